Context: an optimization exercise on an open-source flow, tuned for small area, a short achievable clock period and few clock cycles per item. The choices shown serve that exercise and are no tape-out recipe. At most, simulation tests tie the RTL to the original design; equivalence was not proved. Runs are listed by start time; runs that overlapped did not see each other's results, and the first one shown may already differ from the original design. Not every run is shown, and edits may drop behaviour that the tests do not exercise. The RTL of runs 2 to 5 was laid out without a check of its function. Power figures rest on the tool's default switching activity, not on a simulated workload.

===== flow/design.v =====
package tps_pkg;
  localparam int unsigned FREQ_W   = 24;
  localparam int unsigned PRESC_W  = 8;
  localparam int unsigned PERIOD_W = 16;
  localparam int unsigned MATCH_W  = 15;
  localparam int unsigned HZ_W     = 32;
  localparam int unsigned CFG_IDX_W  = 2;
  localparam int unsigned CFG_DATA_W = 32;
  localparam int unsigned X_W = 32;
  localparam int unsigned D_W = 24;
  localparam int unsigned ACT_W = 25;
  localparam logic [1:0] REG_CLOCK_HZ  = 2'd0;
  localparam logic [1:0] REG_PERIOD_LO = 2'd1;
  localparam logic [1:0] REG_PERIOD_HI = 2'd2;
  localparam logic [HZ_W-1:0]     CLOCK_HZ_RST  = 32'd80000000;
  localparam logic [PERIOD_W-1:0] PERIOD_LO_RST = 16'd50;
  localparam logic [PERIOD_W-1:0] PERIOD_HI_RST = 16'd65535;
endpackage
module tps_div (
  input  logic        clk,
  input  logic        rst,
  input  logic        ld,
  input  logic [31:0] ld_x,
  input  logic [23:0] ld_d,
  output logic        busy,
  output logic [31:0] quo,
  output logic [23:0] rem,
  output logic [23:0] dvs
);
  logic [5:0] cnt;
  function automatic logic [5:0] bitlen32(input logic [31:0] v);
    bitlen32 = 6'd0;
    for (int i = 0; i < 32; i++)
      if (v[i]) bitlen32 = 6'(i + 1);
  endfunction
  function automatic logic [5:0] bitlen24(input logic [23:0] v);
    bitlen24 = 6'd0;
    for (int i = 0; i < 24; i++)
      if (v[i]) bitlen24 = 6'(i + 1);
  endfunction
  logic [6:0]  steps;
  logic        none;
  logic [4:0]  sh;
  logic [55:0] aligned;
  assign steps   = {1'b0, bitlen32(ld_x)} - {1'b0, bitlen24(ld_d)} + 7'd1;
  assign none    = steps[6] || (steps == 7'd0);
  assign sh      = 5'(7'd32 - steps);
  assign aligned = {24'd0, ld_x} << sh;
  logic [24:0] rem_sh;
  logic [25:0] diff;
  assign rem_sh = {rem, quo[31]};
  assign diff   = {1'b0, rem_sh} - {2'b0, dvs};
  always_ff @(posedge clk) begin
    if (rst) begin
      cnt <= '0;
    end else if (ld) begin
      dvs <= ld_d;
      if (none) begin
        quo <= '0;
        cnt <= '0;
      end else begin
        rem <= aligned[55:32];
        quo <= aligned[31:0];
        cnt <= steps[5:0];
      end
    end else if (cnt != 0) begin
      cnt <= cnt - 6'd1;
      if (!diff[25]) begin
        rem <= diff[23:0];
        quo <= {quo[30:0], 1'b1};
      end else begin
        rem <= rem_sh[23:0];
        quo <= {quo[30:0], 1'b0};
      end
    end
  end
  assign busy = (cnt != 0);
endmodule
module tone_prescaler_period_search_unit (
  input  logic                           clk,
  input  logic                           rst,
  input  logic                           wr_en,
  input  logic [tps_pkg::CFG_IDX_W-1:0]  wr_index,
  input  logic [tps_pkg::CFG_DATA_W-1:0] wr_data,
  input  logic                           req_valid,
  output logic                           req_ready,
  input  logic [tps_pkg::FREQ_W-1:0]     req_frequency,
  output logic                           rsp_valid,
  input  logic                           rsp_ready,
  output logic [tps_pkg::PRESC_W-1:0]    rsp_prescaler,
  output logic [tps_pkg::PERIOD_W-1:0]   rsp_period,
  output logic [tps_pkg::MATCH_W-1:0]    rsp_match,
  output logic [tps_pkg::HZ_W-1:0]       rsp_achieved_hz,
  output logic                           rsp_clamped,
  output logic                           rsp_silent
);
  localparam int unsigned ACT_W = tps_pkg::ACT_W;
  typedef enum logic [3:0] {
    S_IDLE, S_LOAD, S_Q0, S_FIN, S_SIL, S_K, S_LOOP, S_PCLK, S_PER, S_ERR, S_END
  } state_t;
  state_t state;
  logic [31:0] clock_hz;
  logic [15:0] period_lo;
  logic [15:0] period_hi;
  logic [23:0] freq;
  logic [7:0]  p_cnt;
  logic        nofit;    
  logic        clamp;    
  logic [ACT_W-1:0] act_q;
  logic        div_ld;
  logic [31:0] div_x;
  logic [23:0] div_d;
  logic        div_busy;
  logic [31:0] quo;
  logic [23:0] rem;
  logic [23:0] dvs;
  tps_div u_div (
    .clk  (clk),
    .rst  (rst),
    .ld   (div_ld),
    .ld_x (div_x),
    .ld_d (div_d),
    .busy (div_busy),
    .quo  (quo),
    .rem  (rem),
    .dvs  (dvs)
  );
  logic             out_free;
  logic             hi16;       
  logic             ge_lo;      
  logic             le_hi;      
  logic             q_zero;
  logic             can_fit;    
  logic [ACT_W-1:0] act;
  logic [16:0]      hi_p1;
  assign out_free = !rsp_valid || rsp_ready;
  assign hi16     = (quo[31:16] != '0);
  assign q_zero   = (quo == '0);
  assign ge_lo    = hi16 || (quo[15:0] >= period_lo);
  assign le_hi    = !hi16 && (quo[15:0] <= period_hi);
  assign can_fit  = (period_lo <= period_hi);
  assign act      = {1'b0, freq} + ACT_W'(quo);
  assign hi_p1    = {1'b0, period_hi} + 17'd1;
  assign req_ready = (state == S_IDLE) ||
                     ((state == S_FIN || state == S_SIL) && !rsp_valid && !div_busy);
  assign rsp_match = rsp_period[15:1];
  assign rsp_achieved_hz = {7'd0, act_q};
  logic main_path;    
  assign main_path = le_hi || nofit || !can_fit || !ge_lo;
  always_comb begin
    div_ld = 1'b0;
    div_x  = clock_hz;
    div_d  = freq;
    if (!div_busy) begin
      unique case (state)
        S_LOAD: div_ld = (freq != '0);
        S_Q0: begin
          if (!q_zero) begin
            if (main_path) begin
              div_ld = 1'b1;
              div_x  = {8'd0, rem};
              div_d  = hi16 ? '1 : {8'd0, quo[15:0]};
            end else if (out_free) begin
              div_ld = 1'b1;
              div_x  = quo;
              div_d  = {7'd0, hi_p1};
            end
          end
        end
        S_LOOP: begin
          div_ld = 1'b1;
          div_x  = clock_hz;
          div_d  = {15'd0, {1'b0, p_cnt} + 9'd1};
        end
        S_PCLK: begin
          div_ld = 1'b1;
          div_x  = quo;
          div_d  = freq;
        end
        S_PER: begin
          div_ld = !q_zero && ge_lo;
          div_x  = {8'd0, rem};
          div_d  = {8'd0, quo[15:0]};
        end
        default: ;
      endcase
    end
  end
  always_ff @(posedge clk) begin
    if (rst) begin
      clock_hz  <= tps_pkg::CLOCK_HZ_RST;
      period_lo <= tps_pkg::PERIOD_LO_RST;
      period_hi <= tps_pkg::PERIOD_HI_RST;
    end else if (wr_en) begin
      case (wr_index)
        tps_pkg::REG_CLOCK_HZ:  clock_hz  <= wr_data;
        tps_pkg::REG_PERIOD_LO: period_lo <= wr_data[15:0];
        tps_pkg::REG_PERIOD_HI: period_hi <= wr_data[15:0];
        default: ;
      endcase
    end
  end
  logic accept;
  assign accept = req_valid && req_ready;
  always_ff @(posedge clk) begin
    if (rst) begin
      state     <= S_IDLE;
      rsp_valid <= 1'b0;
    end else begin
      if (rsp_valid && rsp_ready) rsp_valid <= 1'b0;
      if (accept) begin
        freq  <= req_frequency;
        nofit <= 1'b0;
      end
      unique case (state)
        S_IDLE: if (accept) state <= S_LOAD;
        S_LOAD: state <= (freq == '0) ? S_SIL : S_Q0;
        S_Q0: begin
          if (!div_busy) begin
            if (q_zero) begin
              state <= S_SIL;
            end else if (main_path) begin
              clamp <= hi16;
              state <= S_FIN;
            end else if (out_free) begin
              act_q <= '1;
              state <= S_K;
            end
          end
        end
        S_FIN: begin
          if (!div_busy && out_free) begin
            rsp_valid     <= 1'b1;
            rsp_prescaler <= '0;
            rsp_period    <= clamp ? 16'hFFFF : dvs[15:0];
            rsp_clamped   <= clamp;
            rsp_silent    <= 1'b0;
            act_q         <= act;
            state         <= accept ? S_LOAD : S_IDLE;
          end
        end
        S_SIL: begin
          if (out_free) begin
            rsp_valid     <= 1'b1;
            rsp_prescaler <= '0;
            rsp_period    <= '0;
            rsp_clamped   <= 1'b0;
            rsp_silent    <= 1'b1;
            act_q         <= '0;
            state         <= accept ? S_LOAD : S_IDLE;
          end
        end
        S_K: begin
          if (!div_busy) begin
            if (quo[31:8] != '0) begin
              nofit <= 1'b1;
              state <= S_LOAD;
            end else begin
              p_cnt <= quo[7:0];
              state <= S_LOOP;
            end
          end
        end
        S_LOOP: state <= S_PCLK;
        S_PCLK: if (!div_busy) state <= S_PER;
        S_PER: begin
          if (!div_busy) state <= (q_zero || !ge_lo) ? S_END : S_ERR;
        end
        S_ERR: begin
          if (!div_busy) begin
            if (act < act_q) begin
              act_q         <= act;
              rsp_period    <= dvs[15:0];
              rsp_prescaler <= p_cnt;
            end
            if (q_zero || p_cnt == 8'd255) begin
              state <= S_END;
            end else begin
              p_cnt <= p_cnt + 8'd1;
              state <= S_LOOP;
            end
          end
        end
        S_END: begin
          if (act_q == '1) begin
            nofit <= 1'b1;
            state <= S_LOAD;
          end else begin
            rsp_valid   <= 1'b1;
            rsp_clamped <= 1'b0;
            rsp_silent  <= 1'b0;
            state       <= S_IDLE;
          end
        end
        default: state <= S_IDLE;
      endcase
    end
  end
endmodule

===== flow/run.sh =====
#!/bin/bash
# synth_recipe.tcl (not shown) runs the flow's synth.tcl, then flattens the netlist and writes it again
# the make line also repeats each setting of config.mk as NAME=value (left out here)
make -C /OpenROAD-flow-scripts/flow DESIGN_CONFIG=/design/flow/config.mk WORK_HOME=/design/flow/orfs CLKGATE_MAP_FILE= SYNTH_SCRIPT=/design/flow/synth_recipe.tcl finish

===== flow/config.mk =====
export PLATFORM = sky130hd
export DESIGN_NAME = tone_prescaler_period_search_unit
export DESIGN_NICKNAME = tone_prescaler_period_search_unit
export VERILOG_FILES = /design/flow/design.v
export SDC_FILE = /design/flow/constraint.sdc
export NUM_CORES = 4
export LEC_CHECK = 0
export CAP_MARGIN = 20
export CORE_MARGIN = 2
export CORE_UTILIZATION = 40
export SLEW_MARGIN = 20

===== flow/constraint.sdc =====
create_clock -name core_clock -period 7.0 [get_ports {clk}]
set_input_delay 1.4000 -clock core_clock [delete_from_list [all_inputs] [get_ports {clk}]]
set_output_delay 1.4000 -clock core_clock [all_outputs]
set_load 0.01 [all_outputs]

==> run summary, run 1 <==
Status:
- The run finished with no timing, DRC or antenna violations.

Critical path:
- Measured in cells, the most critical reg-to-reg path has a length of 27.
- Data on the critical path is required at its endpoint by 7420 ps.
- The kind of capture point of the worst setup path is a flop.
- The endpoint of the most critical register-to-register path is u_div.quo[25].
- The worst setup path is of the flop to flop kind.
- For the worst setup path, the data arrival time is 7250 ps.
- The stage delay of the slowest cell on the critical path is between 500 and 600 ps.
- STA classifies the critical path startpoint as a flop.
- The source of the worst register-to-register timing path is u_div.quo[10].
- The reg-to-reg setup timing slack is 170 ps.
- Along the worst path, the maximum fanout reaches 32.
- The slowest stage of the critical path belongs to the cell sky130_fd_sc_hd__or4_1.
- The cell repeated most along the worst path is sky130_fd_sc_hd__ha_1.

Place:
- The final RePlAce weighted congestion is 0.982.
- The wire-length estimate of the detail-placed layout is 64900 µm.
- In this run the cell area measured after placement is 0.0234 mm².
- The number of buffers added on ports is between 100 and 150.
- The worst setup slack after placement is -73.7 ps.

Synthesis:
- The sequential fraction of the synthesis area is 0.331.
- The synthesis-stage register bit count is 240.
- The number of library cell types mapped by synthesis is 108.
- The share of the synthesized area in the top cell type is 0.254.
- Among all flip-flop cells after synthesis, the most frequent one is sky130_fd_sc_hd__edfxtp_1.
- The synthesized design contains between 150 and 200 enable-type register cells.
- Of all flip-flops after synthesis, the portion carrying an async set or reset was 0.
- The area of the mapped netlist is 0.0195 mm².
- The warning count from the yosys run is 2.
- By area the synthesized netlist is led by sky130_fd_sc_hd__edfxtp_1 25%, sky130_fd_sc_hd__ha_1 8.6%, sky130_fd_sc_hd__dfxtp_1 7.7%.
- The most frequent cell after synthesis is sky130_fd_sc_hd__nand2_1.
- The post-synthesis area per instance is 8.54 µm².
- By count the netlist is led by 320 x sky130_fd_sc_hd__nand2_1, 203 x sky130_fd_sc_hd__nor2_1, 191 x sky130_fd_sc_hd__a21oi_1.
- The synthesized design spends more area on one cell type than any other, namely sky130_fd_sc_hd__edfxtp_1.
- The number of cells produced by synthesis is 2286.

Hold path:
- The worst min-delay path startpoint is clock_hz[25].
- The cell depth of the worst hold path is 2.
- The worst hold path terminates at clock_hz[25].
- The type of the tightest min-delay check is flop to flop.

STA:
- The count of final hold-check violations is 0.
- Setup repair after global routing could not meet its margin everywhere.
- Hold timing on the final database bottoms out at a slack of 474 ps.
- The worst slew slack as a fraction of its limit is 0.376.
- Of the available clock period, the critical path in the final layout requires 0.976.
- Setup violations remaining at the end of the flow were counted as 0.
- Static timing analysis puts the maximum clock frequency at roughly 150 MHz.
- The slack of the critical path is approximately 170 ps.
- The final max-slew violation count is 0.
- The worst path needs 6830 ps of the cycle, external delays included.
- Across the routed clock network, the largest skew measured is 16.7 ps.
- The transition at the pin with the smallest max-transition slack is 930 ps.

Global route:
- For this run, the total global-route usage over all layers was measured as 0.319.
- The pin count of the biggest net entering global routing is 38.
- The final global-route overflow total is 0.
- The number of antenna violations at the first check in global routing is 0.
- The number of global-route vias before repair is roughly 19k.
- The first global-routing pass estimated 121000 µm of wire.

Routing:
- The routed wire length is 81900 µm.
- The post-detailed-route wirelength per cell is 25.2 µm.
- The post-detailed-route count of antenna-violating nets is 0.
- For this run, the detailed router's first-pass iteration total came to 5.
- The remaining routing DRC violations is 0.
- Using the TritonRoute via totals, the vias-per-cell ratio works out to 6.08.
- The routed layout has 19.7k vias.
- For this block, the initial DRC count from the detailed router was roughly 2.0k.

Layout:
- The fraction of layout cells with a size suffix above 1 is 0.189.
- The number of antenna diodes in the final layout is 0.
- After routing the design area is 0.0245 mm².
- The number of filler instances in the final layout is roughly 4.5k.
- The area overhead of the layout relative to synthesis is 25.7%.
- The area taken by multi-input logic gates is 0.0122 mm².
- The area taken by flip-flops and latches is approximately 0.0065 mm².
- The number of nets at the end of the flow is 2808.

Clocking:
- Counting the buffers created by CTS gives 30.
- The number of buffers added to fix hold violations after cts is 0.
- Clock tree synthesis selected as its root buffer the cell sky130_fd_sc_hd__clkbuf_16.
- The largest buffer count on any clock path is 3.
- CTS built an H-tree with a depth of 1.
- The clock drives 240 sinks.
- The clock tree from TritonCTS is built.
- The clock-pin slew reported for the worst setup and hold paths after clock tree synthesis is 60 ps.
- Clock latency on the worst-skew pair, taken at its later pin, is between 500 and 600 ps.

Floorplan:
- The placeable core region is 0.0479 mm².
- The height of the chip is 225 µm.
- The floorplan die width is 225 µm.
- The effective utilization at floorplan is 0.407.
- The number of top-level pins is between 100 and 150.
- After floorplanning, the core was divided into 80 placement rows.
- The floorplan step defined a die boundary enclosing 0.0506 mm².

Power and ir drop:
- Across the VDD grid, the largest voltage drop is around 400 µV.
- The cell leakage power is 9.88 nW.
- The post-route total power is 13.4 mW.
- Power spread over the standard cell area amounts to 546 mW/mm².

Flow run:
- The max-cap violation count is 0.
[power by group]
group | total (mW) | leakage [nW] | switching (mW) | internal [mW]
Clock | 1.54 | 0.476 | 0.656 | 0.884
Sequential | 2.52 | 2.11 | 0.490 | 2.03
Combinational | 9.35 | 7.29 | 5.33 | 4.03
Total | 13.4 | 9.88 | 6.47 | 6.94
[worst max-delay path by stage]
stage                    end  slack, ps  depth (start not counted)           from
3_5_place_dp    u_div.rem[5]        -70                         23      rsp_ready
3_3_place_gp    u_div.rem[6]         50                         24      rsp_ready
6_report       u_div.quo[25]        170                         27  u_div.quo[10]
4_1_cts        u_div.rem[14]         10                         29  u_div.quo[13]
5_1_grt         u_div.quo[0]        -70                         29   period_hi[7]
2_1_floorplan  u_div.quo[29]        190                         25      rsp_ready
[layout make-up]
type | count | share of cell area
multi-input cells | 1781 | 0.496
flip-flops and latches | 240 | 0.263
inverters | 126 | 0.0194
repair buffers | 429 | 0.151
well taps | 615 | 0.0313
clock inverters | 20 | 0.00683
clock buffers | 36 | 0.0324
[metrics by stage]
stage               setup TNS, ps  cells   util
floorplan                       0   2292      -
detailed placement           -259   3186  0.487
finish                          0   3247  0.512
global route                -1020   3247  0.512
global placement                0   3186  0.487
CTS                             0   3242  0.507
[flip-flops by register name, summed over array words and instances, names as in the netlist]
register / count
period_lo: 16
rsp_silent: 1
rsp_period: 16
nofit: 1
rsp_valid: 1
u_div.cnt: 6
rsp_clamped: 1
state: 4
clock_hz: 32
period_hi: 16
u_div.rem: 24
p_cnt: 8
act_q: 25
clamp: 1
u_div.dvs: 24
u_div.quo: 32
freq: 24
rsp_prescaler: 8
[placed cells by master (no fill, tap or decap), drive strengths merged, types with 20 or more instances in the layout]
cell type        n
nand2          323
buf            300
nor2           205
a21oi          193
edfxtp         165
ha             134
clkdlybuf4s50  129
inv            127
o21ai          112
dfxtp           75
nand3           54
mux2i           44
and2            42
xnor2           42
a22oi           42
nor3            40
o211ai          37
clkbuf          36
xor2            32
a2111oi         29
nand4           28
a31oi           26
a21o            25
nor4            25
o31a            24
o31ai           24
a211oi          23
mux4            21
mux2            21
nand2b          20
[critical path: cells and delay by family (launching register included)]
family,cells,cell delay (ps)
AOI/OAI and AO/OA,7,1500
and+or+nand+nor,7,1420
adders and majority gates,4,1240
muxes,3,1150
buffers and inverters,6,850
DFF,1,490
[repair_timing]
action                     4_1_cts  5_1_grt
gates resized for setup          2       45
pin swaps                        0        8
setup endpoints to repair       18       86
setup buffers                    0        5
cloned                           0        0
[cells by family (layout without fill, tap and decap cells)]
group	count (synthesis)	after routing	synth area share
flops	240	240	0.331
compound gates	665	665	0.234
simple gates	812	812	0.194
xor+xnor	74	74	0.0332
fa+ha+maj	137	137	0.0889
mux	86	86	0.0591
buf+inv	271	611	0.0600
other cells	1	7	0.000192
[layer usage]
layer,global-route usage,up-vias,wire (µm)
met5,0,-,0
met3,0.0447,220,6000
met1,0.407,9556,33300
met2,0.528,874,37700
met4,0.159,0,4920
li1,-,9095,-
Testbench counts, summed over its fixed seeds: cycles 12,659, items 576.
==> run 2, diff against run 1 <==
==> flow/design.v (replaced) <==
package tps_pkg;
  localparam int unsigned FREQ_W   = 24;
  localparam int unsigned PRESC_W  = 8;
  localparam int unsigned PERIOD_W = 16;
  localparam int unsigned MATCH_W  = 15;
  localparam int unsigned HZ_W     = 32;
  localparam int unsigned CFG_IDX_W  = 2;
  localparam int unsigned CFG_DATA_W = 32;
  localparam int unsigned X_W = 32;
  localparam int unsigned D_W = 24;
  localparam int unsigned ACT_W = 25;
  localparam logic [1:0] REG_CLOCK_HZ  = 2'd0;
  localparam logic [1:0] REG_PERIOD_LO = 2'd1;
  localparam logic [1:0] REG_PERIOD_HI = 2'd2;
  localparam logic [HZ_W-1:0]     CLOCK_HZ_RST  = 32'd80000000;
  localparam logic [PERIOD_W-1:0] PERIOD_LO_RST = 16'd50;
  localparam logic [PERIOD_W-1:0] PERIOD_HI_RST = 16'd65535;
endpackage
module tps_div (
  input  logic        clk,
  input  logic        rst,
  input  logic        ld,
  input  logic [31:0] ld_x,
  input  logic [23:0] ld_d,
  input  logic        ld_p1,
  input  logic        sh_wr,       
  input  logic [4:0]  sh_in,
  input  logic        none_in,
  input  logic [15:0] hi,
  input  logic [4:0]  bl_hi,
  input  logic [4:0]  bl_f,
  output logic        busy,
  output logic [31:0] quo,
  output logic [23:0] rem,
  output logic [23:0] dvs,
  output logic        nz,
  output logic        h16,
  output logic        gt
);
  logic [5:0] cnt;
  logic       p1;
  logic [4:0] sh;
  logic       none;
  logic       lt;
  logic [55:0] aligned;
  logic [5:0]  steps;
  assign aligned = {24'd0, ld_x} << sh;
  assign steps   = 6'd32 - {1'b0, sh};
  logic [24:0] rem_sh;
  logic [26:0] diff2;
  logic [25:0] diff;
  logic        qbit;
  assign rem_sh = {rem, quo[31]};
  assign diff2  = {1'b0, rem_sh, !p1} - {2'b0, dvs, 1'b1};
  assign diff   = diff2[26:1];
  assign qbit   = !diff[25];
  logic [47:0] hi_ext;
  logic        hb;
  assign hi_ext = {31'd0, hi, 1'b0} >> cnt;
  assign hb     = hi_ext[0];
  logic [6:0] nsh;
  assign nsh = 7'd31 - {2'b0, bl_f} + {1'b0, cnt};
  always_ff @(posedge clk) begin
    if (rst) begin
      cnt <= '0;
    end else if (ld) begin
      dvs <= ld_d;
      p1  <= ld_p1;
      nz  <= 1'b0;
      h16 <= 1'b0;
      gt  <= 1'b0;
      lt  <= ({1'b0, bl_hi} > steps);
      if (none) begin
        quo <= '0;
        cnt <= '0;
      end else begin
        rem <= aligned[55:32];
        quo <= aligned[31:0];
        cnt <= steps;
      end
    end else if (cnt != 0) begin
      cnt <= cnt - 6'd1;
      if (qbit) begin
        rem <= diff[23:0];
        quo <= {quo[30:0], 1'b1};
      end else begin
        rem <= rem_sh[23:0];
        quo <= {quo[30:0], 1'b0};
      end
      nz <= nz | qbit;
      if (qbit && cnt > 6'd16) h16 <= 1'b1;
      if (!gt && !lt) begin
        if (qbit && !hb) gt <= 1'b1;
        if (!qbit && hb) lt <= 1'b1;
      end
      if (qbit && !nz) begin
        sh   <= nsh[4:0];
        none <= (cnt > {1'b0, bl_f});
      end
    end
    if (sh_wr) begin
      sh   <= sh_in;
      none <= none_in;
    end
  end
  assign busy = (cnt != 0);
endmodule
module tone_prescaler_period_search_unit (
  input  logic                           clk,
  input  logic                           rst,
  input  logic                           wr_en,
  input  logic [tps_pkg::CFG_IDX_W-1:0]  wr_index,
  input  logic [tps_pkg::CFG_DATA_W-1:0] wr_data,
  input  logic                           req_valid,
  output logic                           req_ready,
  input  logic [tps_pkg::FREQ_W-1:0]     req_frequency,
  output logic                           rsp_valid,
  input  logic                           rsp_ready,
  output logic [tps_pkg::PRESC_W-1:0]    rsp_prescaler,
  output logic [tps_pkg::PERIOD_W-1:0]   rsp_period,
  output logic [tps_pkg::MATCH_W-1:0]    rsp_match,
  output logic [tps_pkg::HZ_W-1:0]       rsp_achieved_hz,
  output logic                           rsp_clamped,
  output logic                           rsp_silent
);
  localparam int unsigned ACT_W = tps_pkg::ACT_W;
  typedef enum logic [2:0] {
    S_IDLE, S_LOAD, S_WAIT, S_PREP, S_FIN, S_END
  } state_t;
  typedef enum logic [2:0] {
    J_C,      
    J_K,      
    J_PK,     
    J_PCLK,   
    J_PER,    
    J_ERR     
  } job_t;
  state_t state;
  job_t   job;
  logic [31:0] clock_hz;
  logic [15:0] period_lo;
  logic [15:0] period_hi;
  logic [23:0] freq;
  logic [4:0]  bl_f;
  logic [7:0]  p_cnt;
  logic        nofit;    
  logic        clamp;    
  logic        sil;      
  logic [ACT_W-1:0] act_q;
  function automatic logic [5:0] bitlen32(input logic [31:0] v);
    bitlen32 = 6'd0;
    for (int i = 0; i < 32; i++)
      if (v[i]) bitlen32 = 6'(i + 1);
  endfunction
  function automatic logic [4:0] bitlen24(input logic [23:0] v);
    bitlen24 = 5'd0;
    for (int i = 0; i < 24; i++)
      if (v[i]) bitlen24 = 5'(i + 1);
  endfunction
  function automatic logic [4:0] bitlen16(input logic [15:0] v);
    bitlen16 = 5'd0;
    for (int i = 0; i < 16; i++)
      if (v[i]) bitlen16 = 5'(i + 1);
  endfunction
  logic        div_ld;
  logic [31:0] div_x;
  logic [23:0] div_d;
  logic        div_p1;
  logic        sh_wr;
  logic [4:0]  sh_in;
  logic        none_in;
  logic        div_busy;
  logic [31:0] quo;
  logic [23:0] rem;
  logic [23:0] dvs;
  logic        q_nz;
  logic        q_h16;
  logic        q_gt;
  tps_div u_div (
    .clk     (clk),
    .rst     (rst),
    .ld      (div_ld),
    .ld_x    (div_x),
    .ld_d    (div_d),
    .ld_p1   (div_p1),
    .sh_wr   (sh_wr),
    .sh_in   (sh_in),
    .none_in (none_in),
    .hi      (period_hi),
    .bl_hi   (bitlen16(period_hi)),
    .bl_f    (bl_f),
    .busy    (div_busy),
    .quo     (quo),
    .rem     (rem),
    .dvs     (dvs),
    .nz      (q_nz),
    .h16     (q_h16),
    .gt      (q_gt)
  );
  logic out_free;
  logic accept;
  logic fin_go;      
  logic q0_main;     
  logic per_lo;      
  logic per_ge_f;    
  assign out_free = !rsp_valid || rsp_ready;
  assign fin_go   = (state == S_FIN) && (sil || clamp || !div_busy);
  assign req_ready = (state == S_IDLE) || (fin_go && !rsp_valid);
  assign accept   = req_valid && req_ready;
  assign q0_main  = !q_gt || nofit;
  assign per_lo   = !q_nz || (quo[15:0] < period_lo);
  assign per_ge_f = (freq[23:16] == '0) && (quo[15:0] >= freq[15:0]);
  assign rsp_match = rsp_period[15:1];
  assign rsp_achieved_hz = {7'd0, act_q};
  always_comb begin
    div_x  = clock_hz;
    div_d  = freq;
    div_p1 = 1'b0;
    if (state == S_WAIT && job == J_C) begin
      div_x = {8'd0, rem};
      div_d = quo[23:0];
    end else if (state == S_PREP || state == S_LOAD) begin
      unique case (job)
        J_K:    begin div_x = quo; div_d = {8'd0, period_hi}; div_p1 = 1'b1; end
        J_PK:   begin div_x = {8'd0, act_q[23:0]}; div_d = {16'd0, p_cnt}; div_p1 = 1'b1; end
        J_PCLK: begin div_d = {16'd0, p_cnt}; div_p1 = 1'b1; end
        J_PER:  begin div_x = quo; end
        J_ERR:  begin div_x = {8'd0, rem}; div_d = {8'd0, quo[15:0]}; end
        default: ;
      endcase
    end
  end
  logic [5:0] bl_x;
  logic [4:0] bl_rq;
  logic [6:0] s_prep;
  logic [6:0] s_acc;
  assign bl_x   = bitlen32(div_x);
  assign bl_rq  = bitlen24(req_frequency);
  assign s_prep = {1'b0, bl_x} - {2'b0, bitlen24(div_d)} + 7'd1;
  assign s_acc  = {1'b0, bl_x} - {2'b0, bl_rq} + 7'd1;
  always_comb begin
    sh_wr   = 1'b0;
    sh_in   = 5'(7'd32 - s_acc);
    none_in = s_acc[6] || (s_acc == 7'd0);
    if (state == S_PREP) begin
      sh_wr   = 1'b1;
      sh_in   = s_prep[5] ? 5'd0 : 5'(7'd32 - s_prep);
      none_in = s_prep[6] || (s_prep == 7'd0);
    end else if (accept) begin
      sh_wr = 1'b1;
    end
  end
  assign div_ld = (state == S_LOAD) ||
                  (state == S_WAIT && job == J_C && !div_busy && q_nz && q0_main && !q_h16);
  always_ff @(posedge clk) begin
    if (rst) begin
      clock_hz  <= tps_pkg::CLOCK_HZ_RST;
      period_lo <= tps_pkg::PERIOD_LO_RST;
      period_hi <= tps_pkg::PERIOD_HI_RST;
    end else if (wr_en) begin
      case (wr_index)
        tps_pkg::REG_CLOCK_HZ:  clock_hz  <= wr_data;
        tps_pkg::REG_PERIOD_LO: period_lo <= wr_data[15:0];
        tps_pkg::REG_PERIOD_HI: period_hi <= wr_data[15:0];
        default: ;
      endcase
    end
  end
  logic [ACT_W-1:0] add_b;
  logic [ACT_W-1:0] act;
  assign add_b = (state == S_END) ? act_q : ((state == S_FIN && !clamp) ? ACT_W'(quo) : '0);
  assign act   = {1'b0, freq} + add_b;
  always_ff @(posedge clk) begin
    if (rst) begin
      state     <= S_IDLE;
      rsp_valid <= 1'b0;
    end else begin
      if (rsp_valid && rsp_ready) rsp_valid <= 1'b0;
      if (accept) begin
        freq  <= req_frequency;
        bl_f  <= bl_rq;
        nofit <= 1'b0;
        job   <= J_C;
        sil   <= (req_frequency == '0);
      end
      unique case (state)
        S_IDLE: if (accept) state <= (req_frequency == '0) ? S_FIN : S_LOAD;
        S_LOAD: state <= S_WAIT;
        S_PREP: state <= S_LOAD;
        S_FIN: begin
          if (fin_go && out_free) begin
            rsp_valid     <= 1'b1;
            rsp_prescaler <= '0;
            rsp_period    <= sil ? 16'd0 : (clamp ? 16'hFFFF : dvs[15:0]);
            rsp_clamped   <= !sil && clamp;
            rsp_silent    <= sil;
            act_q         <= sil ? '0 : act;
            state         <= !accept ? S_IDLE :
                             (req_frequency == '0) ? S_FIN : S_LOAD;
          end
        end
        S_END: begin
          if (act_q == '1) begin
            nofit <= 1'b1;
            job   <= J_C;
            state <= S_PREP;
          end else begin
            rsp_valid   <= 1'b1;
            rsp_clamped <= 1'b0;
            rsp_silent  <= 1'b0;
            act_q       <= act;
            state       <= S_IDLE;
          end
        end
        S_WAIT: begin
          if (!div_busy) begin
            unique case (job)
              J_C: begin
                clamp <= q_h16;
                if (!q_nz) begin
                  sil   <= 1'b1;
                  state <= S_FIN;
                end else if (q0_main) begin
                  state <= S_FIN;
                end else if (quo[31:24] != '0) begin
                  nofit <= 1'b1;
                  state <= S_PREP;
                end else if (out_free) begin
                  act_q <= quo[24:0];
                  job   <= J_K;
                  state <= S_PREP;
                end
              end
              J_K: begin
                if (quo[31:8] != '0) begin
                  nofit <= 1'b1;
                  job   <= J_C;
                end else begin
                  p_cnt <= quo[7:0];
                  job   <= J_PK;
                end
                state <= S_PREP;
              end
              J_PK: begin
                if (per_lo) begin
                  nofit <= 1'b1;
                  job   <= J_C;
                  state <= S_PREP;
                end else if (per_ge_f) begin
                  rsp_valid     <= 1'b1;
                  rsp_prescaler <= p_cnt;
                  rsp_period    <= quo[15:0];
                  rsp_clamped   <= 1'b0;
                  rsp_silent    <= 1'b0;
                  act_q         <= {1'b0, freq};
                  state         <= S_IDLE;
                end else begin
                  act_q <= '1;
                  job   <= J_PCLK;
                  state <= S_PREP;
                end
              end
              J_PCLK: begin
                job   <= J_PER;
                state <= S_PREP;
              end
              J_PER: begin
                if (per_lo) begin
                  state <= S_END;
                end else begin
                  job   <= J_ERR;
                  state <= S_PREP;
                end
              end
              J_ERR: begin
                if (ACT_W'(quo) < act_q) begin
                  act_q         <= ACT_W'(quo);
                  rsp_period    <= dvs[15:0];
                  rsp_prescaler <= p_cnt;
                end
                if (!q_nz || p_cnt == 8'd255) begin
                  state <= S_END;
                end else begin
                  p_cnt <= p_cnt + 8'd1;
                  job   <= J_PCLK;
                  state <= S_PREP;
                end
              end
              default: state <= S_IDLE;
            endcase
          end
        end
        default: state <= S_IDLE;
      endcase
    end
  end
endmodule
==> run summary, run 2 <==
Status:
- The flow ran to the end and the layout has no timing, DRC or antenna violations.

STA:
- The total negative slack for setup checks came to 0 ps (unchanged).
- The final max-slew violation count is 0 (unchanged).
- The final critical-path share of the clock period is 0.888 (-0.0885).
- The slack of the critical path is 786 ps (+620 ps).
- Setup repair after global routing left no endpoint under its margin.
- The worst slew slack as a fraction of its limit is 0.267 (-0.110).
- The time the worst path needs with I/O delays and setup is 6210 ps (-620 ps).
- The transition at the pin with the smallest max-transition slack is 1100 ps (+169 ps).
- The maximum clock skew at final layout was 21.5 ps (+4.76 ps).
- The number of setup violations in the final report was 0 (unchanged).
- The maximum frequency from static timing analysis is 161 MHz (+10%).
- The count of final hold-check violations is 0 (unchanged).

Synthesis:
- Ranked by total cell area, the synthesized netlist is headed by sky130_fd_sc_hd__edfxtp_1 27%, sky130_fd_sc_hd__ha_1 8.5%, sky130_fd_sc_hd__dfxtp_1 7.2%.
- The prevailing post-synth register cell is sky130_fd_sc_hd__edfxtp_1.
- The warning count from the yosys run came to 2 (unchanged).
- The async set-or-reset flop fraction in the synthesized netlist was 0 (unchanged).
- The share of the synthesized area in the top cell type is 0.269 (+0.0148).
- The number of cells produced by synthesis came to 2420 (+5.9%).
- The most frequent cell after synthesis is sky130_fd_sc_hd__nand2_1.
- The number of flops mapped to enable cells by yosys is 185 (+12%).
- The sequential fraction of the synthesis area came to 0.340 (+0.00955).
- The synthesis-stage register bit count came to 259 (+7.9%).
- The post-synthesis area per instance is 8.55 µm² (about the same).
- The number of library cell types mapped by synthesis is 94 (-13%).
- In the synthesized netlist, the cells that appear most often are 310 x sky130_fd_sc_hd__nand2_1, 185 x sky130_fd_sc_hd__edfxtp_1, 166 x sky130_fd_sc_hd__a21oi_1.
- The area of the mapped netlist is 0.0207 mm² (+5.9%).
- The largest total area in the synthesized netlist belongs to sky130_fd_sc_hd__edfxtp_1.

Clocking:
- The count of instances resized after the clock tree is built was 0 (-2).
- The total number of H-tree levels was 1 (unchanged).
- The number of buffers added to fix hold violations after cts is 0 (unchanged).
- The worst-skew pair later-pin latency is 610 ps (+20 ps).
- The TritonCTS buffer count is 31 (+3.3%).
- The clock-pin slew reported for the worst setup and hold paths after clock tree synthesis is 70 ps (about the same).
- The total clock sinks is 259 (+7.9%).
- The largest buffer count on any clock path came to 3 (unchanged).
- The post-CTS setup-driven buffer insertion count is 0 (unchanged).
- The root buffer selected by CTS is sky130_fd_sc_hd__clkbuf_16.
- The clock tree from TritonCTS is built.

Routing:
- The vias per cell is 6.45 (+6.0%).
- The number of vias in the routed layout is 20.6k (+4.4%).
- The remaining routing DRC violations is 0 (unchanged).
- The number of DRC markers in iteration 0 is 2901 (+42%).
- The post-detailed-route wirelength per cell was 28.8 µm (+14%).
- The routed wire length is 92000 µm (+12%).
- The post-detailed-route count of antenna-violating nets is 0 (unchanged).
- The number of iterations in the first detailed-routing pass is 7 (+2).

Floorplan:
- The number of top-level pins was 138 (unchanged).
- The floorplan die width is 231 µm (+2.9%).
- The height of the chip is 231 µm (+2.9%).
- The site row count is 83 (+3.8%).
- The effective utilization at floorplan is 0.404 (-0.00324).
- The floorplan die area is 0.0536 mm² (+5.8%).
- The placeable core region came to 0.0512 mm² (+6.8%).

Critical path:
- The most critical setup path has its endpoint at u_div.none.
- The highest fanout seen on the critical path came to 36 (+13%).
- The endpoint of the most critical register-to-register path is u_div.none.
- The worst path required time is 7310 ps (-110 ps).
- The number of buffer and inverter stages on the critical path is 4 (-2).
- STA classifies the critical path startpoint as a flop.
- Tracing the worst setup path back leads to its startpoint at job[1].
- The stage delay of the slowest cell on the critical path is 810 ps (+240 ps).
- The critical path in this run is classified as flop to flop.
- The count of cell instances traversed by the critical path is 21 (-22%).
- Walking the worst path, the cells encountered are nor2_1 > o21a_1 > a2bb2oi_1 > nor2b_1 > o311ai_1 > nand3_1 > a2111oi_0 > o31a_1 > ha_1 > inv_1 > ha_1 > inv_1 > fa_1 > inv_1 > a21o_1 > a21oi_1 > xnor2_1 > inv_1 > and3_1 > o21ai_0 > o211ai_1.
- The number of cells on the worst reg-to-reg path is 21 (-22%).
- The source of the worst register-to-register timing path is job[1].
- The reg-to-reg setup timing slack is 790 ps (+620 ps).
- The largest delay contributor family on the critical path is compound AO/OA/AOI/OAI gates.
- The kind of capture point of the worst setup path is a flop.
- The worst path arrival time was 6520 ps (-730 ps).
- For this design, the slowest cell found on the critical path is sky130_fd_sc_hd__edfxtp_1.
- The cell that appears most often on the critical path is sky130_fd_sc_hd__inv_1.

Layout:
- The fraction of layout cells with a size suffix above 1 is 0.0818 (-0.107).
- The most common cell after layout, fill and taps aside is sky130_fd_sc_hd__nand2_1.
- The number of filler instances in the final layout is 4962 (+9.4%).
- The number of antenna diodes came to 0 (unchanged).
- Leaving out fill and tap cells, the most frequent cells in the layout are 310 x sky130_fd_sc_hd__nand2_1, 185 x sky130_fd_sc_hd__edfxtp_1, 165 x sky130_fd_sc_hd__a21oi_1.
- The area overhead of the layout relative to synthesis is 14.5%.
- The area taken by multi-input logic gates was 0.0124 mm² (+2.0%).
- The area taken by flip-flops and latches is 0.00704 mm² (+8.9%).
- The final standard cell count with taps included and fillers excluded came to 3198 (-1.5%).
- The number of nets at the end of the flow is 2701 (-3.8%).
- The largest registers in the layout are clock_hz: 32 flops, u_div.quo: 32 flops, act_q: 25 flops.

Place:
- The worst setup slack after placement is 958 ps (+1030 ps).
- The HPWL after detailed placement came to 69900 µm (+7.6%).
- The number of buffers added on ports is 130 (unchanged).
- The number of cells in the design after placement was 3139 (-1.5%).
- The final RePlAce weighted congestion is 1.03 (+5.1%).

Flow run:
- The max-cap violation count is 0 (unchanged).

Global route:
- The pin count of the biggest net entering global routing came to 46 (+21%).
- The number of global-route vias before repair came to 19.1k (+1.0%).
- The first-pass GRT wire length came to 132000 µm (+9.2%).
- The overall global routing resource usage is 0.335 (+0.0165).
- The number of antenna violations at the first check in global routing came to 0 (unchanged).
- The final global-route overflow total is 0 (unchanged).

Power and ir drop:
- The power per unit of standard cell area is 439 mW/mm² (-20%).
- The cell leakage power is 9.25 nW (-6.3%).
- The worst ir drop on vdd is 242 µV (-39%).

Hold path:
- The type of the tightest min-delay check is flop to flop.
-- run 2: cell types whose count changed after synthesis, sizes merged, moves of 16 or more --
cell | previous run | this run
a2111oi | 29 | 6
a21o | 25 | 51
a21oi | 193 | 166
a32oi | 4 | 20
and2 | 42 | 23
edfxtp | 165 | 185
inv | 125 | 159
nor2 | 205 | 153
nor3 | 40 | 72
o21ai | 112 | 178
o221a | 0 | 21
o22ai | 19 | 39
o31a | 24 | 7
-- run 2: metal layers --
| layer | global-route usage | vias up | routed length, µm |
|---|---|---|---|
| met3 | 0.0667 | 245 | 10100 |
| met1 | 0.471 | 9947 | 38700 |
| met5 | 0 | - | 0 |
| li1 | - | 9160 | - |
| met4 | 0.144 | 0 | 4540 |
| met2 | 0.500 | 1271 | 38700 |
-- run 2: cells by family after synthesis --
group,synth area share
flip-flops,0.340
other,0.000181
AND/OR/NAND/NOR,0.172
adder cells (fa/ha/maj),0.0895
multiplexers,0.0519
XOR/XNOR,0.0292
AO/OA/AOI/OAI,0.254
buffers and inverters,0.0633
-- run 2: how the worst min path moves through the flow --
stage	from	endpoint	slack, ps	cells past startpoint
floorplan	u_div.h16	clamp	420	0
global placement	period_lo[6]	period_lo[6]	450	2
detailed placement	clock_hz[17]	clock_hz[17]	450	2
CTS	period_lo[8]	period_lo[8]	460	2
global route	period_lo[13]	period_lo[13]	480	2
finish	period_lo[8]	period_lo[8]	460	2
-- run 2: power by group --
group	total (mW)	switching, mW	internal, mW	leakage (nW)
Combinational	5.93	3.81	2.12	6.39
Sequential	2.81	0.660	2.15	2.33
Clock	1.67	0.708	0.959	0.527
Total	10.4	5.18	5.22	9.25
-- run 2: layout make-up --
class | count | share of cell area
Clock buffer | 46 | 0.0409
Timing Repair Buffer | 187 | 0.0730
Tap cell | 680 | 0.0359
Multi-Input combinational cell | 1854 | 0.524
Inverter | 160 | 0.0254
Clock inverter | 12 | 0.00328
Sequential cell | 259 | 0.297
-- run 2: metrics by stage --
| step | util | total power, mW | hold WS, ps | instance area, µm² |
|---|---|---|---|---|
| finish | 0.463 | 10.4 | 459 | 23700 |
| global route | 0.463 | 10.8 | 477 | 23700 |
| detailed placement | 0.442 | 8.48 | 451 | 22600 |
| global placement | 0.442 | 8.45 | 446 | 22600 |
| floorplan | - | 6.29 | 420 | 20700 |
| CTS | 0.462 | 10.2 | 461 | 23700 |
-- run 2: tightest hold or removal path: stages (launching register included) --
cell and delay [ps]:
sky130_fd_sc_hd__dfxtp_1 310, sky130_fd_sc_hd__nand2_1 50, sky130_fd_sc_hd__a21oi_1 50
==> run 3, diff against run 2 <==
--- a/flow/config.mk
+++ b/flow/config.mk
@@ -5,7 +5,9 @@
 export SDC_FILE = /design/flow/constraint.sdc
 export NUM_CORES = 4
 export LEC_CHECK = 0
+export ABC_CLOCK_PERIOD_IN_PS = 3000
 export CAP_MARGIN = 20
 export CORE_MARGIN = 2
 export CORE_UTILIZATION = 40
+export SETUP_SLACK_MARGIN = 3.5
 export SLEW_MARGIN = 20
==> run summary, run 3 <==
STA:
- The final max-slew violation count is 0 (unchanged).
- The final critical-path share of the clock period is 0.696 (-0.192).
- The transition at the pin with the smallest max-transition slack is 1100 ps (-0.989 ps).
- The maximum clock skew at final layout is 40.6 ps (+19.1 ps).
- Setup repair after global routing could not meet its margin everywhere.
- The worst slew slack as a fraction of its limit is 0.267 (+0.000488).
- The number of setup violations in the final report is 0 (unchanged).
- The count of final hold-check violations is 0 (unchanged).
- The maximum frequency from static timing analysis is 205 MHz (+28%).
- The total negative slack for setup checks is 0 ps (unchanged).
- The time the worst path needs with I/O delays and setup is 4870 ps (-1340 ps).

Place:
- The number of cells in the design after placement is 3133 (-0.19%).
- The number of buffers added on ports came to 130 (unchanged).
- The instance area after placement is 0.0227 mm² (+0.20%).
- The HPWL after detailed placement is 68000 µm (-2.7%).
- The final RePlAce weighted congestion is 1.03 (-0.40%).

Critical path:
- Grouping stages by cell kind, the critical path spends the most delay in compound AO/OA/AOI/OAI gates.
- The worst setup path is launched from a flop.
- The critical path goes through buf_6 > buf_12 > buf_12 > xor2_2 > a32oi_1 > o21a_2 > and3_1 > a211oi_1 > o21ai_1 > a21boi_1 > o21ai_2 > buf_4 > ha_1 > inv_2 > ha_4 > inv_2 > fa_2 > nand3_1 > xnor2_1 > nand2_1 > o21ai_2 > o22ai_1.
- The stage delay of the slowest cell on the critical path is 560 ps (-250 ps).
- STA classifies the critical path endpoint as a flop.
- The slowest stage of the critical path belongs to the cell sky130_fd_sc_hd__fa_2.
- The source of the worst register-to-register timing path is job[2].
- The highest fanout seen on the critical path is 7 (-81%).
- The worst path required time is 7240 ps (-70 ps).
- The endpoint of the most critical register-to-register path is u_div.sh[3].
- The critical path is of the flop to flop type.
- The reg-to-reg setup timing slack is 2130 ps (+1340 ps).
- The number of buffer and inverter stages on the critical path is 6 (+2).
- The worst path arrival time was 5110 ps (-1410 ps).
- The number of cells on the worst reg-to-reg path is 22 (+4.8%).

Routing:
- The remaining routing DRC violations is 0 (unchanged).
- The post-detailed-route wirelength per cell is 28.4 µm (-1.2%).
- The number of vias in the routed layout is 21.8k (+5.7%).
- The vias per cell is 6.43 (-0.25%).
- The routed wire length is 96300 µm (+4.7%).
- The post-detailed-route count of antenna-violating nets is 0 (unchanged).
- The number of iterations in the first detailed-routing pass is 9 (+2).
- The number of DRC markers in iteration 0 is 2986 (+2.9%).

Global route:
- The overall global routing resource usage is 0.347 (+0.0121).
- The final global-route overflow total was 0 (unchanged).
- The number of global-route vias before repair was 20.0k (+4.3%).
- The number of antenna violations at the first check in global routing is 5 (+5).
- The first-pass GRT wire length is 137000 µm (+3.7%).
- The pin count of the biggest net entering global routing is 54 (+17%).

Floorplan:
- The height of the chip was 231 µm (unchanged).
- The site row count is 83 (unchanged).
- The number of top-level pins was 138 (unchanged).
- The floorplan die area is 0.0536 mm² (unchanged).
- The effective utilization at floorplan is 0.404 (unchanged).
- The floorplan die width is 231 µm (unchanged).
- The placeable core region is 0.0512 mm² (unchanged).

Synthesis:
- The xor/xnor cell area share of the yosys netlist came to 0.0292 (unchanged).
- The post-synthesis area per instance is 8.55 µm² (unchanged).
- The number of library cell types mapped by synthesis is 94 (unchanged).
- The prevailing post-synth register cell is sky130_fd_sc_hd__edfxtp_1.
- The number of flops mapped to enable cells by yosys is 185 (unchanged).
- The synthesis-stage register bit count came to 259 (unchanged).
- The sequential fraction of the synthesis area is 0.340 (unchanged).
- In the post-synthesis netlist, the biggest area contributors are sky130_fd_sc_hd__edfxtp_1 27%, sky130_fd_sc_hd__ha_1 8.5%, sky130_fd_sc_hd__dfxtp_1 7.2%.
- The most frequent cell after synthesis is sky130_fd_sc_hd__nand2_1.
- The warning count from the yosys run is 2 (unchanged).
- The share of synthesized area spent on multiplexers is 0.0520 (unchanged).
- The commonest cells after synthesis are 310 x sky130_fd_sc_hd__nand2_1, 185 x sky130_fd_sc_hd__edfxtp_1, 166 x sky130_fd_sc_hd__a21oi_1.
- The share of the synthesized area in the top cell type is 0.269 (unchanged).
- The fraction of the mapped netlist area in compound gates is 0.254 (unchanged).
- The synthesized-area fraction occupied by adder cells is 0.0895 (unchanged).
- The dominant cell type by area after synthesis is sky130_fd_sc_hd__edfxtp_1.
- The async set-or-reset flop fraction in the synthesized netlist was 0 (unchanged).
- The main combinational cell family by area after synthesis is compound AO/OA/AOI/OAI gates.
- The number of cells produced by synthesis is 2420 (unchanged).
- The fraction of the mapped netlist area in simple logic gates is 0.172 (unchanged).
- The area of the mapped netlist is 0.0207 mm² (unchanged).

Power and ir drop:
- The worst ir drop on vdd is 332 µV (+37%).
- The power per unit of standard cell area was 452 mW/mm² (+2.9%).
- The post-route total power came to 12.4 mW (+19%).
- The cell leakage power is 10.7 nW (+16%).

Layout:
- The fraction of layout cells with a size suffix above 1 is 0.240 (+0.159).
- Leaving out fill and tap cells, the most frequent cell in the layout is sky130_fd_sc_hd__nand2_1.
- In the final layout, the registers with the most flip-flops are clock_hz: 32 flops, u_div.quo: 32 flops, act_q: 25 flops.
- The area overhead of the layout relative to synthesis is 32.9%.
- The number of nets at the end of the flow is 2893 (+7.1%).
- In the layout the commonest cells are 300 x sky130_fd_sc_hd__nand2_1, 185 x sky130_fd_sc_hd__edfxtp_1, 177 x sky130_fd_sc_hd__buf_4.
- The area of all placed cells without fillers is 0.0275 mm² (+16%).
- The final standard cell count with taps included and fillers excluded is 3390 (+6.0%).

Hold path:
- The cell depth of the worst hold path is 2 (unchanged).
- The worst hold path terminates at period_lo[3].
- The type of the tightest min-delay check is flop to flop.
- The worst min-delay path startpoint is period_lo[3].

Clocking:
- The TritonCTS buffer count is 34 (+9.7%).
- The clock-pin slew reported for the worst setup and hold paths after clock tree synthesis is 60 ps (about the same).
- In this run the clock root is driven by a sky130_fd_sc_hd__clkbuf_16.
- The total clock sinks is 259 (unchanged).
- The largest buffer count on any clock path is 3 (unchanged).
- The worst-skew pair later-pin latency is 570 ps (-40 ps).
- The number of buffers added to fix hold violations after cts is 0 (unchanged).
- TritonCTS built the clock tree.
- The total number of H-tree levels is 2 (+1).

Status:
- The run finished with no timing, DRC or antenna violations.

Flow run:
- The max-cap violation count was 0 (unchanged).
[run 3: cells by family after synthesis]
family / count (synthesis)
AO/OA/AOI/OAI: 774
buffers and inverters: 313
multiplexers: 89
adder cells (fa/ha/maj): 145
XOR/XNOR: 68
flip-flops: 259
AND/OR/NAND/NOR: 771
other: 1
[run 3: how the worst max path moves through the flow]
stage / cells past startpoint / end / start / slack, ps
floorplan: 24 / u_div.none / job[1] / 2450
global placement: 22 / u_div.none / state[1] / 1020
detailed placement: 22 / u_div.none / state[1] / 900
CTS: 21 / u_div.sh[4] / job[1] / 2230
global route: 23 / u_div.none / job[2] / 1970
finish: 22 / u_div.sh[3] / job[2] / 2130
[run 3: cell type report]
class                           instances  area (µm²)
Multi-Input combinational cell       1864       14200
Inverter                              160         633
Antenna cell                            2        5.00
Clock inverter                         19         200
Tap cell                              680         851
Fill cell                            4521       23700
Timing Repair Buffer                  365        3630
Clock buffer                           40         947
Timing Repair inverter                  1        7.51
Sequential cell                       259        7050
[run 3: where the power goes]
part | total, mW | internal, mW | switching [mW]
Combinational | 7.82 | 3.22 | 4.59
Sequential | 2.78 | 2.15 | 0.628
Clock | 1.83 | 1.09 | 0.744
[run 3: tightest hold or removal path, stage by stage (launching register included)]
cell and delay, ps:
sky130_fd_sc_hd__dfxtp_1 310, sky130_fd_sc_hd__nand2_1 50, sky130_fd_sc_hd__a21oi_1 50
[run 3: what timing repair did]
action | 4_1_cts | 5_1_grt
pin swaps | 78 | 99
setup endpoints to repair | 270 | 173
gates resized for setup | 242 | 209
gates cloned | 17 | 3
setup buffers | 99 | 77
[run 3: per-stage QoR]
stage,setup WS (ps),hold WS [ps],utilization
finish,2130,459,0.537
global placement,1020,444,0.443
detailed placement,897,452,0.443
floorplan,2450,420,-
CTS,2230,460,0.504
global route,1970,469,0.537
[run 3: layer usage]
metal | global-route usage | routed length, µm | vias to the layer above
li1 | - | - | 9569
met1 | 0.467 | 37900 | 10400
met2 | 0.512 | 40200 | 1483
met3 | 0.0871 | 11600 | 348
met4 | 0.185 | 6540 | 10
met5 | 0.00827 | 126 | -
==> run 4, diff against run 3 <==
--- a/flow/design.v
+++ b/flow/design.v
@@ -58,8 +58,8 @@
   logic        hb;
   assign hi_ext = {31'd0, hi, 1'b0} >> cnt;
   assign hb     = hi_ext[0];
-  logic [6:0] nsh;
-  assign nsh = 7'd31 - {2'b0, bl_f} + {1'b0, cnt};
+  logic [5:0] nsh;
+  assign nsh = 6'd31 - {1'b0, bl_f} + cnt;
   always_ff @(posedge clk) begin
     if (rst) begin
       cnt <= '0;
@@ -142,6 +142,8 @@
   logic [15:0] period_hi;
   logic [23:0] freq;
   logic [4:0]  bl_f;
+  logic [5:0]  bl_c;     
+  logic [4:0]  bl_hi;
   logic [7:0]  p_cnt;
   logic        nofit;    
   logic        clamp;    
@@ -187,7 +189,7 @@
     .sh_in   (sh_in),
     .none_in (none_in),
     .hi      (period_hi),
-    .bl_hi   (bitlen16(period_hi)),
+    .bl_hi   (bl_hi),
     .bl_f    (bl_f),
     .busy    (div_busy),
     .quo     (quo),
@@ -230,23 +232,29 @@
       endcase
     end
   end
-  logic [5:0] bl_x;
   logic [4:0] bl_rq;
-  logic [6:0] s_prep;
   logic [6:0] s_acc;
-  assign bl_x   = bitlen32(div_x);
-  assign bl_rq  = bitlen24(req_frequency);
-  assign s_prep = {1'b0, bl_x} - {2'b0, bitlen24(div_d)} + 7'd1;
-  assign s_acc  = {1'b0, bl_x} - {2'b0, bl_rq} + 7'd1;
+  logic [6:0] s_prep;
+  assign bl_rq = bitlen24(req_frequency);
+  assign s_acc = {1'b0, bitlen32(clock_hz)} - {2'b0, bl_rq} + 7'd1;
+  always_comb begin
+    unique case (job)
+      J_K:     s_prep = {1'b0, bl_c} - {2'b0, bl_f} - {2'b0, bl_hi} + 7'd2;
+      J_PK,
+      J_PER:   s_prep = {2'b0, bl_hi};
+      J_PCLK:  s_prep = {1'b0, bl_c};
+      default: s_prep = {1'b0, bl_c} - {2'b0, bl_f} + 7'd1;
+    endcase
+  end
   always_comb begin
     sh_wr   = 1'b0;
     sh_in   = 5'(7'd32 - s_acc);
     none_in = s_acc[6] || (s_acc == 7'd0);
     if (state == S_PREP) begin
-      sh_wr   = 1'b1;
+      sh_wr   = (job != J_ERR);
       sh_in   = s_prep[5] ? 5'd0 : 5'(7'd32 - s_prep);
       none_in = s_prep[6] || (s_prep == 7'd0);
-    end else if (accept) begin
+    end else if (req_ready) begin
       sh_wr = 1'b1;
     end
   end
@@ -276,7 +284,9 @@
       rsp_valid <= 1'b0;
     end else begin
       if (rsp_valid && rsp_ready) rsp_valid <= 1'b0;
-      if (accept) begin
+      bl_c  <= bitlen32(clock_hz);
+      bl_hi <= bitlen16(period_hi);
+      if (req_ready) begin
         freq  <= req_frequency;
         bl_f  <= bl_rq;
         nofit <= 1'b0;
--- a/flow/config.mk
+++ b/flow/config.mk
@@ -9,5 +9,5 @@
 export CAP_MARGIN = 20
 export CORE_MARGIN = 2
 export CORE_UTILIZATION = 40
-export SETUP_SLACK_MARGIN = 3.5
+export SETUP_SLACK_MARGIN = 4.0
 export SLEW_MARGIN = 20
==> run summary, run 4 <==
Power and ir drop:
- The cell leakage power came to 11.9 nW (+11%).
- The power per unit of standard cell area is 454 mW/mm² (+0.41%).
- The worst ir drop on vdd is 223 µV (-33%).

Place:
- The final RePlAce weighted congestion is 1.01 (-2.1%).
- The worst setup slack after placement is 1780 ps (+887 ps).
- The number of buffers added on ports is 130 (unchanged).
- The number of cells in the design after placement was 3134 (+0.032%).
- The HPWL after detailed placement is 68000 µm (+0.10%).

Layout:
- The number of nets at the end of the flow is 3067 (+6.0%).
- The fraction of layout cells with a size suffix above 1 came to 0.314 (+0.0736).
- Relative to the synthesized area, the layout overhead comes to 41.0%.
- In the layout the commonest cells are 299 x sky130_fd_sc_hd__nand2_1, 279 x sky130_fd_sc_hd__buf_4, 196 x sky130_fd_sc_hd__edfxtp_1.
- The largest registers in the layout are clock_hz: 32 flops, u_div.quo: 32 flops, act_q: 25 flops.
- The number of antenna diodes is 0 (-2).
- The most common cell after layout, fill and taps aside is sky130_fd_sc_hd__nand2_1.
- The final standard cell count with taps included and fillers excluded is 3564 (+5.1%).

Critical path:
- The highest fanout seen on the critical path is 3 (-4).
- The number of buffer and inverter stages on the critical path came to 4 (-2).
- The stage delay of the slowest cell on the critical path was 370 ps (-190 ps).
- The reg-to-reg setup timing slack is 2850 ps (+720 ps).
- The worst path required time was 7310 ps (+70 ps).
- The category of the worst setup path launch point is an input port.
- The largest delay contributor family on the critical path is compound AO/OA/AOI/OAI gates.
- The category of the critical setup timing path is input port to flop.
- The master of the slowest instance on the critical path is sky130_fd_sc_hd__a221o_1.
- STA classifies the critical path endpoint as a flop.
- The count of cell instances traversed by the critical path is 21 (-4.5%).
- The startpoint identified for the worst register-to-register timing path is clock_hz[0].
- The signal on the critical path passes through buf_8 > nand2b_4 > a21oi_2 > o21bai_1 > a21oi_1 > o21bai_1 > a21oi_1 > o31ai_1 > a221o_1 > a221o_1 > ha_2 > ha_4 > inv_2 > fa_2 > buf_4 > buf_6 > xor2_4 > nand3_2 > xor2_1 > a22oi_1 > o21ai_1.
- The endpoint identified for the worst register-to-register timing path is u_div.sh[3].
- The number of cells on the worst reg-to-reg path is 22 (unchanged).
- The worst path arrival time was 4510 ps (-600 ps).

Synthesis:
- The number of library cell types mapped by synthesis came to 97 (+3.2%).
- The most used flip-flop cell after synthesis is sky130_fd_sc_hd__edfxtp_1.
- The async set-or-reset flop fraction in the synthesized netlist was 0 (unchanged).
- The dominant cell type by area after synthesis is sky130_fd_sc_hd__edfxtp_1.
- The warning count from the yosys run came to 2 (unchanged).
- The share of the synthesized area in the top cell type is 0.276 (+0.00779).
- The sequential fraction of the synthesis area is 0.346 (+0.00574).
- The area of the mapped netlist is 0.0213 mm² (+3.0%).
- After synthesis, the most frequently instantiated cells are 319 x sky130_fd_sc_hd__nand2_1, 196 x sky130_fd_sc_hd__edfxtp_1, 170 x sky130_fd_sc_hd__a21oi_1, 170 x sky130_fd_sc_hd__o21ai_0, 158 x sky130_fd_sc_hd__inv_1.
- The number of flops mapped to enable cells by yosys came to 196 (+5.9%).
- The most frequent cell after synthesis is sky130_fd_sc_hd__nand2_1.
- The synthesis-stage register bit count is 270 (+4.2%).
- The post-synthesis area per instance came to 8.75 µm² (+2.4%).
- The number of cells produced by synthesis came to 2434 (+0.58%).
- By area the synthesized netlist is led by sky130_fd_sc_hd__edfxtp_1 28%, sky130_fd_sc_hd__ha_1 8.6%, sky130_fd_sc_hd__dfxtp_1 7.0%.

STA:
- Setup repair after global routing could not meet its margin everywhere.
- The total negative slack for setup checks came to 0 ps (unchanged).
- The maximum frequency from static timing analysis is 238 MHz (+16%).
- The final max-slew violation count is 0 (unchanged).
- The time the worst path needs with I/O delays and setup was 4200 ps (-671 ps).
- The slack of the critical path was 2800 ps (+671 ps).
- The maximum clock skew at final layout is 42.2 ps (+1.55 ps).
- The final critical-path share of the clock period came to 0.600 (-0.0959).
- The worst slew slack as a fraction of its limit is 0.218 (-0.0491).
- The number of setup violations in the final report came to 0 (unchanged).
- The transition at the pin with the smallest max-transition slack is 1170 ps (+74.9 ps).
- The count of final hold-check violations is 0 (unchanged).

Routing:
- The post-detailed-route wirelength per cell is 28.3 µm (-0.27%).
- The post-detailed-route count of antenna-violating nets is 0 (unchanged).
- The number of iterations in the first detailed-routing pass is 7 (-2).
- The number of vias in the routed layout is 23.2k (+6.2%).
- The number of DRC markers in iteration 0 is 3284 (+10%).
- The routed wire length was 101000 µm (+4.8%).
- The remaining routing DRC violations came to 0 (unchanged).
- The vias per cell came to 6.50 (+1.0%).

Floorplan:
- The number of top-level pins came to 138 (unchanged).
- The floorplan die width is 235 µm (+1.4%).
- The height of the chip is 235 µm (+1.4%).
- The placeable core region was 0.0527 mm² (+2.8%).
- The site row count is 84 (+1.2%).
- The floorplan die area is 0.0551 mm² (+2.9%).
- The effective utilization at floorplan is 0.405 (+0.000433).

Clocking:
- The total clock sinks is 270 (+4.2%).
- The TritonCTS buffer count was 35 (+2.9%).
- The clock-pin slew reported for the worst setup and hold paths after clock tree synthesis is 60 ps (about the same).
- The clock tree from TritonCTS is built.
- The worst-skew pair later-pin latency was 570 ps (about the same).
- The tree is rooted in a sky130_fd_sc_hd__clkbuf_16.
- The total number of H-tree levels is 2 (unchanged).
- The number of buffers added to fix hold violations after cts is 0 (unchanged).
- The largest buffer count on any clock path is 3 (unchanged).

Status:
- The flow ran to the end and the layout has no timing, DRC or antenna violations.

Flow run:
- The max-cap violation count is 0 (unchanged).

Global route:
- The first-pass GRT wire length is 142000 µm (+3.5%).
- The pin count of the biggest net entering global routing is 51 (-5.6%).
- The number of global-route vias before repair is 21.5k (+7.8%).
- The overall global routing resource usage came to 0.342 (-0.00506).
- The final global-route overflow total is 0 (unchanged).
- The number of antenna violations at the first check in global routing was 2 (-3).

Hold path:
- The worst hold path begins at period_lo[10].
- The cell depth of the worst hold path came to 2 (unchanged).
- The path with the worst hold slack has its endpoint at period_lo[10].
- The tightest min-delay check is of the flop to flop type.
## run 4: cell types whose count changed in the layout (fill, tap and decap cells not counted), sizes merged, moves of 12 or more
cell and change:
a21o -12, a22o +28, buf +158, clkdlybuf4s50 -22, dlygate4sd2 +14, mux4 +17
o211ai -14, o22ai -13, o31ai +12, xnor2 +12, xor2 -12
## run 4: cells by family after synthesis
| family | synth area share |
|---|---|
| and+or+nand+nor | 0.166 |
| AOI/OAI and AO/OA | 0.245 |
| buffers and inverters | 0.0634 |
| other | 0.000176 |
| muxes | 0.0583 |
| xor gates and xnor gates | 0.0302 |
| adders and majority gates | 0.0914 |
| DFF | 0.346 |
## run 4: final cells by class
cell class | count | area (µm²)
well taps | 688 | 861
repair buffers | 520 | 5030
flip-flops and latches | 270 | 7390
inverters | 163 | 661
clock inverters | 12 | 168
fillers | 4442 | 22600
repair inverters | 3 | 20.0
clock buffers | 49 | 990
multi-input cells | 1859 | 14900
## run 4: through the flow
| stage | cell area (µm²) | power, mW | utilization | hold slack (ps) |
|---|---|---|---|---|
| after detailed placement | 23300 | 8.89 | 0.443 | 447 |
| final | 30000 | 13.6 | 0.571 | 456 |
| after global routing | 30000 | 14.1 | 0.571 | 478 |
| after global placement | 23300 | 8.80 | 0.443 | 445 |
| after CTS | 28200 | 12.4 | 0.536 | 454 |
| after floorplan | 21700 | 6.78 | - | 406 |
## run 4: worst register-to-register path, stage by stage (launching register included)
cell                        delay, ps
sky130_fd_sc_hd__dfxtp_2          370
sky130_fd_sc_hd__nor2b_1          140
sky130_fd_sc_hd__o21bai_1          70
sky130_fd_sc_hd__a21oi_1          150
sky130_fd_sc_hd__o21bai_1          80
sky130_fd_sc_hd__a21oi_1          160
sky130_fd_sc_hd__o21bai_1         100
sky130_fd_sc_hd__a2111oi_2        390
sky130_fd_sc_hd__o221ai_1         210
sky130_fd_sc_hd__a311oi_2         280
sky130_fd_sc_hd__buf_4            230
sky130_fd_sc_hd__ha_2             210
sky130_fd_sc_hd__ha_4             130
sky130_fd_sc_hd__inv_2             40
sky130_fd_sc_hd__fa_2             370
sky130_fd_sc_hd__buf_4            150
sky130_fd_sc_hd__buf_6            110
sky130_fd_sc_hd__xor2_4           150
sky130_fd_sc_hd__buf_6            120
sky130_fd_sc_hd__xor2_1           140
sky130_fd_sc_hd__nor3_1            70
sky130_fd_sc_hd__a21oi_1          150
sky130_fd_sc_hd__o21ai_1           80
## run 4: timing repair
action,4_1_cts,5_1_grt
setup buffers,243,98
cloned,21,6
gates resized for setup,405,216
pin swaps,175,163
endpoints found under the setup margin,310,223
## run 4: worst max-delay path by stage
stage | start | end | slack [ps]
floorplan | req_frequency[1] | u_div.none | 2660
global route | req_frequency[1] | u_div.none | 2640
finish | req_frequency[1] | u_div.sh[4] | 2800
global placement | req_frequency[0] | u_div.none | 1790
detailed placement | req_frequency[2] | u_div.none | 1780
CTS | u_div.cnt[0] | req_ready | 2680
## run 4: layer usage
metal,GRT usage,routed length [µm],share of wire
met5,0,0,0
met4,0.222,8080,0.080
met2,0.516,43000,0.43
met3,0.0905,12200,0.12
met1,0.433,37700,0.37
## run 4: where the power goes
part / internal, mW / total (mW) / leakage, nW / switching (mW)
clock network: 1.11 / 1.87 / 0.562 / 0.761
registers: 2.33 / 2.89 / 2.45 / 0.563
logic: 3.81 / 8.87 / 8.92 / 5.06
==> run 5, diff against run 4 <==
--- a/flow/config.mk
+++ b/flow/config.mk
@@ -5,7 +5,7 @@
 export SDC_FILE = /design/flow/constraint.sdc
 export NUM_CORES = 4
 export LEC_CHECK = 0
-export ABC_CLOCK_PERIOD_IN_PS = 3000
+export ABC_AREA = 1
 export CAP_MARGIN = 20
 export CORE_MARGIN = 2
 export CORE_UTILIZATION = 40
==> run summary, run 5 <==
Clocking:
- The clock tree from TritonCTS is built.
- The total clock sinks is 270 (unchanged).
- The cell sitting at the root of the clock tree is a sky130_fd_sc_hd__clkbuf_16.
- The clock-pin slew reported for the worst setup and hold paths after clock tree synthesis is 60 ps (about the same).
- The worst-skew pair later-pin latency is 580 ps (about the same).
- The largest buffer count on any clock path is 3 (unchanged).
- The total number of H-tree levels is 2 (unchanged).
- The TritonCTS buffer count is 34 (-2.9%).
- The number of buffers added to fix hold violations after cts is 0 (unchanged).

Critical path:
- Walking the worst path, the cells encountered are clkdlybuf4s15_1 > nor2_2 > o21ai_1 > a311oi_2 > o31ai_1 > nand3_1 > nand2_1 > nand3_1 > nand3_2 > a31oi_4 > ha_4 > inv_2 > ha_4 > inv_2 > fa_2 > xnor2_2 > nor3_2 > inv_1 > o21ai_1 > inv_1 > buf_6 > nand2_2 > a31oi_1.
- The category of the critical setup timing path is input port to flop.
- The kind of capture point of the worst setup path is a flop.
- STA classifies the critical path startpoint as an input port.
- The worst path required time came to 7290 ps (-20 ps).
- The highest fanout seen on the critical path is 3 (unchanged).
- The master of the slowest instance on the critical path is sky130_fd_sc_hd__fa_2.
- The worst path arrival time was 4620 ps (+110 ps).
- The stage delay of the slowest cell on the critical path was 380 ps (about the same).

Hold path:
- In this run the worst hold path is classified as flop to flop.

Layout:
- The most common cell after layout, fill and taps aside is sky130_fd_sc_hd__nand2_1.
- The number of nets at the end of the flow is 3365 (+9.7%).
- In the final layout, the registers with the most flip-flops are clock_hz: 32 flops, u_div.quo: 32 flops, act_q: 25 flops.
- The number of filler instances in the final layout is 4246 (-4.4%).
- Compared with the post-synthesis result, the final layout area differs by 53.1%.
- The post-route core utilization was 0.617 (+0.0463).
- Leaving out fill and tap cells, the most frequent cells in the layout are 419 x sky130_fd_sc_hd__nand2_1, 317 x sky130_fd_sc_hd__inv_1, 221 x sky130_fd_sc_hd__buf_4.
- The area of all placed cells without fillers was 0.0316 mm² (+5.1%).
- The fraction of layout cells with a size suffix above 1 is 0.328 (+0.0137).

Power and ir drop:
- The cell leakage power is 13.1 nW (+10%).
- The worst ir drop on vdd came to 263 µV (+18%).
- The post-route total power is 15.3 mW (+12%).
- The power per unit of standard cell area is 484 mW/mm² (+6.6%).

Routing:
- The vias per cell is 6.29 (-3.2%).
- The post-detailed-route count of antenna-violating nets is 0 (unchanged).
- The post-detailed-route wirelength per cell is 27.5 µm (-2.9%).
- The number of iterations in the first detailed-routing pass is 10 (+3).
- The remaining routing DRC violations was 0 (unchanged).
- The number of DRC markers in iteration 0 is 3428 (+4.4%).
- The routed wire length is 106000 µm (+5.2%).
- The number of vias in the routed layout is 24.3k (+4.8%).

Place:
- The HPWL after detailed placement is 68800 µm (+1.2%).
- The final RePlAce weighted congestion came to 1.03 (+2.6%).
- The instance area after placement is 0.0227 mm² (-2.8%).
- The number of buffers added on ports came to 130 (unchanged).

Floorplan:
- The placeable core region is 0.0512 mm² (-2.8%).
- The site row count is 83 (-1.2%).
- The floorplan die area is 0.0534 mm² (-3.1%).
- The effective utilization at floorplan is 0.403 (-0.00158).
- The number of top-level pins is 138 (unchanged).
- The height of the chip was 231 µm (-1.6%).
- The floorplan die width is 231 µm (-1.6%).

Global route:
- The pin count of the biggest net entering global routing is 55 (+7.8%).
- The overall global routing resource usage came to 0.373 (+0.0302).
- The number of antenna violations at the first check in global routing is 5 (+3).
- The final global-route overflow total is 0 (unchanged).
- The first-pass GRT wire length came to 146000 µm (+3.0%).
- The number of global-route vias before repair is 22.7k (+5.3%).

STA:
- The final critical-path share of the clock period is 0.618 (+0.0177).
- The transition at the pin with the smallest max-transition slack is 1020 ps (-155 ps).
- The time the worst path needs with I/O delays and setup is 4320 ps (+124 ps).
- The count of final hold-check violations is 0 (unchanged).
- The number of setup violations in the final report is 0 (unchanged).
- Setup repair after global routing could not meet its margin everywhere.
- The total negative slack for setup checks is 0 ps (unchanged).
- The final max-slew violation count is 0 (unchanged).
- The worst slew slack as a fraction of its limit is 0.321 (+0.103).
- The maximum clock skew at final layout was 23.0 ps (-19.1 ps).
- The maximum frequency from static timing analysis was 231 MHz (-2.9%).

Synthesis:
- By area the synthesized netlist is led by sky130_fd_sc_hd__edfxtp_1 29%, sky130_fd_sc_hd__nand2_1 8.9%, sky130_fd_sc_hd__ha_1 8.9%.
- The share of synthesized area spent on multiplexers was 0.0116 (-0.0467).
- The async set-or-reset flop fraction in the synthesized netlist was 0 (unchanged).
- The dominant cell type by area after synthesis is sky130_fd_sc_hd__edfxtp_1.
- The xor/xnor cell area share of the yosys netlist came to 0.0242 (-0.00599).
- The area of the mapped netlist is 0.0206 mm² (-3.1%).
- The fraction of the mapped netlist area in simple logic gates was 0.181 (+0.0150).
- The number of library cell types mapped by synthesis is 69 (-29%).
- The commonest cells after synthesis are 490 x sky130_fd_sc_hd__nand2_1, 350 x sky130_fd_sc_hd__inv_1, 220 x sky130_fd_sc_hd__o21ai_0.
- The number of cells produced by synthesis is 2697 (+11%).
- The fraction of the mapped netlist area in compound gates is 0.232 (-0.0131).
- The sequential fraction of the synthesis area came to 0.357 (+0.0112).
- Yosys instantiated no cell more often than sky130_fd_sc_hd__nand2_1.
- In the synthesized netlist the dominant register cell turns out to be sky130_fd_sc_hd__edfxtp_1.
- The warning count from the yosys run is 2 (unchanged).
- The synthesized-area fraction occupied by adder cells came to 0.0944 (+0.00297).
- The synthesis-stage register bit count is 270 (unchanged).
- The post-synthesis area per instance was 7.65 µm² (-13%).
- After synthesis, the largest family of logic cells by area is compound AO/OA/AOI/OAI gates.
- The number of flops mapped to enable cells by yosys is 196 (unchanged).
- The share of the synthesized area in the top cell type is 0.285 (+0.00898).

Flow run:
- The max-cap violation count is 0 (unchanged).

Status:
- The run finished with no timing, DRC or antenna violations.
[run 5: worst max-delay path: cells and delay by family]
kind	cells	cell delay (ps)
simple gates	7	690
fa+ha+maj	3	770
compound gates	6	990
buf+inv	6	590
xor+xnor	1	170
[run 5: cell families after synthesis]
group | Yosys count
other | 1
xor gates and xnor gates | 57
AOI/OAI and AO/OA | 800
buffers and inverters | 508
adders and majority gates | 152
muxes | 24
and+or+nand+nor | 885
DFF | 270
[run 5: layout make-up]
class                      instances  area [µm²]  area share
clock inverter                    13        98.8     0.00313
inverter                         373        1610      0.0508
timing repair buffer             529        5920       0.187
multi-input combinational       1937       14700       0.465
clock buffer                      47         992      0.0314
tap                              680         851      0.0269
sequential                       270        7390       0.234
antenna                            5        12.5    0.000396
timing repair inverter             5        41.3     0.00131
[run 5: through the flow]
stage / cells / setup WS [ps] / hold WS, ps
3_3_place_gp: 3412 / 1380 / 449
2_1_floorplan: 2703 / 2740 / 406
3_5_place_dp: 3412 / 1400 / 455
4_1_cts: 3775 / 2650 / 464
5_1_grt: 3854 / 2350 / 493
6_report: 3859 / 2680 / 461
[run 5: worst paths after layout]
kind                                       start             to  slack, ps  cells past startpoint
worst max-delay path            req_frequency[4]    u_div.sh[4]       2680                     23
worst min-delay path               period_lo[11]  period_lo[11]        460                      2
worst max register to register          state[1]  u_div.rem[11]       2840                     31
worst min register to register     period_lo[11]  period_lo[11]        460                      2
[run 5: power by group]
part	internal [mW]	total (mW)	switching, mW
Clock	1.03	1.78	0.754
Combinational	4.25	10.6	6.35
Sequential	2.38	2.90	0.518
[run 5: timing repair]
| action | 4_1_cts | 5_1_grt |
|---|---|---|
| resized for setup | 646 | 387 |
| hold endpoints to repair | 0 | 0 |
| endpoints found under the setup margin | 324 | 296 |
| pin swaps | 170 | 184 |
| gates cloned | 40 | 7 |
| setup buffers | 263 | 72 |
[run 5: layer usage]
layer	up-vias	track usage	wire (µm)
met5	-	0.00827	99
met4	8	0.216	7980
met3	495	0.125	14900
met2	1751	0.544	44100
met1	11600	0.478	39200
li1	10400	-	-
==> run 6, diff against run 5 <==
--- a/flow/design.v
+++ b/flow/design.v
@@ -37,29 +37,47 @@
   output logic        h16,
   output logic        gt
 );
-  logic [5:0] cnt;
+  logic [4:0] cnt;       
   logic       p1;
   logic [4:0] sh;
   logic       none;
   logic       lt;
+  logic [3:0]  sh2;
   logic [55:0] aligned;
   logic [5:0]  steps;
-  assign aligned = {24'd0, ld_x} << sh;
-  assign steps   = 6'd32 - {1'b0, sh};
-  logic [24:0] rem_sh;
-  logic [26:0] diff2;
-  logic [25:0] diff;
-  logic        qbit;
-  assign rem_sh = {rem, quo[31]};
-  assign diff2  = {1'b0, rem_sh, !p1} - {2'b0, dvs, 1'b1};
-  assign diff   = diff2[26:1];
-  assign qbit   = !diff[25];
-  logic [47:0] hi_ext;
-  logic        hb;
-  assign hi_ext = {31'd0, hi, 1'b0} >> cnt;
-  assign hb     = hi_ext[0];
+  assign sh2     = sh[4:1];
+  assign aligned = {24'd0, ld_x} << {sh2, 1'b0};
+  assign steps   = 6'd32 - {1'b0, sh2, 1'b0};
+  logic [24:0] rs1, rs2;
+  logic [26:0] d1w, d2w;
+  logic        qa, qb;
+  logic [23:0] r1, r2;
+  assign rs1 = {rem, quo[31]};
+  assign d1w = {1'b0, rs1, !p1} - {2'b0, dvs, 1'b1};
+  assign qa  = !d1w[26];
+  assign r1  = qa ? d1w[24:1] : rs1[23:0];
+  assign rs2 = {r1, quo[30]};
+  assign d2w = {1'b0, rs2, !p1} - {2'b0, dvs, 1'b1};
+  assign qb  = !d2w[26];
+  assign r2  = qb ? d2w[24:1] : rs2[23:0];
+  logic [49:0] hi_ext;
+  logic        hba, hbb;
+  assign hi_ext = {32'd0, hi, 2'b0} >> {cnt, 1'b0};
+  assign hba    = hi_ext[1];
+  assign hbb    = hi_ext[0];
+  logic [5:0] blq;
   logic [5:0] nsh;
-  assign nsh = 6'd31 - {1'b0, bl_f} + cnt;
+  assign blq = {cnt, 1'b0} - {5'd0, !qa};
+  assign nsh = 6'd31 - {1'b0, bl_f} + {cnt, 1'b0} - {5'd0, !qa};
+  logic gt1, lt1;
+  always_comb begin
+    gt1 = gt;
+    lt1 = lt;
+    if (!gt1 && !lt1) begin
+      if (qa && !hba) gt1 = 1'b1;
+      if (!qa && hba) lt1 = 1'b1;
+    end
+  end
   always_ff @(posedge clk) begin
     if (rst) begin
       cnt <= '0;
@@ -76,26 +94,23 @@
       end else begin
         rem <= aligned[55:32];
         quo <= aligned[31:0];
-        cnt <= steps;
+        cnt <= steps[5:1];
       end
     end else if (cnt != 0) begin
-      cnt <= cnt - 6'd1;
-      if (qbit) begin
-        rem <= diff[23:0];
-        quo <= {quo[30:0], 1'b1};
-      end else begin
-        rem <= rem_sh[23:0];
-        quo <= {quo[30:0], 1'b0};
-      end
-      nz <= nz | qbit;
-      if (qbit && cnt > 6'd16) h16 <= 1'b1;
-      if (!gt && !lt) begin
-        if (qbit && !hb) gt <= 1'b1;
-        if (!qbit && hb) lt <= 1'b1;
+      cnt <= cnt - 5'd1;
+      rem <= r2;
+      quo <= {quo[29:0], qa, qb};
+      nz  <= nz | qa | qb;
+      if ((qa || qb) && cnt > 5'd8) h16 <= 1'b1;
+      gt <= gt1;
+      lt <= lt1;
+      if (!gt1 && !lt1) begin
+        if (qb && !hbb) gt <= 1'b1;
+        if (!qb && hbb) lt <= 1'b1;
       end
-      if (qbit && !nz) begin
+      if ((qa || qb) && !nz) begin
         sh   <= nsh[4:0];
-        none <= (cnt > {1'b0, bl_f});
+        none <= (blq > {1'b0, bl_f});
       end
     end
     if (sh_wr) begin
@@ -149,20 +164,33 @@
   logic        clamp;    
   logic        sil;      
   logic [ACT_W-1:0] act_q;
-  function automatic logic [5:0] bitlen32(input logic [31:0] v);
-    bitlen32 = 6'd0;
-    for (int i = 0; i < 32; i++)
-      if (v[i]) bitlen32 = 6'(i + 1);
-  endfunction
-  function automatic logic [4:0] bitlen24(input logic [23:0] v);
-    bitlen24 = 5'd0;
-    for (int i = 0; i < 24; i++)
-      if (v[i]) bitlen24 = 5'(i + 1);
+  function automatic logic [5:0] msb32(input logic [31:0] v);
+    logic [15:0] n1; logic        p1 [16];
+    logic [7:0]  n2; logic [1:0]  p2 [8];
+    logic [3:0]  n3; logic [2:0]  p3 [4];
+    logic [1:0]  n4; logic [3:0]  p4 [2];
+    for (int i = 0; i < 16; i++) begin
+      n1[i] = v[2*i+1] | v[2*i];
+      p1[i] = v[2*i+1];
+    end
+    for (int i = 0; i < 8; i++) begin
+      n2[i] = n1[2*i+1] | n1[2*i];
+      p2[i] = n1[2*i+1] ? {1'b1, p1[2*i+1]} : {1'b0, p1[2*i]};
+    end
+    for (int i = 0; i < 4; i++) begin
+      n3[i] = n2[2*i+1] | n2[2*i];
+      p3[i] = n2[2*i+1] ? {1'b1, p2[2*i+1]} : {1'b0, p2[2*i]};
+    end
+    for (int i = 0; i < 2; i++) begin
+      n4[i] = n3[2*i+1] | n3[2*i];
+      p4[i] = n3[2*i+1] ? {1'b1, p3[2*i+1]} : {1'b0, p3[2*i]};
+    end
+    msb32 = {n4[1] | n4[0], n4[1] ? {1'b1, p4[1]} : {1'b0, p4[0]}};
   endfunction
-  function automatic logic [4:0] bitlen16(input logic [15:0] v);
-    bitlen16 = 5'd0;
-    for (int i = 0; i < 16; i++)
-      if (v[i]) bitlen16 = 5'(i + 1);
+  function automatic logic [5:0] bitlen32(input logic [31:0] v);
+    logic [5:0] m;
+    m = msb32(v);
+    bitlen32 = m[5] ? {1'b0, m[4:0]} + 6'd1 : 6'd0;
   endfunction
   logic        div_ld;
   logic [31:0] div_x;
@@ -232,11 +260,15 @@
       endcase
     end
   end
-  logic [4:0] bl_rq;
-  logic [6:0] s_acc;
+  logic [5:0] m_rq;
+  logic [5:0] m_c;
+  logic [4:0] sh_acc;
+  logic       none_acc;
+  assign m_rq     = msb32({8'd0, req_frequency});
+  assign m_c      = msb32(clock_hz);
+  assign sh_acc   = ~m_c[4:0] + m_rq[4:0];
+  assign none_acc = !m_c[5] || (m_rq[4:0] > m_c[4:0]);
   logic [6:0] s_prep;
-  assign bl_rq = bitlen24(req_frequency);
-  assign s_acc = {1'b0, bitlen32(clock_hz)} - {2'b0, bl_rq} + 7'd1;
   always_comb begin
     unique case (job)
       J_K:     s_prep = {1'b0, bl_c} - {2'b0, bl_f} - {2'b0, bl_hi} + 7'd2;
@@ -248,8 +280,8 @@
   end
   always_comb begin
     sh_wr   = 1'b0;
-    sh_in   = 5'(7'd32 - s_acc);
-    none_in = s_acc[6] || (s_acc == 7'd0);
+    sh_in   = sh_acc;
+    none_in = none_acc;
     if (state == S_PREP) begin
       sh_wr   = (job != J_ERR);
       sh_in   = s_prep[5] ? 5'd0 : 5'(7'd32 - s_prep);
@@ -285,10 +317,10 @@
     end else begin
       if (rsp_valid && rsp_ready) rsp_valid <= 1'b0;
       bl_c  <= bitlen32(clock_hz);
-      bl_hi <= bitlen16(period_hi);
+      bl_hi <= 5'(bitlen32({16'd0, period_hi}));
       if (req_ready) begin
         freq  <= req_frequency;
-        bl_f  <= bl_rq;
+        bl_f  <= m_rq[4:0] + 5'd1;
         nofit <= 1'b0;
         job   <= J_C;
         sil   <= (req_frequency == '0);
--- a/flow/config.mk
+++ b/flow/config.mk
@@ -5,7 +5,7 @@
 export SDC_FILE = /design/flow/constraint.sdc
 export NUM_CORES = 4
 export LEC_CHECK = 0
-export ABC_AREA = 1
+export ABC_CLOCK_PERIOD_IN_PS = 3000
 export CAP_MARGIN = 20
 export CORE_MARGIN = 2
 export CORE_UTILIZATION = 40
==> run summary, run 6 <==
Floorplan:
- The height of the chip is 239 µm (+3.5%).
- The placeable core region is 0.0549 mm² (+7.2%).
- The floorplan die width is 239 µm (+3.5%).
- The site row count was 86 (+3.6%).
- The effective utilization at floorplan was 0.403 (about the same).
- The number of top-level pins is 138 (unchanged).
- The floorplan die area is 0.0572 mm² (+7.1%).

Status:
- The flow ran to the end and the layout has no timing, DRC or antenna violations.

Synthesis:
- The warning count from the yosys run is 18 (+16).
- By area, the combinational part of the netlist is dominated by compound AO/OA/AOI/OAI gates.
- Yosys attributes the largest share of cell area to sky130_fd_sc_hd__edfxtp_1 26%, sky130_fd_sc_hd__ha_1 9.8%, sky130_fd_sc_hd__dfxtp_1 6.6%.
- The number of cells produced by synthesis is 2640 (-2.1%).
- The sequential fraction of the synthesis area came to 0.331 (-0.0262).
- The area of the mapped netlist is 0.0221 mm² (+7.2%).
- The synthesized-area fraction occupied by adder cells is 0.105 (+0.0104).
- The async set-or-reset flop fraction in the synthesized netlist is 0 (unchanged).
- The dominant cell type by area after synthesis is sky130_fd_sc_hd__edfxtp_1.
- The post-synthesis area per instance is 8.38 µm² (+9.5%).
- The fraction of the mapped netlist area in simple logic gates is 0.181 (+0.000279).
- The share of the synthesized area in the top cell type is 0.265 (-0.0205).
- The xor/xnor cell area share of the yosys netlist is 0.0396 (+0.0154).
- The number of flops mapped to enable cells by yosys is 195 (-0.51%).
- The synthesis-stage register bit count is 268 (-0.74%).
- Among all cell types in the netlist, the one instantiated most often is sky130_fd_sc_hd__nand2_1.
- The share of synthesized area spent on multiplexers came to 0.0406 (+0.0290).
- The prevailing post-synth register cell is sky130_fd_sc_hd__edfxtp_1.
- The fraction of the mapped netlist area in compound gates is 0.242 (+0.0102).
- The commonest cells after synthesis are 342 x sky130_fd_sc_hd__nand2_1, 223 x sky130_fd_sc_hd__a21oi_1, 223 x sky130_fd_sc_hd__nor2_1.
- The number of library cell types mapped by synthesis is 97 (+41%).

Routing:
- The remaining routing DRC violations is 0 (unchanged).
- The number of iterations in the first detailed-routing pass is 6 (-4).
- The post-detailed-route wirelength per cell came to 27.9 µm (+1.2%).
- The number of DRC markers in iteration 0 is 3332 (-2.8%).
- The post-detailed-route count of antenna-violating nets is 0 (unchanged).
- The vias per cell came to 6.38 (+1.5%).
- The routed wire length is 106000 µm (-0.54%).
- The number of vias in the routed layout is 24.2k (-0.32%).

Global route:
- The final global-route overflow total came to 0 (unchanged).
- The number of global-route vias before repair is 22.3k (-1.7%).
- The overall global routing resource usage was 0.351 (-0.0221).
- The pin count of the biggest net entering global routing is 68 (+24%).
- The first-pass GRT wire length was 148000 µm (+1.3%).
- The number of antenna violations at the first check in global routing is 6 (+1).

STA:
- The time the worst path needs with I/O delays and setup is 5250 ps (+929 ps).
- The transition at the pin with the smallest max-transition slack was 1110 ps (+96.2 ps).
- Setup repair after global routing could not meet its margin everywhere.
- The maximum clock skew at final layout is 24.6 ps (+1.58 ps).
- The worst slew slack as a fraction of its limit is 0.249 (-0.0720).
- The slack of the critical path is 1750 ps (-929 ps).
- The final critical-path share of the clock period is 0.751 (+0.133).
- The number of setup violations in the final report is 0 (unchanged).
- The final max-slew violation count is 0 (unchanged).
- The count of final hold-check violations is 0 (unchanged).
- The total negative slack for setup checks was 0 ps (unchanged).
- The maximum frequency from static timing analysis came to 190 MHz (-18%).

Clocking:
- TritonCTS built the clock tree.
- The worst-skew pair later-pin latency was 570 ps (about the same).
- The total number of H-tree levels is 2 (unchanged).
- The largest buffer count on any clock path is 3 (unchanged).
- The root buffer selected by CTS is sky130_fd_sc_hd__clkbuf_16.
- The total clock sinks is 268 (-0.74%).
- The TritonCTS buffer count is 35 (+2.9%).
- The clock-pin slew reported for the worst setup and hold paths after clock tree synthesis is 60 ps (about the same).

Critical path:
- STA classifies the critical path endpoint as a flop.
- The category of the worst setup path launch point is a flop.
- The worst path arrival time is 5550 ps (+930 ps).
- The worst path required time was 7300 ps (about the same).
- The critical path is of the flop to flop type.
- The highest fanout seen on the critical path is 5 (+2).

Power and ir drop:
- The switching component of the power was 8.88 mW (+16%).
- The share of total power in combinational logic was 0.732 (+0.038).
- The post-route total power came to 18.4 mW (+20%).
- The cell leakage power was 12.6 nW (-4.3%).
- The worst ir drop on vdd came to 326 µV (+24%).
- The power per unit of standard cell area is 588 mW/mm² (+22%).
- The clock network power share is 0.103 (-0.014).
- The internal cell power came to 9.50 mW (+24%).
- The switching share of total power came to 0.483 (-0.0157).
- The fraction of power consumed by sequential logic is 0.165 (-0.025).

Layout:
- The fraction of layout cells with a size suffix above 1 came to 0.303 (-0.0243).
- Leaving out fill and tap cells, the most frequent cells in the layout are 313 x sky130_fd_sc_hd__nand2_1, 305 x sky130_fd_sc_hd__buf_4, 198 x sky130_fd_sc_hd__nor2_1.
- The most common cell after layout, fill and taps aside is sky130_fd_sc_hd__nand2_1.
- The number of nets at the end of the flow is 3301 (-1.9%).
- The area overhead of the layout relative to synthesis is 41.2%.
- The final standard cell count with taps included and fillers excluded came to 3791 (-1.8%).
- In the final layout, the registers with the most flip-flops are clock_hz: 32 flops, u_div.quo: 32 flops, act_q: 25 flops.

Place:
- The HPWL after detailed placement is 72000 µm (+4.6%).
- The final RePlAce weighted congestion is 1.01 (-2.2%).
- The worst setup slack after placement was 863 ps (-532 ps).
- The number of buffers added on ports came to 130 (unchanged).
- The number of cells in the design after placement is 3358 (-1.6%).

Flow run:
- The max-cap violation count is 0 (unchanged).

Hold path:
- The tightest min-delay check is of the flop to flop type.
[run 6: cell type report]
class	count	area [µm²]
clock buffers	45	976
multi-input cells	2064	16000
well taps	704	881
inverters	159	641
repair buffers	529	5130
diodes	2	5.00
repair inverters	1	7.51
clock inverters	19	200
flip-flops and latches	268	7340
fillers	4784	23600
[run 6: final timing paths]
| path | start | cells after the start | to | slack (ps) |
|---|---|---|---|---|
| setup / recovery | u_div.rem[15] | 23 | u_div.rem[23] | 1750 |
| hold / removal | period_lo[3] | 2 | period_lo[3] | 460 |
| setup reg to reg | u_div.rem[15] | 23 | u_div.rem[23] | 1750 |
| hold reg to reg | period_lo[3] | 2 | period_lo[3] | 460 |
[run 6: logic make-up (layout without fill, tap and decap cells)]
logic type                 after synthesis  in the layout
buffers and inverters                  318            753
other                                    1              9
and+or+nand+nor                        877            879
xor gates and xnor gates               100            100
AOI/OAI and AO/OA                      817            819
adders and majority gates              181            181
muxes                                   78             78
DFF                                    268            268
[run 6: worst max-delay path, cell delays in order (launching register included)]
cell                       delay, ps
sky130_fd_sc_hd__edfxtp_1        520
sky130_fd_sc_hd__ha_1            450
sky130_fd_sc_hd__and3_1          270
sky130_fd_sc_hd__nand4_1         110
sky130_fd_sc_hd__o211ai_1        180
sky130_fd_sc_hd__buf_4           160
sky130_fd_sc_hd__a31oi_4         120
sky130_fd_sc_hd__buf_4           180
sky130_fd_sc_hd__o21ai_4         240
sky130_fd_sc_hd__buf_4           180
sky130_fd_sc_hd__mux2_2          380
sky130_fd_sc_hd__ha_4            310
sky130_fd_sc_hd__and3_4          210
sky130_fd_sc_hd__o211ai_1        140
sky130_fd_sc_hd__a21boi_2        210
sky130_fd_sc_hd__o31ai_4         110
sky130_fd_sc_hd__a21oi_2         240
sky130_fd_sc_hd__a311oi_4         60
sky130_fd_sc_hd__buf_6           160
sky130_fd_sc_hd__buf_4           130
sky130_fd_sc_hd__buf_8           130
sky130_fd_sc_hd__nand4_1         120
sky130_fd_sc_hd__o41ai_2         100
sky130_fd_sc_hd__a311o_1         280
[run 6: power groups by stage]
stage / logic (mW) / clock network [mW] / registers (mW)
6_report: 13.5 / 1.89 / 3.03
5_1_grt: 14.2 / 1.96 / 3.03
2_1_floorplan: 6.54 / 0 / 2.73
3_5_place_dp: 8.74 / 0 / 3.26
4_1_cts: 11.4 / 1.91 / 2.95
3_3_place_gp: 8.66 / 0 / 3.25
[run 6: layer usage]
metal / track usage / up-vias / share of wire
li1: - / 10600 / -
met1: 0.453 / 11500 / 0.39
met2: 0.533 / 1634 / 0.42
met3: 0.0852 / 467 / 0.11
met4: 0.202 / 6 / 0.075
met5: 0 / - / 0.0012
[run 6: timing repair]
action                                  in CTS  in global routing
endpoints found under the hold margin        0                  0
setup buffers                              235                113
endpoints found under the setup margin     341                220
pin swaps                                  124                131
cloned                                      14                  5
resized for setup                          366                314
hold buffers                                 0                  0
[run 6: per-stage QoR]
stage               instance area (µm²)   util  hold WS, ps
floorplan                         22600      -          421
global placement                  24300  0.442          444
detailed placement                24300  0.442          449
CTS                               28900  0.527          457
global route                      31200  0.569          481
finish                            31200  0.569          455
Testbench counts for the RTL of run 6, summed over its fixed seeds: cycles 7,632, items 576.
==> run 7, diff against run 6 <==
--- a/flow/config.mk
+++ b/flow/config.mk
@@ -5,9 +5,9 @@
 export SDC_FILE = /design/flow/constraint.sdc
 export NUM_CORES = 4
 export LEC_CHECK = 0
-export ABC_CLOCK_PERIOD_IN_PS = 3000
+export ABC_CLOCK_PERIOD_IN_PS = 4000
 export CAP_MARGIN = 20
 export CORE_MARGIN = 2
 export CORE_UTILIZATION = 40
-export SETUP_SLACK_MARGIN = 4.0
+export SETUP_SLACK_MARGIN = 3.0
 export SLEW_MARGIN = 20
==> run summary, run 7 <==
STA:
- The number of setup violations in the final report came to 0 (unchanged).
- The maximum frequency from static timing analysis is 190 MHz (about the same).
- The final max-slew violation count is 0 (unchanged).
- The time the worst path needs with I/O delays and setup was 5260 ps (+2.56 ps).
- The tightest hold margin is 454 ps (-1.70 ps).
- The final critical-path share of the clock period is 0.751 (about the same).
- The maximum clock skew at final layout is 21.4 ps (-3.22 ps).
- The count of final hold-check violations is 0 (unchanged).
- The transition at the pin with the smallest max-transition slack was 1030 ps (-80.4 ps).
- Setup repair after global routing could not meet its margin everywhere.
- The worst slew slack as a fraction of its limit is 0.311 (+0.0615).
- The total negative slack for setup checks is 0 ps (unchanged).

Critical path:
- The setup path with the least slack is of type flop to flop.
- The worst path required time is 7310 ps (about the same).
- The highest fanout seen on the critical path came to 7 (+2).
- The category of the worst setup path launch point is a flop.
- The kind of capture point of the worst setup path is a flop.
- The worst path arrival time was 5560 ps (about the same).
- The stage delay of the slowest cell on the critical path is 400 ps (-120 ps).
- On the critical path, the stage with the largest delay is an instance of sky130_fd_sc_hd__edfxtp_1.
- The number of buffer and inverter stages on the critical path is 8 (+2).
- The largest delay contributor family on the critical path is compound AO/OA/AOI/OAI gates.

Floorplan:
- The site row count is 86 (unchanged).
- The height of the chip was 239 µm (unchanged).
- The floorplan die width is 239 µm (unchanged).
- The floorplan die area is 0.0572 mm² (unchanged).
- The placeable core region is 0.0549 mm² (unchanged).
- The number of top-level pins is 138 (unchanged).
- The effective utilization at floorplan was 0.403 (unchanged).

Synthesis:
- The largest total area in the synthesized netlist belongs to sky130_fd_sc_hd__edfxtp_1.
- The post-synthesis area per instance is 8.38 µm² (unchanged).
- The number of cells produced by synthesis is 2640 (unchanged).
- The async set-or-reset flop fraction in the synthesized netlist came to 0 (unchanged).
- The sequential fraction of the synthesis area is 0.331 (unchanged).
- The number of flops mapped to enable cells by yosys is 195 (unchanged).
- sky130_fd_sc_hd__nand2_1 is the most common cell in the netlist.
- The synthesis-stage register bit count is 268 (unchanged).
- The prevailing post-synth register cell is sky130_fd_sc_hd__edfxtp_1.
- The warning count from the yosys run is 18 (unchanged).
- By count the netlist is led by 342 x sky130_fd_sc_hd__nand2_1, 223 x sky130_fd_sc_hd__a21oi_1, 223 x sky130_fd_sc_hd__nor2_1.
- The number of library cell types mapped by synthesis is 97 (unchanged).
- By area the synthesized netlist is led by sky130_fd_sc_hd__edfxtp_1 26%, sky130_fd_sc_hd__ha_1 9.8%, sky130_fd_sc_hd__dfxtp_1 6.6%.
- The area of the mapped netlist is 0.0221 mm² (unchanged).
- The share of the synthesized area in the top cell type came to 0.265 (unchanged).

Clocking:
- The total clock sinks came to 268 (unchanged).
- The clock-pin slew reported for the worst setup and hold paths after clock tree synthesis came to 60 ps (about the same).
- The root buffer selected by CTS is sky130_fd_sc_hd__clkbuf_16.
- The worst-skew pair later-pin latency was 570 ps (about the same).
- The largest buffer count on any clock path is 3 (unchanged).
- The clock tree from TritonCTS is built.
- The total number of H-tree levels is 2 (unchanged).
- The number of buffers added to fix hold violations after cts was 0 (unchanged).
- The TritonCTS buffer count was 36 (+2.9%).

Global route:
- The number of antenna violations at the first check in global routing is 4 (-2).
- The final global-route overflow total came to 0 (unchanged).
- The pin count of the biggest net entering global routing is 61 (-10%).
- The overall global routing resource usage is 0.331 (-0.0200).
- The first-pass GRT wire length came to 140000 µm (-5.2%).
- The number of global-route vias before repair is 21.3k (-4.2%).

Place:
- The number of cells in the design after placement is 3363 (+0.15%).
- The HPWL after detailed placement was 71400 µm (-0.79%).
- The number of buffers added on ports is 130 (unchanged).
- The final RePlAce weighted congestion is 1.00 (-0.75%).

Routing:
- The remaining routing DRC violations is 0 (unchanged).
- The routed wire length is 97200 µm (-8.0%).
- The post-detailed-route count of antenna-violating nets is 0 (unchanged).
- The post-detailed-route wirelength per cell was 27.3 µm (-2.0%).
- The number of DRC markers in iteration 0 came to 2922 (-12%).
- The vias per cell came to 6.40 (+0.30%).
- The number of vias in the routed layout is 22.8k (-5.8%).
- The number of iterations in the first detailed-routing pass was 7 (+1).

Status:
- The flow ran to the end and the layout has no timing, DRC or antenna violations.

Layout:
- The largest registers in the layout are clock_hz: 32 flops, u_div.quo: 32 flops, act_q: 25 flops.
- In the layout the commonest cells are 331 x sky130_fd_sc_hd__nand2_1, 209 x sky130_fd_sc_hd__nor2_1, 195 x sky130_fd_sc_hd__edfxtp_1.
- Leaving out fill and tap cells, the most frequent cell in the layout is sky130_fd_sc_hd__nand2_1.
- The area overhead of the layout relative to synthesis is 25.0%.
- The number of nets at the end of the flow is 3070 (-7.0%).
- The final standard cell count with taps included and fillers excluded was 3559 (-6.1%).
- The fraction of layout cells with a size suffix above 1 is 0.181 (-0.122).
- The post-route core utilization is 0.504 (-0.0653).

Power and ir drop:
- The worst ir drop on vdd was 325 µV (-0.26%).
- The cell leakage power is 11.0 nW (-13%).
- The power per unit of standard cell area is 602 mW/mm² (+2.3%).

Hold path:
- The path class of the tightest hold or removal check is flop to flop.

Flow run:
- The max-cap violation count is 0 (unchanged).
-- run 7: cell counts after synthesis --
Identical to the previous run, type by type.
-- run 7: per-stage QoR --
step / area, µm² / power (mW) / setup WS (ps)
2_1_floorplan: 22300 / 9.19 / 2400
4_1_cts: 26700 / 15.5 / 1870
3_5_place_dp: 24100 / 11.9 / 977
3_3_place_gp: 24100 / 11.8 / 1140
5_1_grt: 27600 / 17.4 / 1550
6_report: 27600 / 16.6 / 1740
-- run 7: area by class of cell --
class	count	area [µm²]
antenna	1	2.50
tap	704	881
inverter	159	606
fill	5152	27200
clock inverter	18	218
multi-input combinational	2061	14700
clock buffer	47	1060
sequential	268	7340
timing repair buffer	301	2830
-- run 7: logic make-up (layout without fill, tap and decap cells) --
| kind of cell | count (synthesis) | count (layout) | synth area share |
|---|---|---|---|
| other cells | 1 | 8 | 0.000170 |
| xor+xnor | 100 | 100 | 0.0396 |
| flops | 268 | 268 | 0.331 |
| buf+inv | 318 | 525 | 0.0609 |
| simple gates | 877 | 878 | 0.181 |
| compound gates | 817 | 817 | 0.242 |
| mux | 78 | 78 | 0.0406 |
| fa+ha+maj | 181 | 181 | 0.105 |
-- run 7: repair_timing --
action                     CTS  global route
hold endpoints to repair     0             0
gates cloned                 7             0
pin swaps                   41            92
setup endpoints to repair  176            86
setup buffers               73            50
gates resized for setup    173           130
-- run 7: tightest hold or removal path: cells and delay by family (launching register included) --
family	cells	cell delay [ps]
AO/OA/AOI/OAI	1	50
AND/OR/NAND/NOR	1	50
flip-flops	1	300
-- run 7: routing by layer --
layer | routed length, µm | track usage
met1 | 39500 | 0.441
met2 | 42600 | 0.512
met3 | 10100 | 0.0706
met4 | 5010 | 0.153
met5 | 13 | 0
-- run 7: path summary, 6_finish.rpt --
kind / cells after the start / slack, ps / end / from
worst max-delay path: 26 / 1740 / u_div.rem[21] / u_div.dvs[6]
worst min-delay path: 2 / 450 / period_lo[3] / period_lo[3]
worst max register to register: 26 / 1740 / u_div.rem[21] / u_div.dvs[6]
worst min register to register: 2 / 450 / period_lo[3] / period_lo[3]
-- run 7: where the power goes --
| group | internal, mW | total, mW | switching (mW) |
|---|---|---|---|
| clock | 1.22 | 2.02 | 0.795 |
| sequential | 2.44 | 3.20 | 0.762 |
| combinational | 4.94 | 11.4 | 6.47 |
==> run 8, diff against run 7 <==
--- a/flow/design.v
+++ b/flow/design.v
@@ -48,18 +48,28 @@
   assign sh2     = sh[4:1];
   assign aligned = {24'd0, ld_x} << {sh2, 1'b0};
   assign steps   = 6'd32 - {1'b0, sh2, 1'b0};
-  logic [24:0] rs1, rs2;
-  logic [26:0] d1w, d2w;
-  logic        qa, qb;
-  logic [23:0] r1, r2;
+  logic [24:0] rs1, rsa, rsb;
+  logic [26:0] d1w, daw, dbw;
+  logic        qa, qb, qba, qbb;
+  logic [23:0] r2;
   assign rs1 = {rem, quo[31]};
   assign d1w = {1'b0, rs1, !p1} - {2'b0, dvs, 1'b1};
   assign qa  = !d1w[26];
-  assign r1  = qa ? d1w[24:1] : rs1[23:0];
-  assign rs2 = {r1, quo[30]};
-  assign d2w = {1'b0, rs2, !p1} - {2'b0, dvs, 1'b1};
-  assign qb  = !d2w[26];
-  assign r2  = qb ? d2w[24:1] : rs2[23:0];
+  assign rsa = {d1w[24:1], quo[30]};
+  assign rsb = {rs1[23:0], quo[30]};
+  assign daw = {1'b0, rsa, !p1} - {2'b0, dvs, 1'b1};
+  assign dbw = {1'b0, rsb, !p1} - {2'b0, dvs, 1'b1};
+  assign qba = !daw[26];
+  assign qbb = !dbw[26];
+  assign qb  = qa ? qba : qbb;
+  always_comb begin
+    unique case ({qa, qb})
+      2'b11:   r2 = daw[24:1];
+      2'b10:   r2 = rsa[23:0];
+      2'b01:   r2 = dbw[24:1];
+      default: r2 = rsb[23:0];
+    endcase
+  end
   logic [49:0] hi_ext;
   logic        hba, hbb;
   assign hi_ext = {32'd0, hi, 2'b0} >> {cnt, 1'b0};
--- a/flow/config.mk
+++ b/flow/config.mk
@@ -9,5 +9,5 @@
 export CAP_MARGIN = 20
 export CORE_MARGIN = 2
 export CORE_UTILIZATION = 40
-export SETUP_SLACK_MARGIN = 3.0
+export SETUP_SLACK_MARGIN = 2.5
 export SLEW_MARGIN = 20
==> run summary, run 8 <==
Status:
- The flow ran to the end and the layout has no timing, DRC or antenna violations.

Critical path:
- The startpoint identified for the worst register-to-register timing path is u_div.quo[31].
- The critical path is of the flop to flop type.
- The master of the slowest instance on the critical path is sky130_fd_sc_hd__or4b_1.
- The stage delay of the slowest cell on the critical path was 530 ps (+130 ps).
- The reg-to-reg setup timing slack is 2170 ps (+430 ps).
- The cell repeated most along the worst path is sky130_fd_sc_hd__ha_1.
- On the critical path the largest part of the delay comes from compound AO/OA/AOI/OAI gates.
- Walking the worst path, the cells encountered are ha_1 > nor2b_4 > nor3_1 > a2bb2oi_1 > ha_1 > a21o_1 > and2_1 > o311ai_1 > a31o_2 > o41ai_4 > a311oi_2 > o22a_2 > nor2_4 > or4b_1 > a22oi_1.
- The number of cells on the worst reg-to-reg path was 15 (-42%).
- The number of buffer and inverter stages on the critical path is 0 (-8).
- The endpoint of the most critical register-to-register path is u_div.lt.
- The highest fanout seen on the critical path was 4 (-3).
- The worst path arrival time was 5230 ps (-330 ps).
- The worst path required time is 7400 ps (+90 ps).
- The worst setup path is captured at a flop.
- STA classifies the critical path startpoint as a flop.

STA:
- The transition at the pin with the smallest max-transition slack is 1140 ps (+111 ps).
- The maximum frequency from static timing analysis is 207 MHz (+8.9%).
- Setup repair after global routing could not meet its margin everywhere.
- The final critical-path share of the clock period is 0.690 (-0.0611).
- The number of setup violations in the final report is 0 (unchanged).
- The count of final hold-check violations was 0 (unchanged).
- The worst slew slack as a fraction of its limit is 0.237 (-0.0737).
- The final max-slew violation count is 0 (unchanged).
- The time the worst path needs with I/O delays and setup came to 4830 ps (-428 ps).
- The tightest hold margin came to 456 ps (+2.61 ps).
- The maximum clock skew at final layout is 23.6 ps (+2.24 ps).
- The total negative slack for setup checks is 0 ps (unchanged).

Synthesis:
- The most frequent cell after synthesis is sky130_fd_sc_hd__nand2_1.
- The area of the mapped netlist is 0.0233 mm² (+5.3%).
- The dominant cell type by area after synthesis is sky130_fd_sc_hd__edfxtp_1.
- By area, the combinational part of the netlist is dominated by compound AO/OA/AOI/OAI gates.
- Counting instances in the post-synthesis netlist gives the leading cell types as 317 x sky130_fd_sc_hd__nand2_1, 243 x sky130_fd_sc_hd__a21oi_1, 202 x sky130_fd_sc_hd__nor2_1.
- The share of the synthesized area in the top cell type is 0.251 (-0.0134).
- The warning count from the yosys run is 18 (unchanged).
- The number of flops mapped to enable cells by yosys was 195 (unchanged).
- The number of cells produced by synthesis is 2768 (+4.8%).
- The synthesis-stage register bit count is 268 (unchanged).
- The synthesized-area fraction occupied by adder cells was 0.112 (+0.00701).
- Yosys attributes the largest share of cell area to sky130_fd_sc_hd__edfxtp_1 25%, sky130_fd_sc_hd__ha_1 11%, sky130_fd_sc_hd__dfxtp_1 6.3%.
- For this run, the leading register cell type out of synthesis is sky130_fd_sc_hd__edfxtp_1.
- The number of library cell types mapped by synthesis was 97 (unchanged).
- The fraction of the mapped netlist area in simple logic gates was 0.177 (-0.00410).
- The sequential fraction of the synthesis area is 0.314 (-0.0167).
- The fraction of the mapped netlist area in compound gates is 0.258 (+0.0162).
- The async set-or-reset flop fraction in the synthesized netlist is 0 (unchanged).
- The share of synthesized area spent on multiplexers came to 0.0362 (-0.00442).
- The xor/xnor cell area share of the yosys netlist is 0.0444 (+0.00477).
- The post-synthesis area per instance is 8.41 µm² (+0.45%).

Power and ir drop:
- The post-route total power came to 16.4 mW (-1.3%).
- The worst ir drop on vdd is 308 µV (-5.2%).
- The power per unit of standard cell area is 592 mW/mm² (-1.6%).
- The cell leakage power was 10.9 nW (-0.21%).

Layout:
- The area overhead of the layout relative to synthesis is 19.0%.
- Leaving out fill and tap cells, the most frequent cell in the layout is sky130_fd_sc_hd__nand2_1.
- The final standard cell count with taps included and fillers excluded is 3693 (+3.8%).
- The post-route core utilization is 0.481 (-0.0225).
- The number of nets at the end of the flow is 3168 (+3.2%).
- The fraction of layout cells with a size suffix above 1 is 0.125 (-0.0565).
- The top cell types in the final layout, fill and taps aside, are 312 x sky130_fd_sc_hd__nand2_1, 235 x sky130_fd_sc_hd__a21oi_1, 195 x sky130_fd_sc_hd__edfxtp_1.
- The largest registers in the layout are clock_hz: 32 flops, u_div.quo: 32 flops, act_q: 25 flops.
- The number of filler instances in the final layout came to 5617 (+9.0%).

Clocking:
- The largest buffer count on any clock path is 3 (unchanged).
- The clock-pin slew reported for the worst setup and hold paths after clock tree synthesis is 60 ps (about the same).
- The TritonCTS buffer count is 34 (-5.6%).
- The worst-skew pair later-pin latency was 570 ps (about the same).
- The clock tree from TritonCTS is built.
- The total clock sinks was 268 (unchanged).
- In this run the clock root is driven by a sky130_fd_sc_hd__clkbuf_16.
- The total number of H-tree levels was 2 (unchanged).

Routing:
- The number of iterations in the first detailed-routing pass is 7 (unchanged).
- The post-detailed-route count of antenna-violating nets is 0 (unchanged).
- The routed wire length is 103000 µm (+6.1%).
- The number of vias in the routed layout came to 23.7k (+4.1%).
- The post-detailed-route wirelength per cell is 27.9 µm (+2.3%).
- The number of DRC markers in iteration 0 is 3035 (+3.9%).
- The remaining routing DRC violations came to 0 (unchanged).
- The vias per cell is 6.42 (+0.31%).

Place:
- The number of buffers added on ports came to 130 (unchanged).
- The HPWL after detailed placement was 76400 µm (+7.1%).
- The number of cells in the design after placement came to 3555 (+5.7%).
- The final RePlAce weighted congestion is 0.992 (-1.0%).

Global route:
- The first-pass GRT wire length is 148000 µm (+5.8%).
- The overall global routing resource usage is 0.331 (+0.000680).
- The pin count of the biggest net entering global routing is 53 (-13%).
- The number of antenna violations at the first check in global routing is 2 (-2).
- The number of global-route vias before repair is 22.2k (+4.2%).
- The final global-route overflow total is 0 (unchanged).

Floorplan:
- The placeable core region was 0.0576 mm² (+4.9%).
- The site row count is 88 (+2.3%).
- The height of the chip is 245 µm (+2.6%).
- The floorplan die width is 245 µm (+2.6%).
- The effective utilization at floorplan is 0.404 (+0.00150).
- The number of top-level pins is 138 (unchanged).
- The floorplan die area is 0.0602 mm² (+5.2%).

Hold path:
- The tightest min-delay check is of the flop to flop type.
- The cell depth of the worst hold path is 2 (unchanged).
- The worst min-delay path startpoint is period_lo[13].
- The path with the worst hold slack has its endpoint at period_lo[13].

Flow run:
- The max-cap violation count was 0 (unchanged).
[run 8: kinds of logic after synthesis]
logic type	count (synthesis)
AO/OA/AOI/OAI	900
flip-flops	268
buffers and inverters	327
other	1
adder cells (fa/ha/maj)	204
multiplexers	70
XOR/XNOR	118
AND/OR/NAND/NOR	880
[run 8: timing repair]
| action | 4_1_cts | 5_1_grt |
|---|---|---|
| cloned | 3 | 3 |
| resized for setup | 82 | 81 |
| setup buffers | 48 | 22 |
| endpoints found under the hold margin | 0 | 0 |
| hold buffers | 0 | 0 |
| pin swaps | 41 | 58 |
| endpoints found under the setup margin | 59 | 46 |
[run 8: worst max-delay path by stage]
stage                  start             to  slack (ps)  depth (start not counted)
6_report       u_div.quo[31]       u_div.lt        2170                         15
5_1_grt        u_div.quo[31]       u_div.lt        2060                         15
4_1_cts        u_div.quo[31]       u_div.lt        2340                         19
3_5_place_dp   u_div.quo[31]  u_div.rem[14]        1100                         18
3_3_place_gp   u_div.quo[31]  u_div.rem[14]        1280                         18
2_1_floorplan   u_div.dvs[0]       u_div.lt        2590                         19
[run 8: per-stage QoR]
stage               area, µm²  setup slack [ps]
global route            27700              2060
detailed placement      25300              1100
floorplan               23300              2590
finish                  27700              2170
global placement        25200              1280
CTS                     27200              2340
[run 8: power by group]
| part | switching, mW | internal (mW) |
|---|---|---|
| clock network | 0.767 | 1.09 |
| registers | 0.762 | 2.37 |
| logic | 6.76 | 4.66 |
[run 8: layer usage]
metal,part of all wire,track usage,up-vias
met2,0.44,0.518,1335
met4,0.059,0.161,6
met3,0.099,0.0679,287
met1,0.40,0.435,11500
li1,-,-,10600
met5,0.00053,0,-
[run 8: area by class of cell]
class / count / area [µm²] / area share
Clock buffer: 37 / 862 / 0.0311
Antenna cell: 1 / 2.50 / 0.0000903
Tap cell: 765 / 957 / 0.0345
Sequential cell: 268 / 7330 / 0.264
Multi-Input combinational cell: 2185 / 15400 / 0.556
Clock inverter: 24 / 277 / 0.00998
Timing Repair Buffer: 247 / 2250 / 0.0812
Inverter: 166 / 628 / 0.0227
[run 8: worst register-to-register path, stage by stage, from the launching register on]
cell and delay [ps]:
sky130_fd_sc_hd__edfxtp_1 500, sky130_fd_sc_hd__ha_1 330, sky130_fd_sc_hd__nor2b_4 150, sky130_fd_sc_hd__nor3_1 240
sky130_fd_sc_hd__a2bb2oi_1 340, sky130_fd_sc_hd__ha_1 340, sky130_fd_sc_hd__a21o_1 220, sky130_fd_sc_hd__and2_1 180
sky130_fd_sc_hd__o311ai_1 480, sky130_fd_sc_hd__a31o_2 340, sky130_fd_sc_hd__o41ai_4 120, sky130_fd_sc_hd__a311oi_2 270
sky130_fd_sc_hd__o22a_2 340, sky130_fd_sc_hd__nor2_4 110, sky130_fd_sc_hd__or4b_1 530, sky130_fd_sc_hd__a22oi_1 180
Testbench counts for the RTL of run 8, summed over its fixed seeds: cycles 7,632, items 576.
==> run 9, diff against run 8 <==
--- a/flow/design.v
+++ b/flow/design.v
@@ -42,10 +42,13 @@
   logic [4:0] sh;
   logic       none;
   logic       lt;
+  logic       first;     
   logic [3:0]  sh2;
   logic [55:0] aligned;
   logic [5:0]  steps;
-  assign sh2     = sh[4:1];
+  logic        none_ld;
+  assign sh2     = sh_wr ? sh_in[4:1] : sh[4:1];
+  assign none_ld = sh_wr ? none_in : none;
   assign aligned = {24'd0, ld_x} << {sh2, 1'b0};
   assign steps   = 6'd32 - {1'b0, sh2, 1'b0};
   logic [24:0] rs1, rsa, rsb;
@@ -82,7 +85,7 @@
   logic gt1, lt1;
   always_comb begin
     gt1 = gt;
-    lt1 = lt;
+    lt1 = lt || (first && ({1'b0, bl_hi} > {cnt, 1'b0}));
     if (!gt1 && !lt1) begin
       if (qa && !hba) gt1 = 1'b1;
       if (!qa && hba) lt1 = 1'b1;
@@ -97,8 +100,9 @@
       nz  <= 1'b0;
       h16 <= 1'b0;
       gt  <= 1'b0;
-      lt  <= ({1'b0, bl_hi} > steps);
-      if (none) begin
+      lt  <= 1'b0;
+      first <= 1'b1;
+      if (none_ld) begin
         quo <= '0;
         cnt <= '0;
       end else begin
@@ -108,6 +112,7 @@
       end
     end else if (cnt != 0) begin
       cnt <= cnt - 5'd1;
+      first <= 1'b0;
       rem <= r2;
       quo <= {quo[29:0], qa, qb};
       nz  <= nz | qa | qb;
@@ -167,8 +172,6 @@
   logic [15:0] period_hi;
   logic [23:0] freq;
   logic [4:0]  bl_f;
-  logic [5:0]  bl_c;     
-  logic [4:0]  bl_hi;
   logic [7:0]  p_cnt;
   logic        nofit;    
   logic        clamp;    
@@ -202,6 +205,11 @@
     m = msb32(v);
     bitlen32 = m[5] ? {1'b0, m[4:0]} + 6'd1 : 6'd0;
   endfunction
+  logic [5:0] m_c;        
+  logic [4:0] bl_hi;
+  logic [5:0] bl_c;
+  logic       cfg_wr;     
+  assign bl_c = m_c[5] ? {1'b0, m_c[4:0]} + 6'd1 : 6'd0;
   logic        div_ld;
   logic [31:0] div_x;
   logic [23:0] div_d;
@@ -245,7 +253,7 @@
   logic per_ge_f;    
   assign out_free = !rsp_valid || rsp_ready;
   assign fin_go   = (state == S_FIN) && (sil || clamp || !div_busy);
-  assign req_ready = (state == S_IDLE) || (fin_go && !rsp_valid);
+  assign req_ready = !cfg_wr && ((state == S_IDLE) || (fin_go && !rsp_valid));
   assign accept   = req_valid && req_ready;
   assign q0_main  = !q_gt || nofit;
   assign per_lo   = !q_nz || (quo[15:0] < period_lo);
@@ -256,7 +264,9 @@
     div_x  = clock_hz;
     div_d  = freq;
     div_p1 = 1'b0;
-    if (state == S_WAIT && job == J_C) begin
+    if (req_ready) begin
+      div_d = req_frequency;
+    end else if (state == S_WAIT && job == J_C) begin
       div_x = {8'd0, rem};
       div_d = quo[23:0];
     end else if (state == S_PREP || state == S_LOAD) begin
@@ -271,11 +281,9 @@
     end
   end
   logic [5:0] m_rq;
-  logic [5:0] m_c;
   logic [4:0] sh_acc;
   logic       none_acc;
   assign m_rq     = msb32({8'd0, req_frequency});
-  assign m_c      = msb32(clock_hz);
   assign sh_acc   = ~m_c[4:0] + m_rq[4:0];
   assign none_acc = !m_c[5] || (m_rq[4:0] > m_c[4:0]);
   logic [6:0] s_prep;
@@ -300,9 +308,12 @@
       sh_wr = 1'b1;
     end
   end
-  assign div_ld = (state == S_LOAD) ||
+  assign div_ld = req_ready || (state == S_LOAD) ||
                   (state == S_WAIT && job == J_C && !div_busy && q_nz && q0_main && !q_h16);
   always_ff @(posedge clk) begin
+    m_c    <= msb32(clock_hz);
+    bl_hi  <= 5'(bitlen32({16'd0, period_hi}));
+    cfg_wr <= wr_en && !rst;
     if (rst) begin
       clock_hz  <= tps_pkg::CLOCK_HZ_RST;
       period_lo <= tps_pkg::PERIOD_LO_RST;
@@ -326,8 +337,6 @@
       rsp_valid <= 1'b0;
     end else begin
       if (rsp_valid && rsp_ready) rsp_valid <= 1'b0;
-      bl_c  <= bitlen32(clock_hz);
-      bl_hi <= 5'(bitlen32({16'd0, period_hi}));
       if (req_ready) begin
         freq  <= req_frequency;
         bl_f  <= m_rq[4:0] + 5'd1;
@@ -336,7 +345,7 @@
         sil   <= (req_frequency == '0);
       end
       unique case (state)
-        S_IDLE: if (accept) state <= (req_frequency == '0) ? S_FIN : S_LOAD;
+        S_IDLE: if (accept) state <= (req_frequency == '0) ? S_FIN : S_WAIT;
         S_LOAD: state <= S_WAIT;
         S_PREP: state <= S_LOAD;
         S_FIN: begin
@@ -348,7 +357,7 @@
             rsp_silent    <= sil;
             act_q         <= sil ? '0 : act;
             state         <= !accept ? S_IDLE :
-                             (req_frequency == '0) ? S_FIN : S_LOAD;
+                             (req_frequency == '0) ? S_FIN : S_WAIT;
           end
         end
         S_END: begin
--- a/flow/config.mk
+++ b/flow/config.mk
@@ -8,6 +8,6 @@
 export ABC_CLOCK_PERIOD_IN_PS = 4000
 export CAP_MARGIN = 20
 export CORE_MARGIN = 2
-export CORE_UTILIZATION = 40
+export CORE_UTILIZATION = 50
 export SETUP_SLACK_MARGIN = 2.5
 export SLEW_MARGIN = 20
==> run summary, run 9 <==
Clocking:
- TritonCTS built the clock tree.
- The total number of H-tree levels came to 2 (unchanged).
- The clock-pin slew reported for the worst setup and hold paths after clock tree synthesis is 60 ps (about the same).
- The worst-skew pair later-pin latency is 600 ps (+30 ps).
- The total clock sinks is 270 (+0.75%).
- The largest buffer count on any clock path was 3 (unchanged).
- The TritonCTS buffer count is 35 (+2.9%).
- The root buffer selected by CTS is sky130_fd_sc_hd__clkbuf_16.

Synthesis:
- The number of cells produced by synthesis is 2716 (-1.9%).
- The dominant cell type by area after synthesis is sky130_fd_sc_hd__edfxtp_1.
- The fraction of the mapped netlist area in compound gates is 0.263 (+0.00436).
- The synthesis-stage register bit count is 270 (+0.75%).
- The number of library cell types mapped by synthesis is 89 (-8.2%).
- The warning count from the yosys run was 14 (-4).
- The prevailing post-synth register cell is sky130_fd_sc_hd__edfxtp_1.
- The xor/xnor cell area share of the yosys netlist is 0.0449 (+0.000508).
- After synthesis, the cell types taking the most area are sky130_fd_sc_hd__edfxtp_1 24%, sky130_fd_sc_hd__ha_1 11%, sky130_fd_sc_hd__dfxtp_1 7.4%.
- The number of flops mapped to enable cells by yosys is 185 (-5.1%).
- The sequential fraction of the synthesis area is 0.316 (+0.00137).
- The async set-or-reset flop fraction in the synthesized netlist is 0 (unchanged).
- The post-synthesis area per instance is 8.47 µm² (+0.64%).
- The share of synthesized area spent on multiplexers is 0.0400 (+0.00378).
- The area of the mapped netlist was 0.0230 mm² (-1.3%).
- The most common cell in the synthesized netlist is sky130_fd_sc_hd__nand2_1.
- The fraction of the mapped netlist area in simple logic gates is 0.165 (-0.0117).
- By area, the combinational part of the netlist is dominated by compound AO/OA/AOI/OAI gates.
- The synthesized-area fraction occupied by adder cells was 0.113 (+0.000981).
- Ranked by instance count, the synthesized netlist is headed by 295 x sky130_fd_sc_hd__nand2_1, 222 x sky130_fd_sc_hd__a21oi_1, 196 x sky130_fd_sc_hd__ha_1.
- The share of the synthesized area in the top cell type came to 0.242 (-0.00987).

Global route:
- The final global-route overflow total is 0 (unchanged).
- The pin count of the biggest net entering global routing was 40 (-25%).
- The overall global routing resource usage came to 0.432 (+0.101).
- The number of antenna violations at the first check in global routing is 2 (unchanged).
- The first-pass GRT wire length is 153000 µm (+3.0%).
- The number of global-route vias before repair is 23.7k (+6.7%).

STA:
- Setup repair after global routing could not meet its margin everywhere.
- The maximum frequency from static timing analysis is 191 MHz (-7.6%).
- The count of final hold-check violations came to 0 (unchanged).
- The slack of the critical path is 1780 ps (-395 ps).
- The final critical-path share of the clock period is 0.746 (+0.0565).
- The tightest hold margin is 458 ps (+1.62 ps).
- The transition at the pin with the smallest max-transition slack is 1170 ps (+28.2 ps).
- The total negative slack for setup checks was 0 ps (unchanged).
- The final max-slew violation count was 0 (unchanged).
- The maximum clock skew at final layout is 30.8 ps (+7.19 ps).
- The time the worst path needs with I/O delays and setup is 5220 ps (+395 ps).
- The number of setup violations in the final report is 0 (unchanged).
- The worst slew slack as a fraction of its limit is 0.208 (-0.0291).

Routing:
- The vias per cell came to 6.86 (+6.8%).
- The number of DRC markers in iteration 0 is 3338 (+10%).
- The remaining routing DRC violations is 0 (unchanged).
- The post-detailed-route count of antenna-violating nets was 0 (unchanged).
- The post-detailed-route wirelength per cell is 29.5 µm (+5.5%).
- The number of iterations in the first detailed-routing pass came to 10 (+3).
- The routed wire length was 107000 µm (+3.4%).
- The number of vias in the routed layout is 24.8k (+4.7%).

Place:
- The HPWL after detailed placement was 74500 µm (-2.6%).
- The worst setup slack after placement is 400 ps (-701 ps).
- The final RePlAce weighted congestion came to 1.06 (+6.5%).
- The number of buffers added on ports was 130 (unchanged).

Status:
- The flow ran to the end and the layout has no timing, DRC or antenna violations.

Layout:
- The number of filler instances in the final layout is 3687 (-34%).
- The largest registers in the layout are clock_hz: 32 flops, u_div.quo: 32 flops, act_q: 25 flops.
- In the layout the commonest cells are 276 x sky130_fd_sc_hd__nand2_1, 193 x sky130_fd_sc_hd__a21oi_1, 185 x sky130_fd_sc_hd__edfxtp_1.
- The fraction of layout cells with a size suffix above 1 is 0.233 (+0.108).
- The most common cell after layout, fill and taps aside is sky130_fd_sc_hd__nand2_1.
- The number of nets at the end of the flow is 3258 (+2.8%).
- The area overhead of the layout relative to synthesis is 31.9%.

Floorplan:
- The effective utilization at floorplan is 0.507 (+0.102).
- The placeable core region is 0.0454 mm² (-21%).
- The floorplan die area came to 0.0477 mm² (-21%).
- The site row count was 78 (-11%).
- The number of top-level pins is 138 (unchanged).
- The floorplan die width is 218 µm (-11%).
- The height of the chip is 218 µm (-11%).

Hold path:
- The type of the tightest min-delay check is flop to flop.

Critical path:
- The kind of capture point of the worst setup path is a flop.
- The worst path required time is 7320 ps (-80 ps).
- The category of the worst setup path launch point is a flop.
- The highest fanout seen on the critical path is 7 (+3).
- The category of the critical setup timing path is flop to flop.
- The worst path arrival time is 5550 ps (+320 ps).

Flow run:
- The max-cap violation count is 0 (unchanged).

Power and ir drop:
- The power per unit of standard cell area is 635 mW/mm² (+7.3%).
- The worst ir drop on vdd came to 638 µV (+110%).
- The cell leakage power was 12.2 nW (+12%).
[run 9: final cells by class]
cell class	count	area [µm²]	share of cell area
Tap cell	600	751	0.0247
Sequential cell	270	7280	0.240
Clock inverter	18	219	0.00722
Antenna cell	2	5.00	0.000165
Clock buffer	45	933	0.0308
Timing Repair inverter	1	11.3	0.000371
Inverter	173	682	0.0225
Multi-Input combinational cell	2128	16700	0.550
Timing Repair Buffer	383	3790	0.125
[run 9: metal layers]
| metal | wire length [µm] | vias to the layer above | track usage |
|---|---|---|---|
| li1 | - | 10700 | - |
| met1 | 39800 | 11800 | 0.543 |
| met2 | 45000 | 1785 | 0.645 |
| met3 | 13500 | 500 | 0.132 |
| met4 | 8310 | 0 | 0.273 |
| met5 | 0 | - | 0 |
[run 9: path summary, 6_finish.rpt]
| path | start | end | slack (ps) | cells past startpoint |
|---|---|---|---|---|
| worst max-delay path | u_div.dvs[7] | u_div.rem[11] | 1780 | 25 |
| worst min-delay path | period_lo[11] | period_lo[11] | 460 | 2 |
| worst max register to register | u_div.dvs[7] | u_div.rem[11] | 1780 | 25 |
| worst min register to register | period_lo[11] | period_lo[11] | 460 | 2 |
[run 9: timing repair]
item                                   4_1_cts  5_1_grt
gates cloned                                13        3
pin swaps                                  127       88
setup buffers                              119       58
endpoints found under the hold margin        0        0
gates resized for setup                    396      169
setup endpoints to repair                  109      130
hold buffers                                 0        0
[run 9: per-stage QoR]
| stage | instance area, µm² | std cells | power, mW | utilization |
|---|---|---|---|---|
| floorplan | 23300 | 2722 | 9.45 | - |
| global placement | 25200 | 3362 | 12.4 | 0.555 |
| detailed placement | 25200 | 3362 | 12.6 | 0.555 |
| CTS | 29000 | 3557 | 17.2 | 0.638 |
| global route | 30300 | 3618 | 20.0 | 0.669 |
| finish | 30300 | 3620 | 19.3 | 0.669 |
[run 9: worst max-delay path, cell delays in order, from the launching register on]
cell                       delay [ps]
sky130_fd_sc_hd__edfxtp_1         450
sky130_fd_sc_hd__inv_4            150
sky130_fd_sc_hd__ha_2             340
sky130_fd_sc_hd__a21o_1           260
sky130_fd_sc_hd__nor4_2           240
sky130_fd_sc_hd__nand3_2          150
sky130_fd_sc_hd__nand2_2          160
sky130_fd_sc_hd__o21ai_4          100
sky130_fd_sc_hd__a21o_1           210
sky130_fd_sc_hd__a21oi_1          220
sky130_fd_sc_hd__xnor2_1          190
sky130_fd_sc_hd__ha_1             280
sky130_fd_sc_hd__nand2_1           80
sky130_fd_sc_hd__or3b_4           150
sky130_fd_sc_hd__nor2_4            30
sky130_fd_sc_hd__a311oi_2         200
sky130_fd_sc_hd__o21ai_2           90
sky130_fd_sc_hd__a31o_2           300
sky130_fd_sc_hd__a21oi_4          180
sky130_fd_sc_hd__nor3b_4          240
sky130_fd_sc_hd__a211oi_4          70
sky130_fd_sc_hd__buf_12           140
sky130_fd_sc_hd__buf_12           130
sky130_fd_sc_hd__a221o_1          320
sky130_fd_sc_hd__o211ai_1         130
sky130_fd_sc_hd__o221ai_2         130
[run 9: power breakdown]
part	switching [mW]	internal (mW)
Combinational	8.01	6.30
Sequential	0.754	2.32
Clock	0.815	1.07
Total	9.58	9.70
[run 9: cells by family after synthesis]
logic type	Yosys count
AOI/OAI and AO/OA	899
and+or+nand+nor	813
buffers and inverters	328
DFF	270
adders and majority gates	203
xor gates and xnor gates	117
muxes	85
other	1
Testbench counts for the RTL of run 9, summed over its fixed seeds: cycles 7,105, items 576.
==> run 10, diff against run 9 <==
--- a/flow/design.v
+++ b/flow/design.v
@@ -30,6 +30,8 @@
   input  logic [4:0]  bl_hi,
   input  logic [4:0]  bl_f,
   output logic        busy,
+  output logic        last,        
+  output logic [31:0] quo_next,    
   output logic [31:0] quo,
   output logic [23:0] rem,
   output logic [23:0] dvs,
@@ -114,7 +116,7 @@
       cnt <= cnt - 5'd1;
       first <= 1'b0;
       rem <= r2;
-      quo <= {quo[29:0], qa, qb};
+      quo <= quo_next;
       nz  <= nz | qa | qb;
       if ((qa || qb) && cnt > 5'd8) h16 <= 1'b1;
       gt <= gt1;
@@ -133,7 +135,9 @@
       none <= none_in;
     end
   end
-  assign busy = (cnt != 0);
+  assign busy     = (cnt != 0);
+  assign last     = (cnt == 5'd1);
+  assign quo_next = {quo[29:0], qa, qb};
 endmodule
 module tone_prescaler_period_search_unit (
   input  logic                           clk,
@@ -176,7 +180,8 @@
   logic        nofit;    
   logic        clamp;    
   logic        sil;      
-  logic [ACT_W-1:0] act_q;
+  logic [23:0] f_q;
+  logic [23:0] err_q;
   function automatic logic [5:0] msb32(input logic [31:0] v);
     logic [15:0] n1; logic        p1 [16];
     logic [7:0]  n2; logic [1:0]  p2 [8];
@@ -218,6 +223,8 @@
   logic [4:0]  sh_in;
   logic        none_in;
   logic        div_busy;
+  logic        div_last;
+  logic [31:0] quo_next;
   logic [31:0] quo;
   logic [23:0] rem;
   logic [23:0] dvs;
@@ -238,6 +245,8 @@
     .bl_hi   (bl_hi),
     .bl_f    (bl_f),
     .busy    (div_busy),
+    .last    (div_last),
+    .quo_next(quo_next),
     .quo     (quo),
     .rem     (rem),
     .dvs     (dvs),
@@ -252,14 +261,14 @@
   logic per_lo;      
   logic per_ge_f;    
   assign out_free = !rsp_valid || rsp_ready;
-  assign fin_go   = (state == S_FIN) && (sil || clamp || !div_busy);
+  assign fin_go   = (state == S_FIN) && (sil || clamp || !div_busy || div_last);
   assign req_ready = !cfg_wr && ((state == S_IDLE) || (fin_go && !rsp_valid));
   assign accept   = req_valid && req_ready;
   assign q0_main  = !q_gt || nofit;
   assign per_lo   = !q_nz || (quo[15:0] < period_lo);
   assign per_ge_f = (freq[23:16] == '0) && (quo[15:0] >= freq[15:0]);
   assign rsp_match = rsp_period[15:1];
-  assign rsp_achieved_hz = {7'd0, act_q};
+  assign rsp_achieved_hz = {7'd0, {1'b0, f_q} + {1'b0, err_q}};
   always_comb begin
     div_x  = clock_hz;
     div_d  = freq;
@@ -272,7 +281,7 @@
     end else if (state == S_PREP || state == S_LOAD) begin
       unique case (job)
         J_K:    begin div_x = quo; div_d = {8'd0, period_hi}; div_p1 = 1'b1; end
-        J_PK:   begin div_x = {8'd0, act_q[23:0]}; div_d = {16'd0, p_cnt}; div_p1 = 1'b1; end
+        J_PK:   begin div_x = {8'd0, err_q}; div_d = {16'd0, p_cnt}; div_p1 = 1'b1; end
         J_PCLK: begin div_d = {16'd0, p_cnt}; div_p1 = 1'b1; end
         J_PER:  begin div_x = quo; end
         J_ERR:  begin div_x = {8'd0, rem}; div_d = {8'd0, quo[15:0]}; end
@@ -327,10 +336,6 @@
       endcase
     end
   end
-  logic [ACT_W-1:0] add_b;
-  logic [ACT_W-1:0] act;
-  assign add_b = (state == S_END) ? act_q : ((state == S_FIN && !clamp) ? ACT_W'(quo) : '0);
-  assign act   = {1'b0, freq} + add_b;
   always_ff @(posedge clk) begin
     if (rst) begin
       state     <= S_IDLE;
@@ -355,13 +360,14 @@
             rsp_period    <= sil ? 16'd0 : (clamp ? 16'hFFFF : dvs[15:0]);
             rsp_clamped   <= !sil && clamp;
             rsp_silent    <= sil;
-            act_q         <= sil ? '0 : act;
+            f_q           <= sil ? '0 : freq;
+            err_q         <= (sil || clamp) ? '0 : (div_busy ? quo_next[23:0] : quo[23:0]);
             state         <= !accept ? S_IDLE :
                              (req_frequency == '0) ? S_FIN : S_WAIT;
           end
         end
         S_END: begin
-          if (act_q == '1) begin
+          if (err_q == '1) begin
             nofit <= 1'b1;
             job   <= J_C;
             state <= S_PREP;
@@ -369,7 +375,7 @@
             rsp_valid   <= 1'b1;
             rsp_clamped <= 1'b0;
             rsp_silent  <= 1'b0;
-            act_q       <= act;
+            f_q         <= freq;
             state       <= S_IDLE;
           end
         end
@@ -387,7 +393,7 @@
                   nofit <= 1'b1;
                   state <= S_PREP;
                 end else if (out_free) begin
-                  act_q <= quo[24:0];
+                  err_q <= quo[23:0];
                   job   <= J_K;
                   state <= S_PREP;
                 end
@@ -413,10 +419,11 @@
                   rsp_period    <= quo[15:0];
                   rsp_clamped   <= 1'b0;
                   rsp_silent    <= 1'b0;
-                  act_q         <= {1'b0, freq};
+                  f_q           <= freq;
+                  err_q         <= '0;
                   state         <= S_IDLE;
                 end else begin
-                  act_q <= '1;
+                  err_q <= '1;
                   job   <= J_PCLK;
                   state <= S_PREP;
                 end
@@ -434,8 +441,8 @@
                 end
               end
               J_ERR: begin
-                if (ACT_W'(quo) < act_q) begin
-                  act_q         <= ACT_W'(quo);
+                if (quo[23:0] < err_q) begin
+                  err_q         <= quo[23:0];
                   rsp_period    <= dvs[15:0];
                   rsp_prescaler <= p_cnt;
                 end
--- a/flow/config.mk
+++ b/flow/config.mk
@@ -8,6 +8,6 @@
 export ABC_CLOCK_PERIOD_IN_PS = 4000
 export CAP_MARGIN = 20
 export CORE_MARGIN = 2
-export CORE_UTILIZATION = 50
+export CORE_UTILIZATION = 40
 export SETUP_SLACK_MARGIN = 2.5
 export SLEW_MARGIN = 20
==> run summary, run 10 <==
Synthesis:
- The number of library cell types mapped by synthesis was 96 (+7.9%).
- After synthesis, the most frequently instantiated cells are 301 x sky130_fd_sc_hd__nand2_1, 229 x sky130_fd_sc_hd__a21oi_1, 209 x sky130_fd_sc_hd__nor2_1.
- The area of the mapped netlist is 0.0240 mm² (+4.5%).
- The number of flops mapped to enable cells by yosys is 208 (+12%).
- The most frequent cell after synthesis is sky130_fd_sc_hd__nand2_1.
- Ranked by total cell area, the synthesized netlist is headed by sky130_fd_sc_hd__edfxtp_1 26%, sky130_fd_sc_hd__ha_1 10%, sky130_fd_sc_hd__dfxtp_1 7.1%.
- For this run, the leading register cell type out of synthesis is sky130_fd_sc_hd__edfxtp_1.
- The synthesis-stage register bit count is 293 (+8.5%).
- The async set-or-reset flop fraction in the synthesized netlist is 0 (unchanged).
- The sequential fraction of the synthesis area is 0.331 (+0.0151).
- The number of cells produced by synthesis is 2805 (+3.3%).
- The post-synthesis area per instance was 8.57 µm² (+1.2%).
- The warning count from the yosys run was 14 (unchanged).
- Summed over all instances, the cell type with the most area after synthesis is sky130_fd_sc_hd__edfxtp_1.
- The share of the synthesized area in the top cell type is 0.260 (+0.0183).

Clocking:
- The clock-pin slew reported for the worst setup and hold paths after clock tree synthesis came to 60 ps (about the same).
- The largest buffer count on any clock path is 3 (unchanged).
- The total number of H-tree levels is 2 (unchanged).
- The worst-skew pair later-pin latency is 580 ps (-20 ps).
- The root buffer selected by CTS is sky130_fd_sc_hd__clkbuf_16.
- The clock tree from TritonCTS is built.
- The total clock sinks was 293 (+8.5%).
- The number of buffers added to fix hold violations after cts is 0 (unchanged).
- The TritonCTS buffer count is 36 (+2.9%).

STA:
- Setup repair after global routing could not meet its margin everywhere.
- The maximum frequency from static timing analysis is 189 MHz (-1.2%).
- The maximum clock skew at final layout came to 36.9 ps (+6.05 ps).
- The total negative slack for setup checks is 0 ps (unchanged).
- The time the worst path needs with I/O delays and setup came to 5290 ps (+64.0 ps).
- The final max-slew violation count is 0 (unchanged).
- The transition at the pin with the smallest max-transition slack is 1230 ps (+55.5 ps).
- The slack of the critical path is 1710 ps (-64.0 ps).
- The worst slew slack as a fraction of its limit came to 0.172 (-0.0354).
- The count of final hold-check violations was 0 (unchanged).
- The final critical-path share of the clock period came to 0.755 (+0.00914).
- The number of setup violations in the final report is 0 (unchanged).

Routing:
- The number of vias in the routed layout is 25.4k (+2.3%).
- The number of DRC markers in iteration 0 came to 3361 (+0.69%).
- The routed wire length is 112000 µm (+5.5%).
- The amount of wire on met3 after detailed routing was 13400 µm (-0.70%).
- The remaining routing DRC violations is 0 (unchanged).
- The routed length on met2 is 46000 µm (+2.3%).
- The vias per cell is 6.53 (-4.7%).
- The met1 wire length is 46000 µm (+16%).
- The top routing layer in use is met5.
- The number of iterations in the first detailed-routing pass came to 8 (-2).
- The post-detailed-route count of antenna-violating nets is 0 (unchanged).
- The post-detailed-route wirelength per cell came to 29.0 µm (-1.7%).

Status:
- The run finished with no timing, DRC or antenna violations.

Layout:
- The largest registers in the layout are clock_hz: 32 flops, u_div.quo: 32 flops.
- The fraction of layout cells with a size suffix above 1 is 0.239 (+0.00623).
- The number of nets at the end of the flow came to 3350 (+2.8%).
- From synthesis to final layout, the design area changed by 32.2%.
- The most common cell after layout, fill and taps aside is sky130_fd_sc_hd__nand2_1.
- In the layout the commonest cells are 290 x sky130_fd_sc_hd__nand2_1, 208 x sky130_fd_sc_hd__edfxtp_1, 203 x sky130_fd_sc_hd__a21oi_1.
- The number of filler instances in the final layout is 5296 (+44%).
- The final standard cell count with taps included and fillers excluded is 3885 (+7.3%).

Hold path:
- The cell depth of the worst hold path is 0 (-2).
- The worst hold path endpoint is clamp.
- In this run the most critical hold path is launched from u_div.h16.
- The type of the tightest min-delay check is flop to flop.

Global route:
- The overall global routing resource usage was 0.347 (-0.0851).
- The number of antenna violations at the first check in global routing was 4 (+2).
- The first-pass GRT wire length is 160000 µm (+5.0%).
- The final global-route overflow total is 0 (unchanged).
- The pin count of the biggest net entering global routing is 46 (+15%).
- The number of global-route vias before repair is 23.8k (+0.34%).

Power and ir drop:
- The power per unit of standard cell area is 614 mW/mm² (-3.4%).
- The worst ir drop on vdd is 389 µV (-39%).
- The cell leakage power is 12.5 nW (+2.6%).
- The post-route total power came to 19.5 mW (+1.2%).

Floorplan:
- The height of the chip is 249 µm (+14%).
- The effective utilization at floorplan is 0.406 (-0.101).
- The placeable core region came to 0.0592 mm² (+31%).
- The floorplan die width came to 249 µm (+14%).
- The number of top-level pins is 138 (unchanged).
- The floorplan die area is 0.0621 mm² (+30%).
- The site row count was 89 (+14%).

Place:
- The final RePlAce weighted congestion is 1.02 (-3.8%).
- The HPWL after detailed placement is 80200 µm (+7.6%).
- The worst setup slack after placement is 711 ps (+310 ps).
- The number of cells in the design after placement was 3600 (+7.1%).
- The number of buffers added on ports came to 130 (unchanged).

Critical path:
- The master of the slowest instance on the critical path is sky130_fd_sc_hd__edfxtp_1.
- The category of the critical setup timing path is flop to flop.
- The worst path required time is 7300 ps (-20 ps).
- The highest fanout seen on the critical path came to 8 (+1).
- STA classifies the critical path startpoint as a flop.
- The number of cells on the worst reg-to-reg path is 22 (-12%).
- The reg-to-reg setup timing slack was 1710 ps (-60 ps).
- The source of the worst register-to-register timing path is bl_f[0].
- In this design, the largest share of critical-path delay is due to adder cells.
- The stage delay of the slowest cell on the critical path came to 610 ps (+160 ps).
- The endpoint of the most critical register-to-register path is u_div.rem[5].
- The worst setup path is captured at a flop.
- The number of buffer and inverter stages on the critical path is 7 (+4).
- The worst path arrival time is 5580 ps (+30 ps).
- Traced cell by cell, the critical path runs through ha_4 > inv_2 > fa_2 > inv_2 > ha_4 > inv_2 > ha_4 > fa_2 > nor4b_2 > a31oi_1 > o21ai_1 > or2_4 > xor2_2 > o2111ai_4 > a31oi_4 > buf_6 > buf_6 > buf_12 > inv_16 > mux2i_4 > a211oi_2 > o31ai_1.

Flow run:
- The max-cap violation count is 0 (unchanged).
==> run 10: cell types whose count changed in the layout (fill, tap and decap cells not counted), moves of 17 or more <==
cell / delta
sky130_fd_sc_hd__mux2_4: -18
sky130_fd_sc_hd__nor2_1: +23
sky130_fd_sc_hd__xor2_1: -17
sky130_fd_sc_hd__a22o_1: -26
sky130_fd_sc_hd__o21ai_4: +18
sky130_fd_sc_hd__o211ai_1: +18
sky130_fd_sc_hd__edfxtp_1: +23
==> run 10: where the power goes <==
part | internal, mW | switching [mW]
combinational | 6.06 | 8.33
clock | 1.16 | 0.848
sequential | 2.47 | 0.644
total | 9.68 | 9.83
==> run 10: area by class of cell <==
cell class	count	area, µm²	area share
repair inverters	3	40.0	0.00126
clock buffers	41	930	0.0293
diodes	1	2.50	0.0000788
clock inverters	24	294	0.00925
repair buffers	387	3900	0.123
well taps	773	967	0.0304
flip-flops and latches	293	7960	0.251
inverters	163	644	0.0203
multi-input cells	2200	17000	0.536
==> run 10: cells by family (layout without fill, tap and decap cells) <==
kind of cell,Yosys count,count (layout),share of synthesized area
and+or+nand+nor,906,911,0.178
adders and majority gates,203,203,0.108
other,1,8,0.000156
DFF,293,293,0.331
muxes,50,50,0.0281
AOI/OAI and AO/OA,916,916,0.258
buffers and inverters,323,618,0.0563
xor gates and xnor gates,113,113,0.0418
==> run 10: metrics by stage <==
| stage | util | hold slack (ps) | area [µm²] |
|---|---|---|---|
| floorplan | - | 417 | 24200 |
| global route | 0.536 | 437 | 31800 |
| detailed placement | 0.441 | 428 | 26100 |
| CTS | 0.520 | 420 | 30800 |
| global placement | 0.441 | 438 | 26100 |
| finish | 0.536 | 430 | 31800 |
==> run 10: layer usage <==
metal	vias up	track usage
met5	-	0
met4	4	0.176
met3	350	0.0836
met2	1725	0.506
met1	12300	0.477
li1	11000	-
==> run 10: worst reg2reg max path: stages, from the launching register on <==
cell and delay [ps]:
sky130_fd_sc_hd__edfxtp_1 610, sky130_fd_sc_hd__ha_4 220, sky130_fd_sc_hd__inv_2 40, sky130_fd_sc_hd__fa_2 550, sky130_fd_sc_hd__inv_2 50, sky130_fd_sc_hd__ha_4 250
sky130_fd_sc_hd__inv_2 40, sky130_fd_sc_hd__ha_4 160, sky130_fd_sc_hd__fa_2 550, sky130_fd_sc_hd__nor4b_2 50, sky130_fd_sc_hd__a31oi_1 240, sky130_fd_sc_hd__o21ai_1 150
sky130_fd_sc_hd__or2_4 270, sky130_fd_sc_hd__xor2_2 170, sky130_fd_sc_hd__o2111ai_4 180, sky130_fd_sc_hd__a31oi_4 290, sky130_fd_sc_hd__buf_6 140, sky130_fd_sc_hd__buf_6 100
sky130_fd_sc_hd__buf_12 170, sky130_fd_sc_hd__inv_16 60, sky130_fd_sc_hd__mux2i_4 230, sky130_fd_sc_hd__a211oi_2 370, sky130_fd_sc_hd__o31ai_1 120
==> run 10: worst max-delay path by stage <==
stage	start	depth (start not counted)	slack, ps	end
6_report	bl_f[0]	22	1710	u_div.rem[5]
5_1_grt	err_q[0]	15	1650	rsp_achieved_hz[24]
4_1_cts	err_q[0]	15	1660	rsp_achieved_hz[24]
3_5_place_dp	req_frequency[13]	17	710	u_div.quo[4]
3_3_place_gp	req_frequency[13]	16	810	u_div.quo[27]
2_1_floorplan	req_frequency[13]	18	2310	u_div.rem[0]
==> run 10: repair_timing <==
item                                    CTS  global route
cloned                                   25             1
endpoints found under the setup margin  155           115
setup buffers                           141            52
endpoints found under the hold margin     0             0
pin swaps                               171           124
gates resized for setup                 434           134
Testbench counts for the RTL of run 10, summed over its fixed seeds: cycles 6,685, items 576.
==> run 11, diff against run 10 <==
--- a/flow/design.v
+++ b/flow/design.v
@@ -28,7 +28,6 @@
   input  logic        none_in,
   input  logic [15:0] hi,
   input  logic [4:0]  bl_hi,
-  input  logic [4:0]  bl_f,
   output logic        busy,
   output logic        last,        
   output logic [31:0] quo_next,    
@@ -80,10 +79,6 @@
   assign hi_ext = {32'd0, hi, 2'b0} >> {cnt, 1'b0};
   assign hba    = hi_ext[1];
   assign hbb    = hi_ext[0];
-  logic [5:0] blq;
-  logic [5:0] nsh;
-  assign blq = {cnt, 1'b0} - {5'd0, !qa};
-  assign nsh = 6'd31 - {1'b0, bl_f} + {cnt, 1'b0} - {5'd0, !qa};
   logic gt1, lt1;
   always_comb begin
     gt1 = gt;
@@ -125,10 +120,6 @@
         if (qb && !hbb) gt <= 1'b1;
         if (!qb && hbb) lt <= 1'b1;
       end
-      if ((qa || qb) && !nz) begin
-        sh   <= nsh[4:0];
-        none <= (blq > {1'b0, bl_f});
-      end
     end
     if (sh_wr) begin
       sh   <= sh_in;
@@ -243,7 +234,6 @@
     .none_in (none_in),
     .hi      (period_hi),
     .bl_hi   (bl_hi),
-    .bl_f    (bl_f),
     .busy    (div_busy),
     .last    (div_last),
     .quo_next(quo_next),
@@ -305,12 +295,24 @@
       default: s_prep = {1'b0, bl_c} - {2'b0, bl_f} + 7'd1;
     endcase
   end
+  logic [5:0] m_r;
+  logic [5:0] m_q;
+  logic [4:0] sh_rq;
+  logic       none_rq;
+  assign m_r     = msb32({8'd0, rem});
+  assign m_q     = msb32({16'd0, quo[15:0]});
+  assign sh_rq   = ~m_r[4:0] + m_q[4:0];
+  assign none_rq = !m_r[5] || (m_r[4:0] < m_q[4:0]);
   always_comb begin
     sh_wr   = 1'b0;
     sh_in   = sh_acc;
     none_in = none_acc;
-    if (state == S_PREP) begin
-      sh_wr   = (job != J_ERR);
+    if ((state == S_PREP && job == J_ERR) || (state == S_WAIT && job == J_C)) begin
+      sh_wr   = 1'b1;
+      sh_in   = sh_rq;
+      none_in = none_rq;
+    end else if (state == S_PREP) begin
+      sh_wr   = 1'b1;
       sh_in   = s_prep[5] ? 5'd0 : 5'(7'd32 - s_prep);
       none_in = s_prep[6] || (s_prep == 7'd0);
     end else if (req_ready) begin
==> run summary, run 11 <==
Status:
- The flow ran to the end and the layout has no timing, DRC or antenna violations.

Global route:
- The number of antenna violations at the first check in global routing was 4 (unchanged).
- The overall global routing resource usage came to 0.352 (+0.00540).
- The number of global-route vias before repair is 25.2k (+5.9%).
- The first-pass GRT wire length is 168000 µm (+5.0%).
- The final global-route overflow total is 0 (unchanged).
- The pin count of the biggest net entering global routing is 49 (+6.5%).

Layout:
- The number of nets at the end of the flow is 3550 (+6.0%).
- The area overhead of the layout relative to synthesis came to 32.1% (about the same).
- The fraction of layout cells with a size suffix above 1 was 0.228 (-0.0104).
- The number of filler instances in the final layout was 5625 (+6.2%).
- The final standard cell count with taps included and fillers excluded is 4156 (+7.0%).
- The post-route core utilization came to 0.534 (-0.00181).
- The area taken by flip-flops and latches was 0.00795 mm² (about the same).
- The area of all placed cells without fillers came to 0.0330 mm² (+4.0%).
- In the layout the commonest cells are 281 x sky130_fd_sc_hd__nand2_1, 251 x sky130_fd_sc_hd__nor2_1, 218 x sky130_fd_sc_hd__a21oi_1.
- The largest registers in the layout are clock_hz: 32 flops, u_div.quo: 32 flops.
- The library cell used most frequently in the layout, excluding fill and tap cells, is sky130_fd_sc_hd__nand2_1.
- The area taken by multi-input logic gates is 0.0178 mm² (+4.6%).

Place:
- The HPWL after detailed placement came to 85000 µm (+6.0%).
- The number of buffers added on ports is 130 (unchanged).
- The final RePlAce weighted congestion is 1.00 (-1.6%).
- The worst setup slack after placement is 473 ps (-237 ps).
- The instance area after placement is 0.0275 mm² (+5.4%).
- The number of cells in the design after placement was 3878 (+7.7%).

Synthesis:
- The sequential fraction of the synthesis area is 0.317 (-0.0134).
- The post-synthesis area per instance is 8.39 µm² (-2.0%).
- The share of the synthesized area in the top cell type is 0.248 (-0.0114).
- The number of flops mapped to enable cells by yosys came to 207 (-0.48%).
- Ranked by instance count, the synthesized netlist is headed by 301 x sky130_fd_sc_hd__nand2_1, 273 x sky130_fd_sc_hd__nor2_1, 247 x sky130_fd_sc_hd__a21oi_1.
- Summed over all instances, the cell type with the most area after synthesis is sky130_fd_sc_hd__edfxtp_1.
- The synthesis-stage register bit count was 293 (unchanged).
- In the post-synthesis netlist, the biggest area contributors are sky130_fd_sc_hd__edfxtp_1 25%, sky130_fd_sc_hd__ha_1 9.5%, sky130_fd_sc_hd__dfxtp_1 6.9%.
- The number of library cell types mapped by synthesis was 108 (+13%).
- The warning count from the yosys run is 22 (+8).
- The number of cells produced by synthesis came to 2981 (+6.3%).
- The async set-or-reset flop fraction in the synthesized netlist is 0 (unchanged).
- In the synthesized netlist the dominant register cell turns out to be sky130_fd_sc_hd__edfxtp_1.
- Among all cell types in the netlist, the one instantiated most often is sky130_fd_sc_hd__nand2_1.
- The area of the mapped netlist is 0.0250 mm² (+4.1%).

Floorplan:
- The floorplan die width came to 254 µm (+2.0%).
- The height of the chip is 254 µm (+2.0%).
- The site row count came to 91 (+2.2%).
- The number of top-level pins was 138 (unchanged).
- The effective utilization at floorplan came to 0.405 (-0.00101).
- The floorplan die area is 0.0646 mm² (+4.0%).
- The placeable core region came to 0.0618 mm² (+4.4%).

Clocking:
- The total clock sinks is 293 (unchanged).
- The worst-skew pair later-pin latency is 590 ps (about the same).
- The total number of H-tree levels was 2 (unchanged).
- The largest buffer count on any clock path is 3 (unchanged).
- The number of buffers added to fix hold violations after cts is 0 (unchanged).
- The TritonCTS buffer count came to 36 (unchanged).
- TritonCTS built the clock tree.
- CTS placed an instance of sky130_fd_sc_hd__clkbuf_16 at the clock tree root.
- The clock-pin slew reported for the worst setup and hold paths after clock tree synthesis is 60 ps (about the same).

Routing:
- The remaining routing DRC violations is 0 (unchanged).
- The post-detailed-route wirelength per cell was 28.1 µm (-2.8%).
- The post-detailed-route count of antenna-violating nets is 0 (unchanged).
- The vias per cell is 6.43 (-1.6%).
- The number of iterations in the first detailed-routing pass is 8 (unchanged).
- The number of vias in the routed layout is 26.7k (+5.3%).
- The routed wire length was 117000 µm (+3.9%).
- The number of DRC markers in iteration 0 came to 3480 (+3.5%).

STA:
- The worst slew slack as a fraction of its limit is 0.302 (+0.130).
- The final critical-path share of the clock period is 0.757 (+0.00207).
- The final max-slew violation count is 0 (unchanged).
- The maximum frequency from static timing analysis is 189 MHz (-0.27%).
- The maximum clock skew at final layout came to 46.9 ps (+10.0 ps).
- The slack of the critical path is 1700 ps (-14.5 ps).
- The count of final hold-check violations is 0 (unchanged).
- The transition at the pin with the smallest max-transition slack came to 1050 ps (-183 ps).
- The number of setup violations in the final report is 0 (unchanged).
- The time the worst path needs with I/O delays and setup came to 5300 ps (+14.5 ps).
- Setup repair after global routing could not meet its margin everywhere.
- The total negative slack for setup checks is 0 ps (unchanged).
- The tightest hold margin came to 464 ps (+33.8 ps).

Flow run:
- The max-cap violation count was 0 (unchanged).

Critical path:
- The count of cell instances traversed by the critical path is 24 (+9.1%).
- The worst path arrival time is 5610 ps (+30 ps).
- The worst path required time came to 7310 ps (about the same).
- The number of cells on the worst reg-to-reg path is 24 (+9.1%).
- The launching instance or port of the critical path is u_div.dvs[0].
- The setup path with the least slack is of type flop to flop.
- The largest delay contributor family on the critical path is compound AO/OA/AOI/OAI gates.
- STA classifies the critical path endpoint as a flop.
- The endpoint of the most critical register-to-register path is u_div.rem[12].
- The worst register-to-register path begins at u_div.dvs[0].
- The reg-to-reg setup timing slack is 1700 ps (about the same).
- The largest individual stage delay along the critical path comes from the cell sky130_fd_sc_hd__or4b_4.
- The number of buffer and inverter stages on the critical path is 6 (-1).
- Following the worst setup path forward leads to its endpoint at u_div.rem[12].
- The stage delay of the slowest cell on the critical path came to 490 ps (-120 ps).
- STA classifies the critical path startpoint as a flop.
- The signal on the critical path passes through inv_2 > ha_4 > nor2b_4 > o21ai_4 > o22ai_2 > o22a_2 > a221oi_4 > o31ai_4 > o211ai_1 > o22ai_2 > or4b_4 > o211ai_1 > ha_2 > nor3b_4 > a221oi_2 > buf_4 > buf_6 > a21oi_4 > buf_8 > buf_12 > a22oi_2 > a21oi_2 > buf_4 > a221o_1.
- The highest fanout seen on the critical path is 5 (-3).

Hold path:
- The min-delay analysis places its worst path in the category flop to flop.

Power and ir drop:
- The power per unit of standard cell area is 647 mW/mm² (+5.4%).
- The post-route total power is 21.4 mW (+9.6%).
- The cell leakage power came to 13.2 nW (+5.3%).
- The worst ir drop on vdd is 408 µV (+5.0%).
[run 11: changes by cell type after synthesis, moves of 18 or more]
cell | previous run | this run
sky130_fd_sc_hd__a21oi_1 | 229 | 247
sky130_fd_sc_hd__nor2_1 | 209 | 273
sky130_fd_sc_hd__mux2i_1 | 22 | 106
sky130_fd_sc_hd__o22ai_1 | 22 | 63
sky130_fd_sc_hd__o21ai_0 | 147 | 189
sky130_fd_sc_hd__nand3_1 | 102 | 65
sky130_fd_sc_hd__o21ai_1 | 40 | 6
sky130_fd_sc_hd__a221oi_1 | 38 | 15
sky130_fd_sc_hd__and3_1 | 41 | 19
sky130_fd_sc_hd__inv_1 | 161 | 182
sky130_fd_sc_hd__nor3_1 | 53 | 77
[run 11: worst min-delay path by stage]
stage / from / slack [ps] / depth (start not counted) / to
2_1_floorplan: u_div.h16 / 430 / 0 / clamp
3_3_place_gp: period_lo[2] / 440 / 2 / period_lo[2]
3_5_place_dp: period_lo[11] / 460 / 2 / period_lo[11]
4_1_cts: period_lo[11] / 460 / 2 / period_lo[11]
5_1_grt: period_lo[11] / 480 / 2 / period_lo[11]
6_report: period_lo[15] / 460 / 2 / period_lo[15]
[run 11: final cells by class]
class | count | share of cell area
flip-flops and latches | 293 | 0.241
clock buffers | 43 | 0.0287
clock inverters | 23 | 0.00719
repair buffers | 436 | 0.131
multi-input cells | 2337 | 0.539
diodes | 1 | 0.0000757
well taps | 837 | 0.0317
inverters | 186 | 0.0217
[run 11: logic make-up after synthesis]
| logic type | share of synthesized area |
|---|---|
| adders and majority gates | 0.101 |
| other | 0.000150 |
| AOI/OAI and AO/OA | 0.250 |
| muxes | 0.0510 |
| DFF | 0.317 |
| buffers and inverters | 0.0598 |
| and+or+nand+nor | 0.182 |
| xor gates and xnor gates | 0.0393 |
[run 11: tightest hold or removal path, delay by kind of cell, from the launching register on]
kind / cells / cell delay, ps
AOI/OAI and AO/OA: 1 / 50
DFF: 1 / 310
and+or+nand+nor: 1 / 50
[run 11: repair_timing]
item,4_1_cts,5_1_grt
pin swaps,162,123
setup buffers,147,52
resized for setup,474,156
setup endpoints to repair,135,159
endpoints found under the hold margin,0,0
cloned,11,1
[run 11: where the power goes]
group	total, mW	internal (mW)	leakage (nW)	switching [mW]
Clock	1.91	1.09	0.585	0.817
Sequential	3.25	2.53	2.67	0.722
Combinational	16.2	7.11	9.95	9.11
Total	21.4	10.7	13.2	10.7
[run 11: layer usage]
metal | share of wire | routed length [µm] | track usage
met2 | 0.44 | 51000 | 0.551
met1 | 0.40 | 46600 | 0.469
met5 | 0.00022 | 26 | 0
met4 | 0.056 | 6520 | 0.163
met3 | 0.11 | 12800 | 0.0684
Testbench counts for the RTL of run 11, summed over its fixed seeds: cycles 6,506, items 576.
==> run 12, diff against run 11 <==
--- a/flow/design.v
+++ b/flow/design.v
@@ -28,6 +28,7 @@
   input  logic        none_in,
   input  logic [15:0] hi,
   input  logic [4:0]  bl_hi,
+  input  logic [4:0]  bl_f,
   output logic        busy,
   output logic        last,        
   output logic [31:0] quo_next,    
@@ -43,13 +44,10 @@
   logic [4:0] sh;
   logic       none;
   logic       lt;
-  logic       first;     
   logic [3:0]  sh2;
   logic [55:0] aligned;
   logic [5:0]  steps;
-  logic        none_ld;
-  assign sh2     = sh_wr ? sh_in[4:1] : sh[4:1];
-  assign none_ld = sh_wr ? none_in : none;
+  assign sh2     = sh[4:1];
   assign aligned = {24'd0, ld_x} << {sh2, 1'b0};
   assign steps   = 6'd32 - {1'b0, sh2, 1'b0};
   logic [24:0] rs1, rsa, rsb;
@@ -79,10 +77,14 @@
   assign hi_ext = {32'd0, hi, 2'b0} >> {cnt, 1'b0};
   assign hba    = hi_ext[1];
   assign hbb    = hi_ext[0];
+  logic [5:0] blq;
+  logic [5:0] nsh;
+  assign blq = {cnt, 1'b0} - {5'd0, !qa};
+  assign nsh = 6'd31 - {1'b0, bl_f} + {cnt, 1'b0} - {5'd0, !qa};
   logic gt1, lt1;
   always_comb begin
     gt1 = gt;
-    lt1 = lt || (first && ({1'b0, bl_hi} > {cnt, 1'b0}));
+    lt1 = lt;
     if (!gt1 && !lt1) begin
       if (qa && !hba) gt1 = 1'b1;
       if (!qa && hba) lt1 = 1'b1;
@@ -97,9 +99,8 @@
       nz  <= 1'b0;
       h16 <= 1'b0;
       gt  <= 1'b0;
-      lt  <= 1'b0;
-      first <= 1'b1;
-      if (none_ld) begin
+      lt  <= ({1'b0, bl_hi} > steps);
+      if (none) begin
         quo <= '0;
         cnt <= '0;
       end else begin
@@ -109,7 +110,6 @@
       end
     end else if (cnt != 0) begin
       cnt <= cnt - 5'd1;
-      first <= 1'b0;
       rem <= r2;
       quo <= quo_next;
       nz  <= nz | qa | qb;
@@ -120,6 +120,10 @@
         if (qb && !hbb) gt <= 1'b1;
         if (!qb && hbb) lt <= 1'b1;
       end
+      if ((qa || qb) && !nz) begin
+        sh   <= nsh[4:0];
+        none <= (blq > {1'b0, bl_f});
+      end
     end
     if (sh_wr) begin
       sh   <= sh_in;
@@ -167,6 +171,8 @@
   logic [15:0] period_hi;
   logic [23:0] freq;
   logic [4:0]  bl_f;
+  logic [5:0]  bl_c;     
+  logic [4:0]  bl_hi;
   logic [7:0]  p_cnt;
   logic        nofit;    
   logic        clamp;    
@@ -201,11 +207,6 @@
     m = msb32(v);
     bitlen32 = m[5] ? {1'b0, m[4:0]} + 6'd1 : 6'd0;
   endfunction
-  logic [5:0] m_c;        
-  logic [4:0] bl_hi;
-  logic [5:0] bl_c;
-  logic       cfg_wr;     
-  assign bl_c = m_c[5] ? {1'b0, m_c[4:0]} + 6'd1 : 6'd0;
   logic        div_ld;
   logic [31:0] div_x;
   logic [23:0] div_d;
@@ -234,6 +235,7 @@
     .none_in (none_in),
     .hi      (period_hi),
     .bl_hi   (bl_hi),
+    .bl_f    (bl_f),
     .busy    (div_busy),
     .last    (div_last),
     .quo_next(quo_next),
@@ -252,7 +254,7 @@
   logic per_ge_f;    
   assign out_free = !rsp_valid || rsp_ready;
   assign fin_go   = (state == S_FIN) && (sil || clamp || !div_busy || div_last);
-  assign req_ready = !cfg_wr && ((state == S_IDLE) || (fin_go && !rsp_valid));
+  assign req_ready = (state == S_IDLE) || (fin_go && !rsp_valid);
   assign accept   = req_valid && req_ready;
   assign q0_main  = !q_gt || nofit;
   assign per_lo   = !q_nz || (quo[15:0] < period_lo);
@@ -263,9 +265,7 @@
     div_x  = clock_hz;
     div_d  = freq;
     div_p1 = 1'b0;
-    if (req_ready) begin
-      div_d = req_frequency;
-    end else if (state == S_WAIT && job == J_C) begin
+    if (state == S_WAIT && job == J_C) begin
       div_x = {8'd0, rem};
       div_d = quo[23:0];
     end else if (state == S_PREP || state == S_LOAD) begin
@@ -280,9 +280,11 @@
     end
   end
   logic [5:0] m_rq;
+  logic [5:0] m_c;
   logic [4:0] sh_acc;
   logic       none_acc;
   assign m_rq     = msb32({8'd0, req_frequency});
+  assign m_c      = msb32(clock_hz);
   assign sh_acc   = ~m_c[4:0] + m_rq[4:0];
   assign none_acc = !m_c[5] || (m_rq[4:0] > m_c[4:0]);
   logic [6:0] s_prep;
@@ -295,36 +297,21 @@
       default: s_prep = {1'b0, bl_c} - {2'b0, bl_f} + 7'd1;
     endcase
   end
-  logic [5:0] m_r;
-  logic [5:0] m_q;
-  logic [4:0] sh_rq;
-  logic       none_rq;
-  assign m_r     = msb32({8'd0, rem});
-  assign m_q     = msb32({16'd0, quo[15:0]});
-  assign sh_rq   = ~m_r[4:0] + m_q[4:0];
-  assign none_rq = !m_r[5] || (m_r[4:0] < m_q[4:0]);
   always_comb begin
     sh_wr   = 1'b0;
     sh_in   = sh_acc;
     none_in = none_acc;
-    if ((state == S_PREP && job == J_ERR) || (state == S_WAIT && job == J_C)) begin
-      sh_wr   = 1'b1;
-      sh_in   = sh_rq;
-      none_in = none_rq;
-    end else if (state == S_PREP) begin
-      sh_wr   = 1'b1;
+    if (state == S_PREP) begin
+      sh_wr   = (job != J_ERR);
       sh_in   = s_prep[5] ? 5'd0 : 5'(7'd32 - s_prep);
       none_in = s_prep[6] || (s_prep == 7'd0);
     end else if (req_ready) begin
       sh_wr = 1'b1;
     end
   end
-  assign div_ld = req_ready || (state == S_LOAD) ||
+  assign div_ld = (state == S_LOAD) ||
                   (state == S_WAIT && job == J_C && !div_busy && q_nz && q0_main && !q_h16);
   always_ff @(posedge clk) begin
-    m_c    <= msb32(clock_hz);
-    bl_hi  <= 5'(bitlen32({16'd0, period_hi}));
-    cfg_wr <= wr_en && !rst;
     if (rst) begin
       clock_hz  <= tps_pkg::CLOCK_HZ_RST;
       period_lo <= tps_pkg::PERIOD_LO_RST;
@@ -344,6 +331,8 @@
       rsp_valid <= 1'b0;
     end else begin
       if (rsp_valid && rsp_ready) rsp_valid <= 1'b0;
+      bl_c  <= bitlen32(clock_hz);
+      bl_hi <= 5'(bitlen32({16'd0, period_hi}));
       if (req_ready) begin
         freq  <= req_frequency;
         bl_f  <= m_rq[4:0] + 5'd1;
@@ -352,7 +341,7 @@
         sil   <= (req_frequency == '0);
       end
       unique case (state)
-        S_IDLE: if (accept) state <= (req_frequency == '0) ? S_FIN : S_WAIT;
+        S_IDLE: if (accept) state <= (req_frequency == '0) ? S_FIN : S_LOAD;
         S_LOAD: state <= S_WAIT;
         S_PREP: state <= S_LOAD;
         S_FIN: begin
@@ -365,7 +354,7 @@
             f_q           <= sil ? '0 : freq;
             err_q         <= (sil || clamp) ? '0 : (div_busy ? quo_next[23:0] : quo[23:0]);
             state         <= !accept ? S_IDLE :
-                             (req_frequency == '0) ? S_FIN : S_WAIT;
+                             (req_frequency == '0) ? S_FIN : S_LOAD;
           end
         end
         S_END: begin
==> run summary, run 12 <==
Status:
- The run finished with no timing, DRC or antenna violations.

Hold path:
- In this run the worst hold path is classified as flop to flop.
- The cell depth of the worst hold path is 2 (unchanged).
- In this run the most critical hold path is launched from period_lo[10].

Synthesis:
- The warning count from the yosys run is 18 (-18%).
- The most frequent cell after synthesis is sky130_fd_sc_hd__nand2_1.
- The async set-or-reset flop fraction in the synthesized netlist came to 0 (unchanged).
- The synthesis-stage register bit count was 291 (-0.68%).
- The sequential fraction of the synthesis area is 0.340 (+0.0230).
- The dominant cell type by area after synthesis is sky130_fd_sc_hd__edfxtp_1.
- The number of library cell types mapped by synthesis is 93 (-14%).
- The number of cells produced by synthesis is 2713 (-9.0%).
- The share of the synthesized area in the top cell type was 0.278 (+0.0297).
- The area of the mapped netlist was 0.0235 mm² (-5.9%).
- By area the synthesized netlist is led by sky130_fd_sc_hd__edfxtp_1 28%, sky130_fd_sc_hd__ha_1 10%, sky130_fd_sc_hd__dfxtp_1 6.2%.
- The number of flops mapped to enable cells by yosys is 218 (+5.3%).
- The post-synthesis area per instance came to 8.67 µm² (+3.3%).
- By count the netlist is led by 292 x sky130_fd_sc_hd__nand2_1, 219 x sky130_fd_sc_hd__a21oi_1, 218 x sky130_fd_sc_hd__edfxtp_1.
- In the synthesized netlist the dominant register cell turns out to be sky130_fd_sc_hd__edfxtp_1.

Critical path:
- In this run the worst setup path begins at err_q[10].
- The worst path required time came to 5600 ps (-1710 ps).
- The cell repeated most along the worst path is sky130_fd_sc_hd__a21o_1.
- The category of the critical setup timing path is flop to output pin.
- The highest fanout seen on the critical path came to 2 (-3).
- The worst path arrival time is 3530 ps (-2080 ps).
- The number of cells on the worst reg-to-reg path was 22 (-8.3%).
- The category of the worst setup path launch point is a flop.
- The stage delay of the slowest cell on the critical path came to 510 ps (+20 ps).
- The source of the worst register-to-register timing path is u_div.rem[0].
- The kind of capture point of the worst setup path is an output pin.
- The slowest stage of the critical path is the sky130_fd_sc_hd__edfxtp_1 cell.
- Traced cell by cell, the critical path runs through ha_4 > a21o_1 > a21o_1 > a21o_1 > or4_4 > o211ai_1 > a31oi_2 > buf_4 > a21o_1 > a21oi_2 > xnor2_1 > buf_2.

Clocking:
- The root buffer selected by CTS is sky130_fd_sc_hd__clkbuf_16.
- The clock tree from TritonCTS is built.
- The TritonCTS buffer count came to 38 (+5.6%).
- The largest buffer count on any clock path came to 3 (unchanged).
- The total clock sinks is 291 (-0.68%).
- The worst-skew pair later-pin latency came to 580 ps (about the same).
- The clock-pin slew reported for the worst setup and hold paths after clock tree synthesis is 60 ps (about the same).
- The total number of H-tree levels is 2 (unchanged).
- The number of buffers added to fix hold violations after cts came to 0 (unchanged).

Routing:
- The post-detailed-route wirelength per cell was 27.4 µm (-2.7%).
- The routed wire length is 100000 µm (-14%).
- The remaining routing DRC violations is 0 (unchanged).
- The vias per cell is 6.37 (-1.0%).
- The number of iterations in the first detailed-routing pass came to 6 (-2).
- The number of vias in the routed layout is 23.3k (-13%).
- The post-detailed-route count of antenna-violating nets is 0 (unchanged).
- The number of DRC markers in iteration 0 came to 2571 (-26%).

Global route:
- The first-pass GRT wire length is 145000 µm (-14%).
- The final global-route overflow total came to 0 (unchanged).
- The overall global routing resource usage is 0.322 (-0.0300).
- The number of global-route vias before repair is 22.0k (-13%).
- The number of antenna violations at the first check in global routing came to 4 (unchanged).
- The pin count of the biggest net entering global routing is 59 (+20%).

Place:
- The HPWL after detailed placement came to 75000 µm (-12%).
- The final RePlAce weighted congestion is 1.00 (+0.36%).
- The worst setup slack after placement came to 1570 ps (+1090 ps).
- The number of buffers added on ports is 130 (unchanged).

Floorplan:
- The floorplan die width is 247 µm (-3.0%).
- The floorplan die area is 0.0608 mm² (-5.9%).
- The height of the chip came to 247 µm (-3.0%).
- The placeable core region is 0.0579 mm² (-6.3%).
- The effective utilization at floorplan is 0.406 (+0.00163).
- The site row count is 88 (-3.3%).
- The number of top-level pins is 138 (unchanged).

Power and ir drop:
- The fraction of power consumed by sequential logic is 0.197 (+0.045).
- The switching share of total power was 0.488 (-0.0107).
- The share of total power in combinational logic is 0.671 (-0.088).
- The switching component of the power is 7.66 mW (-28%).
- The power per unit of standard cell area is 553 mW/mm² (-15%).
- The clock network power share is 0.131 (+0.042).
- The worst ir drop on vdd came to 347 µV (-15%).
- The cell leakage power is 11.2 nW (-15%).
- The internal cell power was 8.05 mW (-25%).

Layout:
- In the final layout, the registers with the most flip-flops are clock_hz: 32 flops, u_div.quo: 32 flops.
- The number of filler instances in the final layout came to 5524 (-1.8%).
- The area growth from synthesis to layout is 20.7%.
- The area taken by multi-input logic gates is 0.0152 mm² (-15%).
- The library cells used most frequently in the layout, excluding fill and tap cells, are 283 x sky130_fd_sc_hd__nand2_1, 218 x sky130_fd_sc_hd__edfxtp_1, 208 x sky130_fd_sc_hd__nor2_1.
- The library cell used most frequently in the layout, excluding fill and tap cells, is sky130_fd_sc_hd__nand2_1.
- The number of antenna diodes is 0 (-1).
- The fraction of layout cells with a size suffix above 1 is 0.138 (-0.0906).
- The area taken by flip-flops and latches is 0.00801 mm² (+0.71%).
- The number of nets at the end of the flow was 3133 (-12%).

STA:
- The total negative slack for setup checks came to 0 ps (unchanged).
- The maximum frequency from static timing analysis is 203 MHz (+7.5%).
- The time the worst path needs with I/O delays and setup came to 4930 ps (-368 ps).
- The worst slew slack as a fraction of its limit is 0.287 (-0.0152).
- The transition at the pin with the smallest max-transition slack was 1070 ps (+21.5 ps).
- The count of final hold-check violations is 0 (unchanged).
- The number of setup violations in the final report is 0 (unchanged).
- Setup repair after global routing could not meet its margin everywhere.
- The final critical-path share of the clock period is 0.705 (-0.0525).
- The final max-slew violation count is 0 (unchanged).
- The maximum clock skew at final layout is 24.8 ps (-22.1 ps).
- The slack of the critical path is 2070 ps (+368 ps).

Flow run:
- The max-cap violation count is 0 (unchanged).
## run 12: cell count changes in the layout (fill, tap and decap cells not counted), sizes merged, moves of 13 or more
cell / before / now
a21oi: 249 / 220
a22o: 11 / 31
a22oi: 52 / 39
and3: 19 / 35
buf: 324 / 132
clkdlybuf4s50: 90 / 111
dfxtp: 86 / 73
mux2i: 106 / 38
nor2: 277 / 216
o22ai: 63 / 13
xor2: 30 / 43
## run 12: path summary, 6_finish.rpt
path / to / slack (ps)
hold / removal: period_lo[10] / 460
setup reg to reg: u_div.rem[10] / 2160
setup / recovery: rsp_achieved_hz[22] / 2070
hold reg to reg: period_lo[10] / 460
## run 12: repair_timing
action	in CTS	in global routing
hold endpoints to repair	0	0
setup buffers	52	21
endpoints found under the setup margin	55	57
cloned	6	0
pin swaps	75	59
gates resized for setup	165	97
## run 12: final cells by class
| cell class | count | area share |
|---|---|---|
| clock buffer | 47 | 0.0354 |
| clock inverter | 21 | 0.00939 |
| inverter | 175 | 0.0232 |
| multi-input combinational | 2110 | 0.535 |
| sequential | 291 | 0.282 |
| tap | 765 | 0.0337 |
| timing repair buffer | 251 | 0.0810 |
## run 12: critical path: cells and delay by family (launching register included)
kind | cells | cell delay (ps)
compound gates | 7 | 1320
xor+xnor | 1 | 120
fa+ha+maj | 1 | 270
buf+inv | 2 | 320
flops | 1 | 510
simple gates | 1 | 430
## run 12: layer usage
metal | share of wire | GRT usage
met1 | 0.41 | 0.432
met2 | 0.44 | 0.495
met3 | 0.091 | 0.0653
met4 | 0.054 | 0.154
met5 | 0.00023 | 0
## run 12: kinds of logic (layout without fill, tap and decap cells)
kind of cell / after synthesis / after routing / share of synthesized area
and+or+nand+nor: 867 / 870 / 0.172
AOI/OAI and AO/OA: 849 / 849 / 0.245
buffers and inverters: 321 / 494 / 0.0571
DFF: 291 / 291 / 0.340
adders and majority gates: 203 / 203 / 0.110
xor gates and xnor gates: 119 / 119 / 0.0449
muxes: 62 / 62 / 0.0305
other: 1 / 7 / 0.000159
## run 12: metrics by stage
step | power [mW] | util | area (µm²) | hold WS (ps) | cells
3_5_place_dp | 11.3 | 0.441 | 25500 | 452 | 3513
5_1_grt | 16.4 | 0.490 | 28400 | 471 | 3660
3_3_place_gp | 11.2 | 0.441 | 25500 | 446 | 3513
2_1_floorplan | 8.64 | - | 23600 | 436 | 2719
6_report | 15.7 | 0.490 | 28400 | 457 | 3660
4_1_cts | 14.7 | 0.479 | 27800 | 460 | 3639
## run 12: power groups by stage
stage	sequential (mW)	combinational [mW]	clock, mW
final	3.10	10.5	2.06
after global routing	3.09	11.2	2.15
after CTS	3.05	9.55	2.09
after detailed placement	3.08	8.25	0
after global placement	3.08	8.16	0
after floorplan	2.77	5.87	0
Testbench counts for the RTL of run 12, summed over its fixed seeds: cycles 7,212, items 576.
==> run 13, diff against run 12 <==
--- a/flow/design.v
+++ b/flow/design.v
@@ -171,8 +171,6 @@
   logic [15:0] period_hi;
   logic [23:0] freq;
   logic [4:0]  bl_f;
-  logic [5:0]  bl_c;     
-  logic [4:0]  bl_hi;
   logic [7:0]  p_cnt;
   logic        nofit;    
   logic        clamp;    
@@ -207,6 +205,10 @@
     m = msb32(v);
     bitlen32 = m[5] ? {1'b0, m[4:0]} + 6'd1 : 6'd0;
   endfunction
+  logic [5:0] bl_c;
+  logic [4:0] bl_hi;
+  assign bl_c  = bitlen32(clock_hz);
+  assign bl_hi = 5'(bitlen32({16'd0, period_hi}));
   logic        div_ld;
   logic [31:0] div_x;
   logic [23:0] div_d;
@@ -331,8 +333,6 @@
       rsp_valid <= 1'b0;
     end else begin
       if (rsp_valid && rsp_ready) rsp_valid <= 1'b0;
-      bl_c  <= bitlen32(clock_hz);
-      bl_hi <= 5'(bitlen32({16'd0, period_hi}));
       if (req_ready) begin
         freq  <= req_frequency;
         bl_f  <= m_rq[4:0] + 5'd1;
==> run summary, run 13 <==
Status:
- The flow ran to the end and the layout has no timing, DRC or antenna violations.

Clocking:
- The largest buffer count on any clock path is 3 (unchanged).
- The root buffer selected by CTS is sky130_fd_sc_hd__clkbuf_16.
- The clock-pin slew reported for the worst setup and hold paths after clock tree synthesis is 60 ps (about the same).
- TritonCTS built the clock tree.
- The TritonCTS buffer count is 36 (-5.3%).
- The total clock sinks is 280 (-3.8%).
- The number of buffers added to fix hold violations after cts was 0 (unchanged).
- The worst-skew pair later-pin latency came to 560 ps (-20 ps).
- The total number of H-tree levels came to 2 (unchanged).

Routing:
- The routed wire length is 99700 µm (-0.60%).
- The number of DRC markers in iteration 0 is 2585 (+0.54%).
- The post-detailed-route count of antenna-violating nets was 0 (unchanged).
- The post-detailed-route wirelength per cell is 27.2 µm (-0.54%).
- The number of iterations in the first detailed-routing pass is 6 (unchanged).
- The number of vias in the routed layout is 23.4k (+0.24%).
- The remaining routing DRC violations is 0 (unchanged).
- The vias per cell is 6.38 (+0.30%).

Synthesis:
- The fraction of the mapped netlist area in compound gates came to 0.258 (+0.0136).
- The xor/xnor cell area share of the yosys netlist came to 0.0453 (+0.000400).
- The async set-or-reset flop fraction in the synthesized netlist came to 0 (unchanged).
- The synthesis-stage register bit count is 280 (-3.8%).
- By instance count, the leading cell after synthesis is sky130_fd_sc_hd__nand2_1.
- Sorting the synthesized cells by how often they occur yields 291 x sky130_fd_sc_hd__nand2_1, 240 x sky130_fd_sc_hd__a21oi_1, 218 x sky130_fd_sc_hd__nor2_1.
- The area of the mapped netlist is 0.0233 mm² (-1.0%).
- The number of cells produced by synthesis was 2696 (-0.63%).
- The sequential fraction of the synthesis area came to 0.330 (-0.0107).
- The main combinational cell family by area after synthesis is compound AO/OA/AOI/OAI gates.
- The dominant cell type by area after synthesis is sky130_fd_sc_hd__edfxtp_1.
- The number of flops mapped to enable cells by yosys was 207 (-5.0%).
- The warning count from the yosys run is 18 (unchanged).
- The synthesized-area fraction occupied by adder cells came to 0.111 (+0.000683).
- The share of synthesized area spent on multiplexers is 0.0305 (-0.0000678).
- After synthesis, the cell types taking the most area are sky130_fd_sc_hd__edfxtp_1 27%, sky130_fd_sc_hd__ha_1 11%, sky130_fd_sc_hd__dfxtp_1 6.3%.
- The fraction of the mapped netlist area in simple logic gates is 0.169 (-0.00374).
- The number of library cell types mapped by synthesis is 102 (+9.7%).
- The most used flip-flop cell after synthesis is sky130_fd_sc_hd__edfxtp_1.
- The post-synthesis area per instance is 8.64 µm² (-0.38%).
- The share of the synthesized area in the top cell type came to 0.267 (-0.0114).

Layout:
- The number of filler instances in the final layout is 5379 (-2.6%).
- The area taken by flip-flops and latches is 0.00769 mm² (-4.0%).
- The fraction of layout cells with a size suffix above 1 is 0.162 (+0.0243).
- The largest registers in the layout are clock_hz: 32 flops, u_div.quo: 32 flops.
- The area taken by multi-input logic gates is 0.0155 mm² (+1.7%).
- The top cell types in the final layout, fill and taps aside, are 288 x sky130_fd_sc_hd__nand2_1, 218 x sky130_fd_sc_hd__a21oi_1, 207 x sky130_fd_sc_hd__nor2_1, 207 x sky130_fd_sc_hd__edfxtp_1, 176 x sky130_fd_sc_hd__ha_1.
- The number of nets at the end of the flow is 3130 (-0.096%).
- The post-route core utilization is 0.496 (+0.00529).
- The most common cell after layout, fill and taps aside is sky130_fd_sc_hd__nand2_1.
- The area overhead of the layout relative to synthesis is 22.5%.

Flow run:
- The max-cap violation count is 0 (unchanged).

Power and ir drop:
- The post-route total power came to 16.2 mW (+2.9%).
- The cell leakage power is 11.3 nW (+0.39%).
- The worst ir drop on vdd is 430 µV (+24%).
- The power per unit of standard cell area is 566 mW/mm² (+2.4%).

Hold path:
- The worst min-delay path startpoint is period_lo[3].
- The worst hold path endpoint is period_lo[3].
- The cell depth of the worst hold path is 2 (unchanged).
- The type of the tightest min-delay check is flop to flop.

Critical path:
- In this run the critical register-to-register path is launched from clock_hz[31].
- The kind of capture point of the worst setup path is a flop.
- The stage delay of the slowest cell on the critical path came to 570 ps (+60 ps).
- The worst path required time is 7400 ps (+1800 ps).
- The signal on the critical path passes through or4_4 > nor2_8 > nand2_4 > or4_4 > buf_6 > and2_4 > ha_1 > nor2b_4 > o21ai_1 > or3b_4 > nor2b_4 > ha_4 > ha_4 > a21oi_2 > nor2_1 > nor2_1 > xor2_1 > o21ai_1 > a221oi_2 > or3b_4 > a31oi_1.
- The master of the slowest instance on the critical path is sky130_fd_sc_hd__or4_4.
- The highest fanout seen on the critical path is 4 (+2).
- The worst path arrival time is 5480 ps (+1950 ps).
- The number of cells on the worst reg-to-reg path is 21 (-4.5%).
- The worst register-to-register path ends at u_div.none.
- The category of the critical setup timing path is flop to flop.
- The category of the worst setup path launch point is a flop.
- The reg-to-reg setup timing slack is 1920 ps (-240 ps).

Place:
- The number of buffers added on ports is 130 (unchanged).
- The final RePlAce weighted congestion came to 1.03 (+2.4%).
- The HPWL after detailed placement was 73800 µm (-1.5%).
- The worst setup slack after placement is 1560 ps (-10.5 ps).

Floorplan:
- The effective utilization at floorplan is 0.405 (-0.00175).
- The floorplan die area is 0.0602 mm² (-0.98%).
- The number of top-level pins came to 138 (unchanged).
- The height of the chip is 245 µm (-0.49%).
- The placeable core region is 0.0576 mm² (-0.57%).
- The site row count came to 88 (unchanged).
- The floorplan die width is 245 µm (-0.49%).

STA:
- Setup repair after global routing could not meet its margin everywhere.
- The worst slew slack as a fraction of its limit came to 0.253 (-0.0345).
- The final critical-path share of the clock period is 0.725 (+0.0202).
- The transition at the pin with the smallest max-transition slack is 1120 ps (+50.0 ps).
- The slack of the critical path is 1920 ps (-142 ps).
- The final max-slew violation count is 0 (unchanged).
- The number of setup violations in the final report is 0 (unchanged).
- The count of final hold-check violations is 0 (unchanged).
- The total negative slack for setup checks was 0 ps (unchanged).
- The maximum clock skew at final layout came to 22.5 ps (-2.32 ps).
- The time the worst path needs with I/O delays and setup is 5080 ps (+142 ps).
- The maximum frequency from static timing analysis came to 197 MHz (-2.8%).

Global route:
- The overall global routing resource usage is 0.322 (-0.000585).
- The final global-route overflow total was 0 (unchanged).
- The number of global-route vias before repair is 22.2k (+0.76%).
- The first-pass GRT wire length came to 144000 µm (-0.46%).
- The number of antenna violations at the first check in global routing came to 7 (+3).
- The pin count of the biggest net entering global routing came to 52 (-12%).
run 13: metrics by stage:
step / cell area (µm²) / hold WS, ps / cells
global placement: 25400 / 448 / 3489
floorplan: 23400 / 417 / 2702
CTS: 27800 / 456 / 3617
detailed placement: 25400 / 448 / 3489
global route: 28500 / 481 / 3657
finish: 28500 / 456 / 3658
run 13: worst max-delay path: cells and delay by family, from the launching register on:
family	cells	cell delay [ps]
DFF	1	340
adders and majority gates	3	740
and+or+nand+nor	11	2650
AOI/OAI and AO/OA	5	830
xor gates and xnor gates	1	210
buffers and inverters	1	140
run 13: timing repair:
| item | 4_1_cts | 5_1_grt |
|---|---|---|
| gates resized for setup | 156 | 108 |
| setup buffers | 57 | 40 |
| gates cloned | 6 | 0 |
| endpoints found under the setup margin | 57 | 59 |
| pin swaps | 79 | 72 |
run 13: logic make-up (layout without fill, tap and decap cells):
logic type / Yosys count / count (layout)
AOI/OAI and AO/OA: 886 / 889
xor gates and xnor gates: 119 / 119
adders and majority gates: 203 / 203
buffers and inverters: 319 / 506
DFF: 280 / 280
muxes: 54 / 54
other: 1 / 8
and+or+nand+nor: 834 / 834
run 13: power by group:
part,switching [mW],internal (mW)
sequential,0.600,2.43
combinational,6.54,4.53
clock,0.776,1.28
total,7.92,8.24
run 13: layout make-up:
cell class	count	share of cell area
inverters	163	0.0216
well taps	765	0.0335
clock inverters	13	0.00794
flip-flops and latches	280	0.269
multi-input cells	2106	0.542
diodes	1	0.0000877
clock buffers	52	0.0374
repair buffers	278	0.0884
run 13: per-layer routing:
metal  vias to the layer above  global-route usage  wire length (µm)
li1                      10400                   -                 -
met1                     11300               0.411             38800
met2                      1345               0.519             45100
met3                       290              0.0634             10000
met4                         2               0.161              5720
met5                         -                   0                11
run 13: worst max path at each step:
stage	end	cells after the start	from	slack, ps
6_report	u_div.none	21	clock_hz[31]	1920
5_1_grt	u_div.none	22	clock_hz[31]	1740
4_1_cts	u_div.none	21	clock_hz[24]	1910
3_5_place_dp	u_div.rem[8]	19	u_div.quo[31]	1560
3_3_place_gp	u_div.rem[8]	19	u_div.quo[31]	1620
2_1_floorplan	u_div.none	23	clock_hz[31]	2220
Testbench counts for the RTL of run 13, summed over its fixed seeds: cycles 7,212, items 576.
==> run 14, diff against run 13 <==
--- a/flow/config.mk
+++ b/flow/config.mk
@@ -8,6 +8,6 @@
 export ABC_CLOCK_PERIOD_IN_PS = 4000
 export CAP_MARGIN = 20
 export CORE_MARGIN = 2
-export CORE_UTILIZATION = 40
+export CORE_UTILIZATION = 30
 export SETUP_SLACK_MARGIN = 2.5
 export SLEW_MARGIN = 20
==> run summary, run 14 <==
Status:
- The flow ran to the end and the layout has no timing, DRC or antenna violations.

Clocking:
- The cell sitting at the root of the clock tree is a sky130_fd_sc_hd__clkbuf_16.
- The largest buffer count on any clock path was 3 (unchanged).
- The total number of H-tree levels is 2 (unchanged).
- The clock tree from TritonCTS is built.
- The clock-pin slew reported for the worst setup and hold paths after clock tree synthesis is 70 ps (about the same).
- The worst-skew pair later-pin latency is 590 ps (+30 ps).
- The total clock sinks is 280 (unchanged).
- The TritonCTS buffer count is 35 (-2.8%).

Layout:
- The number of nets at the end of the flow is 3124 (-0.19%).
- Leaving out fill and tap cells, the most frequent cell in the layout is sky130_fd_sc_hd__nand2_1.
- The area growth from synthesis to layout is 23.1%.
- The final standard cell count with taps included and fillers excluded is 3926 (+7.3%).
- The fraction of layout cells with a size suffix above 1 was 0.162 (about the same).
- The largest registers in the layout are clock_hz: 32 flops, u_div.quo: 32 flops.
- The library cells used most frequently in the layout, excluding fill and tap cells, are 288 x sky130_fd_sc_hd__nand2_1, 216 x sky130_fd_sc_hd__a21oi_1, 207 x sky130_fd_sc_hd__edfxtp_1.
- The post-route core utilization is 0.371 (-0.124).

Synthesis:
- The warning count from the yosys run was 18 (unchanged).
- The area of the mapped netlist was 0.0233 mm² (unchanged).
- After synthesis, the cell types taking the most area are sky130_fd_sc_hd__edfxtp_1 27%, sky130_fd_sc_hd__ha_1 11%, sky130_fd_sc_hd__dfxtp_1 6.3%.
- The number of cells produced by synthesis is 2696 (unchanged).
- The commonest cells after synthesis are 291 x sky130_fd_sc_hd__nand2_1, 240 x sky130_fd_sc_hd__a21oi_1, 218 x sky130_fd_sc_hd__nor2_1.
- The share of the synthesized area in the top cell type was 0.267 (unchanged).
- The number of flops mapped to enable cells by yosys came to 207 (unchanged).
- The post-synthesis area per instance is 8.64 µm² (unchanged).
- The most frequent cell after synthesis is sky130_fd_sc_hd__nand2_1.
- The synthesis-stage register bit count is 280 (unchanged).
- The sequential fraction of the synthesis area is 0.330 (unchanged).
- The dominant cell type by area after synthesis is sky130_fd_sc_hd__edfxtp_1.
- The number of library cell types mapped by synthesis was 102 (unchanged).
- The async set-or-reset flop fraction in the synthesized netlist is 0 (unchanged).
- The most used flip-flop cell after synthesis is sky130_fd_sc_hd__edfxtp_1.

Global route:
- The number of global-route vias before repair was 21.6k (-2.8%).
- The number of antenna violations at the first check in global routing came to 1 (-6).
- The first-pass GRT wire length is 140000 µm (-2.9%).
- The pin count of the biggest net entering global routing was 50 (-3.8%).
- The final global-route overflow total is 0 (unchanged).
- The overall global routing resource usage is 0.234 (-0.0879).

STA:
- The count of final hold-check violations is 0 (unchanged).
- The transition at the pin with the smallest max-transition slack was 1090 ps (-24.1 ps).
- The worst slew slack as a fraction of its limit is 0.264 (+0.0111).
- Setup repair after global routing could not meet its margin everywhere.
- The total negative slack for setup checks is 0 ps (unchanged).
- The maximum clock skew at final layout came to 41.8 ps (+19.3 ps).
- The maximum frequency from static timing analysis is 199 MHz (+0.91%).
- The final max-slew violation count was 0 (unchanged).
- The time the worst path needs with I/O delays and setup is 5030 ps (-46.0 ps).
- The tightest hold margin is 448 ps (-7.90 ps).
- The final critical-path share of the clock period came to 0.719 (-0.00657).
- The number of setup violations in the final report came to 0 (unchanged).

Floorplan:
- The site row count was 102 (+16%).
- The placeable core region was 0.0772 mm² (+34%).
- The number of top-level pins is 138 (unchanged).
- The floorplan die area is 0.0799 mm² (+33%).
- The height of the chip is 283 µm (+15%).
- The effective utilization at floorplan is 0.302 (-0.103).
- The floorplan die width was 283 µm (+15%).

Routing:
- The routed length on met2 is 42600 µm (-5.5%).
- The amount of wire on met3 after detailed routing is 10100 µm (+0.36%).
- The routed wire length is 95800 µm (-3.8%).
- The post-detailed-route count of antenna-violating nets is 0 (unchanged).
- The post-detailed-route wirelength per cell is 24.4 µm (-10%).
- The remaining routing DRC violations is 0 (unchanged).
- The number of vias in the routed layout came to 23.0k (-1.4%).
- The vias per cell is 5.87 (-8.1%).
- The top routing layer in use is met4.
- The number of DRC markers in iteration 0 is 3010 (+16%).
- The met1 wire length was 38000 µm (-2.2%).
- The number of iterations in the first detailed-routing pass is 6 (unchanged).

Hold path:
- The worst hold path endpoint is clamp.
- In this run the worst hold path is classified as flop to flop.
- The cell depth of the worst hold path is 0 (-2).
- The worst hold path begins at u_div.h16.

Critical path:
- The number of cells on the worst reg-to-reg path is 21 (unchanged).
- The worst path required time is 7410 ps (about the same).
- The category of the worst setup path launch point is a flop.
- The worst path arrival time is 5440 ps (-40 ps).
- The reg-to-reg setup timing slack is 1970 ps (+50 ps).
- The startpoint identified for the worst register-to-register timing path is clock_hz[31].
- The highest fanout seen on the critical path is 3 (-1).
- The kind of capture point of the worst setup path is a flop.
- The endpoint of the most critical register-to-register path is u_div.none.
- The category of the critical setup timing path is flop to flop.

Place:
- The final RePlAce weighted congestion is 0.991 (-3.6%).
- The number of cells in the design after placement was 3762 (+7.8%).
- The number of buffers added on ports is 130 (unchanged).
- The HPWL after detailed placement is 70700 µm (-4.2%).

Power and ir drop:
- The cell leakage power is 11.1 nW (-1.1%).
- The power per unit of standard cell area was 547 mW/mm² (-3.4%).
- The worst ir drop on vdd is 240 µV (-44%).
- The post-route total power came to 15.7 mW (-2.9%).

Flow run:
- The max-cap violation count is 0 (unchanged).
run 14: worst max path at each step:
stage,startpoint,to,slack (ps),cells past startpoint
global placement,u_div.dvs[3],err_q[0],1380,20
finish,clock_hz[31],u_div.none,1970,21
global route,clock_hz[31],u_div.none,1780,24
floorplan,clock_hz[31],u_div.none,2220,23
CTS,clock_hz[25],u_div.none,1950,21
detailed placement,u_div.rem[1],err_q[0],1330,19
run 14: logic make-up (layout without fill, tap and decap cells):
| family | count (synthesis) | after routing | share of synthesized area |
|---|---|---|---|
| xor+xnor | 119 | 119 | 0.0453 |
| flops | 280 | 280 | 0.330 |
| compound gates | 886 | 889 | 0.258 |
| other cells | 1 | 8 | 0.000161 |
| simple gates | 834 | 834 | 0.169 |
| fa+ha+maj | 203 | 203 | 0.111 |
| buf+inv | 319 | 499 | 0.0569 |
| mux | 54 | 54 | 0.0305 |
run 14: power breakdown:
group          leakage, nW  switching [mW]  total, mW  internal, mW
clock                0.552           0.788       1.83          1.04
combinational         8.06            6.41       10.8          4.42
sequential            2.54           0.592       3.02          2.43
run 14: what timing repair did:
item                       4_1_cts  5_1_grt
gates resized for setup        171      121
setup endpoints to repair       57       82
cloned                           5        0
setup buffers                   60       35
hold buffers                     0        0
pin swaps                       75       84
run 14: final cells by class:
class	instances	area, µm²
Sequential cell	280	7690
Fill cell	7819	48500
Inverter	163	627
Clock inverter	21	196
Tap cell	1040	1300
Clock buffer	42	942
Timing Repair Buffer	273	2400
Antenna cell	1	2.50
Multi-Input combinational cell	2106	15500
run 14: per-layer routing:
layer | vias up | global-route usage
li1 | 10400 | -
met3 | 220 | 0.0553
met5 | - | 0
met1 | 11100 | 0.304
met2 | 1320 | 0.361
met4 | 0 | 0.119
run 14: worst max-delay path, cell delays in order, from the launching register on:
cell	delay [ps]
sky130_fd_sc_hd__dfxtp_4	360
sky130_fd_sc_hd__or4_4	570
sky130_fd_sc_hd__nor2_8	160
sky130_fd_sc_hd__nand2_4	60
sky130_fd_sc_hd__or4_4	430
sky130_fd_sc_hd__nand4_1	180
sky130_fd_sc_hd__ha_2	240
sky130_fd_sc_hd__inv_2	40
sky130_fd_sc_hd__fa_2	560
sky130_fd_sc_hd__inv_2	50
sky130_fd_sc_hd__ha_4	250
sky130_fd_sc_hd__inv_2	40
sky130_fd_sc_hd__ha_4	160
sky130_fd_sc_hd__fa_2	370
sky130_fd_sc_hd__a21oi_2	150
sky130_fd_sc_hd__nor2_2	50
sky130_fd_sc_hd__nor2_2	110
sky130_fd_sc_hd__xor2_1	160
sky130_fd_sc_hd__o21ai_1	80
sky130_fd_sc_hd__a221oi_2	300
sky130_fd_sc_hd__or3b_1	370
sky130_fd_sc_hd__a31oi_1	160
run 14: per-stage QoR:
stage / setup WS [ps] / area [µm²]
finish: 1970 / 28700
global placement: 1380 / 25800
floorplan: 2220 / 23400
global route: 1780 / 28700
CTS: 1950 / 28000
detailed placement: 1330 / 25800
==> run 15, diff against run 14 <==
--- a/flow/design.v
+++ b/flow/design.v
@@ -171,6 +171,8 @@
   logic [15:0] period_hi;
   logic [23:0] freq;
   logic [4:0]  bl_f;
+  logic [5:0]  bl_c;     
+  logic [4:0]  bl_hi;
   logic [7:0]  p_cnt;
   logic        nofit;    
   logic        clamp;    
@@ -205,10 +207,6 @@
     m = msb32(v);
     bitlen32 = m[5] ? {1'b0, m[4:0]} + 6'd1 : 6'd0;
   endfunction
-  logic [5:0] bl_c;
-  logic [4:0] bl_hi;
-  assign bl_c  = bitlen32(clock_hz);
-  assign bl_hi = 5'(bitlen32({16'd0, period_hi}));
   logic        div_ld;
   logic [31:0] div_x;
   logic [23:0] div_d;
@@ -333,6 +331,8 @@
       rsp_valid <= 1'b0;
     end else begin
       if (rsp_valid && rsp_ready) rsp_valid <= 1'b0;
+      bl_c  <= bitlen32(clock_hz);
+      bl_hi <= 5'(bitlen32({16'd0, period_hi}));
       if (req_ready) begin
         freq  <= req_frequency;
         bl_f  <= m_rq[4:0] + 5'd1;
==> run summary, run 15 <==
Global route:
- The number of global-route vias before repair is 21.2k (-1.6%).
- The first-pass GRT wire length came to 139000 µm (-0.99%).
- The pin count of the biggest net entering global routing was 59 (+18%).
- The final global-route overflow total was 0 (unchanged).
- The overall global routing resource usage is 0.225 (-0.00903).
- The number of antenna violations at the first check in global routing was 4 (+3).

Synthesis:
- The sequential fraction of the synthesis area is 0.340 (+0.0107).
- Ranked by instance count, the synthesized netlist is headed by 292 x sky130_fd_sc_hd__nand2_1, 219 x sky130_fd_sc_hd__a21oi_1, 218 x sky130_fd_sc_hd__edfxtp_1.
- The async set-or-reset flop fraction in the synthesized netlist was 0 (unchanged).
- The number of cells produced by synthesis is 2713 (+0.63%).
- The warning count from the yosys run is 18 (unchanged).
- The number of library cell types mapped by synthesis came to 93 (-8.8%).
- The prevailing post-synth register cell is sky130_fd_sc_hd__edfxtp_1.
- The most frequent cell after synthesis is sky130_fd_sc_hd__nand2_1.
- The area of the mapped netlist is 0.0235 mm² (+1.0%).
- Ranked by total cell area, the synthesized netlist is headed by sky130_fd_sc_hd__edfxtp_1 28%, sky130_fd_sc_hd__ha_1 10%, sky130_fd_sc_hd__dfxtp_1 6.2%.
- The dominant cell type by area after synthesis is sky130_fd_sc_hd__edfxtp_1.
- The number of flops mapped to enable cells by yosys is 218 (+5.3%).
- The post-synthesis area per instance is 8.67 µm² (+0.38%).
- The share of the synthesized area in the top cell type is 0.278 (+0.0114).
- The synthesis-stage register bit count is 291 (+3.9%).

Layout:
- The fraction of layout cells with a size suffix above 1 is 0.135 (-0.0272).
- The largest registers in the layout are clock_hz: 32 flops, u_div.quo: 32 flops.
- The most common cell after layout, fill and taps aside is sky130_fd_sc_hd__nand2_1.
- The number of nets at the end of the flow is 3137 (+0.42%).
- The final standard cell count with taps included and fillers excluded is 3937 (+0.28%).
- Relative to the synthesized area, the layout overhead comes to 21.5%.
- The area of all placed cells without fillers is 0.0286 mm² (-0.28%).
- In the layout the commonest cells are 289 x sky130_fd_sc_hd__nand2_1, 218 x sky130_fd_sc_hd__edfxtp_1, 204 x sky130_fd_sc_hd__a21oi_1, 204 x sky130_fd_sc_hd__nor2_1, 183 x sky130_fd_sc_hd__ha_1.

Clocking:
- The TritonCTS buffer count is 37 (+5.7%).
- The worst-skew pair later-pin latency is 580 ps (about the same).
- The total number of H-tree levels is 2 (unchanged).
- The total clock sinks is 291 (+3.9%).
- The clock tree from TritonCTS is built.
- The number of buffers added to fix hold violations after cts is 0 (unchanged).
- The root buffer cell chosen for the clock tree is sky130_fd_sc_hd__clkbuf_16.
- The largest buffer count on any clock path came to 3 (unchanged).
- The clock-pin slew reported for the worst setup and hold paths after clock tree synthesis is 60 ps (about the same).

Critical path:
- The category of the critical setup timing path is flop to flop.
- The largest delay contributor family on the critical path is compound AO/OA/AOI/OAI gates.
- The critical path goes through ha_1 > nor2b_4 > o31a_1 > o31a_1 > o21a_1 > a21oi_2 > xnor2_2 > ha_4 > nand3_4 > a211oi_4 > o21a_1 > o211ai_1 > buf_4 > a21oi_4 > a211oi_4 > buf_12 > buf_16 > a222oi_1 > o221ai_1.
- The reg-to-reg setup timing slack came to 2140 ps (+170 ps).
- For this design, the slowest cell found on the critical path is sky130_fd_sc_hd__edfxtp_1.
- The category of the worst setup path launch point is a flop.
- The stage delay of the slowest cell on the critical path came to 530 ps (-40 ps).
- The number of cells on the worst reg-to-reg path came to 19 (-9.5%).
- The startpoint identified for the worst register-to-register timing path is u_div.quo[31].
- The kind of capture point of the worst setup path is a flop.
- In this run the critical register-to-register path is captured at u_div.rem[22].
- The number of buffer and inverter stages on the critical path was 3 (unchanged).
- The worst path arrival time is 5170 ps (-270 ps).
- The count of cell instances traversed by the critical path was 19 (-9.5%).
- The worst path required time is 7310 ps (-100 ps).
- The highest fanout seen on the critical path is 6 (+3).

Routing:
- The number of DRC markers in iteration 0 was 2821 (-6.3%).
- The post-detailed-route wirelength per cell came to 24.1 µm (-1.1%).
- The post-detailed-route count of antenna-violating nets came to 0 (unchanged).
- The vias per cell is 5.79 (-1.2%).
- The number of vias in the routed layout is 22.8k (-0.97%).
- The routed wire length came to 95100 µm (-0.80%).
- The remaining routing DRC violations came to 0 (unchanged).
- The number of iterations in the first detailed-routing pass was 10 (+4).

Floorplan:
- The number of top-level pins was 138 (unchanged).
- The effective utilization at floorplan is 0.303 (+0.00154).
- The height of the chip came to 284 µm (+0.50%).
- The site row count was 102 (unchanged).
- The placeable core region is 0.0776 mm² (+0.50%).
- The floorplan die width is 284 µm (+0.50%).
- The floorplan die area is 0.0807 mm² (+0.99%).

Hold path:
- The type of the tightest min-delay check is flop to flop.
- In this run the most critical hold path is launched from period_lo[8].
- The cell depth of the worst hold path was 2 (+2).
- The worst hold path endpoint is period_lo[8].

Power and ir drop:
- The cell leakage power is 11.2 nW (+0.33%).
- The worst ir drop on vdd came to 281 µV (+17%).
- The power per unit of standard cell area was 534 mW/mm² (-2.5%).

Flow run:
- The max-cap violation count is 0 (unchanged).

STA:
- The total negative slack for setup checks is 0 ps (unchanged).
- Setup repair after global routing could not meet its margin everywhere.
- The count of final hold-check violations was 0 (unchanged).
- The maximum frequency from static timing analysis came to 206 MHz (+3.5%).
- The transition at the pin with the smallest max-transition slack is 977 ps (-116 ps).
- The number of setup violations in the final report is 0 (unchanged).
- The worst slew slack as a fraction of its limit is 0.340 (+0.0765).
- The maximum clock skew at final layout is 38.5 ps (-3.36 ps).
- The final critical-path share of the clock period is 0.694 (-0.0243).
- The final max-slew violation count came to 0 (unchanged).
- The time the worst path needs with I/O delays and setup is 4860 ps (-170 ps).

Place:
- The number of buffers added on ports is 130 (unchanged).
- The final RePlAce weighted congestion is 0.968 (-2.3%).
- The HPWL after detailed placement is 70100 µm (-0.93%).
- The instance area after placement came to 0.0259 mm² (+0.60%).
- The number of cells in the design after placement is 3793 (+0.82%).

Status:
- The run finished with no timing, DRC or antenna violations.
run 15: final cells by class:
cell class                 count  area (µm²)
timing repair buffer         256        2310
tap                         1040        1300
inverter                     175         662
clock inverter                18         183
clock buffer                  46         990
sequential                   291        8010
antenna                        1        2.50
fill                        7900       49000
multi-input combinational   2110       15100
run 15: through the flow:
stage / hold slack (ps) / power, mW / utilization / setup slack, ps
3_5_place_dp: 450 / 11.2 / 0.334 / 1570
4_1_cts: 457 / 13.9 / 0.358 / 2050
3_3_place_gp: 444 / 11.2 / 0.334 / 1630
5_1_grt: 482 / 16.1 / 0.368 / 2000
2_1_floorplan: 436 / 8.64 / - / 2520
6_report: 454 / 15.3 / 0.368 / 2140
run 15: tightest hold or removal path, cell delays in order (launching register included):
cell,delay [ps]
sky130_fd_sc_hd__dfxtp_1,300
sky130_fd_sc_hd__nand2_1,50
sky130_fd_sc_hd__a21oi_1,50
run 15: timing repair:
item / CTS / global route
hold endpoints to repair: 0 / 0
setup buffers: 35 / 38
cloned: 3 / 3
gates resized for setup: 135 / 97
endpoints found under the setup margin: 77 / 54
pin swaps: 61 / 70
run 15: how the worst max path moves through the flow:
stage / end / from
after detailed placement: u_div.rem[4] / u_div.quo[31]
after global placement: u_div.rem[4] / u_div.quo[31]
after global routing: u_div.rem[13] / u_div.quo[31]
final: u_div.rem[22] / u_div.quo[31]
after CTS: u_div.rem[22] / u_div.quo[31]
after floorplan: u_div.rem[15] / u_div.dvs[0]
run 15: power by group:
part	total (mW)	switching, mW	leakage [nW]	internal [mW]
Clock	1.92	0.803	0.578	1.12
Sequential	3.07	0.593	2.63	2.47
Combinational	10.3	6.00	7.98	4.28
Total	15.3	7.39	11.2	7.87
run 15: kinds of logic after synthesis:
family                     synth area share
xor gates and xnor gates             0.0449
other                              0.000159
adders and majority gates             0.110
muxes                                0.0305
AOI/OAI and AO/OA                     0.245
buffers and inverters                0.0571
DFF                                   0.340
and+or+nand+nor                       0.172
run 15: metal layers:
layer | share of wire | wire length (µm) | up-vias | track usage
met4 | 0.053 | 5050 | 0 | 0.102
met5 | 0 | 0 | - | 0.00119
li1 | - | - | 10400 | -
met3 | 0.10 | 9920 | 254 | 0.0457
met1 | 0.41 | 38800 | 10800 | 0.305
met2 | 0.43 | 41300 | 1294 | 0.344
Testbench counts for the RTL of run 15, summed over its fixed seeds: cycles 7,212, items 576.
==> run 16, diff against run 15 <==
--- a/flow/config.mk
+++ b/flow/config.mk
@@ -8,6 +8,6 @@
 export ABC_CLOCK_PERIOD_IN_PS = 4000
 export CAP_MARGIN = 20
 export CORE_MARGIN = 2
-export CORE_UTILIZATION = 30
-export SETUP_SLACK_MARGIN = 2.5
+export CORE_UTILIZATION = 40
+export SETUP_SLACK_MARGIN = 3.0
 export SLEW_MARGIN = 20
==> run summary, run 16 <==
Place:
- The number of cells in the design after placement is 3515 (-7.3%).
- The number of buffers added on ports is 130 (unchanged).
- The worst setup slack after placement is 1840 ps (+268 ps).
- The HPWL after detailed placement is 73500 µm (+4.9%).
- The final RePlAce weighted congestion came to 1.01 (+4.1%).

STA:
- The worst slew slack as a fraction of its limit is 0.362 (+0.0215).
- The final max-slew violation count is 0 (unchanged).
- The number of setup violations in the final report was 0 (unchanged).
- The count of final hold-check violations is 0 (unchanged).
- The maximum clock skew at final layout is 21.2 ps (-17.2 ps).
- The time the worst path needs with I/O delays and setup is 4950 ps (+94.9 ps).
- The transition at the pin with the smallest max-transition slack is 957 ps (-19.5 ps).
- The slack of the critical path is 2050 ps (-94.9 ps).
- The total negative slack for setup checks is 0 ps (unchanged).
- The final critical-path share of the clock period is 0.708 (+0.0136).
- Setup repair after global routing could not meet its margin everywhere.
- The maximum frequency from static timing analysis was 202 MHz (-1.9%).

Global route:
- The final global-route overflow total is 0 (unchanged).
- The overall global routing resource usage is 0.320 (+0.0955).
- The first-pass GRT wire length is 145000 µm (+4.4%).
- The pin count of the biggest net entering global routing was 61 (+3.4%).
- The number of antenna violations at the first check in global routing is 0 (-4).
- The number of global-route vias before repair is 22.1k (+4.3%).

Power and ir drop:
- The post-route total power is 15.3 mW (+0.37%).
- The worst ir drop on vdd was 284 µV (+0.85%).
- The cell leakage power is 11.5 nW (+2.7%).
- The power per unit of standard cell area came to 530 mW/mm² (-0.64%).

Clocking:
- The total clock sinks is 291 (unchanged).
- The root buffer selected by CTS is sky130_fd_sc_hd__clkbuf_16.
- The clock-pin slew reported for the worst setup and hold paths after clock tree synthesis was 60 ps (about the same).
- TritonCTS built the clock tree.
- The worst-skew pair later-pin latency came to 580 ps (about the same).
- The TritonCTS buffer count was 37 (unchanged).
- The total number of H-tree levels was 2 (unchanged).
- The largest buffer count on any clock path is 3 (unchanged).

Layout:
- The library cells used most frequently in the layout, excluding fill and tap cells, are 289 x sky130_fd_sc_hd__nand2_1, 218 x sky130_fd_sc_hd__edfxtp_1, 205 x sky130_fd_sc_hd__nor2_1.
- The most common cell after layout, fill and taps aside is sky130_fd_sc_hd__nand2_1.
- The number of filler instances in the final layout is 5437 (-31%).
- The area taken by multi-input logic gates is 0.0153 mm² (+1.3%).
- The final standard cell count with taps included and fillers excluded came to 3705 (-5.9%).
- The fraction of layout cells with a size suffix above 1 is 0.173 (+0.0378).
- The post-route core utilization is 0.499 (+0.130).
- Compared with the post-synthesis result, the final layout area differs by 22.7%.
- The number of nets at the end of the flow was 3178 (+1.3%).
- The number of antenna diodes is 0 (-1).
- The area taken by flip-flops and latches is 0.00801 mm² (about the same).
- The largest registers in the layout are clock_hz: 32 flops, u_div.quo: 32 flops.

Synthesis:
- The prevailing post-synth register cell is sky130_fd_sc_hd__edfxtp_1.
- The fraction of the mapped netlist area in compound gates is 0.245 (unchanged).
- The main combinational cell family by area after synthesis is compound AO/OA/AOI/OAI gates.
- The synthesized-area fraction occupied by adder cells is 0.110 (unchanged).
- The area of the mapped netlist is 0.0235 mm² (unchanged).
- The number of library cell types mapped by synthesis is 93 (unchanged).
- The async set-or-reset flop fraction in the synthesized netlist came to 0 (unchanged).
- By count the netlist is led by 292 x sky130_fd_sc_hd__nand2_1, 219 x sky130_fd_sc_hd__a21oi_1, 218 x sky130_fd_sc_hd__edfxtp_1.
- The share of synthesized area spent on multiplexers came to 0.0305 (unchanged).
- The warning count from the yosys run is 18 (unchanged).
- The share of the synthesized area in the top cell type is 0.278 (unchanged).
- The fraction of the mapped netlist area in simple logic gates is 0.172 (unchanged).
- The sequential fraction of the synthesis area was 0.340 (unchanged).
- The number of flops mapped to enable cells by yosys is 218 (unchanged).
- The xor/xnor cell area share of the yosys netlist was 0.0449 (unchanged).
- The dominant cell type by area after synthesis is sky130_fd_sc_hd__edfxtp_1.
- The synthesis-stage register bit count is 291 (unchanged).
- By area the synthesized netlist is led by sky130_fd_sc_hd__edfxtp_1 28%, sky130_fd_sc_hd__ha_1 10%, sky130_fd_sc_hd__dfxtp_1 6.2%.
- The post-synthesis area per instance is 8.67 µm² (unchanged).
- The number of cells produced by synthesis is 2713 (unchanged).
- The most frequent cell after synthesis is sky130_fd_sc_hd__nand2_1.

Critical path:
- STA classifies the critical path startpoint as a flop.
- The worst register-to-register path begins at u_div.quo[31].
- The number of cells on the worst reg-to-reg path came to 18 (-1).
- The worst path arrival time is 5280 ps (+110 ps).
- The most critical setup path has its startpoint at u_div.quo[31].
- The highest fanout seen on the critical path came to 6 (unchanged).
- The reg-to-reg setup timing slack is 2050 ps (-90 ps).
- The critical path is of the flop to flop type.
- The kind of capture point of the worst setup path is a flop.
- The worst path required time is 7330 ps (+20 ps).

Status:
- The flow ran to the end and the layout has no timing, DRC or antenna violations.

Routing:
- The routed length on met2 is 43500 µm (+5.4%).
- The remaining routing DRC violations is 0 (unchanged).
- The met1 wire length is 40700 µm (+4.9%).
- The post-detailed-route count of antenna-violating nets was 0 (unchanged).
- The number of vias in the routed layout is 23.6k (+3.6%).
- The routed wire length is 101000 µm (+5.8%).
- The top routing layer in use is met4.
- The post-detailed-route wirelength per cell is 27.1 µm (+12%).
- The number of iterations in the first detailed-routing pass came to 10 (unchanged).
- The vias per cell is 6.38 (+10%).
- The amount of wire on met3 after detailed routing is 10400 µm (+4.6%).
- The number of DRC markers in iteration 0 is 2919 (+3.5%).

Floorplan:
- The number of top-level pins is 138 (unchanged).
- The floorplan die width is 247 µm (-13%).
- The floorplan die area is 0.0608 mm² (-25%).
- The placeable core region was 0.0579 mm² (-25%).
- The site row count is 88 (-14%).
- The height of the chip is 247 µm (-13%).
- The effective utilization at floorplan came to 0.406 (+0.103).

Flow run:
- The max-cap violation count is 0 (unchanged).

Hold path:
- The min-delay analysis places its worst path in the category flop to flop.
- The cell depth of the worst hold path was 2 (unchanged).
- The startpoint identified for the worst hold timing path is period_lo[2].
[run 16: final cells by class]
type                            instances  share of cell area
Clock buffer                           44              0.0355
Clock inverter                         23              0.0109
Inverter                              175              0.0233
Multi-Input combinational cell       2111               0.531
Sequential cell                       291               0.277
Tap cell                              765              0.0331
Timing Repair Buffer                  295              0.0886
Timing Repair inverter                  1            0.000173
[run 16: repair_timing]
item | 4_1_cts | 5_1_grt
hold buffers | 0 | 0
setup buffers | 72 | 43
cloned | 6 | 2
endpoints found under the setup margin | 218 | 152
pin swaps | 81 | 92
gates resized for setup | 222 | 123
[run 16: critical path: stages, from the launching register on]
cell,delay (ps)
sky130_fd_sc_hd__edfxtp_1,500
sky130_fd_sc_hd__ha_1,330
sky130_fd_sc_hd__nor2b_4,130
sky130_fd_sc_hd__o31a_1,270
sky130_fd_sc_hd__o31a_1,350
sky130_fd_sc_hd__o211ai_1,290
sky130_fd_sc_hd__and3_1,260
sky130_fd_sc_hd__nor2_1,90
sky130_fd_sc_hd__a41o_1,250
sky130_fd_sc_hd__xor2_1,290
sky130_fd_sc_hd__ha_1,340
sky130_fd_sc_hd__o21a_1,150
sky130_fd_sc_hd__a221o_1,340
sky130_fd_sc_hd__inv_2,70
sky130_fd_sc_hd__and2_4,150
sky130_fd_sc_hd__a21oi_4,50
sky130_fd_sc_hd__or2_4,300
sky130_fd_sc_hd__a221o_1,360
sky130_fd_sc_hd__o211a_1,200
[run 16: through the flow]
step / cell area (µm²) / hold slack, ps
5_1_grt: 28900 / 476
6_report: 28900 / 457
2_1_floorplan: 23600 / 436
4_1_cts: 28000 / 456
3_3_place_gp: 25600 / 445
3_5_place_dp: 25600 / 447
[run 16: per-layer routing]
layer	vias up	GRT usage
met5	-	0
li1	10500	-
met1	11500	0.432
met3	317	0.0630
met2	1374	0.486
met4	0	0.163
[run 16: worst paths after layout]
path,endpoint
max,u_div.rem[13]
min,period_lo[2]
max reg2reg,u_div.rem[13]
min reg2reg,period_lo[2]
[run 16: cell families after synthesis]
| family | Yosys count |
|---|---|
| AND/OR/NAND/NOR | 867 |
| AO/OA/AOI/OAI | 849 |
| buffers and inverters | 321 |
| flip-flops | 291 |
| adder cells (fa/ha/maj) | 203 |
| XOR/XNOR | 119 |
| multiplexers | 62 |
| other | 1 |
[run 16: power breakdown]
part	total [mW]	internal, mW	switching [mW]	leakage (nW)
clock network	2.12	1.28	0.844	0.652
registers	3.06	2.47	0.588	2.63
logic	10.1	4.13	6.00	8.20
total	15.3	7.88	7.43	11.5

re-timing with driven ports:
No port has a modelled driver above. Below, the same layouts with a new extraction and two added sets of constraints. Step 1 (the two cells are an assumption about what drives the block):
set clk [get_ports {clk}]
set_driving_cell -lib_cell sky130_fd_sc_hd__clkbuf_16 $clk
set_driving_cell -lib_cell sky130_fd_sc_hd__buf_2 [delete_from_list [all_inputs] $clk]
Step 2, shift: input delay + t, output delay - t, t = (earliest + latest rising clock arrival at the registers) / 2. This alone moves slack from input paths to output paths. Three values: ideal, step 1, step 2; two values: the first two.
run | t (ns) | slack for setup (ns) | worst hold slack (ns) | worst register clock-pin slew, ns | cell pins on the clock port's net
run 1 | 0.641 | 0.166 / 0.166 / -0.092 | 0.474 / 0.474 / 0.474 | 0.07 / 0.07 | 1
run 2 | 0.656 | 0.786 / 0.786 / 0.786 | 0.459 / 0.459 / 0.459 | 0.07 / 0.07 | 1
run 3 | 0.609 | 2.128 / 2.128 / 1.806 | 0.459 / 0.459 / 0.459 | 0.07 / 0.07 | 1
run 4 | 0.605 | 2.799 / 2.817 / 2.211 | 0.456 / 0.456 / 0.456 | 0.07 / 0.07 | 1
run 5 | 0.628 | 2.675 / 2.700 / 2.072 | 0.461 / 0.461 / 0.461 | 0.07 / 0.07 | 1
run 6 | 0.622 | 1.746 / 1.746 / 1.746 | 0.455 / 0.455 / 0.455 | 0.06 / 0.06 | 1
run 7 | 0.623 | 1.744 / 1.744 / 1.744 | 0.454 / 0.454 / 0.454 | 0.07 / 0.07 | 1
run 8 | 0.622 | 2.172 / 2.172 / 2.028 | 0.456 / 0.456 / 0.456 | 0.07 / 0.07 | 1
run 9 | 0.647 | 1.776 / 1.776 / 1.226 | 0.458 / 0.458 / 0.458 | 0.07 / 0.07 | 1
run 10 | 0.627 | 1.712 / 1.712 / 1.235 | 0.430 / 0.430 / 0.430 | 0.07 / 0.07 | 1
run 11 | 0.629 | 1.698 / 1.675 / 1.184 | 0.464 / 0.464 / 0.464 | 0.07 / 0.07 | 1
run 12 | 0.625 | 2.065 / 2.003 / 2.087 | 0.457 / 0.457 / 0.457 | 0.07 / 0.07 | 1
run 13 | 0.609 | 1.924 / 1.886 / 1.794 | 0.456 / 0.456 / 0.456 | 0.07 / 0.07 | 1
run 14 | 0.635 | 1.970 / 1.970 / 1.824 | 0.448 / 0.448 / 0.448 | 0.07 / 0.07 | 1
run 15 | 0.625 | 2.140 / 2.140 / 2.115 | 0.454 / 0.454 / 0.454 | 0.07 / 0.07 | 1
run 16 | 0.630 | 2.045 / 2.045 / 2.045 | 0.457 / 0.457 / 0.457 | 0.06 / 0.06 | 1
Met with ideal ports but missed after step 2: setup timing in run 1. For run 5, which loses most, drivers alone change the setup slack by +0.025 ns; drivers and shift together by -0.603 ns.
